Background: an optimization exercise with open tools, aiming at a short achievable clock period and few clock cycles per item. Do not read the settings as production practice.
Function was checked by simulation only, so behaviour that the tests miss may differ from the original.
Runs are listed by start time; runs that overlapped did not see each other's results, and the first one shown may already differ from the original design.
The series may have gaps, and a smaller design here may also do less where the tests do not look.
Power and IR drop assume default switching activity.

--- config.mk ---
export PLATFORM = sky130hd
export DESIGN_NAME = lc4_superscalar
export DESIGN_NICKNAME = lc4_superscalar
export VERILOG_FILES = /design/flow/design.v
export SDC_FILE = /design/flow/constraint.sdc
export NUM_CORES = 4
export LEC_CHECK = 0
export CAP_MARGIN = 20
export CORE_MARGIN = 2
export CORE_UTILIZATION = 40
export SLEW_MARGIN = 20
--- constraint.sdc ---
create_clock -name core_clock -period 6.5 [get_ports {gwe}]
set_input_delay 1.3000 -clock core_clock [delete_from_list [all_inputs] [get_ports {gwe}]]
set_output_delay 1.3000 -clock core_clock [all_outputs]
set_load 0.01 [all_outputs]
--- design.v ---
`timescale 1ns/1ps
module lc4_decoder (
   input  logic [15:0] i_insn,
   output logic [3:0]  o_op,
   output logic [2:0]  o_rs,
   output logic [2:0]  o_rt,         
   output logic [2:0]  o_rd,
   output logic        o_rs_re,
   output logic        o_rt_re,
   output logic        o_rd_we,
   output logic        o_is_load,
   output logic        o_is_store,
   output logic [15:0] o_imm         
);
   localparam logic [3:0] op_nop = 4'd0, op_add = 4'd1, op_sub = 4'd2, op_add_imm = 4'd3,
                          op_and = 4'd4, op_or = 4'd5, op_xor = 4'd6, op_const = 4'd7,
                          op_ldr = 4'd8, op_str = 4'd9;
   logic [3:0]  op;
   logic [15:0] imm5;
   logic [15:0] imm6;
   logic [15:0] imm9;
   assign imm5 = {{11{i_insn[4]}}, i_insn[4:0]};
   assign imm6 = {{10{i_insn[5]}}, i_insn[5:0]};
   assign imm9 = {{7{i_insn[8]}}, i_insn[8:0]};
   always_comb begin
      case (i_insn[15:12])
         4'b0001: casez (i_insn[5:3])
            3'b000:  op = op_add;
            3'b010:  op = op_sub;
            3'b1??:  op = op_add_imm;
            default: op = op_nop;      
         endcase
         4'b0101: case (i_insn[5:3])
            3'b000:  op = op_and;
            3'b010:  op = op_or;
            3'b011:  op = op_xor;
            default: op = op_nop;
         endcase
         4'b0110: op = op_ldr;
         4'b0111: op = op_str;
         4'b1001: op = op_const;
         default: op = op_nop;         
      endcase
   end
   always_comb begin
      o_op       = op;
      o_rd       = i_insn[11:9];
      o_rs       = i_insn[8:6];
      o_rt       = (op == op_str) ? i_insn[11:9] : i_insn[2:0];
      o_rs_re    = (op != op_nop) && (op != op_const);
      o_rt_re    = (op == op_add) || (op == op_sub) || (op == op_and) || (op == op_or)
                   || (op == op_xor) || (op == op_str);
      o_rd_we    = (op != op_nop) && (op != op_str);
      o_is_load  = (op == op_ldr);
      o_is_store = (op == op_str);
      case (op)
         op_add_imm:     o_imm = imm5;
         op_ldr, op_str: o_imm = imm6;
         op_const:       o_imm = imm9;
         default:        o_imm = 16'd0;
      endcase
   end
endmodule
`timescale 1ns/1ps
module lc4_regfile_ss (
   input  logic        gwe,
   input  logic        i_rst_n,
   input  logic [2:0]  i_rs_a,
   input  logic [2:0]  i_rt_a,
   input  logic [2:0]  i_rs_b,
   input  logic [2:0]  i_rt_b,
   input  logic [2:0]  i_w_rd_a,
   input  logic        i_w_rd_we_a,
   input  logic [15:0] i_w_data_a,
   input  logic [2:0]  i_w_rd_b,
   input  logic        i_w_rd_we_b,
   input  logic [15:0] i_w_data_b,
   output logic [15:0] o_rs_data_a,
   output logic [15:0] o_rt_data_a,
   output logic [15:0] o_rs_data_b,
   output logic [15:0] o_rt_data_b
);
   logic [15:0] regs [0:7];
   always_ff @(posedge gwe) begin
      if (!i_rst_n) begin
         for (int i = 0; i < 8; i++)
            regs[i] <= 16'd0;
      end else begin
         if (i_w_rd_we_a) regs[i_w_rd_a] <= i_w_data_a;
         if (i_w_rd_we_b) regs[i_w_rd_b] <= i_w_data_b;   
      end
   end
   logic [2:0]  rsel [0:3];
   logic [15:0] rdat [0:3];
   assign rsel[0] = i_rs_a;
   assign rsel[1] = i_rt_a;
   assign rsel[2] = i_rs_b;
   assign rsel[3] = i_rt_b;
   always_comb begin
      for (int i = 0; i < 4; i++) begin
         rdat[i] = regs[rsel[i]];
         if (i_w_rd_we_a && i_w_rd_a == rsel[i]) rdat[i] = i_w_data_a;
         if (i_w_rd_we_b && i_w_rd_b == rsel[i]) rdat[i] = i_w_data_b;
      end
   end
   assign o_rs_data_a = rdat[0];
   assign o_rt_data_a = rdat[1];
   assign o_rs_data_b = rdat[2];
   assign o_rt_data_b = rdat[3];
endmodule
`timescale 1ns/1ps
module hazard_ctrl (
   input  logic [2:0] i_rs_a,
   input  logic [2:0] i_rt_a,
   input  logic [2:0] i_rd_a,
   input  logic       i_rs_re_a,
   input  logic       i_rt_re_a,
   input  logic       i_rd_we_a,
   input  logic       i_mem_a,       
   input  logic [2:0] i_rs_b,
   input  logic [2:0] i_rt_b,
   input  logic       i_rs_re_b,
   input  logic       i_rt_re_b,
   input  logic       i_is_store_b,
   input  logic       i_mem_b,
   input  logic [2:0] i_x_rd_a,
   input  logic       i_x_rd_we_a,
   input  logic       i_x_is_load_a,
   input  logic [1:0] i_x_stall_a,
   input  logic [2:0] i_x_rd_b,
   input  logic       i_x_rd_we_b,
   input  logic       i_x_is_load_b,
   input  logic [1:0] i_x_stall_b,
   output logic [1:0] o_stall_kind,
   output logic [1:0] o_bubble_a,
   output logic [1:0] o_bubble_b
);
   logic ld_a;        
   logic ld_b;
   logic use_a;
   logic use_b;
   logic dep_ab;
   logic mem_both;
   assign ld_b = (i_x_stall_b == 2'd0) && i_x_is_load_b;
   assign ld_a = (i_x_stall_a == 2'd0) && i_x_is_load_a
                 && !((i_x_stall_b == 2'd0) && i_x_rd_we_b && i_x_rd_b == i_x_rd_a);
   assign use_a = (ld_a && ((i_rs_re_a && i_rs_a == i_x_rd_a) || (i_rt_re_a && i_rt_a == i_x_rd_a)))
                  || (ld_b && ((i_rs_re_a && i_rs_a == i_x_rd_b) || (i_rt_re_a && i_rt_a == i_x_rd_b)));
   assign use_b = (ld_a && ((i_rs_re_b && i_rs_b == i_x_rd_a) || (i_rt_re_b && i_rt_b == i_x_rd_a)))
                  || (ld_b && ((i_rs_re_b && i_rs_b == i_x_rd_b) || (i_rt_re_b && i_rt_b == i_x_rd_b)));
   assign dep_ab = i_rd_we_a
                   && ((i_rs_re_b && i_rs_b == i_rd_a)
                       || (!i_is_store_b && i_rt_re_b && i_rt_b == i_rd_a));
   assign mem_both = i_mem_a && i_mem_b;
   always_comb begin
      o_stall_kind = 2'd0;
      o_bubble_a   = 2'd0;
      o_bubble_b   = 2'd0;
      if (use_a) begin                         
         o_stall_kind = 2'd1;
         o_bubble_a   = 2'd3;
         o_bubble_b   = 2'd3;
      end else if (dep_ab || mem_both) begin   
         o_stall_kind = 2'd3;
         o_bubble_b   = 2'd1;
      end else if (use_b) begin                
         o_stall_kind = 2'd2;
         o_bubble_b   = 2'd3;
      end
   end
endmodule
`timescale 1ns/1ps
module fetch_pair #(
   parameter logic [15:0] p_pc_reset = 16'h8200
) (
   input  logic        gwe,
   input  logic        i_rst_n,
   input  logic [15:0] i_insn_a,
   input  logic [15:0] i_insn_b,
   input  logic [1:0]  i_stall_kind,
   output logic [15:0] o_pc,
   output logic [15:0] o_d_insn_a,
   output logic [15:0] o_d_insn_b,
   output logic [15:0] o_d_pc_a,
   output logic [15:0] o_d_pc_b
);
   always_ff @(posedge gwe) begin
      if (!i_rst_n) begin
         o_pc       <= p_pc_reset;
         o_d_insn_a <= 16'd0;    
         o_d_insn_b <= 16'd0;
         o_d_pc_a   <= 16'd0;
         o_d_pc_b   <= 16'd0;
      end else begin
         case (i_stall_kind)
            2'd0: begin                     
               o_pc       <= o_pc + 16'd2;
               o_d_insn_a <= i_insn_a;
               o_d_insn_b <= i_insn_b;
               o_d_pc_a   <= o_pc;
               o_d_pc_b   <= o_pc + 16'd1;
            end
            2'd2, 2'd3: begin               
               o_pc       <= o_pc + 16'd1;
               o_d_insn_a <= o_d_insn_b;
               o_d_insn_b <= i_insn_a;
               o_d_pc_a   <= o_d_pc_b;
               o_d_pc_b   <= o_pc;
            end
            default: ;                      
         endcase
      end
   end
endmodule
`timescale 1ns/1ps
module exec_lane #(
   parameter bit p_is_b = 1'b0    
) (
   input  logic        gwe,
   input  logic        i_rst_n,
   input  logic [3:0]  i_op,
   input  logic [2:0]  i_rs,
   input  logic [2:0]  i_rt,
   input  logic [2:0]  i_rd,
   input  logic        i_rd_we,
   input  logic        i_is_load,
   input  logic        i_is_store,
   input  logic [15:0] i_imm,
   input  logic [15:0] i_pc,
   input  logic [15:0] i_rs_data,
   input  logic [15:0] i_rt_data,
   input  logic [1:0]  i_bubble,
   input  logic [15:0] i_dmem_rdata,
   output logic [2:0]  o_x_rd,
   output logic        o_x_rd_we,
   output logic        o_x_is_load,
   output logic [1:0]  o_x_stall,
   output logic [2:0]  o_m_rd,
   output logic        o_m_rd_we,
   output logic [15:0] o_m_result,      
   output logic        o_m_is_load,
   output logic        o_m_is_store,
   output logic [2:0]  o_m_rt,
   output logic [15:0] o_m_store_data,
   output logic [1:0]  o_m_stall,
   output logic [2:0]  o_w_rd,
   output logic        o_w_rd_we,
   output logic [15:0] o_w_data,
   input  logic [2:0]  i_p_m_rd,
   input  logic        i_p_m_rd_we,
   input  logic [15:0] i_p_m_result,
   input  logic [1:0]  i_p_m_stall,
   input  logic [2:0]  i_p_w_rd,
   input  logic        i_p_w_rd_we,
   input  logic [15:0] i_p_w_data,
   output logic [1:0]  o_wb_stall,
   output logic [15:0] o_wb_pc,
   output logic        o_wb_rf_we,
   output logic [2:0]  o_wb_rf_wsel,
   output logic [15:0] o_wb_rf_data,
   output logic [2:0]  o_wb_nzp
);
   localparam logic [3:0] op_nop = 4'd0, op_add = 4'd1, op_sub = 4'd2, op_add_imm = 4'd3,
                          op_and = 4'd4, op_or = 4'd5, op_xor = 4'd6, op_const = 4'd7,
                          op_ldr = 4'd8, op_str = 4'd9;
   logic        d_empty;      
   logic [1:0]  d_code;
   logic        d_live;
   logic [3:0]  x_op;
   logic [2:0]  x_rs, x_rt, x_rd;
   logic        x_rd_we, x_is_load, x_is_store;
   logic [15:0] x_imm;
   logic [15:0] x_pc, x_rs_data, x_rt_data;
   logic [1:0]  x_stall, m_stall, w_stall;
   logic [15:0] rs_fwd, rt_fwd, alu;
   logic [2:0]  m_rd, m_rt, w_rd;
   logic        m_rd_we, m_is_load, m_is_store;
   logic        w_rd_we, w_is_load;
   logic [15:0] m_result, m_store_data, m_pc;
   logic [15:0] w_result, w_ldata, w_pc, w_data;
   logic [2:0]  src_rd [0:3];    
   logic        src_ok [0:3];
   logic [15:0] src_data [0:3];
   assign d_code = d_empty ? 2'd2 : i_bubble;
   assign d_live = (d_code == 2'd0);
   always_ff @(posedge gwe) begin
      if (!i_rst_n) begin
         d_empty    <= 1'b1;
         x_stall    <= 2'd2;
         x_op       <= 4'd0;
         x_rs       <= 3'd0;
         x_rt       <= 3'd0;
         x_rd       <= 3'd0;
         x_rd_we    <= 1'b0;
         x_is_load  <= 1'b0;
         x_is_store <= 1'b0;
         x_imm      <= 16'd0;
         m_stall    <= 2'd2;
         m_rd_we    <= 1'b0;
         m_is_load  <= 1'b0;
         m_is_store <= 1'b0;
         w_stall    <= 2'd2;
         w_rd_we    <= 1'b0;
         w_is_load  <= 1'b0;
      end else begin
         d_empty    <= 1'b0;
         x_stall    <= d_code;
         x_op       <= d_live ? i_op : 4'd0;
         x_rs       <= d_live ? i_rs : 3'd0;
         x_rt       <= d_live ? i_rt : 3'd0;
         x_rd       <= d_live ? i_rd : 3'd0;
         x_rd_we    <= d_live && i_rd_we;
         x_is_load  <= d_live && i_is_load;
         x_is_store <= d_live && i_is_store;
         x_imm      <= d_live ? i_imm : 16'd0;
         m_stall    <= x_stall;
         m_rd_we    <= x_rd_we;
         m_is_load  <= x_is_load;
         m_is_store <= x_is_store;
         w_stall    <= m_stall;
         w_rd_we    <= m_rd_we;
         w_is_load  <= m_is_load;
      end
   end
   always_ff @(posedge gwe) begin
      x_pc         <= i_pc;
      x_rs_data    <= i_rs_data;
      x_rt_data    <= i_rt_data;
      m_pc         <= x_pc;
      m_rd         <= x_rd;
      m_rt         <= x_rt;
      m_result     <= alu;
      m_store_data <= rt_fwd;
      w_pc         <= m_pc;
      w_rd         <= m_rd;
      w_result     <= m_result;
      w_ldata      <= i_dmem_rdata;    
   end
   always_comb begin
      if (p_is_b) begin
         src_rd[0]   = m_rd;
         src_rd[1]   = i_p_m_rd;
         src_rd[2]   = w_rd;
         src_rd[3]   = i_p_w_rd;
         src_ok[0]   = m_rd_we && m_stall == 2'd0;
         src_ok[1]   = i_p_m_rd_we && i_p_m_stall == 2'd0;
         src_ok[2]   = w_rd_we;
         src_ok[3]   = i_p_w_rd_we;
         src_data[0] = m_result;
         src_data[1] = i_p_m_result;
         src_data[2] = w_data;
         src_data[3] = i_p_w_data;
      end else begin
         src_rd[0]   = i_p_m_rd;
         src_rd[1]   = m_rd;
         src_rd[2]   = i_p_w_rd;
         src_rd[3]   = w_rd;
         src_ok[0]   = i_p_m_rd_we && i_p_m_stall == 2'd0;
         src_ok[1]   = m_rd_we && m_stall == 2'd0;
         src_ok[2]   = i_p_w_rd_we;
         src_ok[3]   = w_rd_we;
         src_data[0] = i_p_m_result;
         src_data[1] = m_result;
         src_data[2] = i_p_w_data;
         src_data[3] = w_data;
      end
   end
   always_comb begin
      rs_fwd = x_rs_data;
      rt_fwd = x_rt_data;
      for (int i = 3; i >= 0; i--) begin
         if (src_ok[i] && src_rd[i] == x_rs) rs_fwd = src_data[i];
         if (src_ok[i] && src_rd[i] == x_rt) rt_fwd = src_data[i];
      end
   end
   always_comb begin
      case (x_op)
         op_add:                     alu = rs_fwd + rt_fwd;
         op_sub:                     alu = rs_fwd - rt_fwd;
         op_add_imm, op_ldr, op_str: alu = rs_fwd + x_imm;   
         op_and:                     alu = rs_fwd & rt_fwd;
         op_or:                      alu = rs_fwd | rt_fwd;
         op_xor:                     alu = rs_fwd ^ rt_fwd;
         op_const:                   alu = x_imm;
         default:                    alu = 16'd0;
      endcase
   end
   assign w_data = w_is_load ? w_ldata : w_result;
   assign o_x_rd         = x_rd;
   assign o_x_rd_we      = x_rd_we;
   assign o_x_is_load    = x_is_load;
   assign o_x_stall      = x_stall;
   assign o_m_rd         = m_rd;
   assign o_m_rd_we      = m_rd_we;
   assign o_m_result     = m_result;
   assign o_m_is_load    = m_is_load;
   assign o_m_is_store   = m_is_store;
   assign o_m_rt         = m_rt;
   assign o_m_store_data = m_store_data;
   assign o_m_stall      = m_stall;
   assign o_w_rd         = w_rd;
   assign o_w_rd_we      = w_rd_we;
   assign o_w_data       = w_data;
   assign o_wb_stall   = w_stall;
   assign o_wb_pc      = w_pc;
   assign o_wb_rf_we   = w_rd_we;
   assign o_wb_rf_wsel = w_rd;
   assign o_wb_rf_data = w_data;
   assign o_wb_nzp     = w_data[15] ? 3'b100 : (w_data == 16'd0) ? 3'b010 : 3'b001;
endmodule
`timescale 1ns/1ps
module dmem_port (
   input  logic [2:0]  i_m_rd_a,
   input  logic        i_m_rd_we_a,
   input  logic [15:0] i_m_result_a,
   input  logic        i_m_is_load_a,
   input  logic        i_m_is_store_a,
   input  logic [15:0] i_m_store_data_a,
   input  logic [1:0]  i_m_stall_a,
   input  logic [15:0] i_m_result_b,
   input  logic        i_m_is_load_b,
   input  logic        i_m_is_store_b,
   input  logic [2:0]  i_m_rt_b,
   input  logic [15:0] i_m_store_data_b,
   input  logic [1:0]  i_m_stall_b,
   input  logic [15:0] i_dmem_data,
   output logic [15:0] o_dmem_addr,
   output logic        o_dmem_we,
   output logic [15:0] o_dmem_wdata,
   output logic [15:0] o_rdata
);
   logic        acc_a;
   logic        acc_b;
   logic        mm_hit;
   logic [15:0] wdata_b;
   assign acc_a = (i_m_stall_a == 2'd0) && (i_m_is_load_a || i_m_is_store_a);
   assign acc_b = (i_m_stall_b == 2'd0) && (i_m_is_load_b || i_m_is_store_b);
   assign mm_hit  = (i_m_stall_a == 2'd0) && i_m_rd_we_a
                    && !i_m_is_load_a && (i_m_rd_a == i_m_rt_b);
   assign wdata_b = mm_hit ? i_m_result_a : i_m_store_data_b;
   assign o_dmem_addr  = acc_a ? i_m_result_a : acc_b ? i_m_result_b : 16'd0;
   assign o_dmem_we    = (acc_a && i_m_is_store_a) || (acc_b && i_m_is_store_b);
   assign o_dmem_wdata = (acc_a && i_m_is_store_a) ? i_m_store_data_a : wdata_b;
   assign o_rdata      = i_dmem_data;
endmodule
`timescale 1ns/1ps
module lc4_superscalar #(
   parameter logic [15:0] p_pc_reset = 16'h8200
) (
   input  logic        gwe,
   input  logic        i_rst_n,
   input  logic [15:0] i_insn_a,
   input  logic [15:0] i_insn_b,
   input  logic [15:0] i_dmem_data,
   output logic [15:0] o_pc,
   output logic [15:0] o_dmem_addr,
   output logic        o_dmem_we,
   output logic [15:0] o_dmem_wdata,
   output logic [1:0]  o_wb_stall_a,
   output logic [1:0]  o_wb_stall_b,
   output logic [15:0] o_wb_pc_a,
   output logic [15:0] o_wb_pc_b,
   output logic        o_wb_rf_we_a,
   output logic        o_wb_rf_we_b,
   output logic [2:0]  o_wb_rf_wsel_a,
   output logic [2:0]  o_wb_rf_wsel_b,
   output logic [15:0] o_wb_rf_data_a,
   output logic [15:0] o_wb_rf_data_b,
   output logic [2:0]  o_wb_nzp_a,
   output logic [2:0]  o_wb_nzp_b
);
   logic [15:0] d_insn_a, d_insn_b, d_pc_a, d_pc_b;
   logic [1:0]  stall_kind;
   logic [1:0]  bubble_a, bubble_b;
   logic [15:0] rs_data_a, rt_data_a, rs_data_b, rt_data_b;
   logic [15:0] dmem_rdata;
   logic [3:0]  op_a, op_b;
   logic [2:0]  rs_a, rt_a, rd_a, rs_b, rt_b, rd_b;
   logic        rs_re_a, rt_re_a, rd_we_a, is_load_a, is_store_a;
   logic        rs_re_b, rt_re_b, rd_we_b, is_load_b, is_store_b;
   logic [15:0] imm_a, imm_b;
   logic [2:0]  x_rd_a, x_rd_b, m_rd_a, m_rd_b, m_rt_a, m_rt_b, w_rd_a, w_rd_b;
   logic        x_rd_we_a, x_rd_we_b, x_is_load_a, x_is_load_b;
   logic [1:0]  x_stall_a, x_stall_b, m_stall_a, m_stall_b;
   logic        m_rd_we_a, m_rd_we_b, m_is_load_a, m_is_load_b, m_is_store_a, m_is_store_b;
   logic [15:0] m_result_a, m_result_b, m_store_data_a, m_store_data_b;
   logic        w_rd_we_a, w_rd_we_b;
   logic [15:0] w_data_a, w_data_b;
   fetch_pair #(.p_pc_reset(p_pc_reset)) u_fetch (
      .gwe(gwe), .i_rst_n(i_rst_n),
      .i_insn_a(i_insn_a), .i_insn_b(i_insn_b), .i_stall_kind(stall_kind),
      .o_pc(o_pc), .o_d_insn_a(d_insn_a), .o_d_insn_b(d_insn_b),
      .o_d_pc_a(d_pc_a), .o_d_pc_b(d_pc_b)
   );
   lc4_decoder u_dec_a (
      .i_insn(d_insn_a), .o_op(op_a), .o_rs(rs_a), .o_rt(rt_a), .o_rd(rd_a),
      .o_rs_re(rs_re_a), .o_rt_re(rt_re_a), .o_rd_we(rd_we_a),
      .o_is_load(is_load_a), .o_is_store(is_store_a), .o_imm(imm_a)
   );
   lc4_decoder u_dec_b (
      .i_insn(d_insn_b), .o_op(op_b), .o_rs(rs_b), .o_rt(rt_b), .o_rd(rd_b),
      .o_rs_re(rs_re_b), .o_rt_re(rt_re_b), .o_rd_we(rd_we_b),
      .o_is_load(is_load_b), .o_is_store(is_store_b), .o_imm(imm_b)
   );
   hazard_ctrl u_hazard (
      .i_rs_a(rs_a), .i_rt_a(rt_a), .i_rd_a(rd_a), .i_rs_re_a(rs_re_a), .i_rt_re_a(rt_re_a),
      .i_rd_we_a(rd_we_a), .i_mem_a(is_load_a || is_store_a),
      .i_rs_b(rs_b), .i_rt_b(rt_b), .i_rs_re_b(rs_re_b), .i_rt_re_b(rt_re_b),
      .i_is_store_b(is_store_b), .i_mem_b(is_load_b || is_store_b),
      .i_x_rd_a(x_rd_a), .i_x_rd_we_a(x_rd_we_a), .i_x_is_load_a(x_is_load_a),
      .i_x_stall_a(x_stall_a),
      .i_x_rd_b(x_rd_b), .i_x_rd_we_b(x_rd_we_b), .i_x_is_load_b(x_is_load_b),
      .i_x_stall_b(x_stall_b),
      .o_stall_kind(stall_kind), .o_bubble_a(bubble_a), .o_bubble_b(bubble_b)
   );
   lc4_regfile_ss u_rf (
      .gwe(gwe), .i_rst_n(i_rst_n),
      .i_rs_a(rs_a), .i_rt_a(rt_a), .i_rs_b(rs_b), .i_rt_b(rt_b),
      .i_w_rd_a(w_rd_a), .i_w_rd_we_a(w_rd_we_a), .i_w_data_a(w_data_a),
      .i_w_rd_b(w_rd_b), .i_w_rd_we_b(w_rd_we_b), .i_w_data_b(w_data_b),
      .o_rs_data_a(rs_data_a), .o_rt_data_a(rt_data_a),
      .o_rs_data_b(rs_data_b), .o_rt_data_b(rt_data_b)
   );
   exec_lane #(.p_is_b(1'b0)) u_lane_a (
      .gwe(gwe), .i_rst_n(i_rst_n),
      .i_op(op_a), .i_rs(rs_a), .i_rt(rt_a), .i_rd(rd_a), .i_rd_we(rd_we_a),
      .i_is_load(is_load_a), .i_is_store(is_store_a), .i_imm(imm_a), .i_pc(d_pc_a),
      .i_rs_data(rs_data_a), .i_rt_data(rt_data_a), .i_bubble(bubble_a),
      .i_dmem_rdata(dmem_rdata),
      .o_x_rd(x_rd_a), .o_x_rd_we(x_rd_we_a), .o_x_is_load(x_is_load_a),
      .o_x_stall(x_stall_a), .o_m_rd(m_rd_a), .o_m_rd_we(m_rd_we_a),
      .o_m_result(m_result_a), .o_m_is_load(m_is_load_a), .o_m_is_store(m_is_store_a),
      .o_m_rt(m_rt_a), .o_m_store_data(m_store_data_a), .o_m_stall(m_stall_a),
      .o_w_rd(w_rd_a), .o_w_rd_we(w_rd_we_a), .o_w_data(w_data_a),
      .i_p_m_rd(m_rd_b), .i_p_m_rd_we(m_rd_we_b), .i_p_m_result(m_result_b),
      .i_p_m_stall(m_stall_b), .i_p_w_rd(w_rd_b), .i_p_w_rd_we(w_rd_we_b),
      .i_p_w_data(w_data_b),
      .o_wb_stall(o_wb_stall_a), .o_wb_pc(o_wb_pc_a), .o_wb_rf_we(o_wb_rf_we_a),
      .o_wb_rf_wsel(o_wb_rf_wsel_a), .o_wb_rf_data(o_wb_rf_data_a), .o_wb_nzp(o_wb_nzp_a)
   );
   exec_lane #(.p_is_b(1'b1)) u_lane_b (
      .gwe(gwe), .i_rst_n(i_rst_n),
      .i_op(op_b), .i_rs(rs_b), .i_rt(rt_b), .i_rd(rd_b), .i_rd_we(rd_we_b),
      .i_is_load(is_load_b), .i_is_store(is_store_b), .i_imm(imm_b), .i_pc(d_pc_b),
      .i_rs_data(rs_data_b), .i_rt_data(rt_data_b), .i_bubble(bubble_b),
      .i_dmem_rdata(dmem_rdata),
      .o_x_rd(x_rd_b), .o_x_rd_we(x_rd_we_b), .o_x_is_load(x_is_load_b),
      .o_x_stall(x_stall_b), .o_m_rd(m_rd_b), .o_m_rd_we(m_rd_we_b),
      .o_m_result(m_result_b), .o_m_is_load(m_is_load_b), .o_m_is_store(m_is_store_b),
      .o_m_rt(m_rt_b), .o_m_store_data(m_store_data_b), .o_m_stall(m_stall_b),
      .o_w_rd(w_rd_b), .o_w_rd_we(w_rd_we_b), .o_w_data(w_data_b),
      .i_p_m_rd(m_rd_a), .i_p_m_rd_we(m_rd_we_a), .i_p_m_result(m_result_a),
      .i_p_m_stall(m_stall_a), .i_p_w_rd(w_rd_a), .i_p_w_rd_we(w_rd_we_a),
      .i_p_w_data(w_data_a),
      .o_wb_stall(o_wb_stall_b), .o_wb_pc(o_wb_pc_b), .o_wb_rf_we(o_wb_rf_we_b),
      .o_wb_rf_wsel(o_wb_rf_wsel_b), .o_wb_rf_data(o_wb_rf_data_b), .o_wb_nzp(o_wb_nzp_b)
   );
   dmem_port u_dmem (
      .i_m_rd_a(m_rd_a), .i_m_rd_we_a(m_rd_we_a), .i_m_result_a(m_result_a),
      .i_m_is_load_a(m_is_load_a), .i_m_is_store_a(m_is_store_a),
      .i_m_store_data_a(m_store_data_a), .i_m_stall_a(m_stall_a),
      .i_m_result_b(m_result_b), .i_m_is_load_b(m_is_load_b), .i_m_is_store_b(m_is_store_b),
      .i_m_rt_b(m_rt_b), .i_m_store_data_b(m_store_data_b), .i_m_stall_b(m_stall_b),
      .i_dmem_data(i_dmem_data),
      .o_dmem_addr(o_dmem_addr), .o_dmem_we(o_dmem_we), .o_dmem_wdata(o_dmem_wdata),
      .o_rdata(dmem_rdata)
   );
endmodule
--- run.sh ---
#!/bin/bash
# synth_recipe.tcl (not shown) runs the flow's synth.tcl, then flattens the netlist and writes it again
# the make line also repeats each setting of config.mk as NAME=value (left out here)
make -C /OpenROAD-flow-scripts/flow DESIGN_CONFIG=/design/flow/config.mk WORK_HOME=/design/flow/orfs CLKGATE_MAP_FILE= SYNTH_SCRIPT=/design/flow/synth_recipe.tcl finish
==> impl_metrics.tcl, run 1 <==
set metrics [dict create \
    viasPerCell 6.08 \
    cp_data_required_time_ps 7020 \
    drtIter0Drc 3080 \
    first_pass_iters 8 \
    die_y_um 283 \
    sw_frac_of_total_pct 29.0 \
    end_kind "flip-flop" \
    drive_gt1_share_pct 12.3 \
    worst_slew_pin_slew_ps 1210 \
    grt_pass1_vias 24891 \
    crit_chain "or3b_4, nor4_2, buf_4, nand2b_1, a2bb2oi_1, o221ai_1, inv_1, ha_1, nand3_1, nor4_1, xnor2_1, o221ai_1, ha_1, nand3_1, a2111oi_1, o31ai_1, o21a_1, o21a_1, nor3b_1, nor4_1, nand2_1" \
    largest_reg_flops 128 \
    critical_path.max_stage_delay_ps 450 \
    cts_tree "done" \
    synth.largest_area_cell "dfxtp_1" \
    synthArstFlopShare_pct 0 \
    syn_area_per_cell_um2 9.91 \
    synth_comb_area_leader "compound AO/OA/AOI/OAI gates" \
    synth-adder-area-share_pct 4.32 \
    groute.usage.overall_pct 28.2 \
    yosys-top-cells-area "dfxtp_1, edfxtp_1, mux4_2" \
    cts_made_buffers 67 \
    slew_violations 0 \
    cts_hold_buf 0 \
    synth-seq-cells 574 \
    p_clk_share_pct 40.8 \
    insertedDiodeCount 0 \
    ir_drop_v 0.000181 \
    synth_edf_count 128 \
    setup_viol 0 \
    grt_use_met1_pct 36.7 \
    path_class "reg2reg" \
    hpwlAfterDp_mm 78.0 \
    slowest_stage "dfxtp_1" \
    drc_errors 0 \
    yosysUniqueCellTypes 78 \
    hold_viol 0 \
    synth_common_cells "dfxtp_1, nand2_1, clkbuf_1" \
    drt-wirelength-per-cell_um 26.5 \
    root_buffer "clkbuf_16" \
    synth_xor_area_share_pct 5.02 \
    synthMostInstantiatedCell "dfxtp_1" \
    synth_simple_gate_area_share_pct 11.2 \
    seq_power_share_pct 41.2 \
    finalClockSkew_ps 47.9 \
    synth.area.mux_share_pct 16.1 \
    slew_headroom_pct 19.0 \
    timing.max_cap.violations 0 \
    final.setup.tns_ps 0 \
    syn2layout_area_growth_pct 17.3 \
    top_register "u_rf.regs" \
    period_share_pct 92.6 \
    post-cts-setup-buffers 0 \
    htree_levels 3 \
    pwr_density_cell_mw_per_mm2 267 \
    cts_sinks 574 \
    outcome "no timing/DRC/antenna violations" \
    gp_congestion 0.969 \
    pwr-share-comb_pct 18.0 \
    synthFlopType "dfxtp_1" \
    internal-power_uw 6900 \
    port_buffers 180 \
    yosysTopAreaCellShare_pct 28.8 \
    clock_path_buffers 3 \
    min_period_ps 6020 \
    pre_cts_ws_ps 397 \
    cp_max_fo 20 \
    final_nets 3370 \
    ios 181 \
    fmax_mhz 166 \
    crit_family "simple AND/OR/NAND/NOR gates" \
    synth_compound_area_share_pct 17.3 \
    die_area_mm2 0.0798 \
    rows 102 \
    crit_arrival_ps 6540 \
    num_vias 26166 \
    hold_path_class "reg2reg" \
    grt.overflow.total 0 \
    antenna_left 0 \
    clk_pin_slew_ps 60 \
    top_usage_layer "met2" \
    use_met2_pct 44.7 \
    clk_latency_ps 650 \
    critPathBufInv 2 \
    netlist_instances 3132 \
    start_util_pct 40.3 \
    grtUsageMet3_pct 5.70 \
    fin_ws_ps 482 \
    syn_area_mm2 0.0310 \
    die_w_um 283 \
    cp-start-kind "flip-flop" \
    synth_warnings 14 \
    switching_power_uw 2820 \
    grt_max_degree 68 \
    p_leak_uw 0.0143 \
    antenna_found_initial 3 \
    synth_seq_area_share_pct 41.1 \
    grt_pass1_wl_mm 167 \
    finalWirelength_mm 114 \
    rsz0062_at_grt "false" \
    coreArea_mm2 0.0771 \
]
==> routing by layer <==
| layer | part of all wire [%] | vias to the layer above |
|---|---|---|
| met4 | 5.1 | 2 |
| met5 | 0.011 | - |
| li1 | - | 11785 |
| met2 | 46 | 1402 |
| met3 | 9.5 | 290 |
| met1 | 40 | 12687 |
==> timing repair <==
action / in CTS / in global routing
setup endpoints to repair: 0 / 1
resized for setup: 0 / 1
endpoints found under the hold margin: 0 / 0
==> through the flow <==
stage / instances / power (uW) / cell area, um2 / utilization [%] / hold slack, ps
3_5_place_dp: 4185 / 5780 / 34100 / 44.2 / 312
3_3_place_gp: 4185 / 5770 / 34100 / 44.2 / 310
5_1_grt: 4306 / 10100 / 36400 / 47.3 / 316
6_report: 4306 / 9720 / 36400 / 47.3 / 323
4_1_cts: 4306 / 9730 / 36400 / 47.2 / 321
2_1_floorplan: 3132 / 5130 / 31000 / - / 310
==> worst register-to-register path: stages (launching register included) <==
cell       delay [ps]
dfxtp_1           450
or3b_4            450
nor4_2            270
buf_4             290
nand2b_1          340
a2bb2oi_1         230
o221ai_1          350
inv_1             190
ha_1              200
nand3_1           240
nor4_1            430
xnor2_1           160
o221ai_1          160
ha_1              410
nand3_1            90
a2111oi_1         440
o31ai_1           210
o21a_1            240
o21a_1            250
nor3b_1           160
nor4_1            310
nand2_1            80
==> power groups by stage <==
stage	registers [uW]	logic (uW)	clock network, uW
5_1_grt	4020	1890	4150
4_1_cts	4000	1710	4020
2_1_floorplan	3980	1150	0
6_report	4000	1750	3970
3_3_place_gp	4070	1700	0
3_5_place_dp	4070	1700	0
==> layout by cell type, fill, tap and decap left out, types with 26 or more instances in the layout <==
master | netlist | layout
nor2_1 | 164 | 163
nand2b_1 | 26 | 26
nand2_1 | 284 | 284
clkbuf_16 | 0 | 68
dfxtp_1 | 446 | 444
buf_4 | 2 | 111
nor3_1 | 37 | 36
xnor2_1 | 115 | 115
and3_1 | 29 | 29
ha_1 | 104 | 104
a21oi_1 | 90 | 90
o22ai_1 | 130 | 130
mux2i_1 | 203 | 190
o221ai_1 | 36 | 36
clkdlybuf4s50_1 | 0 | 179
nand3_1 | 38 | 37
o211ai_1 | 121 | 121
a211oi_1 | 54 | 54
xor2_1 | 63 | 63
mux4_2 | 128 | 128
o21ai_0 | 222 | 222
edfxtp_1 | 128 | 128
nand4_1 | 36 | 36
and2_1 | 27 | 27
inv_1 | 114 | 113
==> area by class of cell <==
cell class                      count  area [um2]
Tap cell                         1040        1300
Timing Repair Buffer              292        2650
Clock inverter                     27         450
Clock buffer                       94        1890
Multi-Input combinational cell   2163       16900
Fill cell                        7311       40700
Sequential cell                   574       12800
Inverter                          116         435
==> cells by family (layout without fill, tap and decap cells) <==
logic type                 count (synthesis)  after routing
muxes                                    339            339
and+or+nand+nor                          732            732
buffers and inverters                    395            529
AOI/OAI and AO/OA                        808            808
DFF                                      574            574
xor gates and xnor gates                 178            178
adders and majority gates                106            106
==> final timing paths <==
check | startpoint | endpoint | slack, ps | cells after the start
min reg2reg | u_lane_a.x_pc[9] | u_lane_a.m_pc[9] | 320 | 0
min | u_lane_a.x_pc[9] | u_lane_a.m_pc[9] | 320 | 0
max reg2reg | u_lane_a.m_rd_we | u_lane_a.m_result[15] | 480 | 21
max | u_lane_a.m_rd_we | u_lane_a.m_result[15] | 480 | 21
Testbench counts, summed over its fixed seeds: cycles 9,452, items 16,000.
==> run 2, diff against run 1 <==
--- a/config.mk
+++ b/config.mk
@@ -6,6 +6,8 @@
 export NUM_CORES = 4
 export LEC_CHECK = 0
+export ABC_CLOCK_PERIOD_IN_PS = 3000
 export CAP_MARGIN = 20
 export CORE_MARGIN = 2
 export CORE_UTILIZATION = 40
+export SETUP_SLACK_MARGIN = 3.0
 export SLEW_MARGIN = 20
==> run 2 against run 1 <==
Global-route usage is 2.7 points higher. Via count is 9.0% higher. Clock skew is 11 ps lower. Wire length is 12% higher. Utilization is 6.2 points higher. Area after synthesis stayed put. Design area is 13% higher. Register-to-register slack better by 1300 ps. Sequential share of layout area is 3.9 points lower. Non-clock buffer count is 293 higher. Sequential cell count stayed put. Largest power group unchanged.
==> impl_metrics.tcl, run 2 <==
set metrics [dict create \
    cp_common_cell "buf_6" \
    crit_arrival_ps 5230 \
    critPathBufInv 8 \
    cp_max_fo 6 \
    synth_common_cells "dfxtp_1, nand2_1, clkbuf_1" \
    critical_path.max_stage_delay_ps 660 \
    grt_max_degree 82 \
    largest_reg_flops 128 \
    cts_tree "done" \
    rsz0062_at_grt "true" \
    die_area_mm2 0.0798 \
    min_period_ps 4740 \
    synthFlopType "dfxtp_1" \
    rows 102 \
    synth_edf_count 128 \
    synth_compound_area_share_pct 17.3 \
    synth-seq-cells 574 \
    crit_family "compound AO/OA/AOI/OAI gates" \
    cp_data_required_time_ps 6990 \
    synth.area.mux_share_pct 16.1 \
    critical_path.startpoint "u_lane_a.w_is_load" \
    yosysTopAreaCellShare_pct 28.8 \
    num_vias 28511 \
    syn2layout_area_growth_pct 32.8 \
    cts_made_buffers 67 \
    seqCellArea_mm2 0.0129 \
    finalWirelength_mm 128 \
    synth_simple_gate_area_share_pct 11.2 \
    port_buffers 180 \
    yosysUniqueCellTypes 78 \
    grt.overflow.total 0 \
    stdcell_count 4608 \
    clk_pin_slew_ps 60 \
    slew_headroom_pct 16.8 \
    clock_path_buffers 3 \
    cts_sinks 574 \
    slowest_stage "mux2i_1" \
    dpl_cell_area_mm2 0.0343 \
    path_class "reg2reg" \
    die_y_um 283 \
    synthMostInstantiatedCell "dfxtp_1" \
    timing.max_cap.violations 0 \
    antenna_left 0 \
    fill_cells 6714 \
    antenna_found_initial 2 \
    finalClockSkew_ps 36.5 \
    fin_ws_ps 1760 \
    period_share_pct 72.9 \
    grt_use_met1_pct 38.6 \
    syn_area_per_cell_um2 9.91 \
    drtIter0Drc 3261 \
    htree_levels 3 \
    root_buffer "clkbuf_16" \
    placed_cells 4172 \
    yosys-top-cells-area "dfxtp_1, edfxtp_1, mux4_2" \
    worst_slew_pin_slew_ps 1250 \
    die_w_um 283 \
    p_total_uw 10300 \
    synth-adder-area-share_pct 4.32 \
    final.setup.tns_ps 0 \
    postLayoutCellArea_mm2 0.0412 \
    synth_warnings 14 \
    groute.usage.overall_pct 30.9 \
    ir_drop_v 0.000200 \
    syn_area_mm2 0.0310 \
    netlist_instances 3132 \
    hpwlAfterDp_mm 82.6 \
    synth_seq_area_share_pct 41.1 \
    synthArstFlopShare_pct 0 \
    setup_viol 0 \
    synth_xor_area_share_pct 5.02 \
    grt_pass1_wl_mm 183 \
    slew_violations 0 \
    r2r_start "u_lane_a.w_is_load" \
    layout_common_cells "dfxtp_1, nand2_1, buf_4, o21ai_0, nor2_1" \
    final_common_cell "dfxtp_1" \
    hp-start "u_lane_b.x_pc[0]" \
    drc_errors 0 \
    fmax_mhz 211 \
    coreArea_mm2 0.0771 \
    cp-start-kind "flip-flop" \
    start_util_pct 40.3 \
    gp_congestion 0.992 \
    first_pass_iters 6 \
    crit_chain "buf_12, buf_6, buf_6, buf_6, buf_12, mux2i_4, buf_6, clkinvlp_4, mux2i_1, o221a_2, inv_1, nor4_1, nand2_1, xnor2_1, o221ai_1, ha_1, a21oi_1, o21ai_2, xor2_1, o211ai_2" \
    synth.largest_area_cell "dfxtp_1" \
    pwr_density_cell_mw_per_mm2 250 \
    pre_cts_ws_ps 1030 \
    grtUsageMet3_pct 6.81 \
    top_register "u_rf.regs" \
    multi_input_area_mm2 0.0185 \
    synth_comb_area_leader "compound AO/OA/AOI/OAI gates" \
    ios 181 \
    clk_latency_ps 640 \
    drive_gt1_share_pct 28.5 \
    hold_viol 0 \
    use_met2_pct 50.0 \
    end_kind "flip-flop" \
    outcome "no timing/DRC/antenna violations" \
    top_usage_layer "met2" \
    viasPerCell 6.19 \
    hold_path_class "reg2reg" \
    grt_pass1_vias 27308 \
    drt-wirelength-per-cell_um 27.8 \
    final_nets 3667 \
    p_leak_uw 0.0165 \
]
-- run 2: cell types whose count changed in the layout (fill, tap and decap cells not counted), moves of 21 or more --
| cell | previous run | this run |
|---|---|---|
| buf_2 | 1 | 24 |
| clkbuf_2 | 0 | 21 |
| inv_1 | 113 | 85 |
| mux2i_1 | 190 | 153 |
| dfxtp_1 | 444 | 411 |
| o21ai_0 | 222 | 188 |
| buf_12 | 1 | 35 |
| clkdlybuf4s50_1 | 179 | 109 |
| mux2i_4 | 6 | 30 |
| buf_6 | 0 | 107 |
| buf_4 | 111 | 255 |
-- run 2: metal layers --
metal	vias up	share of wire [%]
met3	416	10
met1	13993	38
met4	2	6.2
met5	-	0.0094
li1	12370	-
met2	1730	46
-- run 2: logic make-up after synthesis --
| logic type | count (synthesis) |
|---|---|
| AO/OA/AOI/OAI | 808 |
| AND/OR/NAND/NOR | 732 |
| flip-flops | 574 |
| buffers and inverters | 395 |
| multiplexers | 339 |
| XOR/XNOR | 178 |
| adder cells (fa/ha/maj) | 106 |
-- run 2: final cells by class --
| cell class | instances | area share, % |
|---|---|---|
| tap | 1040 | 3.16 |
| sequential | 574 | 31.2 |
| inverter | 116 | 1.24 |
| multi-input combinational | 2167 | 44.9 |
| antenna | 2 | 0.0121 |
| clock inverter | 33 | 1.24 |
| clock buffer | 91 | 4.60 |
| timing repair buffer | 585 | 13.7 |
-- run 2: final timing paths --
| check | cells past startpoint | end | slack [ps] |
|---|---|---|---|
| setup / recovery | 20 | u_lane_b.m_result[15] | 1760 |
| hold / removal | 0 | u_lane_b.m_pc[0] | 300 |
| setup reg to reg | 20 | u_lane_b.m_result[15] | 1760 |
| hold reg to reg | 0 | u_lane_b.m_pc[0] | 300 |
-- run 2: through the flow --
stage                     utilization (%)  hold WS, ps
after detailed placement             44.5          312
final                                53.5          301
after global routing                 53.5          298
after floorplan                         -          310
after CTS                            51.5          304
after global placement               44.5          310
-- run 2: timing repair --
action / CTS / global route
gates resized for setup: 517 / 235
endpoints found under the setup margin: 358 / 290
setup buffers: 208 / 91
hold buffers: 0 / 0
gates cloned: 6 / 5
pin swaps: 105 / 78
-- run 2: power breakdown --
part | internal, uW | leakage (uW) | switching, uW
registers | 3830 | 0.00500 | 203
logic | 1050 | 0.0103 | 1220
clock network | 2350 | 0.00115 | 1680
total | 7230 | 0.0165 | 3100
-- run 2: worst reg2reg max path, delay by kind of cell (launching register included) --
kind,cells,cell delay [ps]
XOR/XNOR,2,340
AND/OR/NAND/NOR,2,600
adder cells (fa/ha/maj),1,380
AO/OA/AOI/OAI,5,1000
multiplexers,2,920
buffers and inverters,8,980
flip-flops,1,380
==> run 3, diff against run 2 <==
==> design.v (replaced) <==
`timescale 1ns/1ps
module lc4_decoder (
   input  logic [15:0] i_insn,
   output logic [2:0]  o_rd,
   output logic [2:0]  o_rs,
   output logic [2:0]  o_rt,
   output logic        o_we,         
   output logic        o_rs_re,
   output logic        o_rt_re,
   output logic        o_is_load,
   output logic        o_is_store,
   output logic        o_is_const,
   output logic [4:0]  o_op,
   output logic        o_b_imm,      
   output logic [15:0] o_imm,        
   output logic [7:0]  o_rmask,      
   output logic [7:0]  o_wmask       
);
   logic [3:0] opc;
   logic [2:0] sub;
   logic       add, subt, addi, andr, orr, xorr, ld, st, cst;
   assign opc  = i_insn[15:12];
   assign sub  = i_insn[5:3];
   assign add  = (opc == 4'b0001) && (sub == 3'b000);
   assign subt = (opc == 4'b0001) && (sub == 3'b010);
   assign addi = (opc == 4'b0001) && sub[2];
   assign andr = (opc == 4'b0101) && (sub == 3'b000);
   assign orr  = (opc == 4'b0101) && (sub == 3'b010);
   assign xorr = (opc == 4'b0101) && (sub == 3'b011);
   assign ld   = (opc == 4'b0110);
   assign st   = (opc == 4'b0111);
   assign cst  = (opc == 4'b1001);
   assign o_rd       = i_insn[11:9];
   assign o_rs       = i_insn[8:6];
   assign o_rt       = i_insn[2:0];
   assign o_we       = add || subt || addi || andr || orr || xorr || ld || cst;
   assign o_rs_re    = add || subt || addi || andr || orr || xorr || ld || st;
   assign o_rt_re    = add || subt || andr || orr || xorr;
   assign o_is_load  = ld;
   assign o_is_store = st;
   assign o_is_const = cst;
   assign o_op       = {xorr, orr, andr, subt, add || addi || cst};
   assign o_b_imm    = addi || cst;
   always_comb begin
      if (cst)       o_imm = {{7{i_insn[8]}}, i_insn[8:0]};
      else if (addi) o_imm = {{11{i_insn[4]}}, i_insn[4:0]};
      else           o_imm = {{10{i_insn[5]}}, i_insn[5:0]};
   end
   always_comb begin
      o_rmask = 8'd0;
      if (o_rs_re) o_rmask[o_rs] = 1'b1;
      if (o_rt_re) o_rmask[o_rt] = 1'b1;
      if (st)      o_rmask[o_rd] = 1'b1;
      o_wmask = 8'd0;
      if (o_we)    o_wmask[o_rd] = 1'b1;
   end
endmodule
`timescale 1ns/1ps
module lc4_regfile_ss (
   input  logic         gwe,
   input  logic         i_rst_n,
   input  logic [2:0]   i_w_rd_a,
   input  logic         i_w_rd_we_a,
   input  logic [15:0]  i_w_data_a,
   input  logic [2:0]   i_w_rd_b,
   input  logic         i_w_rd_we_b,
   input  logic [15:0]  i_w_data_b,
   output logic [127:0] o_regs
);
   logic [15:0] regs [0:7];
   always_ff @(posedge gwe) begin
      if (!i_rst_n) begin
         for (int i = 0; i < 8; i++)
            regs[i] <= 16'd0;
      end else begin
         for (int i = 0; i < 8; i++) begin
            if (i_w_rd_we_b && i_w_rd_b == i)      regs[i] <= i_w_data_b;
            else if (i_w_rd_we_a && i_w_rd_a == i) regs[i] <= i_w_data_a;
         end
      end
   end
   always_comb
      for (int i = 0; i < 8; i++)
         o_regs[16*i +: 16] = regs[i];
endmodule
`timescale 1ns/1ps
module hazard_ctrl (
   input  logic [2:0]   i_r,
   input  logic         i_force,       
   input  logic [15:0]  i_force_val,
   input  logic         i_pa_we,       
   input  logic [2:0]   i_pa_rd,
   input  logic [15:0]  i_pa_imm,
   input  logic         i_xa_we,
   input  logic [2:0]   i_xa_rd,
   input  logic         i_xb_we,
   input  logic [2:0]   i_xb_rd,
   input  logic         i_ma_we,
   input  logic         i_ma_ld,
   input  logic [2:0]   i_ma_rd,
   input  logic [15:0]  i_ma_res,
   input  logic         i_mb_we,
   input  logic         i_mb_ld,
   input  logic [2:0]   i_mb_rd,
   input  logic [15:0]  i_mb_res,
   input  logic         i_wa_we,
   input  logic [2:0]   i_wa_rd,
   input  logic [15:0]  i_wa_res,
   input  logic         i_wb_we,
   input  logic [2:0]   i_wb_rd,
   input  logic [15:0]  i_wb_res,
   input  logic [127:0] i_regs,
   output logic [15:0]  o_dval,
   output logic [3:0]   o_sel
);
   logic h_pa, h_xa, h_xb, h_ma, h_mb, h_wa, h_wb;
   logic s_f, s_pa, s_xb, s_xa, s_mb, s_ma, s_wb, s_wa, s_rf;
   assign h_pa = i_pa_we && (i_pa_rd == i_r);
   assign h_xa = i_xa_we && (i_xa_rd == i_r);
   assign h_xb = i_xb_we && (i_xb_rd == i_r);
   assign h_ma = i_ma_we && (i_ma_rd == i_r);
   assign h_mb = i_mb_we && (i_mb_rd == i_r);
   assign h_wa = i_wa_we && (i_wa_rd == i_r);
   assign h_wb = i_wb_we && (i_wb_rd == i_r);
   assign s_f  = i_force;
   assign s_pa = !i_force && h_pa;
   assign s_xb = !i_force && !h_pa && h_xb;
   assign s_xa = !i_force && !h_pa && !h_xb && h_xa;
   assign s_mb = !i_force && !h_pa && !h_xb && !h_xa && h_mb;
   assign s_ma = !i_force && !h_pa && !h_xb && !h_xa && !h_mb && h_ma;
   assign s_wb = !i_force && !h_pa && !h_xb && !h_xa && !h_mb && !h_ma && h_wb;
   assign s_wa = !i_force && !h_pa && !h_xb && !h_xa && !h_mb && !h_ma && !h_wb && h_wa;
   assign s_rf = !i_force && !h_pa && !h_xb && !h_xa && !h_mb && !h_ma && !h_wb && !h_wa;
   assign o_dval = ({16{s_f}} & i_force_val) | ({16{s_pa}} & i_pa_imm)
                 | ({16{s_mb && !i_mb_ld}} & i_mb_res) | ({16{s_ma && !i_ma_ld}} & i_ma_res)
                 | ({16{s_wb}} & i_wb_res) | ({16{s_wa}} & i_wa_res)
                 | ({16{s_rf}} & i_regs[16*i_r +: 16]);
   assign o_sel  = {(s_mb && i_mb_ld) || (s_ma && i_ma_ld), s_xb, s_xa,
                    !(s_xb || s_xa || (s_mb && i_mb_ld) || (s_ma && i_ma_ld))};
endmodule
`timescale 1ns/1ps
module fetch_pair (
   input  logic       i_o_mem,
   input  logic       i_o_we,
   input  logic       i_o_const,
   input  logic [7:0] i_o_wmask,
   input  logic       i_y_mem,
   input  logic [7:0] i_y_rmask,
   output logic       o_conflict
);
   assign o_conflict = (i_o_mem && i_y_mem)
                       || (i_o_we && !i_o_const && |(i_o_wmask & i_y_rmask));
endmodule
`timescale 1ns/1ps
module ks_add16 (
   input  logic [15:0] i_a,
   input  logic [15:0] i_b,
   input  logic        i_cin,
   output logic [15:0] o_s
);
   logic [15:0] g [0:4];
   logic [15:0] p [0:4];
   logic [15:0] c;
   always_comb begin
      g[0] = i_a & i_b;
      p[0] = i_a ^ i_b;
      g[0][0] = (i_a[0] & i_b[0]) | ((i_a[0] ^ i_b[0]) & i_cin);
      for (int l = 1; l <= 4; l++) begin
         for (int k = 0; k < 16; k++) begin
            if (k >= (1 << (l - 1))) begin
               g[l][k] = g[l-1][k] | (p[l-1][k] & g[l-1][k - (1 << (l - 1))]);
               p[l][k] = p[l-1][k] & p[l-1][k - (1 << (l - 1))];
            end else begin
               g[l][k] = g[l-1][k];
               p[l][k] = p[l-1][k];
            end
         end
      end
      c[0] = i_cin;
      for (int k = 1; k < 16; k++) c[k] = g[4][k-1];
      o_s = p[0] ^ c;
   end
endmodule
module add_off6 (
   input  logic [15:0] i_base,
   input  logic [5:0]  i_off,
   output logic [15:0] o_s
);
   logic [6:0] lo;
   logic [9:0] hi, hi_inc, hi_dec;
   assign lo     = {1'b0, i_base[5:0]} + {1'b0, i_off};
   assign hi     = i_base[15:6];
   assign hi_inc = hi + 10'd1;
   assign hi_dec = hi - 10'd1;
   assign o_s[5:0]  = lo[5:0];
   assign o_s[15:6] = (lo[6] && !i_off[5]) ? hi_inc : (!lo[6] && i_off[5]) ? hi_dec : hi;
endmodule
module exec_byp (
   input  logic [3:0]  i_sel,
   input  logic [15:0] i_d,
   input  logic [15:0] i_xa,
   input  logic [15:0] i_xb,
   input  logic [15:0] i_ld,
   output logic [15:0] o_v
);
   assign o_v = ({16{i_sel[0]}} & i_d) | ({16{i_sel[1]}} & i_xa)
              | ({16{i_sel[2]}} & i_xb) | ({16{i_sel[3]}} & i_ld);
endmodule
module exec_lane (
   input  logic [4:0]  i_op,
   input  logic [15:0] i_a,
   input  logic [15:0] i_b,
   output logic [15:0] o_res
);
   logic [15:0] s, d;
   ks_add16 u_add (.i_a(i_a), .i_b(i_b), .i_cin(1'b0), .o_s(s));
   ks_add16 u_sub (.i_a(i_a), .i_b(~i_b), .i_cin(1'b1), .o_s(d));
   assign o_res = ({16{i_op[0]}} & s) | ({16{i_op[1]}} & d) | ({16{i_op[2]}} & (i_a & i_b))
                | ({16{i_op[3]}} & (i_a | i_b)) | ({16{i_op[4]}} & (i_a ^ i_b));
endmodule
`timescale 1ns/1ps
module dmem_port (
   input  logic [15:0] i_base,
   input  logic [5:0]  i_off,
   output logic [15:0] o_addr
);
   add_off6 u_add (.i_base(i_base), .i_off(i_off), .o_s(o_addr));
endmodule
`timescale 1ns/1ps
module lc4_superscalar #(
   parameter logic [15:0] p_pc_reset = 16'h8200
) (
   input  logic        gwe,
   input  logic        i_rst_n,
   input  logic [15:0] i_insn_a,
   input  logic [15:0] i_insn_b,
   input  logic [15:0] i_dmem_data,
   output logic [15:0] o_pc,
   output logic [15:0] o_dmem_addr,
   output logic        o_dmem_we,
   output logic [15:0] o_dmem_wdata,
   output logic [1:0]  o_wb_stall_a,
   output logic [1:0]  o_wb_stall_b,
   output logic [15:0] o_wb_pc_a,
   output logic [15:0] o_wb_pc_b,
   output logic        o_wb_rf_we_a,
   output logic        o_wb_rf_we_b,
   output logic [2:0]  o_wb_rf_wsel_a,
   output logic [2:0]  o_wb_rf_wsel_b,
   output logic [15:0] o_wb_rf_data_a,
   output logic [15:0] o_wb_rf_data_b,
   output logic [2:0]  o_wb_nzp_a,
   output logic [2:0]  o_wb_nzp_b
);
   localparam int W = 53;
   logic        pv, dv;                  
   logic [15:0] p0, p1;
   logic [W-1:0] dp0, dp1;               
   logic [W-1:0] da, db;                 
   logic        c_ab;                    
   logic        c_p01, c_bp0;
   logic [2:0]  g_rs, g_rd;
   logic [15:0] g_imm;
   logic        g_pwe;
   logic [2:0]  q0_rd, q0_rs, q0_rt, q1_rd, q1_rs, q1_rt;
   logic        q0_we, q0_rsre, q0_rtre, q0_ld, q0_st, q0_cst, q0_bimm;
   logic        q1_we, q1_rsre, q1_rtre, q1_ld, q1_st, q1_cst, q1_bimm;
   logic [4:0]  q0_op, q1_op;
   logic [15:0] q0_imm, q1_imm;
   logic [7:0]  q0_rm, q0_wm, q1_rm, q1_wm;
   lc4_decoder u_dec0 (
      .i_insn(p0), .o_rd(q0_rd), .o_rs(q0_rs), .o_rt(q0_rt), .o_we(q0_we), .o_rs_re(q0_rsre),
      .o_rt_re(q0_rtre), .o_is_load(q0_ld), .o_is_store(q0_st), .o_is_const(q0_cst),
      .o_op(q0_op), .o_b_imm(q0_bimm), .o_imm(q0_imm), .o_rmask(q0_rm), .o_wmask(q0_wm)
   );
   lc4_decoder u_dec1 (
      .i_insn(p1), .o_rd(q1_rd), .o_rs(q1_rs), .o_rt(q1_rt), .o_we(q1_we), .o_rs_re(q1_rsre),
      .o_rt_re(q1_rtre), .o_is_load(q1_ld), .o_is_store(q1_st), .o_is_const(q1_cst),
      .o_op(q1_op), .o_b_imm(q1_bimm), .o_imm(q1_imm), .o_rmask(q1_rm), .o_wmask(q1_wm)
   );
   assign dp0 = {q0_rd, q0_rs, q0_rt, q0_we, q0_rsre, q0_rtre, q0_ld, q0_st, q0_cst,
                 q0_op, q0_bimm, q0_imm, q0_rm, q0_wm};
   assign dp1 = {q1_rd, q1_rs, q1_rt, q1_we, q1_rsre, q1_rtre, q1_ld, q1_st, q1_cst,
                 q1_op, q1_bimm, q1_imm, q1_rm, q1_wm};
   logic [15:0] a_imm, b_imm;
   logic [2:0]  a_rd, a_rs, a_rt, b_rd, b_rs, b_rt;
   logic        a_we, a_rsre, a_rtre, a_ld, a_st, a_cst, a_bimm, a_mem;
   logic        b_we, b_rsre, b_rtre, b_ld, b_st, b_cst, b_bimm, b_mem;
   logic [4:0]  a_op, b_op;
   logic [7:0]  a_rm, a_wm, b_rm, b_wm;
   assign {a_rd, a_rs, a_rt, a_we, a_rsre, a_rtre, a_ld, a_st, a_cst, a_op, a_bimm, a_imm,
           a_rm, a_wm} = da;
   assign {b_rd, b_rs, b_rt, b_we, b_rsre, b_rtre, b_ld, b_st, b_cst, b_op, b_bimm, b_imm,
           b_rm, b_wm} = db;
   assign a_mem = a_ld || a_st;
   assign b_mem = b_ld || b_st;
   fetch_pair u_c01 (
      .i_o_mem(q0_ld || q0_st), .i_o_we(q0_we), .i_o_const(q0_cst), .i_o_wmask(q0_wm),
      .i_y_mem(q1_ld || q1_st), .i_y_rmask(q1_rm), .o_conflict(c_p01)
   );
   fetch_pair u_cb0 (
      .i_o_mem(b_mem), .i_o_we(b_we), .i_o_const(b_cst), .i_o_wmask(b_wm),
      .i_y_mem(q0_ld || q0_st), .i_y_rmask(q0_rm), .o_conflict(c_bp0)
   );
   logic       use_a, use_b, iss_a, iss_b;
   logic [7:0] l2m, l1m;      
   logic       use_a_n, use_b_n;
   assign iss_a = dv && !use_a;
   assign iss_b = dv && !use_a && !c_ab && !use_b;
   assign l2m = (a_ld ? a_wm : 8'd0) & ~b_wm | (b_ld ? b_wm : 8'd0);
   assign l1m = a_ld ? a_wm : 8'd0;
   logic [15:0] pc_1, pc_2, pc_3, pc_4;
   logic        load2, load1;    
   assign load2 = !pv || !dv || iss_b;
   assign load1 = iss_a;
   always_comb begin
      if (load2) begin
         use_a_n = dv && |(q0_rm & l2m);
         use_b_n = dv && |(q1_rm & ~q0_wm & l2m);
      end else if (load1) begin
         use_a_n = |(b_rm & l1m);
         use_b_n = |(q0_rm & ~b_wm & l1m);
      end else begin
         use_a_n = 1'b0;
         use_b_n = 1'b0;
      end
   end
   always_ff @(posedge gwe) begin
      if (!i_rst_n) begin
         use_a <= 1'b0;
         use_b <= 1'b0;
      end else begin
         use_a <= use_a_n;
         use_b <= use_b_n;
      end
   end
   always_ff @(posedge gwe) begin
      if (!i_rst_n) begin
         pv   <= 1'b0;
         dv   <= 1'b0;
         o_pc <= p_pc_reset;
         pc_1 <= p_pc_reset + 16'd1;
         pc_2 <= p_pc_reset + 16'd2;
         pc_3 <= p_pc_reset + 16'd3;
         pc_4 <= p_pc_reset + 16'd4;
      end else if (load2) begin
         pv   <= 1'b1;
         dv   <= pv;
         o_pc <= pc_2;
         pc_1 <= pc_3;
         pc_2 <= pc_4;
         pc_3 <= pc_2 + 16'd3;
         pc_4 <= pc_2 + 16'd4;
      end else if (load1) begin
         o_pc <= pc_1;
         pc_1 <= pc_2;
         pc_2 <= pc_3;
         pc_3 <= pc_4;
         pc_4 <= pc_3 + 16'd2;
      end
   end
   always_ff @(posedge gwe) begin
      if (load2) begin
         p0    <= i_insn_a;
         p1    <= i_insn_b;
         da    <= dp0;
         db    <= dp1;
         c_ab  <= c_p01;
         g_rs  <= (q0_ld || q0_st) ? q0_rs : q1_rs;
         g_rd  <= (q0_ld || q0_st) ? q0_rd : q1_rd;
         g_imm <= (q0_ld || q0_st) ? q0_imm : q1_imm;
         g_pwe <= !(q0_ld || q0_st) && q0_we;
      end else if (load1) begin
         p0    <= p1;
         p1    <= i_insn_a;
         da    <= db;
         db    <= dp0;
         c_ab  <= c_bp0;
         g_rs  <= b_mem ? b_rs : q0_rs;
         g_rd  <= b_mem ? b_rd : q0_rd;
         g_imm <= b_mem ? b_imm : q0_imm;
         g_pwe <= !b_mem && b_we;
      end
   end
   logic [127:0] regs;
   logic        xv_a, xv_b, xwe_a, xwe_b, xld_a, xld_b, xmv, xst;
   logic [2:0]  xrd_a, xrd_b;
   logic [4:0]  xop_a, xop_b;
   logic [15:0] xda_a, xdb_a, xda_b, xdb_b, xdg, xds;
   logic [5:0]  xgimm;
   logic        mv_a, mv_b, mwe_a, mwe_b, mld_a, mld_b;
   logic [15:0] mres_a, mres_b;
   logic [2:0]  mrd_a, mrd_b;
   logic        wv_a, wv_b, wwe_a, wwe_b;
   logic [15:0] wres_a, wres_b;
   logic [2:0]  wrd_a, wrd_b;
   logic [15:0] nda_a, ndb_a, nda_b, ndb_b, ndg, nds;
   logic [3:0]  nsa_a, nsb_a, nsa_b, nsb_b, nsg, nss;
   hazard_ctrl u_src_aa ( 
      .i_r(a_rs), .i_force(!a_rsre), .i_force_val(16'd0), 
      .i_pa_we(1'b0), .i_pa_rd(a_rd), .i_pa_imm(a_imm), 
      .i_xa_we(xwe_a), .i_xa_rd(xrd_a), .i_xb_we(xwe_b), .i_xb_rd(xrd_b), 
      .i_ma_we(mwe_a), .i_ma_ld(mld_a), .i_ma_rd(mrd_a), .i_ma_res(mres_a), 
      .i_mb_we(mwe_b), .i_mb_ld(mld_b), .i_mb_rd(mrd_b), .i_mb_res(mres_b), 
      .i_wa_we(wwe_a), .i_wa_rd(wrd_a), .i_wa_res(wres_a), 
      .i_wb_we(wwe_b), .i_wb_rd(wrd_b), .i_wb_res(wres_b), 
      .i_regs(regs), .o_dval(nda_a), .o_sel(nsa_a) 
   );
   hazard_ctrl u_src_ab ( 
      .i_r(a_rt), .i_force(a_bimm), .i_force_val(a_imm), 
      .i_pa_we(1'b0), .i_pa_rd(a_rd), .i_pa_imm(a_imm), 
      .i_xa_we(xwe_a), .i_xa_rd(xrd_a), .i_xb_we(xwe_b), .i_xb_rd(xrd_b), 
      .i_ma_we(mwe_a), .i_ma_ld(mld_a), .i_ma_rd(mrd_a), .i_ma_res(mres_a), 
      .i_mb_we(mwe_b), .i_mb_ld(mld_b), .i_mb_rd(mrd_b), .i_mb_res(mres_b), 
      .i_wa_we(wwe_a), .i_wa_rd(wrd_a), .i_wa_res(wres_a), 
      .i_wb_we(wwe_b), .i_wb_rd(wrd_b), .i_wb_res(wres_b), 
      .i_regs(regs), .o_dval(ndb_a), .o_sel(nsb_a) 
   );
   hazard_ctrl u_src_ba ( 
      .i_r(b_rs), .i_force(!b_rsre), .i_force_val(16'd0), 
      .i_pa_we(a_we), .i_pa_rd(a_rd), .i_pa_imm(a_imm), 
      .i_xa_we(xwe_a), .i_xa_rd(xrd_a), .i_xb_we(xwe_b), .i_xb_rd(xrd_b), 
      .i_ma_we(mwe_a), .i_ma_ld(mld_a), .i_ma_rd(mrd_a), .i_ma_res(mres_a), 
      .i_mb_we(mwe_b), .i_mb_ld(mld_b), .i_mb_rd(mrd_b), .i_mb_res(mres_b), 
      .i_wa_we(wwe_a), .i_wa_rd(wrd_a), .i_wa_res(wres_a), 
      .i_wb_we(wwe_b), .i_wb_rd(wrd_b), .i_wb_res(wres_b), 
      .i_regs(regs), .o_dval(nda_b), .o_sel(nsa_b) 
   );
   hazard_ctrl u_src_bb ( 
      .i_r(b_rt), .i_force(b_bimm), .i_force_val(b_imm), 
      .i_pa_we(a_we), .i_pa_rd(a_rd), .i_pa_imm(a_imm), 
      .i_xa_we(xwe_a), .i_xa_rd(xrd_a), .i_xb_we(xwe_b), .i_xb_rd(xrd_b), 
      .i_ma_we(mwe_a), .i_ma_ld(mld_a), .i_ma_rd(mrd_a), .i_ma_res(mres_a), 
      .i_mb_we(mwe_b), .i_mb_ld(mld_b), .i_mb_rd(mrd_b), .i_mb_res(mres_b), 
      .i_wa_we(wwe_a), .i_wa_rd(wrd_a), .i_wa_res(wres_a), 
      .i_wb_we(wwe_b), .i_wb_rd(wrd_b), .i_wb_res(wres_b), 
      .i_regs(regs), .o_dval(ndb_b), .o_sel(nsb_b) 
   );
   hazard_ctrl u_src_g ( 
      .i_r(g_rs), .i_force(1'b0), .i_force_val(16'd0), 
      .i_pa_we(g_pwe), .i_pa_rd(a_rd), .i_pa_imm(a_imm), 
      .i_xa_we(xwe_a), .i_xa_rd(xrd_a), .i_xb_we(xwe_b), .i_xb_rd(xrd_b), 
      .i_ma_we(mwe_a), .i_ma_ld(mld_a), .i_ma_rd(mrd_a), .i_ma_res(mres_a), 
      .i_mb_we(mwe_b), .i_mb_ld(mld_b), .i_mb_rd(mrd_b), .i_mb_res(mres_b), 
      .i_wa_we(wwe_a), .i_wa_rd(wrd_a), .i_wa_res(wres_a), 
      .i_wb_we(wwe_b), .i_wb_rd(wrd_b), .i_wb_res(wres_b), 
      .i_regs(regs), .o_dval(ndg), .o_sel(nsg) 
   );
   hazard_ctrl u_src_s ( 
      .i_r(g_rd), .i_force(1'b0), .i_force_val(16'd0), 
      .i_pa_we(g_pwe), .i_pa_rd(a_rd), .i_pa_imm(a_imm), 
      .i_xa_we(xwe_a), .i_xa_rd(xrd_a), .i_xb_we(xwe_b), .i_xb_rd(xrd_b), 
      .i_ma_we(mwe_a), .i_ma_ld(mld_a), .i_ma_rd(mrd_a), .i_ma_res(mres_a), 
      .i_mb_we(mwe_b), .i_mb_ld(mld_b), .i_mb_rd(mrd_b), .i_mb_res(mres_b), 
      .i_wa_we(wwe_a), .i_wa_rd(wrd_a), .i_wa_res(wres_a), 
      .i_wb_we(wwe_b), .i_wb_rd(wrd_b), .i_wb_res(wres_b), 
      .i_regs(regs), .o_dval(nds), .o_sel(nss) 
   );
   logic [15:0] alu_a, alu_b, agu;
   logic [15:0] fa_a, fb_a, fa_b, fb_b, fg, fs;
   exec_byp u_fa_a (.i_sel(nsa_a), .i_d(nda_a), .i_xa(alu_a), .i_xb(alu_b), .i_ld(i_dmem_data), .o_v(fa_a));
   exec_byp u_fb_a (.i_sel(nsb_a), .i_d(ndb_a), .i_xa(alu_a), .i_xb(alu_b), .i_ld(i_dmem_data), .o_v(fb_a));
   exec_byp u_fa_b (.i_sel(nsa_b), .i_d(nda_b), .i_xa(alu_a), .i_xb(alu_b), .i_ld(i_dmem_data), .o_v(fa_b));
   exec_byp u_fb_b (.i_sel(nsb_b), .i_d(ndb_b), .i_xa(alu_a), .i_xb(alu_b), .i_ld(i_dmem_data), .o_v(fb_b));
   exec_byp u_fg   (.i_sel(nsg),   .i_d(ndg),   .i_xa(alu_a), .i_xb(alu_b), .i_ld(i_dmem_data), .o_v(fg));
   exec_byp u_fs   (.i_sel(nss),   .i_d(nds),   .i_xa(alu_a), .i_xb(alu_b), .i_ld(i_dmem_data), .o_v(fs));
   always_ff @(posedge gwe) begin
      if (!i_rst_n) begin
         xv_a  <= 1'b0;
         xv_b  <= 1'b0;
         xwe_a <= 1'b0;
         xwe_b <= 1'b0;
         xmv   <= 1'b0;
         xst   <= 1'b0;
      end else begin
         xv_a  <= iss_a;
         xv_b  <= iss_b;
         xwe_a <= iss_a && a_we;
         xwe_b <= iss_b && b_we;
         xmv   <= (iss_a && a_mem) || (iss_b && b_mem);
         xst   <= (iss_a && a_st) || (iss_b && b_st);
      end
   end
   always_ff @(posedge gwe) begin
      xrd_a <= a_rd;
      xrd_b <= b_rd;
      xld_a <= a_ld;
      xld_b <= b_ld;
      xop_a <= a_op;
      xop_b <= b_op;
      xda_a <= fa_a;
      xdb_a <= fb_a;
      xda_b <= fa_b;
      xdb_b <= fb_b;
      xdg   <= fg;
      xds   <= fs;
      xgimm <= g_imm[5:0];
   end
   exec_lane u_alu_a (.i_op(xop_a), .i_a(xda_a), .i_b(xdb_a), .o_res(alu_a));
   exec_lane u_alu_b (.i_op(xop_b), .i_a(xda_b), .i_b(xdb_b), .o_res(alu_b));
   dmem_port u_agu (.i_base(xdg), .i_off(xgimm), .o_addr(agu));
   always_ff @(posedge gwe) begin
      if (!i_rst_n) begin
         mv_a      <= 1'b0;
         mv_b      <= 1'b0;
         mwe_a     <= 1'b0;
         mwe_b     <= 1'b0;
         o_dmem_we <= 1'b0;
      end else begin
         mv_a      <= xv_a;
         mv_b      <= xv_b;
         mwe_a     <= xwe_a;
         mwe_b     <= xwe_b;
         o_dmem_we <= xmv && xst;
      end
   end
   always_ff @(posedge gwe) begin
      mrd_a        <= xrd_a;
      mrd_b        <= xrd_b;
      mld_a        <= xld_a;
      mld_b        <= xld_b;
      mres_a       <= alu_a;
      mres_b       <= alu_b;
      o_dmem_addr  <= agu;
      o_dmem_wdata <= xds;
   end
   always_ff @(posedge gwe) begin
      if (!i_rst_n) begin
         wv_a  <= 1'b0;
         wv_b  <= 1'b0;
         wwe_a <= 1'b0;
         wwe_b <= 1'b0;
      end else begin
         wv_a  <= mv_a;
         wv_b  <= mv_b;
         wwe_a <= mwe_a;
         wwe_b <= mwe_b;
      end
   end
   always_ff @(posedge gwe) begin
      wrd_a  <= mrd_a;
      wrd_b  <= mrd_b;
      wres_a <= mld_a ? i_dmem_data : mres_a;
      wres_b <= mld_b ? i_dmem_data : mres_b;
   end
   lc4_regfile_ss u_rf (
      .gwe(gwe), .i_rst_n(i_rst_n),
      .i_w_rd_a(wrd_a), .i_w_rd_we_a(wwe_a), .i_w_data_a(wres_a),
      .i_w_rd_b(wrd_b), .i_w_rd_we_b(wwe_b), .i_w_data_b(wres_b),
      .o_regs(regs)
   );
   logic [2:0] nzp_a, nzp_b;
   assign nzp_a = wres_a[15] ? 3'b100 : (wres_a == 16'd0) ? 3'b010 : 3'b001;
   assign nzp_b = wres_b[15] ? 3'b100 : (wres_b == 16'd0) ? 3'b010 : 3'b001;
   always_ff @(posedge gwe) begin
      if (!i_rst_n) begin
         o_wb_stall_a <= 2'd2;
         o_wb_stall_b <= 2'd2;
         o_wb_rf_we_a <= 1'b0;
         o_wb_rf_we_b <= 1'b0;
      end else begin
         o_wb_stall_a <= wv_a ? 2'd0 : 2'd2;
         o_wb_stall_b <= wv_b ? 2'd0 : 2'd2;
         o_wb_rf_we_a <= wwe_a;
         o_wb_rf_we_b <= wwe_b;
      end
   end
   logic [15:0] ret_pc, ret_pc1;
   always_ff @(posedge gwe) begin
      if (!i_rst_n) begin
         ret_pc  <= p_pc_reset;
         ret_pc1 <= p_pc_reset + 16'd1;
      end else if (wv_b) begin
         ret_pc  <= ret_pc + 16'd2;
         ret_pc1 <= ret_pc1 + 16'd2;
      end else if (wv_a) begin
         ret_pc  <= ret_pc1;
         ret_pc1 <= ret_pc1 + 16'd1;
      end
   end
   always_ff @(posedge gwe) begin
      o_wb_pc_a      <= ret_pc;
      o_wb_pc_b      <= ret_pc1;
      o_wb_rf_wsel_a <= wrd_a;
      o_wb_rf_wsel_b <= wrd_b;
      o_wb_rf_data_a <= wres_a;
      o_wb_rf_data_b <= wres_b;
      o_wb_nzp_a     <= nzp_a;
      o_wb_nzp_b     <= nzp_b;
   end
endmodule
--- a/config.mk
+++ b/config.mk
@@ -6,8 +6,8 @@
 export NUM_CORES = 4
 export LEC_CHECK = 0
-export ABC_CLOCK_PERIOD_IN_PS = 3000
+export ABC_CLOCK_PERIOD_IN_PS = 2000
 export CAP_MARGIN = 20
 export CORE_MARGIN = 2
 export CORE_UTILIZATION = 40
-export SETUP_SLACK_MARGIN = 3.0
+export SETUP_SLACK_MARGIN = 4.0
 export SLEW_MARGIN = 20
==> run 3 against run 2 <==
Still clean on timing, DRC and antenna. Synthesized cell count is 53% higher. Critical path depth is 8 lower. Via count is 51% higher. Global-route usage is 1.8 points higher. Sequential power is 15% higher. Design area is 38% higher. Clock power is 19% higher. Clock skew is 12 ps lower. Power is 4.5% higher. Final cell count is 45% higher. Setup slack better by 1800 ps. Wire length is 51% higher. Critical path type unchanged. Highest routed layer unchanged.
==> impl_metrics.tcl, run 3 <==
set metrics [dict create \
    timing.max_cap.violations 0 \
    crit_arrival_ps 3520 \
    switching_power_uw 2970 \
    cts_sinks 690 \
    hpwlAfterDp_mm 121 \
    reg.largest.list "u_rf.regs (128), db (42), da (33)" \
    pwr_density_cell_mw_per_mm2 190 \
    min_period_ps 2970 \
    slew_violations 0 \
    largest_reg_flops 128 \
    antenna_found_initial 9 \
    drt-wirelength-per-cell_um 29.1 \
    fmax_mhz 337 \
    period_share_pct 45.7 \
    first_pass_iters 9 \
    p_total_uw 10800 \
    slew_headroom_pct 10.2 \
    drc_errors 0 \
    synthMostInstantiatedCell "nand2_1" \
    ios 181 \
    synth-adder-area-share_pct 3.80 \
    root_buffer "clkbuf_16" \
    cp_max_fo 5 \
    synth_seq_area_share_pct 34.0 \
    rsz0062_at_grt "true" \
    final_nets 5298 \
    hold_path_class "reg2reg" \
    coreArea_mm2 0.109 \
    synthFlopType "dfxtp_1" \
    fin_hold_ws_ps 326 \
    top_register "u_rf.regs" \
    drive_gt1_share_pct 30.2 \
    layout_common_cells "nand2_1, dfxtp_1, buf_4, nor2_1, mux2i_1" \
    clock_path_buffers 3 \
    cts_tree "done" \
    hold_viol 0 \
    synth_common_cells "nand2_1, dfxtp_1, nor2_1" \
    start_util_pct 40.4 \
    netlist_instances 4784 \
    viasPerCell 6.48 \
    synth_compound_area_share_pct 21.3 \
    setup_viol 0 \
    syn2layout_area_growth_pct 28.7 \
    finalWirelength_mm 194 \
    final_common_cell "nand2_1" \
    clk_latency_ps 690 \
    p_leak_uw 0.0237 \
    synth_simple_gate_area_share_pct 15.6 \
    groute.usage.overall_pct 32.7 \
    grt_pass1_wl_mm 276 \
    clk_pin_slew_ps 60 \
    worst_slew_pin_slew_ps 1340 \
    outcome "no timing/DRC/antenna violations" \
    antenna_left 0 \
    stdcell_count 6662 \
    die_y_um 336 \
    num_vias 43185 \
    dpl_cell_area_mm2 0.0468 \
    die_w_um 336 \
    cts_made_buffers 82 \
    yosys-top-cells-area "dfxtp_1, mux4_2, edfxtp_1" \
    finalClockSkew_ps 24.2 \
    synth_edf_count 121 \
    gp_congestion 1.08 \
    htree_levels 3 \
    grt_max_degree 155 \
    drtIter0Drc 6026 \
    postLayoutCellArea_mm2 0.0568 \
    synth.largest_area_cell "dfxtp_1" \
    grt.overflow.total 0 \
    sw_frac_of_total_pct 27.5 \
    path_class "reg2reg" \
    ir_drop_v 0.000183 \
    placed_cells 6099 \
    cp-start-kind "flip-flop" \
    synth_comb_area_leader "compound AO/OA/AOI/OAI gates" \
    seq_power_share_pct 43.0 \
    cp_data_required_time_ps 7050 \
    p_clk_share_pct 44.5 \
    synth_warnings 7 \
    grt_pass1_vias 40410 \
    die_area_mm2 0.113 \
    pwr-share-comb_pct 12.5 \
    end_kind "flip-flop" \
    internal-power_uw 7820 \
    cts_hold_buf 0 \
    syn_area_mm2 0.0441 \
    port_buffers 178 \
    syn_area_per_cell_um2 9.23 \
    yosysTopAreaCellShare_pct 25.8 \
    yosysUniqueCellTypes 113 \
    fill_cells 9773 \
    synthArstFlopShare_pct 0 \
    synth.area.mux_share_pct 15.5 \
    rows 121 \
    synth_xor_area_share_pct 4.09 \
    synth-seq-cells 690 \
    final.setup.tns_ps 0 \
]
## run 3: what timing repair did
item	CTS	global route
gates cloned	22	8
pin swaps	217	172
gates resized for setup	1143	297
endpoints found under the setup margin	504	184
setup buffers	260	120
## run 3: power groups by stage
stage          Sequential, uW  Clock, uW  Combinational, uW
6_report                 4640       4800               1350
3_3_place_gp             4750          0                914
3_5_place_dp             4740          0                922
4_1_cts                  4630       4870               1190
5_1_grt                  4640       5030               1400
2_1_floorplan            4630          0                654
## run 3: area by class of cell
| class | instances | area (um2) | area share [%] |
|---|---|---|---|
| Inverter | 161 | 641 | 1.13 |
| Clock buffer | 110 | 2360 | 4.16 |
| Sequential cell | 690 | 15100 | 26.7 |
| Timing Repair Buffer | 667 | 6440 | 11.3 |
| Clock inverter | 39 | 407 | 0.716 |
| Tap cell | 1476 | 1850 | 3.25 |
| Antenna cell | 4 | 10.0 | 0.0176 |
| Multi-Input combinational cell | 3515 | 29900 | 52.7 |
## run 3: final timing paths
path                               start        end  slack [ps]  cells after the start
worst max-delay path            xda_b[0]  xda_a[12]        3530                     12
worst min-delay path               xld_a      mld_a         330                      0
worst max register to register  xda_b[0]  xda_a[12]        3530                     12
worst min register to register     xld_a      mld_a         330                      0
## run 3: logic make-up after synthesis
| logic type | after synthesis |
|---|---|
| xor+xnor | 206 |
| simple gates | 1455 |
| flops | 690 |
| compound gates | 1270 |
| other cells | 1 |
| mux | 444 |
| fa+ha+maj | 131 |
| buf+inv | 587 |
## run 3: worst max-delay path: stages (launching register included)
cell	delay [ps]
dfxtp_4	370
buf_6	120
ha_4	160
fa_2	400
a211oi_4	300
buf_4	170
o41ai_4	70
a311oi_2	280
mux2i_1	140
a21oi_2	190
o21ai_4	150
a221oi_2	330
o21ai_1	120
## run 3: per-stage QoR
step	util (%)	worst slack, ps
3_5_place_dp	42.9	2550
2_1_floorplan	-	3390
4_1_cts	49.9	3530
5_1_grt	52.0	3460
3_3_place_gp	42.9	2500
6_report	52.0	3530
## run 3: routing by layer
layer | track usage (%) | routed length, um | vias to the layer above
li1 | - | - | 18469
met1 | 41.4 | 72800 | 20982
met2 | 49.5 | 82500 | 2888
met3 | 8.62 | 22500 | 834
met4 | 20.7 | 15700 | 12
met5 | 0 | 184 | -
Testbench counts for the RTL of run 3, summed over its fixed seeds: cycles 9,444, items 16,000.
==> run 4, diff against run 3 <==
--- a/design.v
+++ b/design.v
@@ -4,5 +4,5 @@
    output logic [2:0]  o_rd,
    output logic [2:0]  o_rs,
-   output logic [2:0]  o_rt,
+   output logic [2:0]  o_rt,         
    output logic        o_we,         
    output logic        o_rs_re,
@@ -15,4 +15,5 @@
    output logic [15:0] o_imm,        
    output logic [7:0]  o_rmask,      
+   output logic [7:0]  o_amask,      
    output logic [7:0]  o_wmask       
 );
@@ -33,5 +34,5 @@
    assign o_rd       = i_insn[11:9];
    assign o_rs       = i_insn[8:6];
-   assign o_rt       = i_insn[2:0];
+   assign o_rt       = st ? i_insn[11:9] : i_insn[2:0];
    assign o_we       = add || subt || addi || andr || orr || xorr || ld || cst;
    assign o_rs_re    = add || subt || addi || andr || orr || xorr || ld || st;
@@ -51,4 +52,5 @@
       if (o_rs_re) o_rmask[o_rs] = 1'b1;
       if (o_rt_re) o_rmask[o_rt] = 1'b1;
+      o_amask = o_rmask;
       if (st)      o_rmask[o_rd] = 1'b1;
       o_wmask = 8'd0;
@@ -86,34 +88,26 @@
 `timescale 1ns/1ps
 module hazard_ctrl (
-   input  logic [2:0]   i_r,
-   input  logic         i_force,       
-   input  logic [15:0]  i_force_val,
-   input  logic         i_pa_we,       
-   input  logic [2:0]   i_pa_rd,
-   input  logic [15:0]  i_pa_imm,
-   input  logic         i_xa_we,
-   input  logic [2:0]   i_xa_rd,
-   input  logic         i_xb_we,
-   input  logic [2:0]   i_xb_rd,
-   input  logic         i_ma_we,
-   input  logic         i_ma_ld,
-   input  logic [2:0]   i_ma_rd,
-   input  logic [15:0]  i_ma_res,
-   input  logic         i_mb_we,
-   input  logic         i_mb_ld,
-   input  logic [2:0]   i_mb_rd,
-   input  logic [15:0]  i_mb_res,
-   input  logic         i_wa_we,
-   input  logic [2:0]   i_wa_rd,
-   input  logic [15:0]  i_wa_res,
-   input  logic         i_wb_we,
-   input  logic [2:0]   i_wb_rd,
-   input  logic [15:0]  i_wb_res,
-   input  logic [127:0] i_regs,
-   output logic [15:0]  o_dval,
-   output logic [3:0]   o_sel
+   input  logic [2:0] i_r,
+   input  logic       i_force,
+   input  logic       i_pa_we,
+   input  logic [2:0] i_pa_rd,
+   input  logic       i_xa_we,
+   input  logic [2:0] i_xa_rd,
+   input  logic       i_xb_we,
+   input  logic [2:0] i_xb_rd,
+   input  logic       i_ma_we,
+   input  logic       i_ma_ld,
+   input  logic [2:0] i_ma_rd,
+   input  logic       i_mb_we,
+   input  logic       i_mb_ld,
+   input  logic [2:0] i_mb_rd,
+   input  logic       i_wa_we,
+   input  logic [2:0] i_wa_rd,
+   input  logic       i_wb_we,
+   input  logic [2:0] i_wb_rd,
+   output logic [9:0] o_sel
 );
    logic h_pa, h_xa, h_xb, h_ma, h_mb, h_wa, h_wb;
-   logic s_f, s_pa, s_xb, s_xa, s_mb, s_ma, s_wb, s_wa, s_rf;
+   logic s_pa, s_xb, s_xa, s_mb, s_ma, s_wb, s_wa, s_rf;
    assign h_pa = i_pa_we && (i_pa_rd == i_r);
    assign h_xa = i_xa_we && (i_xa_rd == i_r);
@@ -123,5 +117,4 @@
    assign h_wa = i_wa_we && (i_wa_rd == i_r);
    assign h_wb = i_wb_we && (i_wb_rd == i_r);
-   assign s_f  = i_force;
    assign s_pa = !i_force && h_pa;
    assign s_xb = !i_force && !h_pa && h_xb;
@@ -132,10 +125,25 @@
    assign s_wa = !i_force && !h_pa && !h_xb && !h_xa && !h_mb && !h_ma && !h_wb && h_wa;
    assign s_rf = !i_force && !h_pa && !h_xb && !h_xa && !h_mb && !h_ma && !h_wb && !h_wa;
-   assign o_dval = ({16{s_f}} & i_force_val) | ({16{s_pa}} & i_pa_imm)
-                 | ({16{s_mb && !i_mb_ld}} & i_mb_res) | ({16{s_ma && !i_ma_ld}} & i_ma_res)
-                 | ({16{s_wb}} & i_wb_res) | ({16{s_wa}} & i_wa_res)
-                 | ({16{s_rf}} & i_regs[16*i_r +: 16]);
-   assign o_sel  = {(s_mb && i_mb_ld) || (s_ma && i_ma_ld), s_xb, s_xa,
-                    !(s_xb || s_xa || (s_mb && i_mb_ld) || (s_ma && i_ma_ld))};
+   assign o_sel = {s_rf, s_wb, s_wa, (s_mb && i_mb_ld) || (s_ma && i_ma_ld), s_mb && !i_mb_ld,
+                   s_ma && !i_ma_ld, s_xb, s_xa, s_pa, i_force};
+endmodule
+module opnd_val (
+   input  logic [9:0]   i_sel,
+   input  logic [15:0]  i_force_val,
+   input  logic [15:0]  i_pa_imm,
+   input  logic [15:0]  i_ma_res,
+   input  logic [15:0]  i_mb_res,
+   input  logic [15:0]  i_wa_res,
+   input  logic [15:0]  i_wb_res,
+   input  logic [15:0]  i_rf,
+   output logic [15:0]  o_dval,
+   output logic [3:0]   o_sel
+);
+   assign o_dval = ({16{i_sel[0]}} & i_force_val) | ({16{i_sel[1]}} & i_pa_imm)
+                 | ({16{i_sel[4]}} & i_ma_res) | ({16{i_sel[5]}} & i_mb_res)
+                 | ({16{i_sel[7]}} & i_wa_res) | ({16{i_sel[8]}} & i_wb_res)
+                 | ({16{i_sel[9]}} & i_rf);
+   assign o_sel  = {i_sel[6], i_sel[3], i_sel[2],
+                    i_sel[0] || i_sel[1] || i_sel[4] || i_sel[5] || i_sel[7] || i_sel[8] || i_sel[9]};
 endmodule
 `timescale 1ns/1ps
@@ -146,9 +154,9 @@
    input  logic [7:0] i_o_wmask,
    input  logic       i_y_mem,
-   input  logic [7:0] i_y_rmask,
+   input  logic [7:0] i_y_amask,
    output logic       o_conflict
 );
    assign o_conflict = (i_o_mem && i_y_mem)
-                       || (i_o_we && !i_o_const && |(i_o_wmask & i_y_rmask));
+                       || (i_o_we && !i_o_const && |(i_o_wmask & i_y_amask));
 endmodule
 `timescale 1ns/1ps
@@ -199,11 +207,25 @@
    input  logic [3:0]  i_sel,
    input  logic [15:0] i_d,
-   input  logic [15:0] i_xa,
-   input  logic [15:0] i_xb,
+   input  logic [4:0]  i_op_a,
+   input  logic [15:0] i_sum_a,
+   input  logic [15:0] i_dif_a,
+   input  logic [15:0] i_lg_a,
+   input  logic [4:0]  i_op_b,
+   input  logic [15:0] i_sum_b,
+   input  logic [15:0] i_dif_b,
+   input  logic [15:0] i_lg_b,
    input  logic [15:0] i_ld,
    output logic [15:0] o_v
 );
-   assign o_v = ({16{i_sel[0]}} & i_d) | ({16{i_sel[1]}} & i_xa)
-              | ({16{i_sel[2]}} & i_xb) | ({16{i_sel[3]}} & i_ld);
+   logic ss_a, sd_a, sl_a, ss_b, sd_b, sl_b;
+   assign ss_a = i_sel[1] && i_op_a[0];
+   assign sd_a = i_sel[1] && i_op_a[1];
+   assign sl_a = i_sel[1] && |i_op_a[4:2];
+   assign ss_b = i_sel[2] && i_op_b[0];
+   assign sd_b = i_sel[2] && i_op_b[1];
+   assign sl_b = i_sel[2] && |i_op_b[4:2];
+   assign o_v = ({16{i_sel[0]}} & i_d) | ({16{i_sel[3]}} & i_ld)
+              | ({16{ss_a}} & i_sum_a) | ({16{sd_a}} & i_dif_a) | ({16{sl_a}} & i_lg_a)
+              | ({16{ss_b}} & i_sum_b) | ({16{sd_b}} & i_dif_b) | ({16{sl_b}} & i_lg_b);
 endmodule
 module exec_lane (
@@ -211,11 +233,14 @@
    input  logic [15:0] i_a,
    input  logic [15:0] i_b,
+   output logic [15:0] o_sum,
+   output logic [15:0] o_dif,
+   output logic [15:0] o_lg,       
    output logic [15:0] o_res
 );
-   logic [15:0] s, d;
-   ks_add16 u_add (.i_a(i_a), .i_b(i_b), .i_cin(1'b0), .o_s(s));
-   ks_add16 u_sub (.i_a(i_a), .i_b(~i_b), .i_cin(1'b1), .o_s(d));
-   assign o_res = ({16{i_op[0]}} & s) | ({16{i_op[1]}} & d) | ({16{i_op[2]}} & (i_a & i_b))
-                | ({16{i_op[3]}} & (i_a | i_b)) | ({16{i_op[4]}} & (i_a ^ i_b));
+   ks_add16 u_add (.i_a(i_a), .i_b(i_b), .i_cin(1'b0), .o_s(o_sum));
+   ks_add16 u_sub (.i_a(i_a), .i_b(~i_b), .i_cin(1'b1), .o_s(o_dif));
+   assign o_lg  = ({16{i_op[2]}} & (i_a & i_b)) | ({16{i_op[3]}} & (i_a | i_b))
+                | ({16{i_op[4]}} & (i_a ^ i_b));
+   assign o_res = ({16{i_op[0]}} & o_sum) | ({16{i_op[1]}} & o_dif) | o_lg;
 endmodule
 `timescale 1ns/1ps
@@ -255,12 +280,35 @@
    localparam int W = 53;
    logic        pv, dv;                  
-   logic [15:0] p0, p1;
-   logic [W-1:0] dp0, dp1;               
+   logic [W+7:0] pq0, pq1;               
+   logic [W-1:0] dp0, dp1;
    logic [W-1:0] da, db;                 
    logic        c_ab;                    
-   logic        c_p01, c_bp0;
-   logic [2:0]  g_rs, g_rd;
+   logic        pc01;                    
+   logic        c_bp0, c_f01, c_q1f0;
    logic [15:0] g_imm;
-   logic        g_pwe;
+   logic        g_b;
+   logic [W+7:0] df0, df1;
+   logic [2:0]  f0_rd, f0_rs, f0_rt, f1_rd, f1_rs, f1_rt;
+   logic        f0_we, f0_rsre, f0_rtre, f0_ld, f0_st, f0_cst, f0_bimm;
+   logic        f1_we, f1_rsre, f1_rtre, f1_ld, f1_st, f1_cst, f1_bimm;
+   logic [4:0]  f0_op, f1_op;
+   logic [15:0] f0_imm, f1_imm;
+   logic [7:0]  f0_rm, f0_wm, f1_rm, f1_wm, f0_am, f1_am;
+   lc4_decoder u_dec0 (
+      .i_insn(i_insn_a), .o_rd(f0_rd), .o_rs(f0_rs), .o_rt(f0_rt), .o_we(f0_we),
+      .o_rs_re(f0_rsre), .o_rt_re(f0_rtre), .o_is_load(f0_ld), .o_is_store(f0_st),
+      .o_is_const(f0_cst), .o_op(f0_op), .o_b_imm(f0_bimm), .o_imm(f0_imm), .o_rmask(f0_rm),
+      .o_amask(f0_am), .o_wmask(f0_wm)
+   );
+   lc4_decoder u_dec1 (
+      .i_insn(i_insn_b), .o_rd(f1_rd), .o_rs(f1_rs), .o_rt(f1_rt), .o_we(f1_we),
+      .o_rs_re(f1_rsre), .o_rt_re(f1_rtre), .o_is_load(f1_ld), .o_is_store(f1_st),
+      .o_is_const(f1_cst), .o_op(f1_op), .o_b_imm(f1_bimm), .o_imm(f1_imm), .o_rmask(f1_rm),
+      .o_amask(f1_am), .o_wmask(f1_wm)
+   );
+   assign df0 = {f0_rd, f0_rs, f0_rt, f0_we, f0_rsre, f0_rtre, f0_ld, f0_st, f0_cst,
+                 f0_op, f0_bimm, f0_imm, f0_rm, f0_wm, f0_am};
+   assign df1 = {f1_rd, f1_rs, f1_rt, f1_we, f1_rsre, f1_rtre, f1_ld, f1_st, f1_cst,
+                 f1_op, f1_bimm, f1_imm, f1_rm, f1_wm, f1_am};
    logic [2:0]  q0_rd, q0_rs, q0_rt, q1_rd, q1_rs, q1_rt;
    logic        q0_we, q0_rsre, q0_rtre, q0_ld, q0_st, q0_cst, q0_bimm;
@@ -268,19 +316,11 @@
    logic [4:0]  q0_op, q1_op;
    logic [15:0] q0_imm, q1_imm;
-   logic [7:0]  q0_rm, q0_wm, q1_rm, q1_wm;
-   lc4_decoder u_dec0 (
-      .i_insn(p0), .o_rd(q0_rd), .o_rs(q0_rs), .o_rt(q0_rt), .o_we(q0_we), .o_rs_re(q0_rsre),
-      .o_rt_re(q0_rtre), .o_is_load(q0_ld), .o_is_store(q0_st), .o_is_const(q0_cst),
-      .o_op(q0_op), .o_b_imm(q0_bimm), .o_imm(q0_imm), .o_rmask(q0_rm), .o_wmask(q0_wm)
-   );
-   lc4_decoder u_dec1 (
-      .i_insn(p1), .o_rd(q1_rd), .o_rs(q1_rs), .o_rt(q1_rt), .o_we(q1_we), .o_rs_re(q1_rsre),
-      .o_rt_re(q1_rtre), .o_is_load(q1_ld), .o_is_store(q1_st), .o_is_const(q1_cst),
-      .o_op(q1_op), .o_b_imm(q1_bimm), .o_imm(q1_imm), .o_rmask(q1_rm), .o_wmask(q1_wm)
-   );
-   assign dp0 = {q0_rd, q0_rs, q0_rt, q0_we, q0_rsre, q0_rtre, q0_ld, q0_st, q0_cst,
-                 q0_op, q0_bimm, q0_imm, q0_rm, q0_wm};
-   assign dp1 = {q1_rd, q1_rs, q1_rt, q1_we, q1_rsre, q1_rtre, q1_ld, q1_st, q1_cst,
-                 q1_op, q1_bimm, q1_imm, q1_rm, q1_wm};
+   logic [7:0]  q0_rm, q0_wm, q1_rm, q1_wm, q0_am, q1_am;
+   assign {q0_rd, q0_rs, q0_rt, q0_we, q0_rsre, q0_rtre, q0_ld, q0_st, q0_cst,
+           q0_op, q0_bimm, q0_imm, q0_rm, q0_wm, q0_am} = pq0;
+   assign {q1_rd, q1_rs, q1_rt, q1_we, q1_rsre, q1_rtre, q1_ld, q1_st, q1_cst,
+           q1_op, q1_bimm, q1_imm, q1_rm, q1_wm, q1_am} = pq1;
+   assign dp0 = pq0[W+7:8];
+   assign dp1 = pq1[W+7:8];
    logic [15:0] a_imm, b_imm;
    logic [2:0]  a_rd, a_rs, a_rt, b_rd, b_rs, b_rt;
@@ -295,11 +335,15 @@
    assign a_mem = a_ld || a_st;
    assign b_mem = b_ld || b_st;
-   fetch_pair u_c01 (
-      .i_o_mem(q0_ld || q0_st), .i_o_we(q0_we), .i_o_const(q0_cst), .i_o_wmask(q0_wm),
-      .i_y_mem(q1_ld || q1_st), .i_y_rmask(q1_rm), .o_conflict(c_p01)
+   fetch_pair u_cf01 (
+      .i_o_mem(f0_ld || f0_st), .i_o_we(f0_we), .i_o_const(f0_cst), .i_o_wmask(f0_wm),
+      .i_y_mem(f1_ld || f1_st), .i_y_amask(f1_am), .o_conflict(c_f01)
+   );
+   fetch_pair u_cq1f0 (
+      .i_o_mem(q1_ld || q1_st), .i_o_we(q1_we), .i_o_const(q1_cst), .i_o_wmask(q1_wm),
+      .i_y_mem(f0_ld || f0_st), .i_y_amask(f0_am), .o_conflict(c_q1f0)
    );
    fetch_pair u_cb0 (
       .i_o_mem(b_mem), .i_o_we(b_we), .i_o_const(b_cst), .i_o_wmask(b_wm),
-      .i_y_mem(q0_ld || q0_st), .i_y_rmask(q0_rm), .o_conflict(c_bp0)
+      .i_y_mem(q0_ld || q0_st), .i_y_amask(q0_am), .o_conflict(c_bp0)
    );
    logic       use_a, use_b, iss_a, iss_b;
@@ -362,23 +406,21 @@
    always_ff @(posedge gwe) begin
       if (load2) begin
-         p0    <= i_insn_a;
-         p1    <= i_insn_b;
+         pq0   <= df0;
+         pq1   <= df1;
+         pc01  <= c_f01;
          da    <= dp0;
          db    <= dp1;
-         c_ab  <= c_p01;
-         g_rs  <= (q0_ld || q0_st) ? q0_rs : q1_rs;
-         g_rd  <= (q0_ld || q0_st) ? q0_rd : q1_rd;
+         c_ab  <= pc01;
          g_imm <= (q0_ld || q0_st) ? q0_imm : q1_imm;
-         g_pwe <= !(q0_ld || q0_st) && q0_we;
+         g_b   <= !(q0_ld || q0_st);
       end else if (load1) begin
-         p0    <= p1;
-         p1    <= i_insn_a;
+         pq0   <= pq1;
+         pq1   <= df0;
+         pc01  <= c_q1f0;
          da    <= db;
          db    <= dp0;
          c_ab  <= c_bp0;
-         g_rs  <= b_mem ? b_rs : q0_rs;
-         g_rd  <= b_mem ? b_rd : q0_rd;
          g_imm <= b_mem ? b_imm : q0_imm;
-         g_pwe <= !b_mem && b_we;
+         g_b   <= !b_mem;
       end
    end
@@ -387,5 +429,7 @@
    logic [2:0]  xrd_a, xrd_b;
    logic [4:0]  xop_a, xop_b;
-   logic [15:0] xda_a, xdb_a, xda_b, xdb_b, xdg, xds;
+   logic [15:0] xda_a, xdb_a, xda_b, xdb_b;
+   logic        xmb;        
+   logic        xsda;       
    logic [5:0]  xgimm;
    logic        mv_a, mv_b, mwe_a, mwe_b, mld_a, mld_b;
@@ -395,74 +439,148 @@
    logic [15:0] wres_a, wres_b;
    logic [2:0]  wrd_a, wrd_b;
-   logic [15:0] nda_a, ndb_a, nda_b, ndb_b, ndg, nds;
-   logic [3:0]  nsa_a, nsb_a, nsa_b, nsb_b, nsg, nss;
-   hazard_ctrl u_src_aa ( 
-      .i_r(a_rs), .i_force(!a_rsre), .i_force_val(16'd0), 
-      .i_pa_we(1'b0), .i_pa_rd(a_rd), .i_pa_imm(a_imm), 
-      .i_xa_we(xwe_a), .i_xa_rd(xrd_a), .i_xb_we(xwe_b), .i_xb_rd(xrd_b), 
-      .i_ma_we(mwe_a), .i_ma_ld(mld_a), .i_ma_rd(mrd_a), .i_ma_res(mres_a), 
-      .i_mb_we(mwe_b), .i_mb_ld(mld_b), .i_mb_rd(mrd_b), .i_mb_res(mres_b), 
-      .i_wa_we(wwe_a), .i_wa_rd(wrd_a), .i_wa_res(wres_a), 
-      .i_wb_we(wwe_b), .i_wb_rd(wrd_b), .i_wb_res(wres_b), 
-      .i_regs(regs), .o_dval(nda_a), .o_sel(nsa_a) 
-   );
-   hazard_ctrl u_src_ab ( 
-      .i_r(a_rt), .i_force(a_bimm), .i_force_val(a_imm), 
-      .i_pa_we(1'b0), .i_pa_rd(a_rd), .i_pa_imm(a_imm), 
-      .i_xa_we(xwe_a), .i_xa_rd(xrd_a), .i_xb_we(xwe_b), .i_xb_rd(xrd_b), 
-      .i_ma_we(mwe_a), .i_ma_ld(mld_a), .i_ma_rd(mrd_a), .i_ma_res(mres_a), 
-      .i_mb_we(mwe_b), .i_mb_ld(mld_b), .i_mb_rd(mrd_b), .i_mb_res(mres_b), 
-      .i_wa_we(wwe_a), .i_wa_rd(wrd_a), .i_wa_res(wres_a), 
-      .i_wb_we(wwe_b), .i_wb_rd(wrd_b), .i_wb_res(wres_b), 
-      .i_regs(regs), .o_dval(ndb_a), .o_sel(nsb_a) 
-   );
-   hazard_ctrl u_src_ba ( 
-      .i_r(b_rs), .i_force(!b_rsre), .i_force_val(16'd0), 
-      .i_pa_we(a_we), .i_pa_rd(a_rd), .i_pa_imm(a_imm), 
-      .i_xa_we(xwe_a), .i_xa_rd(xrd_a), .i_xb_we(xwe_b), .i_xb_rd(xrd_b), 
-      .i_ma_we(mwe_a), .i_ma_ld(mld_a), .i_ma_rd(mrd_a), .i_ma_res(mres_a), 
-      .i_mb_we(mwe_b), .i_mb_ld(mld_b), .i_mb_rd(mrd_b), .i_mb_res(mres_b), 
-      .i_wa_we(wwe_a), .i_wa_rd(wrd_a), .i_wa_res(wres_a), 
-      .i_wb_we(wwe_b), .i_wb_rd(wrd_b), .i_wb_res(wres_b), 
-      .i_regs(regs), .o_dval(nda_b), .o_sel(nsa_b) 
-   );
-   hazard_ctrl u_src_bb ( 
-      .i_r(b_rt), .i_force(b_bimm), .i_force_val(b_imm), 
-      .i_pa_we(a_we), .i_pa_rd(a_rd), .i_pa_imm(a_imm), 
-      .i_xa_we(xwe_a), .i_xa_rd(xrd_a), .i_xb_we(xwe_b), .i_xb_rd(xrd_b), 
-      .i_ma_we(mwe_a), .i_ma_ld(mld_a), .i_ma_rd(mrd_a), .i_ma_res(mres_a), 
-      .i_mb_we(mwe_b), .i_mb_ld(mld_b), .i_mb_rd(mrd_b), .i_mb_res(mres_b), 
-      .i_wa_we(wwe_a), .i_wa_rd(wrd_a), .i_wa_res(wres_a), 
-      .i_wb_we(wwe_b), .i_wb_rd(wrd_b), .i_wb_res(wres_b), 
-      .i_regs(regs), .o_dval(ndb_b), .o_sel(nsb_b) 
-   );
-   hazard_ctrl u_src_g ( 
-      .i_r(g_rs), .i_force(1'b0), .i_force_val(16'd0), 
-      .i_pa_we(g_pwe), .i_pa_rd(a_rd), .i_pa_imm(a_imm), 
-      .i_xa_we(xwe_a), .i_xa_rd(xrd_a), .i_xb_we(xwe_b), .i_xb_rd(xrd_b), 
-      .i_ma_we(mwe_a), .i_ma_ld(mld_a), .i_ma_rd(mrd_a), .i_ma_res(mres_a), 
-      .i_mb_we(mwe_b), .i_mb_ld(mld_b), .i_mb_rd(mrd_b), .i_mb_res(mres_b), 
-      .i_wa_we(wwe_a), .i_wa_rd(wrd_a), .i_wa_res(wres_a), 
-      .i_wb_we(wwe_b), .i_wb_rd(wrd_b), .i_wb_res(wres_b), 
-      .i_regs(regs), .o_dval(ndg), .o_sel(nsg) 
-   );
-   hazard_ctrl u_src_s ( 
-      .i_r(g_rd), .i_force(1'b0), .i_force_val(16'd0), 
-      .i_pa_we(g_pwe), .i_pa_rd(a_rd), .i_pa_imm(a_imm), 
-      .i_xa_we(xwe_a), .i_xa_rd(xrd_a), .i_xb_we(xwe_b), .i_xb_rd(xrd_b), 
-      .i_ma_we(mwe_a), .i_ma_ld(mld_a), .i_ma_rd(mrd_a), .i_ma_res(mres_a), 
-      .i_mb_we(mwe_b), .i_mb_ld(mld_b), .i_mb_rd(mrd_b), .i_mb_res(mres_b), 
-      .i_wa_we(wwe_a), .i_wa_rd(wrd_a), .i_wa_res(wres_a), 
-      .i_wb_we(wwe_b), .i_wb_rd(wrd_b), .i_wb_res(wres_b), 
-      .i_regs(regs), .o_dval(nds), .o_sel(nss) 
-   );
-   logic [15:0] alu_a, alu_b, agu;
-   logic [15:0] fa_a, fb_a, fa_b, fb_b, fg, fs;
-   exec_byp u_fa_a (.i_sel(nsa_a), .i_d(nda_a), .i_xa(alu_a), .i_xb(alu_b), .i_ld(i_dmem_data), .o_v(fa_a));
-   exec_byp u_fb_a (.i_sel(nsb_a), .i_d(ndb_a), .i_xa(alu_a), .i_xb(alu_b), .i_ld(i_dmem_data), .o_v(fb_a));
-   exec_byp u_fa_b (.i_sel(nsa_b), .i_d(nda_b), .i_xa(alu_a), .i_xb(alu_b), .i_ld(i_dmem_data), .o_v(fa_b));
-   exec_byp u_fb_b (.i_sel(nsb_b), .i_d(ndb_b), .i_xa(alu_a), .i_xb(alu_b), .i_ld(i_dmem_data), .o_v(fb_b));
-   exec_byp u_fg   (.i_sel(nsg),   .i_d(ndg),   .i_xa(alu_a), .i_xb(alu_b), .i_ld(i_dmem_data), .o_v(fg));
-   exec_byp u_fs   (.i_sel(nss),   .i_d(nds),   .i_xa(alu_a), .i_xb(alu_b), .i_ld(i_dmem_data), .o_v(fs));
+   logic [15:0] nda_a, ndb_a, nda_b, ndb_b;
+   logic [3:0]  nsa_a, nsb_a, nsa_b, nsb_b;
+   logic [9:0] s2_aa, s2_ab, s2_ba, s2_bb, s1_aa, s1_ab, s1_ba, s1_bb;
+   logic [9:0] s0_aa, s0_ab, s0_ba, s0_bb, sq_aa, sq_ab, sq_ba, sq_bb;
+   hazard_ctrl u_s2_aa ( 
+      .i_r(q0_rs), .i_force(!q0_rsre), .i_pa_we(1'b0), .i_pa_rd(q0_rd), 
+      .i_xa_we(dv && a_we), .i_xa_rd(a_rd), .i_xb_we(dv && b_we), .i_xb_rd(b_rd), 
+      .i_ma_we(xwe_a), .i_ma_ld(xld_a), .i_ma_rd(xrd_a), 
+      .i_mb_we(xwe_b), .i_mb_ld(xld_b), .i_mb_rd(xrd_b), 
+      .i_wa_we(mwe_a), .i_wa_rd(mrd_a), .i_wb_we(mwe_b), .i_wb_rd(mrd_b), 
+      .o_sel(s2_aa) 
+   );
+   hazard_ctrl u_s2_ab ( 
+      .i_r(q0_rt), .i_force(q0_bimm), .i_pa_we(1'b0), .i_pa_rd(q0_rd), 
+      .i_xa_we(dv && a_we), .i_xa_rd(a_rd), .i_xb_we(dv && b_we), .i_xb_rd(b_rd), 
+      .i_ma_we(xwe_a), .i_ma_ld(xld_a), .i_ma_rd(xrd_a), 
+      .i_mb_we(xwe_b), .i_mb_ld(xld_b), .i_mb_rd(xrd_b), 
+      .i_wa_we(mwe_a), .i_wa_rd(mrd_a), .i_wb_we(mwe_b), .i_wb_rd(mrd_b), 
+      .o_sel(s2_ab) 
+   );
+   hazard_ctrl u_s2_ba ( 
+      .i_r(q1_rs), .i_force(!q1_rsre), .i_pa_we(q0_we), .i_pa_rd(q0_rd), 
+      .i_xa_we(dv && a_we), .i_xa_rd(a_rd), .i_xb_we(dv && b_we), .i_xb_rd(b_rd), 
+      .i_ma_we(xwe_a), .i_ma_ld(xld_a), .i_ma_rd(xrd_a), 
+      .i_mb_we(xwe_b), .i_mb_ld(xld_b), .i_mb_rd(xrd_b), 
+      .i_wa_we(mwe_a), .i_wa_rd(mrd_a), .i_wb_we(mwe_b), .i_wb_rd(mrd_b), 
+      .o_sel(s2_ba) 
+   );
+   hazard_ctrl u_s2_bb ( 
+      .i_r(q1_rt), .i_force(q1_bimm), .i_pa_we(q0_we), .i_pa_rd(q0_rd), 
+      .i_xa_we(dv && a_we), .i_xa_rd(a_rd), .i_xb_we(dv && b_we), .i_xb_rd(b_rd), 
+      .i_ma_we(xwe_a), .i_ma_ld(xld_a), .i_ma_rd(xrd_a), 
+      .i_mb_we(xwe_b), .i_mb_ld(xld_b), .i_mb_rd(xrd_b), 
+      .i_wa_we(mwe_a), .i_wa_rd(mrd_a), .i_wb_we(mwe_b), .i_wb_rd(mrd_b), 
+      .o_sel(s2_bb) 
+   );
+   hazard_ctrl u_s1_aa ( 
+      .i_r(b_rs), .i_force(!b_rsre), .i_pa_we(1'b0), .i_pa_rd(b_rd), 
+      .i_xa_we(a_we), .i_xa_rd(a_rd), .i_xb_we(1'b0), .i_xb_rd(b_rd), 
+      .i_ma_we(xwe_a), .i_ma_ld(xld_a), .i_ma_rd(xrd_a), 
+      .i_mb_we(xwe_b), .i_mb_ld(xld_b), .i_mb_rd(xrd_b), 
+      .i_wa_we(mwe_a), .i_wa_rd(mrd_a), .i_wb_we(mwe_b), .i_wb_rd(mrd_b), 
+      .o_sel(s1_aa) 
+   );
+   hazard_ctrl u_s1_ab ( 
+      .i_r(b_rt), .i_force(b_bimm), .i_pa_we(1'b0), .i_pa_rd(b_rd), 
+      .i_xa_we(a_we), .i_xa_rd(a_rd), .i_xb_we(1'b0), .i_xb_rd(b_rd), 
+      .i_ma_we(xwe_a), .i_ma_ld(xld_a), .i_ma_rd(xrd_a), 
+      .i_mb_we(xwe_b), .i_mb_ld(xld_b), .i_mb_rd(xrd_b), 
+      .i_wa_we(mwe_a), .i_wa_rd(mrd_a), .i_wb_we(mwe_b), .i_wb_rd(mrd_b), 
+      .o_sel(s1_ab) 
+   );
+   hazard_ctrl u_s1_ba ( 
+      .i_r(q0_rs), .i_force(!q0_rsre), .i_pa_we(b_we), .i_pa_rd(b_rd), 
+      .i_xa_we(a_we), .i_xa_rd(a_rd), .i_xb_we(1'b0), .i_xb_rd(b_rd), 
+      .i_ma_we(xwe_a), .i_ma_ld(xld_a), .i_ma_rd(xrd_a), 
+      .i_mb_we(xwe_b), .i_mb_ld(xld_b), .i_mb_rd(xrd_b), 
+      .i_wa_we(mwe_a), .i_wa_rd(mrd_a), .i_wb_we(mwe_b), .i_wb_rd(mrd_b), 
+      .o_sel(s1_ba) 
+   );
+   hazard_ctrl u_s1_bb ( 
+      .i_r(q0_rt), .i_force(q0_bimm), .i_pa_we(b_we), .i_pa_rd(b_rd), 
+      .i_xa_we(a_we), .i_xa_rd(a_rd), .i_xb_we(1'b0), .i_xb_rd(b_rd), 
+      .i_ma_we(xwe_a), .i_ma_ld(xld_a), .i_ma_rd(xrd_a), 
+      .i_mb_we(xwe_b), .i_mb_ld(xld_b), .i_mb_rd(xrd_b), 
+      .i_wa_we(mwe_a), .i_wa_rd(mrd_a), .i_wb_we(mwe_b), .i_wb_rd(mrd_b), 
+      .o_sel(s1_bb) 
+   );
+   hazard_ctrl u_s0_aa ( 
+      .i_r(a_rs), .i_force(!a_rsre), .i_pa_we(1'b0), .i_pa_rd(a_rd), 
+      .i_xa_we(1'b0), .i_xa_rd(a_rd), .i_xb_we(1'b0), .i_xb_rd(b_rd), 
+      .i_ma_we(xwe_a), .i_ma_ld(xld_a), .i_ma_rd(xrd_a), 
+      .i_mb_we(xwe_b), .i_mb_ld(xld_b), .i_mb_rd(xrd_b), 
+      .i_wa_we(mwe_a), .i_wa_rd(mrd_a), .i_wb_we(mwe_b), .i_wb_rd(mrd_b), 
+      .o_sel(s0_aa) 
+   );
+   hazard_ctrl u_s0_ab ( 
+      .i_r(a_rt), .i_force(a_bimm), .i_pa_we(1'b0), .i_pa_rd(a_rd), 
+      .i_xa_we(1'b0), .i_xa_rd(a_rd), .i_xb_we(1'b0), .i_xb_rd(b_rd), 
+      .i_ma_we(xwe_a), .i_ma_ld(xld_a), .i_ma_rd(xrd_a), 
+      .i_mb_we(xwe_b), .i_mb_ld(xld_b), .i_mb_rd(xrd_b), 
+      .i_wa_we(mwe_a), .i_wa_rd(mrd_a), .i_wb_we(mwe_b), .i_wb_rd(mrd_b), 
+      .o_sel(s0_ab) 
+   );
+   hazard_ctrl u_s0_ba ( 
+      .i_r(b_rs), .i_force(!b_rsre), .i_pa_we(a_we), .i_pa_rd(a_rd), 
+      .i_xa_we(1'b0), .i_xa_rd(a_rd), .i_xb_we(1'b0), .i_xb_rd(b_rd), 
+      .i_ma_we(xwe_a), .i_ma_ld(xld_a), .i_ma_rd(xrd_a), 
+      .i_mb_we(xwe_b), .i_mb_ld(xld_b), .i_mb_rd(xrd_b), 
+      .i_wa_we(mwe_a), .i_wa_rd(mrd_a), .i_wb_we(mwe_b), .i_wb_rd(mrd_b), 
+      .o_sel(s0_ba) 
+   );
+   hazard_ctrl u_s0_bb ( 
+      .i_r(b_rt), .i_force(b_bimm), .i_pa_we(a_we), .i_pa_rd(a_rd), 
+      .i_xa_we(1'b0), .i_xa_rd(a_rd), .i_xb_we(1'b0), .i_xb_rd(b_rd), 
+      .i_ma_we(xwe_a), .i_ma_ld(xld_a), .i_ma_rd(xrd_a), 
+      .i_mb_we(xwe_b), .i_mb_ld(xld_b), .i_mb_rd(xrd_b), 
+      .i_wa_we(mwe_a), .i_wa_rd(mrd_a), .i_wb_we(mwe_b), .i_wb_rd(mrd_b), 
+      .o_sel(s0_bb) 
+   );
+   always_ff @(posedge gwe) begin
+      if (load2) begin
+         sq_aa <= s2_aa;
+         sq_ab <= s2_ab;
+         sq_ba <= s2_ba;
+         sq_bb <= s2_bb;
+      end else if (load1) begin
+         sq_aa <= s1_aa;
+         sq_ab <= s1_ab;
+         sq_ba <= s1_ba;
+         sq_bb <= s1_bb;
+      end else begin
+         sq_aa <= s0_aa;
+         sq_ab <= s0_ab;
+         sq_ba <= s0_ba;
+         sq_bb <= s0_bb;
+      end
+   end
+   opnd_val u_v_aa ( 
+      .i_sel(sq_aa), .i_force_val(16'd0), .i_pa_imm(a_imm), .i_ma_res(mres_a), .i_mb_res(mres_b), 
+      .i_wa_res(wres_a), .i_wb_res(wres_b), .i_rf(regs[16*a_rs +: 16]), .o_dval(nda_a), .o_sel(nsa_a) 
+   );
+   opnd_val u_v_ab ( 
+      .i_sel(sq_ab), .i_force_val(a_imm), .i_pa_imm(a_imm), .i_ma_res(mres_a), .i_mb_res(mres_b), 
+      .i_wa_res(wres_a), .i_wb_res(wres_b), .i_rf(regs[16*a_rt +: 16]), .o_dval(ndb_a), .o_sel(nsb_a) 
+   );
+   opnd_val u_v_ba ( 
+      .i_sel(sq_ba), .i_force_val(16'd0), .i_pa_imm(a_imm), .i_ma_res(mres_a), .i_mb_res(mres_b), 
+      .i_wa_res(wres_a), .i_wb_res(wres_b), .i_rf(regs[16*b_rs +: 16]), .o_dval(nda_b), .o_sel(nsa_b) 
+   );
+   opnd_val u_v_bb ( 
+      .i_sel(sq_bb), .i_force_val(b_imm), .i_pa_imm(a_imm), .i_ma_res(mres_a), .i_mb_res(mres_b), 
+      .i_wa_res(wres_a), .i_wb_res(wres_b), .i_rf(regs[16*b_rt +: 16]), .o_dval(ndb_b), .o_sel(nsb_b) 
+   );
+   logic [15:0] alu_a, alu_b, agu, sum_a, dif_a, lg_a, sum_b, dif_b, lg_b;
+   logic [15:0] fa_a, fb_a, fa_b, fb_b;
+   exec_byp u_fa_a (.i_sel(nsa_a), .i_d(nda_a), .i_op_a(xop_a), .i_sum_a(sum_a), .i_dif_a(dif_a), .i_lg_a(lg_a),
+                   .i_op_b(xop_b), .i_sum_b(sum_b), .i_dif_b(dif_b), .i_lg_b(lg_b), .i_ld(i_dmem_data), .o_v(fa_a));
+   exec_byp u_fb_a (.i_sel(nsb_a), .i_d(ndb_a), .i_op_a(xop_a), .i_sum_a(sum_a), .i_dif_a(dif_a), .i_lg_a(lg_a),
+                   .i_op_b(xop_b), .i_sum_b(sum_b), .i_dif_b(dif_b), .i_lg_b(lg_b), .i_ld(i_dmem_data), .o_v(fb_a));
+   exec_byp u_fa_b (.i_sel(nsa_b), .i_d(nda_b), .i_op_a(xop_a), .i_sum_a(sum_a), .i_dif_a(dif_a), .i_lg_a(lg_a),
+                   .i_op_b(xop_b), .i_sum_b(sum_b), .i_dif_b(dif_b), .i_lg_b(lg_b), .i_ld(i_dmem_data), .o_v(fa_b));
+   exec_byp u_fb_b (.i_sel(nsb_b), .i_d(ndb_b), .i_op_a(xop_a), .i_sum_a(sum_a), .i_dif_a(dif_a), .i_lg_a(lg_a),
+                   .i_op_b(xop_b), .i_sum_b(sum_b), .i_dif_b(dif_b), .i_lg_b(lg_b), .i_ld(i_dmem_data), .o_v(fb_b));
    always_ff @(posedge gwe) begin
       if (!i_rst_n) begin
@@ -493,11 +611,16 @@
       xda_b <= fa_b;
       xdb_b <= fb_b;
-      xdg   <= fg;
-      xds   <= fs;
+      xmb   <= g_b;
+      xsda  <= a_we && !a_cst && (a_rd == b_rd);
       xgimm <= g_imm[5:0];
    end
-   exec_lane u_alu_a (.i_op(xop_a), .i_a(xda_a), .i_b(xdb_a), .o_res(alu_a));
-   exec_lane u_alu_b (.i_op(xop_b), .i_a(xda_b), .i_b(xdb_b), .o_res(alu_b));
-   dmem_port u_agu (.i_base(xdg), .i_off(xgimm), .o_addr(agu));
+   exec_lane u_alu_a (.i_op(xop_a), .i_a(xda_a), .i_b(xdb_a), .o_sum(sum_a), .o_dif(dif_a),
+                      .o_lg(lg_a), .o_res(alu_a));
+   exec_lane u_alu_b (.i_op(xop_b), .i_a(xda_b), .i_b(xdb_b), .o_sum(sum_b), .o_dif(dif_b),
+                      .o_lg(lg_b), .o_res(alu_b));
+   logic [15:0] agu_a, agu_b;
+   dmem_port u_agu_a (.i_base(xda_a), .i_off(xgimm), .o_addr(agu_a));
+   dmem_port u_agu_b (.i_base(xda_b), .i_off(xgimm), .o_addr(agu_b));
+   assign agu = xmb ? agu_b : agu_a;
    always_ff @(posedge gwe) begin
       if (!i_rst_n) begin
@@ -523,5 +646,5 @@
       mres_b       <= alu_b;
       o_dmem_addr  <= agu;
-      o_dmem_wdata <= xds;
+      o_dmem_wdata <= !xmb ? xdb_a : xsda ? alu_a : xdb_b;
    end
    always_ff @(posedge gwe) begin
==> run 4 against run 3 <==
Still clean on timing, DRC and antenna. Clock skew rose by 16 ps. Sequential power up 13%. Design area down 1.8%. Combinational power is 14% lower. First-iteration DRC count fell by 4.6%. Register-to-register slack worse by 160 ps. Critical path type unchanged. Highest routed layer unchanged.
==> impl_metrics.tcl, run 4 <==
set metrics [dict create \
    outcome "no timing/DRC/antenna violations" \
    synth_common_cells "nand2_1, dfxtp_1, clkbuf_1" \
    end_kind "flip-flop" \
    placed_cells 6221 \
    viasPerCell 6.23 \
    setup_viol 0 \
    drtIter0Drc 5747 \
    synthArstFlopShare_pct 0 \
    syn2layout_area_growth_pct 23.3 \
    antenna_left 0 \
    cp_data_required_time_ps 7060 \
    min_period_ps 3130 \
    die_w_um 340 \
    syn_area_per_cell_um2 9.28 \
    p_leak_uw 0.0233 \
    die_area_mm2 0.116 \
    final_nets 5233 \
    ios 181 \
    fill_cells 10385 \
    crit_arrival_ps 3690 \
    top_register "u_rf.regs" \
    slew_headroom_pct 7.66 \
    gp_congestion 0.989 \
    syn_area_mm2 0.0452 \
    finalClockSkew_ps 40.3 \
    timing.max_cap.violations 0 \
    grt_pass1_wl_mm 257 \
    num_vias 41255 \
    root_buffer "clkbuf_16" \
    antenna_found_initial 5 \
    path_class "reg2reg" \
    start_util_pct 40.3 \
    layout_common_cells "nand2_1, dfxtp_1, nor2_1, buf_4, edfxtp_1" \
    synth_warnings 7 \
    grt.overflow.total 0 \
    reg.largest.list "u_rf.regs (128), pq0 (53), pq1 (53)" \
    htree_levels 3 \
    cts_tree "done" \
    hold_viol 0 \
    port_buffers 178 \
    drt-wirelength-per-cell_um 26.6 \
    coreArea_mm2 0.112 \
    cp_max_fo 5 \
    final.setup.tns_ps 0 \
    p_total_uw 12100 \
    slew_violations 0 \
    hold_path_class "reg2reg" \
    clk_pin_slew_ps 60 \
    synthFlopType "dfxtp_1" \
    synthMostInstantiatedCell "nand2_1" \
    fmax_mhz 319 \
    synth.largest_area_cell "dfxtp_1" \
    groute.usage.overall_pct 29.1 \
    final_common_cell "nand2_1" \
    drc_errors 0 \
    yosys-top-cells-area "dfxtp_1, edfxtp_1, nand2_1" \
    synth_edf_count 197 \
    synth_seq_area_share_pct 38.5 \
    first_pass_iters 13 \
    largest_reg_flops 128 \
    clk_latency_ps 710 \
    rsz0062_at_grt "true" \
    ir_drop_v 0.000216 \
    hpwlAfterDp_mm 117 \
    yosysTopAreaCellShare_pct 25.5 \
    period_share_pct 48.2 \
    cts_hold_buf 0 \
    netlist_instances 4875 \
    stdcell_count 6623 \
    synth-seq-cells 772 \
    cts_sinks 772 \
    worst_slew_pin_slew_ps 1380 \
    cp-start-kind "flip-flop" \
    rows 123 \
    clock_path_buffers 3 \
    grt_max_degree 164 \
    grt_pass1_vias 38985 \
    die_y_um 340 \
    drive_gt1_share_pct 25.5 \
    yosysUniqueCellTypes 85 \
    cts_made_buffers 92 \
    finalWirelength_mm 176 \
    pwr_density_cell_mw_per_mm2 218 \
]
-- run 4: cell types whose count changed after synthesis, sizes merged, moves of 66 or more --
cell | before | now
nand2 | 626 | 772
mux2 | 10 | 104
edfxtp | 121 | 197
a22oi | 82 | 148
buf | 169 | 46
mux2i | 242 | 160
clkbuf | 257 | 365
-- run 4: worst max-delay path: stages (launching register included) --
cell and delay, ps:
dfxtp_4 350, inv_4 60, ha_4 130, fa_2 220, nor2_2 50, o311a_1 330, o211a_1 250, o41a_1 370
a221o_1 390, buf_6 160, a221oi_4 280, a21oi_4 70, a221o_1 360
-- run 4: metrics by stage --
stage	utilization [%]	hold slack (ps)	area (um2)	worst slack, ps
floorplan	-	323	45900	2240
CTS	48.1	348	54000	3260
finish	49.6	343	55800	3370
global route	49.6	350	55800	3320
detailed placement	43.2	331	48500	2010
global placement	43.2	328	48500	2000
-- run 4: cell families after synthesis --
logic type,Yosys count,share of synthesized area (%)
simple gates,1573,15.8
compound gates,1174,19.3
flops,772,38.5
buf+inv,562,4.74
mux,392,12.5
xor+xnor,259,5.02
fa+ha+maj,142,4.03
other cells,1,0.00829
-- run 4: worst paths after layout --
path         slack [ps]   endpoint  startpoint  depth (start not counted)
max                3370  xdb_a[12]    xda_b[0]                         12
min                 340   xop_a[3]      da[36]                          0
max reg2reg        3370  xdb_a[12]    xda_b[0]                         12
min reg2reg         340   xop_a[3]      da[36]                          0
-- run 4: metal layers --
metal / vias up / part of all wire, % / track usage [%] / routed length [um]
met5: - / 0.0074 / 0 / 13
met4: 2 / 6.0 / 15.7 / 10600
met3: 536 / 8.7 / 4.96 / 15300
met2: 2215 / 45 / 46.0 / 79900
met1: 20156 / 40 / 37.9 / 70200
li1: 18346 / - / - / -
-- run 4: where the power goes --
group	leakage, uW	switching, uW	internal, uW
sequential	0.00698	206	5040
clock	0.00166	2250	3470
combinational	0.0147	657	506
total	0.0233	3110	9020
-- run 4: layout make-up --
type,count,area [um2],share of cell area [%]
multi-input combinational,3548,28400,50.9
inverter,151,619,1.11
sequential,772,17600,31.5
clock inverter,49,744,1.34
antenna,4,10.0,0.0179
timing repair buffer,476,3890,6.97
tap,1500,1880,3.37
clock buffer,123,2640,4.74
-- run 4: repair_timing --
action                                  CTS  global route
gates resized for setup                 981           244
gates cloned                              7             0
pin swaps                               134           128
endpoints found under the setup margin  712           213
setup buffers                           123            96
Testbench counts for the RTL of run 4, summed over its fixed seeds: cycles 9,397, items 16,000.
==> run 5, diff against run 4 <==
==> design.v: back to that of run 3 <==
--- a/config.mk
+++ b/config.mk
@@ -10,4 +10,4 @@
 export CORE_MARGIN = 2
 export CORE_UTILIZATION = 40
-export SETUP_SLACK_MARGIN = 4.0
+export SETUP_SLACK_MARGIN = 4.5
 export SLEW_MARGIN = 20
==> run 5 against run 4 <==
Still clean. Sequential cell count decreased by 82. Via count increased by 7.3%. Die area decreased by 2.4%. Power decreased by 9.0%. Largest cell class unchanged.
==> impl_metrics.tcl, run 5 <==
set metrics [dict create \
    cp_max_fo 4 \
    num_vias 44249 \
    port_buffers 178 \
    grt_pass1_vias 40683 \
    die_y_um 336 \
    reg2reg_depth 10 \
    crit_arrival_ps 3550 \
    critical_path.max_stage_delay_ps 860 \
    slew_violations 0 \
    largest_reg_flops 128 \
    cp_common_cell "buf_6" \
    grt_pass1_wl_mm 279 \
    gp_congestion 1.06 \
    synthArstFlopShare_pct 0 \
    rsz0062_at_grt "true" \
    period_share_pct 46.2 \
    final_nets 5411 \
    path_depth 10 \
    sw_frac_of_total_pct 27.4 \
    drive_gt1_share_pct 35.9 \
    cts_hold_buf 0 \
    finalClockSkew_ps 39.0 \
    slowest_stage "a222oi_1" \
    timing.max_cap.violations 0 \
    yosysUniqueCellTypes 113 \
    crit_family "compound AO/OA/AOI/OAI gates" \
    p_clk_share_pct 44.8 \
    seq_power_share_pct 42.1 \
    die_w_um 336 \
    clock_path_buffers 3 \
    internal-power_uw 8010 \
    switching_power_uw 3020 \
    coreArea_mm2 0.109 \
    critPathBufInv 3 \
    reg.largest.list "u_rf.regs (128), db (42), da (33)" \
    synthMostInstantiatedCell "nand2_1" \
    grt.overflow.total 0 \
    yosysTopAreaCellShare_pct 25.8 \
    antenna_found_initial 11 \
    final.setup.tns_ps 0 \
    finalWirelength_mm 198 \
    synth_warnings 7 \
    syn_area_per_cell_um2 9.23 \
    start_util_pct 40.4 \
    pwr_density_cell_mw_per_mm2 186 \
    drtIter0Drc 5835 \
    setup_viol 0 \
    hold_path_class "reg2reg" \
    crit_chain "buf_6, buf_6, xnor2_4, a41oi_2, nor2b_4, buf_6, a222oi_1, o21ai_1, a221oi_2, o211ai_1" \
    netlist_instances 4784 \
    first_pass_iters 11 \
    cp_data_required_time_ps 7040 \
    synth_edf_count 121 \
    rows 121 \
    drt-wirelength-per-cell_um 29.2 \
    cts_tree "done" \
    dpl_cell_area_mm2 0.0475 \
    p_total_uw 11000 \
    syn2layout_area_growth_pct 34.7 \
    final_common_cell "nand2_1" \
    htree_levels 3 \
    synth_seq_area_share_pct 34.0 \
    synth.largest_area_cell "dfxtp_1" \
    viasPerCell 6.52 \
    path_class "reg2reg" \
    clk_latency_ps 690 \
    antenna_left 0 \
    grt_max_degree 99 \
    groute.usage.overall_pct 33.3 \
    layout_common_cells "nand2_1, dfxtp_1, buf_4, nor2_1, mux2i_1" \
    top_register "u_rf.regs" \
    p_leak_uw 0.0247 \
    postLayoutCellArea_mm2 0.0594 \
    yosys-top-cells-area "dfxtp_1, mux4_2, edfxtp_1" \
    synth_common_cells "nand2_1, dfxtp_1, nor2_1" \
    synth-seq-cells 690 \
    drc_errors 0 \
    end_kind "flip-flop" \
    outcome "no timing/DRC/antenna violations" \
    fmax_mhz 333 \
    synthFlopType "dfxtp_1" \
    die_area_mm2 0.113 \
    holdPathStages 0 \
    fin_hold_ws_ps 327 \
    root_buffer "clkbuf_16" \
    slew_headroom_pct 14.4 \
    min_period_ps 3010 \
    cts_made_buffers 83 \
    cp-start-kind "flip-flop" \
    pwr-share-comb_pct 13.1 \
    cts_sinks 690 \
    ios 181 \
    ir_drop_v 0.000164 \
    hpwlAfterDp_mm 124 \
    clk_pin_slew_ps 70 \
    worst_slew_pin_slew_ps 1280 \
    syn_area_mm2 0.0441 \
    hold_viol 0 \
]
run 5: per-stage QoR:
step           worst slack (ps)  instances  util [%]
4_1_cts                    3590       6640      51.8
3_5_place_dp               2620       6110      43.5
2_1_floorplan              3390       4785         -
3_3_place_gp               2630       6107      43.5
5_1_grt                    3440       6777      54.4
6_report                   3490       6783      54.4
run 5: power groups by stage:
stage	Clock (uW)	Combinational, uW	Sequential, uW
final	4950	1440	4650
after global routing	5150	1490	4650
after CTS	4990	1270	4630
after detailed placement	0	954	4750
after global placement	0	946	4750
after floorplan	0	700	4630
run 5: path summary, 6_finish.rpt:
path,slack [ps],from,endpoint
max,3490,db[46],xdb_b[0]
min,330,xld_a,mld_a
max reg2reg,3490,db[46],xdb_b[0]
min reg2reg,330,xld_a,mld_a
run 5: cell type report:
| cell class | count | area [um2] |
|---|---|---|
| multi-input combinational | 3514 | 30900 |
| fill | 9456 | 49700 |
| sequential | 690 | 15300 |
| inverter | 161 | 641 |
| antenna | 7 | 17.5 |
| clock buffer | 109 | 2360 |
| tap | 1476 | 1850 |
| timing repair buffer | 780 | 7860 |
| clock inverter | 46 | 518 |
run 5: worst register-to-register path: stages, from the launching register on:
cell      delay, ps
edfxtp_1        480
buf_6           170
buf_6           130
xnor2_4         150
a41oi_2         150
nor2b_4         150
buf_6           120
a222oi_1        860
o21ai_1         270
a221oi_2        260
o211ai_1        140
run 5: routing by layer:
layer  vias up  GRT usage [%]  share of wire (%)
met4         6           21.1                7.6
met5         -              0              0.022
met3       857           9.66                 12
li1      18744              -                  -
met1     21563           42.4                 38
met2      3079           49.2                 43
run 5: kinds of logic (layout without fill, tap and decap cells):
kind of cell,after synthesis,in the layout,synth area share [%]
flops,690,690,34.0
mux,444,444,15.5
fa+ha+maj,131,131,3.80
other cells,1,9,0.00850
compound gates,1270,1271,21.3
xor+xnor,206,206,4.09
simple gates,1455,1460,15.6
buf+inv,587,1096,5.63
run 5: repair_timing:
item                                    4_1_cts  5_1_grt
gates resized for setup                    1300      388
setup buffers                               352      130
gates cloned                                 23        6
pin swaps                                   232      214
endpoints found under the setup margin      747      427
Testbench counts for the RTL of run 5, summed over its fixed seeds: cycles 9,444, items 16,000.
==> run 6, diff against run 5 <==
--- a/design.v
+++ b/design.v
@@ -4,5 +4,5 @@
    output logic [2:0]  o_rd,
    output logic [2:0]  o_rs,
-   output logic [2:0]  o_rt,
+   output logic [2:0]  o_rt,         
    output logic        o_we,         
    output logic        o_rs_re,
@@ -15,4 +15,5 @@
    output logic [15:0] o_imm,        
    output logic [7:0]  o_rmask,      
+   output logic [7:0]  o_amask,      
    output logic [7:0]  o_wmask       
 );
@@ -33,5 +34,5 @@
    assign o_rd       = i_insn[11:9];
    assign o_rs       = i_insn[8:6];
-   assign o_rt       = i_insn[2:0];
+   assign o_rt       = st ? i_insn[11:9] : i_insn[2:0];
    assign o_we       = add || subt || addi || andr || orr || xorr || ld || cst;
    assign o_rs_re    = add || subt || addi || andr || orr || xorr || ld || st;
@@ -51,4 +52,5 @@
       if (o_rs_re) o_rmask[o_rs] = 1'b1;
       if (o_rt_re) o_rmask[o_rt] = 1'b1;
+      o_amask = o_rmask;
       if (st)      o_rmask[o_rd] = 1'b1;
       o_wmask = 8'd0;
@@ -86,34 +88,26 @@
 `timescale 1ns/1ps
 module hazard_ctrl (
-   input  logic [2:0]   i_r,
-   input  logic         i_force,       
-   input  logic [15:0]  i_force_val,
-   input  logic         i_pa_we,       
-   input  logic [2:0]   i_pa_rd,
-   input  logic [15:0]  i_pa_imm,
-   input  logic         i_xa_we,
-   input  logic [2:0]   i_xa_rd,
-   input  logic         i_xb_we,
-   input  logic [2:0]   i_xb_rd,
-   input  logic         i_ma_we,
-   input  logic         i_ma_ld,
-   input  logic [2:0]   i_ma_rd,
-   input  logic [15:0]  i_ma_res,
-   input  logic         i_mb_we,
-   input  logic         i_mb_ld,
-   input  logic [2:0]   i_mb_rd,
-   input  logic [15:0]  i_mb_res,
-   input  logic         i_wa_we,
-   input  logic [2:0]   i_wa_rd,
-   input  logic [15:0]  i_wa_res,
-   input  logic         i_wb_we,
-   input  logic [2:0]   i_wb_rd,
-   input  logic [15:0]  i_wb_res,
-   input  logic [127:0] i_regs,
-   output logic [15:0]  o_dval,
-   output logic [3:0]   o_sel
+   input  logic [2:0] i_r,
+   input  logic       i_force,
+   input  logic       i_pa_we,
+   input  logic [2:0] i_pa_rd,
+   input  logic       i_xa_we,
+   input  logic [2:0] i_xa_rd,
+   input  logic       i_xb_we,
+   input  logic [2:0] i_xb_rd,
+   input  logic       i_ma_we,
+   input  logic       i_ma_ld,
+   input  logic [2:0] i_ma_rd,
+   input  logic       i_mb_we,
+   input  logic       i_mb_ld,
+   input  logic [2:0] i_mb_rd,
+   input  logic       i_wa_we,
+   input  logic [2:0] i_wa_rd,
+   input  logic       i_wb_we,
+   input  logic [2:0] i_wb_rd,
+   output logic [9:0] o_sel
 );
    logic h_pa, h_xa, h_xb, h_ma, h_mb, h_wa, h_wb;
-   logic s_f, s_pa, s_xb, s_xa, s_mb, s_ma, s_wb, s_wa, s_rf;
+   logic s_pa, s_xb, s_xa, s_mb, s_ma, s_wb, s_wa, s_rf;
    assign h_pa = i_pa_we && (i_pa_rd == i_r);
    assign h_xa = i_xa_we && (i_xa_rd == i_r);
@@ -123,5 +117,4 @@
    assign h_wa = i_wa_we && (i_wa_rd == i_r);
    assign h_wb = i_wb_we && (i_wb_rd == i_r);
-   assign s_f  = i_force;
    assign s_pa = !i_force && h_pa;
    assign s_xb = !i_force && !h_pa && h_xb;
@@ -132,10 +125,25 @@
    assign s_wa = !i_force && !h_pa && !h_xb && !h_xa && !h_mb && !h_ma && !h_wb && h_wa;
    assign s_rf = !i_force && !h_pa && !h_xb && !h_xa && !h_mb && !h_ma && !h_wb && !h_wa;
-   assign o_dval = ({16{s_f}} & i_force_val) | ({16{s_pa}} & i_pa_imm)
-                 | ({16{s_mb && !i_mb_ld}} & i_mb_res) | ({16{s_ma && !i_ma_ld}} & i_ma_res)
-                 | ({16{s_wb}} & i_wb_res) | ({16{s_wa}} & i_wa_res)
-                 | ({16{s_rf}} & i_regs[16*i_r +: 16]);
-   assign o_sel  = {(s_mb && i_mb_ld) || (s_ma && i_ma_ld), s_xb, s_xa,
-                    !(s_xb || s_xa || (s_mb && i_mb_ld) || (s_ma && i_ma_ld))};
+   assign o_sel = {s_rf, s_wb, s_wa, (s_mb && i_mb_ld) || (s_ma && i_ma_ld), s_mb && !i_mb_ld,
+                   s_ma && !i_ma_ld, s_xb, s_xa, s_pa, i_force};
+endmodule
+module opnd_val (
+   input  logic [9:0]   i_sel,
+   input  logic [15:0]  i_force_val,
+   input  logic [15:0]  i_pa_imm,
+   input  logic [15:0]  i_ma_res,
+   input  logic [15:0]  i_mb_res,
+   input  logic [15:0]  i_wa_res,
+   input  logic [15:0]  i_wb_res,
+   input  logic [15:0]  i_rf,
+   output logic [15:0]  o_dval,
+   output logic [3:0]   o_sel
+);
+   assign o_dval = ({16{i_sel[0]}} & i_force_val) | ({16{i_sel[1]}} & i_pa_imm)
+                 | ({16{i_sel[4]}} & i_ma_res) | ({16{i_sel[5]}} & i_mb_res)
+                 | ({16{i_sel[7]}} & i_wa_res) | ({16{i_sel[8]}} & i_wb_res)
+                 | ({16{i_sel[9]}} & i_rf);
+   assign o_sel  = {i_sel[6], i_sel[3], i_sel[2],
+                    i_sel[0] || i_sel[1] || i_sel[4] || i_sel[5] || i_sel[7] || i_sel[8] || i_sel[9]};
 endmodule
 `timescale 1ns/1ps
@@ -146,9 +154,9 @@
    input  logic [7:0] i_o_wmask,
    input  logic       i_y_mem,
-   input  logic [7:0] i_y_rmask,
+   input  logic [7:0] i_y_amask,
    output logic       o_conflict
 );
    assign o_conflict = (i_o_mem && i_y_mem)
-                       || (i_o_we && !i_o_const && |(i_o_wmask & i_y_rmask));
+                       || (i_o_we && !i_o_const && |(i_o_wmask & i_y_amask));
 endmodule
 `timescale 1ns/1ps
@@ -199,11 +207,25 @@
    input  logic [3:0]  i_sel,
    input  logic [15:0] i_d,
-   input  logic [15:0] i_xa,
-   input  logic [15:0] i_xb,
+   input  logic [4:0]  i_op_a,
+   input  logic [15:0] i_sum_a,
+   input  logic [15:0] i_dif_a,
+   input  logic [15:0] i_lg_a,
+   input  logic [4:0]  i_op_b,
+   input  logic [15:0] i_sum_b,
+   input  logic [15:0] i_dif_b,
+   input  logic [15:0] i_lg_b,
    input  logic [15:0] i_ld,
    output logic [15:0] o_v
 );
-   assign o_v = ({16{i_sel[0]}} & i_d) | ({16{i_sel[1]}} & i_xa)
-              | ({16{i_sel[2]}} & i_xb) | ({16{i_sel[3]}} & i_ld);
+   logic ss_a, sd_a, sl_a, ss_b, sd_b, sl_b;
+   assign ss_a = i_sel[1] && i_op_a[0];
+   assign sd_a = i_sel[1] && i_op_a[1];
+   assign sl_a = i_sel[1] && |i_op_a[4:2];
+   assign ss_b = i_sel[2] && i_op_b[0];
+   assign sd_b = i_sel[2] && i_op_b[1];
+   assign sl_b = i_sel[2] && |i_op_b[4:2];
+   assign o_v = ({16{i_sel[0]}} & i_d) | ({16{i_sel[3]}} & i_ld)
+              | ({16{ss_a}} & i_sum_a) | ({16{sd_a}} & i_dif_a) | ({16{sl_a}} & i_lg_a)
+              | ({16{ss_b}} & i_sum_b) | ({16{sd_b}} & i_dif_b) | ({16{sl_b}} & i_lg_b);
 endmodule
 module exec_lane (
@@ -211,11 +233,14 @@
    input  logic [15:0] i_a,
    input  logic [15:0] i_b,
+   output logic [15:0] o_sum,
+   output logic [15:0] o_dif,
+   output logic [15:0] o_lg,       
    output logic [15:0] o_res
 );
-   logic [15:0] s, d;
-   ks_add16 u_add (.i_a(i_a), .i_b(i_b), .i_cin(1'b0), .o_s(s));
-   ks_add16 u_sub (.i_a(i_a), .i_b(~i_b), .i_cin(1'b1), .o_s(d));
-   assign o_res = ({16{i_op[0]}} & s) | ({16{i_op[1]}} & d) | ({16{i_op[2]}} & (i_a & i_b))
-                | ({16{i_op[3]}} & (i_a | i_b)) | ({16{i_op[4]}} & (i_a ^ i_b));
+   ks_add16 u_add (.i_a(i_a), .i_b(i_b), .i_cin(1'b0), .o_s(o_sum));
+   ks_add16 u_sub (.i_a(i_a), .i_b(~i_b), .i_cin(1'b1), .o_s(o_dif));
+   assign o_lg  = ({16{i_op[2]}} & (i_a & i_b)) | ({16{i_op[3]}} & (i_a | i_b))
+                | ({16{i_op[4]}} & (i_a ^ i_b));
+   assign o_res = ({16{i_op[0]}} & o_sum) | ({16{i_op[1]}} & o_dif) | o_lg;
 endmodule
 `timescale 1ns/1ps
@@ -255,12 +280,35 @@
    localparam int W = 53;
    logic        pv, dv;                  
-   logic [15:0] p0, p1;
-   logic [W-1:0] dp0, dp1;               
+   logic [W+7:0] pq0, pq1;               
+   logic [W-1:0] dp0, dp1;
    logic [W-1:0] da, db;                 
    logic        c_ab;                    
-   logic        c_p01, c_bp0;
-   logic [2:0]  g_rs, g_rd;
+   logic        pc01;                    
+   logic        c_bp0, c_f01, c_q1f0;
    logic [15:0] g_imm;
-   logic        g_pwe;
+   logic        g_b;
+   logic [W+7:0] df0, df1;
+   logic [2:0]  f0_rd, f0_rs, f0_rt, f1_rd, f1_rs, f1_rt;
+   logic        f0_we, f0_rsre, f0_rtre, f0_ld, f0_st, f0_cst, f0_bimm;
+   logic        f1_we, f1_rsre, f1_rtre, f1_ld, f1_st, f1_cst, f1_bimm;
+   logic [4:0]  f0_op, f1_op;
+   logic [15:0] f0_imm, f1_imm;
+   logic [7:0]  f0_rm, f0_wm, f1_rm, f1_wm, f0_am, f1_am;
+   lc4_decoder u_dec0 (
+      .i_insn(i_insn_a), .o_rd(f0_rd), .o_rs(f0_rs), .o_rt(f0_rt), .o_we(f0_we),
+      .o_rs_re(f0_rsre), .o_rt_re(f0_rtre), .o_is_load(f0_ld), .o_is_store(f0_st),
+      .o_is_const(f0_cst), .o_op(f0_op), .o_b_imm(f0_bimm), .o_imm(f0_imm), .o_rmask(f0_rm),
+      .o_amask(f0_am), .o_wmask(f0_wm)
+   );
+   lc4_decoder u_dec1 (
+      .i_insn(i_insn_b), .o_rd(f1_rd), .o_rs(f1_rs), .o_rt(f1_rt), .o_we(f1_we),
+      .o_rs_re(f1_rsre), .o_rt_re(f1_rtre), .o_is_load(f1_ld), .o_is_store(f1_st),
+      .o_is_const(f1_cst), .o_op(f1_op), .o_b_imm(f1_bimm), .o_imm(f1_imm), .o_rmask(f1_rm),
+      .o_amask(f1_am), .o_wmask(f1_wm)
+   );
+   assign df0 = {f0_rd, f0_rs, f0_rt, f0_we, f0_rsre, f0_rtre, f0_ld, f0_st, f0_cst,
+                 f0_op, f0_bimm, f0_imm, f0_rm, f0_wm, f0_am};
+   assign df1 = {f1_rd, f1_rs, f1_rt, f1_we, f1_rsre, f1_rtre, f1_ld, f1_st, f1_cst,
+                 f1_op, f1_bimm, f1_imm, f1_rm, f1_wm, f1_am};
    logic [2:0]  q0_rd, q0_rs, q0_rt, q1_rd, q1_rs, q1_rt;
    logic        q0_we, q0_rsre, q0_rtre, q0_ld, q0_st, q0_cst, q0_bimm;
@@ -268,19 +316,11 @@
    logic [4:0]  q0_op, q1_op;
    logic [15:0] q0_imm, q1_imm;
-   logic [7:0]  q0_rm, q0_wm, q1_rm, q1_wm;
-   lc4_decoder u_dec0 (
-      .i_insn(p0), .o_rd(q0_rd), .o_rs(q0_rs), .o_rt(q0_rt), .o_we(q0_we), .o_rs_re(q0_rsre),
-      .o_rt_re(q0_rtre), .o_is_load(q0_ld), .o_is_store(q0_st), .o_is_const(q0_cst),
-      .o_op(q0_op), .o_b_imm(q0_bimm), .o_imm(q0_imm), .o_rmask(q0_rm), .o_wmask(q0_wm)
-   );
-   lc4_decoder u_dec1 (
-      .i_insn(p1), .o_rd(q1_rd), .o_rs(q1_rs), .o_rt(q1_rt), .o_we(q1_we), .o_rs_re(q1_rsre),
-      .o_rt_re(q1_rtre), .o_is_load(q1_ld), .o_is_store(q1_st), .o_is_const(q1_cst),
-      .o_op(q1_op), .o_b_imm(q1_bimm), .o_imm(q1_imm), .o_rmask(q1_rm), .o_wmask(q1_wm)
-   );
-   assign dp0 = {q0_rd, q0_rs, q0_rt, q0_we, q0_rsre, q0_rtre, q0_ld, q0_st, q0_cst,
-                 q0_op, q0_bimm, q0_imm, q0_rm, q0_wm};
-   assign dp1 = {q1_rd, q1_rs, q1_rt, q1_we, q1_rsre, q1_rtre, q1_ld, q1_st, q1_cst,
-                 q1_op, q1_bimm, q1_imm, q1_rm, q1_wm};
+   logic [7:0]  q0_rm, q0_wm, q1_rm, q1_wm, q0_am, q1_am;
+   assign {q0_rd, q0_rs, q0_rt, q0_we, q0_rsre, q0_rtre, q0_ld, q0_st, q0_cst,
+           q0_op, q0_bimm, q0_imm, q0_rm, q0_wm, q0_am} = pq0;
+   assign {q1_rd, q1_rs, q1_rt, q1_we, q1_rsre, q1_rtre, q1_ld, q1_st, q1_cst,
+           q1_op, q1_bimm, q1_imm, q1_rm, q1_wm, q1_am} = pq1;
+   assign dp0 = pq0[W+7:8];
+   assign dp1 = pq1[W+7:8];
    logic [15:0] a_imm, b_imm;
    logic [2:0]  a_rd, a_rs, a_rt, b_rd, b_rs, b_rt;
@@ -295,11 +335,15 @@
    assign a_mem = a_ld || a_st;
    assign b_mem = b_ld || b_st;
-   fetch_pair u_c01 (
-      .i_o_mem(q0_ld || q0_st), .i_o_we(q0_we), .i_o_const(q0_cst), .i_o_wmask(q0_wm),
-      .i_y_mem(q1_ld || q1_st), .i_y_rmask(q1_rm), .o_conflict(c_p01)
+   fetch_pair u_cf01 (
+      .i_o_mem(f0_ld || f0_st), .i_o_we(f0_we), .i_o_const(f0_cst), .i_o_wmask(f0_wm),
+      .i_y_mem(f1_ld || f1_st), .i_y_amask(f1_am), .o_conflict(c_f01)
+   );
+   fetch_pair u_cq1f0 (
+      .i_o_mem(q1_ld || q1_st), .i_o_we(q1_we), .i_o_const(q1_cst), .i_o_wmask(q1_wm),
+      .i_y_mem(f0_ld || f0_st), .i_y_amask(f0_am), .o_conflict(c_q1f0)
    );
    fetch_pair u_cb0 (
       .i_o_mem(b_mem), .i_o_we(b_we), .i_o_const(b_cst), .i_o_wmask(b_wm),
-      .i_y_mem(q0_ld || q0_st), .i_y_rmask(q0_rm), .o_conflict(c_bp0)
+      .i_y_mem(q0_ld || q0_st), .i_y_amask(q0_am), .o_conflict(c_bp0)
    );
    logic       use_a, use_b, iss_a, iss_b;
@@ -362,23 +406,21 @@
    always_ff @(posedge gwe) begin
       if (load2) begin
-         p0    <= i_insn_a;
-         p1    <= i_insn_b;
+         pq0   <= df0;
+         pq1   <= df1;
+         pc01  <= c_f01;
          da    <= dp0;
          db    <= dp1;
-         c_ab  <= c_p01;
-         g_rs  <= (q0_ld || q0_st) ? q0_rs : q1_rs;
-         g_rd  <= (q0_ld || q0_st) ? q0_rd : q1_rd;
+         c_ab  <= pc01;
          g_imm <= (q0_ld || q0_st) ? q0_imm : q1_imm;
-         g_pwe <= !(q0_ld || q0_st) && q0_we;
+         g_b   <= !(q0_ld || q0_st);
       end else if (load1) begin
-         p0    <= p1;
-         p1    <= i_insn_a;
+         pq0   <= pq1;
+         pq1   <= df0;
+         pc01  <= c_q1f0;
          da    <= db;
          db    <= dp0;
          c_ab  <= c_bp0;
-         g_rs  <= b_mem ? b_rs : q0_rs;
-         g_rd  <= b_mem ? b_rd : q0_rd;
          g_imm <= b_mem ? b_imm : q0_imm;
-         g_pwe <= !b_mem && b_we;
+         g_b   <= !b_mem;
       end
    end
@@ -387,5 +429,7 @@
    logic [2:0]  xrd_a, xrd_b;
    logic [4:0]  xop_a, xop_b;
-   logic [15:0] xda_a, xdb_a, xda_b, xdb_b, xdg, xds;
+   logic [15:0] xda_a, xdb_a, xda_b, xdb_b;
+   logic        xmb;        
+   logic        xsda;       
    logic [5:0]  xgimm;
    logic        mv_a, mv_b, mwe_a, mwe_b, mld_a, mld_b;
@@ -395,74 +439,148 @@
    logic [15:0] wres_a, wres_b;
    logic [2:0]  wrd_a, wrd_b;
-   logic [15:0] nda_a, ndb_a, nda_b, ndb_b, ndg, nds;
-   logic [3:0]  nsa_a, nsb_a, nsa_b, nsb_b, nsg, nss;
-   hazard_ctrl u_src_aa ( 
-      .i_r(a_rs), .i_force(!a_rsre), .i_force_val(16'd0), 
-      .i_pa_we(1'b0), .i_pa_rd(a_rd), .i_pa_imm(a_imm), 
-      .i_xa_we(xwe_a), .i_xa_rd(xrd_a), .i_xb_we(xwe_b), .i_xb_rd(xrd_b), 
-      .i_ma_we(mwe_a), .i_ma_ld(mld_a), .i_ma_rd(mrd_a), .i_ma_res(mres_a), 
-      .i_mb_we(mwe_b), .i_mb_ld(mld_b), .i_mb_rd(mrd_b), .i_mb_res(mres_b), 
-      .i_wa_we(wwe_a), .i_wa_rd(wrd_a), .i_wa_res(wres_a), 
-      .i_wb_we(wwe_b), .i_wb_rd(wrd_b), .i_wb_res(wres_b), 
-      .i_regs(regs), .o_dval(nda_a), .o_sel(nsa_a) 
-   );
-   hazard_ctrl u_src_ab ( 
-      .i_r(a_rt), .i_force(a_bimm), .i_force_val(a_imm), 
-      .i_pa_we(1'b0), .i_pa_rd(a_rd), .i_pa_imm(a_imm), 
-      .i_xa_we(xwe_a), .i_xa_rd(xrd_a), .i_xb_we(xwe_b), .i_xb_rd(xrd_b), 
-      .i_ma_we(mwe_a), .i_ma_ld(mld_a), .i_ma_rd(mrd_a), .i_ma_res(mres_a), 
-      .i_mb_we(mwe_b), .i_mb_ld(mld_b), .i_mb_rd(mrd_b), .i_mb_res(mres_b), 
-      .i_wa_we(wwe_a), .i_wa_rd(wrd_a), .i_wa_res(wres_a), 
-      .i_wb_we(wwe_b), .i_wb_rd(wrd_b), .i_wb_res(wres_b), 
-      .i_regs(regs), .o_dval(ndb_a), .o_sel(nsb_a) 
-   );
-   hazard_ctrl u_src_ba ( 
-      .i_r(b_rs), .i_force(!b_rsre), .i_force_val(16'd0), 
-      .i_pa_we(a_we), .i_pa_rd(a_rd), .i_pa_imm(a_imm), 
-      .i_xa_we(xwe_a), .i_xa_rd(xrd_a), .i_xb_we(xwe_b), .i_xb_rd(xrd_b), 
-      .i_ma_we(mwe_a), .i_ma_ld(mld_a), .i_ma_rd(mrd_a), .i_ma_res(mres_a), 
-      .i_mb_we(mwe_b), .i_mb_ld(mld_b), .i_mb_rd(mrd_b), .i_mb_res(mres_b), 
-      .i_wa_we(wwe_a), .i_wa_rd(wrd_a), .i_wa_res(wres_a), 
-      .i_wb_we(wwe_b), .i_wb_rd(wrd_b), .i_wb_res(wres_b), 
-      .i_regs(regs), .o_dval(nda_b), .o_sel(nsa_b) 
-   );
-   hazard_ctrl u_src_bb ( 
-      .i_r(b_rt), .i_force(b_bimm), .i_force_val(b_imm), 
-      .i_pa_we(a_we), .i_pa_rd(a_rd), .i_pa_imm(a_imm), 
-      .i_xa_we(xwe_a), .i_xa_rd(xrd_a), .i_xb_we(xwe_b), .i_xb_rd(xrd_b), 
-      .i_ma_we(mwe_a), .i_ma_ld(mld_a), .i_ma_rd(mrd_a), .i_ma_res(mres_a), 
-      .i_mb_we(mwe_b), .i_mb_ld(mld_b), .i_mb_rd(mrd_b), .i_mb_res(mres_b), 
-      .i_wa_we(wwe_a), .i_wa_rd(wrd_a), .i_wa_res(wres_a), 
-      .i_wb_we(wwe_b), .i_wb_rd(wrd_b), .i_wb_res(wres_b), 
-      .i_regs(regs), .o_dval(ndb_b), .o_sel(nsb_b) 
-   );
-   hazard_ctrl u_src_g ( 
-      .i_r(g_rs), .i_force(1'b0), .i_force_val(16'd0), 
-      .i_pa_we(g_pwe), .i_pa_rd(a_rd), .i_pa_imm(a_imm), 
-      .i_xa_we(xwe_a), .i_xa_rd(xrd_a), .i_xb_we(xwe_b), .i_xb_rd(xrd_b), 
-      .i_ma_we(mwe_a), .i_ma_ld(mld_a), .i_ma_rd(mrd_a), .i_ma_res(mres_a), 
-      .i_mb_we(mwe_b), .i_mb_ld(mld_b), .i_mb_rd(mrd_b), .i_mb_res(mres_b), 
-      .i_wa_we(wwe_a), .i_wa_rd(wrd_a), .i_wa_res(wres_a), 
-      .i_wb_we(wwe_b), .i_wb_rd(wrd_b), .i_wb_res(wres_b), 
-      .i_regs(regs), .o_dval(ndg), .o_sel(nsg) 
-   );
-   hazard_ctrl u_src_s ( 
-      .i_r(g_rd), .i_force(1'b0), .i_force_val(16'd0), 
-      .i_pa_we(g_pwe), .i_pa_rd(a_rd), .i_pa_imm(a_imm), 
-      .i_xa_we(xwe_a), .i_xa_rd(xrd_a), .i_xb_we(xwe_b), .i_xb_rd(xrd_b), 
-      .i_ma_we(mwe_a), .i_ma_ld(mld_a), .i_ma_rd(mrd_a), .i_ma_res(mres_a), 
-      .i_mb_we(mwe_b), .i_mb_ld(mld_b), .i_mb_rd(mrd_b), .i_mb_res(mres_b), 
-      .i_wa_we(wwe_a), .i_wa_rd(wrd_a), .i_wa_res(wres_a), 
-      .i_wb_we(wwe_b), .i_wb_rd(wrd_b), .i_wb_res(wres_b), 
-      .i_regs(regs), .o_dval(nds), .o_sel(nss) 
-   );
-   logic [15:0] alu_a, alu_b, agu;
-   logic [15:0] fa_a, fb_a, fa_b, fb_b, fg, fs;
-   exec_byp u_fa_a (.i_sel(nsa_a), .i_d(nda_a), .i_xa(alu_a), .i_xb(alu_b), .i_ld(i_dmem_data), .o_v(fa_a));
-   exec_byp u_fb_a (.i_sel(nsb_a), .i_d(ndb_a), .i_xa(alu_a), .i_xb(alu_b), .i_ld(i_dmem_data), .o_v(fb_a));
-   exec_byp u_fa_b (.i_sel(nsa_b), .i_d(nda_b), .i_xa(alu_a), .i_xb(alu_b), .i_ld(i_dmem_data), .o_v(fa_b));
-   exec_byp u_fb_b (.i_sel(nsb_b), .i_d(ndb_b), .i_xa(alu_a), .i_xb(alu_b), .i_ld(i_dmem_data), .o_v(fb_b));
-   exec_byp u_fg   (.i_sel(nsg),   .i_d(ndg),   .i_xa(alu_a), .i_xb(alu_b), .i_ld(i_dmem_data), .o_v(fg));
-   exec_byp u_fs   (.i_sel(nss),   .i_d(nds),   .i_xa(alu_a), .i_xb(alu_b), .i_ld(i_dmem_data), .o_v(fs));
+   logic [15:0] nda_a, ndb_a, nda_b, ndb_b;
+   logic [3:0]  nsa_a, nsb_a, nsa_b, nsb_b;
+   logic [9:0] s2_aa, s2_ab, s2_ba, s2_bb, s1_aa, s1_ab, s1_ba, s1_bb;
+   logic [9:0] s0_aa, s0_ab, s0_ba, s0_bb, sq_aa, sq_ab, sq_ba, sq_bb;
+   hazard_ctrl u_s2_aa ( 
+      .i_r(q0_rs), .i_force(!q0_rsre), .i_pa_we(1'b0), .i_pa_rd(q0_rd), 
+      .i_xa_we(dv && a_we), .i_xa_rd(a_rd), .i_xb_we(dv && b_we), .i_xb_rd(b_rd), 
+      .i_ma_we(xwe_a), .i_ma_ld(xld_a), .i_ma_rd(xrd_a), 
+      .i_mb_we(xwe_b), .i_mb_ld(xld_b), .i_mb_rd(xrd_b), 
+      .i_wa_we(mwe_a), .i_wa_rd(mrd_a), .i_wb_we(mwe_b), .i_wb_rd(mrd_b), 
+      .o_sel(s2_aa) 
+   );
+   hazard_ctrl u_s2_ab ( 
+      .i_r(q0_rt), .i_force(q0_bimm), .i_pa_we(1'b0), .i_pa_rd(q0_rd), 
+      .i_xa_we(dv && a_we), .i_xa_rd(a_rd), .i_xb_we(dv && b_we), .i_xb_rd(b_rd), 
+      .i_ma_we(xwe_a), .i_ma_ld(xld_a), .i_ma_rd(xrd_a), 
+      .i_mb_we(xwe_b), .i_mb_ld(xld_b), .i_mb_rd(xrd_b), 
+      .i_wa_we(mwe_a), .i_wa_rd(mrd_a), .i_wb_we(mwe_b), .i_wb_rd(mrd_b), 
+      .o_sel(s2_ab) 
+   );
+   hazard_ctrl u_s2_ba ( 
+      .i_r(q1_rs), .i_force(!q1_rsre), .i_pa_we(q0_we), .i_pa_rd(q0_rd), 
+      .i_xa_we(dv && a_we), .i_xa_rd(a_rd), .i_xb_we(dv && b_we), .i_xb_rd(b_rd), 
+      .i_ma_we(xwe_a), .i_ma_ld(xld_a), .i_ma_rd(xrd_a), 
+      .i_mb_we(xwe_b), .i_mb_ld(xld_b), .i_mb_rd(xrd_b), 
+      .i_wa_we(mwe_a), .i_wa_rd(mrd_a), .i_wb_we(mwe_b), .i_wb_rd(mrd_b), 
+      .o_sel(s2_ba) 
+   );
+   hazard_ctrl u_s2_bb ( 
+      .i_r(q1_rt), .i_force(q1_bimm), .i_pa_we(q0_we), .i_pa_rd(q0_rd), 
+      .i_xa_we(dv && a_we), .i_xa_rd(a_rd), .i_xb_we(dv && b_we), .i_xb_rd(b_rd), 
+      .i_ma_we(xwe_a), .i_ma_ld(xld_a), .i_ma_rd(xrd_a), 
+      .i_mb_we(xwe_b), .i_mb_ld(xld_b), .i_mb_rd(xrd_b), 
+      .i_wa_we(mwe_a), .i_wa_rd(mrd_a), .i_wb_we(mwe_b), .i_wb_rd(mrd_b), 
+      .o_sel(s2_bb) 
+   );
+   hazard_ctrl u_s1_aa ( 
+      .i_r(b_rs), .i_force(!b_rsre), .i_pa_we(1'b0), .i_pa_rd(b_rd), 
+      .i_xa_we(a_we), .i_xa_rd(a_rd), .i_xb_we(1'b0), .i_xb_rd(b_rd), 
+      .i_ma_we(xwe_a), .i_ma_ld(xld_a), .i_ma_rd(xrd_a), 
+      .i_mb_we(xwe_b), .i_mb_ld(xld_b), .i_mb_rd(xrd_b), 
+      .i_wa_we(mwe_a), .i_wa_rd(mrd_a), .i_wb_we(mwe_b), .i_wb_rd(mrd_b), 
+      .o_sel(s1_aa) 
+   );
+   hazard_ctrl u_s1_ab ( 
+      .i_r(b_rt), .i_force(b_bimm), .i_pa_we(1'b0), .i_pa_rd(b_rd), 
+      .i_xa_we(a_we), .i_xa_rd(a_rd), .i_xb_we(1'b0), .i_xb_rd(b_rd), 
+      .i_ma_we(xwe_a), .i_ma_ld(xld_a), .i_ma_rd(xrd_a), 
+      .i_mb_we(xwe_b), .i_mb_ld(xld_b), .i_mb_rd(xrd_b), 
+      .i_wa_we(mwe_a), .i_wa_rd(mrd_a), .i_wb_we(mwe_b), .i_wb_rd(mrd_b), 
+      .o_sel(s1_ab) 
+   );
+   hazard_ctrl u_s1_ba ( 
+      .i_r(q0_rs), .i_force(!q0_rsre), .i_pa_we(b_we), .i_pa_rd(b_rd), 
+      .i_xa_we(a_we), .i_xa_rd(a_rd), .i_xb_we(1'b0), .i_xb_rd(b_rd), 
+      .i_ma_we(xwe_a), .i_ma_ld(xld_a), .i_ma_rd(xrd_a), 
+      .i_mb_we(xwe_b), .i_mb_ld(xld_b), .i_mb_rd(xrd_b), 
+      .i_wa_we(mwe_a), .i_wa_rd(mrd_a), .i_wb_we(mwe_b), .i_wb_rd(mrd_b), 
+      .o_sel(s1_ba) 
+   );
+   hazard_ctrl u_s1_bb ( 
+      .i_r(q0_rt), .i_force(q0_bimm), .i_pa_we(b_we), .i_pa_rd(b_rd), 
+      .i_xa_we(a_we), .i_xa_rd(a_rd), .i_xb_we(1'b0), .i_xb_rd(b_rd), 
+      .i_ma_we(xwe_a), .i_ma_ld(xld_a), .i_ma_rd(xrd_a), 
+      .i_mb_we(xwe_b), .i_mb_ld(xld_b), .i_mb_rd(xrd_b), 
+      .i_wa_we(mwe_a), .i_wa_rd(mrd_a), .i_wb_we(mwe_b), .i_wb_rd(mrd_b), 
+      .o_sel(s1_bb) 
+   );
+   hazard_ctrl u_s0_aa ( 
+      .i_r(a_rs), .i_force(!a_rsre), .i_pa_we(1'b0), .i_pa_rd(a_rd), 
+      .i_xa_we(1'b0), .i_xa_rd(a_rd), .i_xb_we(1'b0), .i_xb_rd(b_rd), 
+      .i_ma_we(xwe_a), .i_ma_ld(xld_a), .i_ma_rd(xrd_a), 
+      .i_mb_we(xwe_b), .i_mb_ld(xld_b), .i_mb_rd(xrd_b), 
+      .i_wa_we(mwe_a), .i_wa_rd(mrd_a), .i_wb_we(mwe_b), .i_wb_rd(mrd_b), 
+      .o_sel(s0_aa) 
+   );
+   hazard_ctrl u_s0_ab ( 
+      .i_r(a_rt), .i_force(a_bimm), .i_pa_we(1'b0), .i_pa_rd(a_rd), 
+      .i_xa_we(1'b0), .i_xa_rd(a_rd), .i_xb_we(1'b0), .i_xb_rd(b_rd), 
+      .i_ma_we(xwe_a), .i_ma_ld(xld_a), .i_ma_rd(xrd_a), 
+      .i_mb_we(xwe_b), .i_mb_ld(xld_b), .i_mb_rd(xrd_b), 
+      .i_wa_we(mwe_a), .i_wa_rd(mrd_a), .i_wb_we(mwe_b), .i_wb_rd(mrd_b), 
+      .o_sel(s0_ab) 
+   );
+   hazard_ctrl u_s0_ba ( 
+      .i_r(b_rs), .i_force(!b_rsre), .i_pa_we(a_we), .i_pa_rd(a_rd), 
+      .i_xa_we(1'b0), .i_xa_rd(a_rd), .i_xb_we(1'b0), .i_xb_rd(b_rd), 
+      .i_ma_we(xwe_a), .i_ma_ld(xld_a), .i_ma_rd(xrd_a), 
+      .i_mb_we(xwe_b), .i_mb_ld(xld_b), .i_mb_rd(xrd_b), 
+      .i_wa_we(mwe_a), .i_wa_rd(mrd_a), .i_wb_we(mwe_b), .i_wb_rd(mrd_b), 
+      .o_sel(s0_ba) 
+   );
+   hazard_ctrl u_s0_bb ( 
+      .i_r(b_rt), .i_force(b_bimm), .i_pa_we(a_we), .i_pa_rd(a_rd), 
+      .i_xa_we(1'b0), .i_xa_rd(a_rd), .i_xb_we(1'b0), .i_xb_rd(b_rd), 
+      .i_ma_we(xwe_a), .i_ma_ld(xld_a), .i_ma_rd(xrd_a), 
+      .i_mb_we(xwe_b), .i_mb_ld(xld_b), .i_mb_rd(xrd_b), 
+      .i_wa_we(mwe_a), .i_wa_rd(mrd_a), .i_wb_we(mwe_b), .i_wb_rd(mrd_b), 
+      .o_sel(s0_bb) 
+   );
+   always_ff @(posedge gwe) begin
+      if (load2) begin
+         sq_aa <= s2_aa;
+         sq_ab <= s2_ab;
+         sq_ba <= s2_ba;
+         sq_bb <= s2_bb;
+      end else if (load1) begin
+         sq_aa <= s1_aa;
+         sq_ab <= s1_ab;
+         sq_ba <= s1_ba;
+         sq_bb <= s1_bb;
+      end else begin
+         sq_aa <= s0_aa;
+         sq_ab <= s0_ab;
+         sq_ba <= s0_ba;
+         sq_bb <= s0_bb;
+      end
+   end
+   opnd_val u_v_aa ( 
+      .i_sel(sq_aa), .i_force_val(16'd0), .i_pa_imm(a_imm), .i_ma_res(mres_a), .i_mb_res(mres_b), 
+      .i_wa_res(wres_a), .i_wb_res(wres_b), .i_rf(regs[16*a_rs +: 16]), .o_dval(nda_a), .o_sel(nsa_a) 
+   );
+   opnd_val u_v_ab ( 
+      .i_sel(sq_ab), .i_force_val(a_imm), .i_pa_imm(a_imm), .i_ma_res(mres_a), .i_mb_res(mres_b), 
+      .i_wa_res(wres_a), .i_wb_res(wres_b), .i_rf(regs[16*a_rt +: 16]), .o_dval(ndb_a), .o_sel(nsb_a) 
+   );
+   opnd_val u_v_ba ( 
+      .i_sel(sq_ba), .i_force_val(16'd0), .i_pa_imm(a_imm), .i_ma_res(mres_a), .i_mb_res(mres_b), 
+      .i_wa_res(wres_a), .i_wb_res(wres_b), .i_rf(regs[16*b_rs +: 16]), .o_dval(nda_b), .o_sel(nsa_b) 
+   );
+   opnd_val u_v_bb ( 
+      .i_sel(sq_bb), .i_force_val(b_imm), .i_pa_imm(a_imm), .i_ma_res(mres_a), .i_mb_res(mres_b), 
+      .i_wa_res(wres_a), .i_wb_res(wres_b), .i_rf(regs[16*b_rt +: 16]), .o_dval(ndb_b), .o_sel(nsb_b) 
+   );
+   logic [15:0] alu_a, alu_b, agu, sum_a, dif_a, lg_a, sum_b, dif_b, lg_b;
+   logic [15:0] fa_a, fb_a, fa_b, fb_b;
+   exec_byp u_fa_a (.i_sel(nsa_a), .i_d(nda_a), .i_op_a(xop_a), .i_sum_a(sum_a), .i_dif_a(dif_a), .i_lg_a(lg_a),
+                   .i_op_b(xop_b), .i_sum_b(sum_b), .i_dif_b(dif_b), .i_lg_b(lg_b), .i_ld(i_dmem_data), .o_v(fa_a));
+   exec_byp u_fb_a (.i_sel(nsb_a), .i_d(ndb_a), .i_op_a(xop_a), .i_sum_a(sum_a), .i_dif_a(dif_a), .i_lg_a(lg_a),
+                   .i_op_b(xop_b), .i_sum_b(sum_b), .i_dif_b(dif_b), .i_lg_b(lg_b), .i_ld(i_dmem_data), .o_v(fb_a));
+   exec_byp u_fa_b (.i_sel(nsa_b), .i_d(nda_b), .i_op_a(xop_a), .i_sum_a(sum_a), .i_dif_a(dif_a), .i_lg_a(lg_a),
+                   .i_op_b(xop_b), .i_sum_b(sum_b), .i_dif_b(dif_b), .i_lg_b(lg_b), .i_ld(i_dmem_data), .o_v(fa_b));
+   exec_byp u_fb_b (.i_sel(nsb_b), .i_d(ndb_b), .i_op_a(xop_a), .i_sum_a(sum_a), .i_dif_a(dif_a), .i_lg_a(lg_a),
+                   .i_op_b(xop_b), .i_sum_b(sum_b), .i_dif_b(dif_b), .i_lg_b(lg_b), .i_ld(i_dmem_data), .o_v(fb_b));
    always_ff @(posedge gwe) begin
       if (!i_rst_n) begin
@@ -493,11 +611,13 @@
       xda_b <= fa_b;
       xdb_b <= fb_b;
-      xdg   <= fg;
-      xds   <= fs;
+      xmb   <= g_b;
+      xsda  <= a_we && !a_cst && (a_rd == b_rd);
       xgimm <= g_imm[5:0];
    end
-   exec_lane u_alu_a (.i_op(xop_a), .i_a(xda_a), .i_b(xdb_a), .o_res(alu_a));
-   exec_lane u_alu_b (.i_op(xop_b), .i_a(xda_b), .i_b(xdb_b), .o_res(alu_b));
-   dmem_port u_agu (.i_base(xdg), .i_off(xgimm), .o_addr(agu));
+   exec_lane u_alu_a (.i_op(xop_a), .i_a(xda_a), .i_b(xdb_a), .o_sum(sum_a), .o_dif(dif_a),
+                      .o_lg(lg_a), .o_res(alu_a));
+   exec_lane u_alu_b (.i_op(xop_b), .i_a(xda_b), .i_b(xdb_b), .o_sum(sum_b), .o_dif(dif_b),
+                      .o_lg(lg_b), .o_res(alu_b));
+   dmem_port u_agu (.i_base(xmb ? xda_b : xda_a), .i_off(xgimm), .o_addr(agu));
    always_ff @(posedge gwe) begin
       if (!i_rst_n) begin
@@ -523,5 +643,5 @@
       mres_b       <= alu_b;
       o_dmem_addr  <= agu;
-      o_dmem_wdata <= xds;
+      o_dmem_wdata <= !xmb ? xdb_a : xsda ? alu_a : xdb_b;
    end
    always_ff @(posedge gwe) begin
--- a/config.mk
+++ b/config.mk
@@ -10,4 +10,4 @@
 export CORE_MARGIN = 2
 export CORE_UTILIZATION = 40
-export SETUP_SLACK_MARGIN = 4.5
+export SETUP_SLACK_MARGIN = 4.0
 export SLEW_MARGIN = 20
==> run 6 against run 5 <==
Critical endpoint is now xdb_a[10]. Largest cell class unchanged. Final cell count fell by 2.7%. Clock power rose by 6.5%. Sequential share of layout area rose by 5.9 points. Largest power group is now sequential cells. Still clean on timing, DRC and antenna. Hold slack improved by 14 ps.
==> impl_metrics.tcl, run 6 <==
set metrics [dict create \
    worst_slew_pin_slew_ps 1270 \
    drt-wirelength-per-cell_um 27.2 \
    final_nets 5201 \
    die_w_um 340 \
    min_period_ps 2930 \
    cts_hold_buf 0 \
    ir_drop_v 0.000207 \
    syn_area_per_cell_um2 9.32 \
    end_kind "flip-flop" \
    grt_max_degree 173 \
    final_common_cell "nand2_1" \
    synthFlopType "dfxtp_1" \
    fmax_mhz 341 \
    synth_edf_count 197 \
    clock_path_buffers 3 \
    reg.largest.list "u_rf.regs (128), pq0 (53), pq1 (53)" \
    hpwlAfterDp_mm 120 \
    setup_viol 0 \
    syn_area_mm2 0.0453 \
    outcome "no timing/DRC/antenna violations" \
    htree_levels 3 \
    grt_pass1_wl_mm 261 \
    cts_made_buffers 90 \
    hold_path_class "reg2reg" \
    die_area_mm2 0.116 \
    first_pass_iters 7 \
    crit_arrival_ps 3460 \
    post-route-util_pct 49.3 \
    pre_cts_ws_ps 2050 \
    grt.overflow.total 0 \
    syn2layout_area_growth_pct 22.3 \
    cp-start-kind "flip-flop" \
    cts_sinks 772 \
    root_buffer "clkbuf_16" \
    netlist_instances 4859 \
    clk_latency_ps 700 \
    synth-seq-cells 772 \
    top_register "u_rf.regs" \
    yosys-top-cells-area "dfxtp_1, edfxtp_1, nand2_1" \
    groute.usage.overall_pct 29.6 \
    gp_congestion 1.01 \
    synth_warnings 7 \
    rows 123 \
    cts_tree "done" \
    cp_data_required_time_ps 7020 \
    antenna_left 0 \
    timing.max_cap.violations 0 \
    drtIter0Drc 5284 \
    layout_common_cells "nand2_1, dfxtp_1, nor2_1, buf_4, edfxtp_1" \
    coreArea_mm2 0.112 \
    period_share_pct 45.1 \
    finalClockSkew_ps 43.6 \
    yosysUniqueCellTypes 106 \
    fin_ws_ps 3570 \
    synthMostInstantiatedCell "nand2_1" \
    clk_pin_slew_ps 60 \
    placed_cells 6207 \
    grt_pass1_vias 38761 \
    port_buffers 178 \
    slew_headroom_pct 15.1 \
    yosysTopAreaCellShare_pct 25.4 \
    num_vias 41630 \
    path_class "reg2reg" \
    p_leak_uw 0.0232 \
    rsz0062_at_grt "true" \
    synth_seq_area_share_pct 38.5 \
    hold_viol 0 \
    antenna_found_initial 6 \
    slew_violations 0 \
    synth_common_cells "nand2_1, dfxtp_1, clkbuf_1" \
    cp_max_fo 5 \
    pwr_density_cell_mw_per_mm2 217 \
    drc_errors 0 \
    largest_reg_flops 128 \
    stdcell_count 6599 \
    ios 181 \
    drive_gt1_share_pct 25.1 \
    synthArstFlopShare_pct 0 \
    viasPerCell 6.31 \
    synth.largest_area_cell "dfxtp_1" \
    die_y_um 340 \
    finalWirelength_mm 179 \
    start_util_pct 40.3 \
    final.setup.tns_ps 0 \
]
==> run 6: cell count changes after synthesis, sizes merged, moves of 36 or more <==
cell,before,now
mux2,10,98
o21ai,239,203
nor2,286,234
mux2i,242,160
a21oi,225,161
a22oi,82,134
nand2,626,809
buf,169,108
clkbuf,257,301
a21boi,47,11
a211oi,75,12
a222oi,46,85
edfxtp,121,197
mux4,192,128
==> run 6: final cells by class <==
class                           count  area (um2)
Timing Repair inverter              2        12.5
Sequential cell                   772       17500
Fill cell                       10503       57000
Antenna cell                        6        15.0
Tap cell                         1500        1880
Inverter                          157         637
Clock inverter                     46         519
Multi-Input combinational cell   3526       28300
Timing Repair Buffer              469        3950
Clock buffer                      121        2550
==> run 6: repair_timing <==
action,in CTS,in global routing
setup buffers,129,78
gates resized for setup,951,249
gates cloned,10,2
endpoints found under the hold margin,0,0
pin swaps,103,128
setup endpoints to repair,710,141
==> run 6: kinds of logic (layout without fill, tap and decap cells) <==
group	count (synthesis)	in the layout	synth area share, %
fa+ha+maj	134	134	3.78
simple gates	1574	1578	16.0
flops	772	772	38.5
compound gates	1193	1193	19.9
buf+inv	566	795	4.94
mux	386	386	12.4
other cells	1	8	0.00828
xor+xnor	233	233	4.51
==> run 6: final timing paths <==
path | startpoint | end | slack (ps) | cells after the start
max | xda_a[0] | xdb_a[10] | 3570 | 12
min | da[35] | xop_a[2] | 340 | 0
max reg2reg | xda_a[0] | xdb_a[10] | 3570 | 12
min reg2reg | da[35] | xop_a[2] | 340 | 0
==> run 6: metal layers <==
| layer | track usage (%) | vias to the layer above | wire length [um] |
|---|---|---|---|
| li1 | - | 18277 | - |
| met1 | 39.1 | 20464 | 72200 |
| met2 | 46.2 | 2370 | 80800 |
| met3 | 5.37 | 513 | 16100 |
| met4 | 15.6 | 6 | 10300 |
| met5 | 0 | - | 43 |
==> run 6: worst max-delay path, cell delays in order, from the launching register on <==
cell and delay, ps:
dfxtp_4 370, inv_6 50, ha_4 150, fa_2 360
o21ba_4 230, o2111ai_4 250, a41oi_4 200, o21ai_2 260
xor2_1 200, o32ai_2 110, buf_6 160, a221oi_2 300
o21ai_1 150
==> run 6: where the power goes <==
group | switching [uW] | total (uW) | internal [uW]
Clock | 2210 | 5270 | 3060
Sequential | 220 | 5270 | 5060
Combinational | 827 | 1470 | 647
==> run 6: through the flow <==
stage	hold slack [ps]	power, uW	area (um2)
finish	341	12000	55400
global route	354	12400	55400
CTS	346	11900	53700
detailed placement	327	6510	48500
global placement	329	6500	48500
floorplan	323	6050	45900
Testbench counts for the RTL of run 6, summed over its fixed seeds: cycles 9,397, items 16,000.
==> run 7, diff against run 6 <==
--- a/config.mk
+++ b/config.mk
@@ -8,6 +8,9 @@
 export ABC_CLOCK_PERIOD_IN_PS = 2000
 export CAP_MARGIN = 20
+export CELL_PAD_IN_SITES_DETAIL_PLACEMENT = 0
+export CELL_PAD_IN_SITES_GLOBAL_PLACEMENT = 0
 export CORE_MARGIN = 2
 export CORE_UTILIZATION = 40
+export PLACE_DENSITY = 0.75
 export SETUP_SLACK_MARGIN = 4.0
 export SLEW_MARGIN = 20
==> run 7 against run 6 <==
Non-clock buffer count fell by 24. Count of clock-buffer cells in the layout decreased by 10. Largest cell class unchanged. Register-to-register slack barely moved. Clock skew up 23 ps. First-iteration DRC count grew 16%. Area after synthesis stayed put. Critical endpoint is now o_dmem_addr[15]. Sequential share of layout area rose by 0.39 points. Synthesized cell count unchanged.
==> impl_metrics.tcl, run 7 <==
set metrics [dict create \
    pwr_density_cell_mw_per_mm2 216 \
    die_y_um 340 \
    groute.usage.overall_pct 28.6 \
    setup_viol 0 \
    antenna_left 0 \
    port_buffers 178 \
    p_total_uw 11800 \
    critPathBufInv 2 \
    slowest_stage "o21ai_0" \
    drt-wirelength-per-cell_um 26.5 \
    gp_congestion 0.998 \
    num_vias 42399 \
    synthFlopType "dfxtp_1" \
    largest_reg_flops 128 \
    multi_input_area_mm2 0.0281 \
    synth_common_cells "nand2_1, dfxtp_1, clkbuf_1" \
    rows 123 \
    netlist_instances 4859 \
    seqCellArea_mm2 0.0175 \
    cts_made_buffers 86 \
    top_register "u_rf.regs" \
    ios 181 \
    syn_area_mm2 0.0453 \
    first_pass_iters 13 \
    timing.max_cap.violations 0 \
    synth_seq_area_share_pct 38.5 \
    min_period_ps 2930 \
    outcome "no timing/DRC/antenna violations" \
    pre_cts_ws_ps 2030 \
    synth_edf_count 197 \
    crit_chain "buf_4, bufbuf_16, o21ai_0, o2111ai_4, or4_1, o21a_1, xor2_1" \
    grt_pass1_vias 40167 \
    syn_area_per_cell_um2 9.32 \
    root_buffer "clkbuf_16" \
    viasPerCell 6.45 \
    start_util_pct 40.3 \
    crit_arrival_ps 3460 \
    drc_errors 0 \
    yosys-top-cells-area "dfxtp_1, edfxtp_1, nand2_1" \
    reg.largest.list "u_rf.regs (128), pq0 (53), pq1 (53)" \
    dpl_cell_area_mm2 0.0485 \
    final.setup.tns_ps 0 \
    slew_headroom_pct 18.5 \
    layout_common_cells "nand2_1, dfxtp_1, buf_4, nor2_1, edfxtp_1" \
    die_area_mm2 0.116 \
    worst_slew_pin_slew_ps 1220 \
    critical_path.max_stage_delay_ps 930 \
    end_kind "flip-flop" \
    grtUsageMet3_pct 7.11 \
    period_share_pct 45.1 \
    cp_data_required_time_ps 7030 \
    clk_latency_ps 710 \
    fill_cells 10146 \
    finalClockSkew_ps 66.9 \
    yosysUniqueCellTypes 106 \
    top_usage_layer "met2" \
    use_met2_pct 43.6 \
    drtIter0Drc 6144 \
    rsz0062_at_grt "true" \
    grt_max_degree 171 \
    final_common_cell "nand2_1" \
    slew_violations 0 \
    synth_warnings 7 \
    synthMostInstantiatedCell "nand2_1" \
    fmax_mhz 341 \
    hold_path_class "reg2reg" \
    postLayoutCellArea_mm2 0.0547 \
    yosysTopAreaCellShare_pct 25.4 \
    fin_ws_ps 3570 \
    ir_drop_v 0.000214 \
    synth-seq-cells 772 \
    coreArea_mm2 0.112 \
    clk_pin_slew_ps 60 \
    cts_hold_buf 0 \
    ff2ff_setup_slack_ps 3570 \
    cp-start-kind "flip-flop" \
    crit_family "compound AO/OA/AOI/OAI gates" \
    clock_path_buffers 3 \
    cts_sinks 772 \
    synthArstFlopShare_pct 0 \
    cp_max_fo 16 \
    finalWirelength_mm 174 \
    syn2layout_area_growth_pct 20.9 \
    grt.overflow.total 0 \
    htree_levels 3 \
    path_class "reg2reg" \
    cts_tree "done" \
    final_nets 5173 \
    die_w_um 340 \
    synth.largest_area_cell "dfxtp_1" \
    drive_gt1_share_pct 24.6 \
    grt_use_met1_pct 36.7 \
    hpwlAfterDp_mm 114 \
    antenna_found_initial 8 \
    hold_viol 0 \
    grt_pass1_wl_mm 255 \
    p_leak_uw 0.0230 \
]
## run 7: cell counts after synthesis
No cell type changed its count.
## run 7: path summary, 6_finish.rpt
| path | startpoint | endpoint | cells past startpoint |
|---|---|---|---|
| setup / recovery | xmb | o_dmem_addr[15] | 7 |
| hold reg to reg | da[37] | xop_a[4] | 0 |
| hold / removal | da[37] | xop_a[4] | 0 |
| setup reg to reg | xmb | o_dmem_addr[15] | 7 |
## run 7: power by group
group	leakage (uW)	switching [uW]	internal, uW
clock network	0.00143	2220	2930
registers	0.00697	199	5060
logic	0.0146	811	599
## run 7: stage by stage
| stage | cells | hold slack, ps | utilization [%] |
|---|---|---|---|
| final | 6569 | 336 | 48.7 |
| after global routing | 6565 | 347 | 48.7 |
| after CTS | 6496 | 340 | 47.5 |
| after detailed placement | 6212 | 328 | 43.2 |
| after global placement | 6212 | 326 | 43.2 |
| after floorplan | 4860 | 323 | - |
## run 7: kinds of logic (layout without fill, tap and decap cells)
family,count (synthesis),in the layout,synth area share (%)
flops,772,772,38.5
xor+xnor,233,233,4.51
other cells,1,7,0.00828
fa+ha+maj,134,134,3.78
simple gates,1574,1579,16.0
buf+inv,566,765,4.94
mux,386,386,12.4
compound gates,1193,1193,19.9
## run 7: per-layer routing
layer | share of wire (%) | vias up
li1 | - | 18216
met1 | 38 | 20539
met2 | 44 | 2991
met3 | 12 | 649
met4 | 6.5 | 4
met5 | 0.072 | -
## run 7: cell type report
class / count / share of cell area (%)
Multi-Input combinational cell: 3527 / 51.3
Sequential cell: 772 / 32.0
Timing Repair Buffer: 445 / 6.63
Clock buffer: 111 / 4.31
Tap cell: 1500 / 3.43
Inverter: 157 / 1.13
Clock inverter: 51 / 1.12
Antenna cell: 5 / 0.0229
Timing Repair inverter: 1 / 0.00915
## run 7: what timing repair did
action / CTS / global route
endpoints found under the setup margin: 716 / 272
gates cloned: 10 / 2
setup buffers: 112 / 65
pin swaps: 124 / 80
gates resized for setup: 939 / 191
==> run 8, diff against run 7 <==
--- a/config.mk
+++ b/config.mk
@@ -8,9 +8,7 @@
 export ABC_CLOCK_PERIOD_IN_PS = 2000
 export CAP_MARGIN = 20
-export CELL_PAD_IN_SITES_DETAIL_PLACEMENT = 0
-export CELL_PAD_IN_SITES_GLOBAL_PLACEMENT = 0
 export CORE_MARGIN = 2
 export CORE_UTILIZATION = 40
-export PLACE_DENSITY = 0.75
+export GPL_ROUTABILITY_DRIVEN = 0
 export SETUP_SLACK_MARGIN = 4.0
 export SLEW_MARGIN = 20
==> run 8 against run 7 <==
Still clean. Die area stayed put. Count of clock-buffer cells in the layout is 18 higher. Area after synthesis stayed put. Register-to-register slack better by 30 ps. Design area is 1.0% higher. Highest routed layer unchanged.
==> impl_metrics.tcl, run 8 <==
set metrics [dict create \
    dr_wl_met2_mm 75.7 \
    hold_viol 0 \
    placed_cells 6194 \
    pre_cts_ws_ps 2050 \
    yosys-top-cells-area "dfxtp_1, edfxtp_1, nand2_1" \
    antenna_left 0 \
    cts_sinks 772 \
    slew_violations 0 \
    finalClockSkew_ps 79.3 \
    drc_errors 0 \
    stdcell_count 6573 \
    wl_met1_mm 69.0 \
    pwr_density_cell_mw_per_mm2 222 \
    largest_reg_flops 128 \
    setup_viol 0 \
    grt_pass1_vias 39626 \
    internal-power_uw 9000 \
    cts_hold_buf 0 \
    port_buffers 178 \
    coreArea_mm2 0.112 \
    synthFlopType "dfxtp_1" \
    cts_made_buffers 90 \
    topRoutingLayerUsed "met5" \
    pwr-share-comb_pct 11.9 \
    top_register "u_rf.regs" \
    drt-wirelength-per-cell_um 26.6 \
    p_leak_uw 0.0231 \
    drive_gt1_share_pct 24.7 \
    grt_max_degree 145 \
    switching_power_uw 3250 \
    syn_area_mm2 0.0453 \
    grt.overflow.total 0 \
    clk_pin_slew_ps 60 \
    htree_levels 3 \
    slew_headroom_pct 24.5 \
    ir_drop_v 0.000192 \
    drtIter0Drc 5896 \
    cp_max_fo 3 \
    first_pass_iters 15 \
    worst_slew_pin_slew_ps 1130 \
    ios 181 \
    start_util_pct 40.3 \
    synth_common_cells "nand2_1, dfxtp_1, clkbuf_1" \
    viasPerCell 6.35 \
    netlist_instances 4859 \
    wl_met3_mm 18.8 \
    seq_power_share_pct 43.0 \
    path_class "reg2reg" \
    sw_frac_of_total_pct 26.6 \
    layout_common_cells "nand2_1, dfxtp_1, nor2_1, edfxtp_1, buf_4" \
    syn_area_per_cell_um2 9.32 \
    hpwlAfterDp_mm 115 \
    root_buffer "clkbuf_16" \
    fin_ws_ps 3600 \
    synth_edf_count 197 \
    rsz0062_at_grt "true" \
    rows 123 \
    outcome "no timing/DRC/antenna violations" \
    groute.usage.overall_pct 28.9 \
    hold_path_class "reg2reg" \
    yosysUniqueCellTypes 106 \
    postLayoutCellArea_mm2 0.0553 \
    synth-seq-cells 772 \
    end_kind "flip-flop" \
    num_vias 41725 \
    cts_tree "done" \
    fmax_mhz 345 \
    fill_cells 10273 \
    finalWirelength_mm 175 \
    yosysTopAreaCellShare_pct 25.4 \
    synth.largest_area_cell "dfxtp_1" \
    cp_data_required_time_ps 7000 \
    grt_pass1_wl_mm 257 \
    dpl_cell_area_mm2 0.0484 \
    die_area_mm2 0.116 \
    synth_seq_area_share_pct 38.5 \
    cp-start-kind "flip-flop" \
    die_w_um 340 \
    period_share_pct 44.7 \
    die_y_um 340 \
    final.setup.tns_ps 0 \
    synthArstFlopShare_pct 0 \
    clk_latency_ps 720 \
    synthMostInstantiatedCell "nand2_1" \
    syn2layout_area_growth_pct 22.1 \
    timing.max_cap.violations 0 \
    synth_warnings 7 \
    reg.largest.list "u_rf.regs (128), pq0 (53), pq1 (53)" \
    final_common_cell "nand2_1" \
    antenna_found_initial 4 \
    min_period_ps 2900 \
    final_nets 5176 \
    p_total_uw 12300 \
    p_clk_share_pct 45.1 \
    crit_arrival_ps 3400 \
    clock_path_buffers 3 \
]
[run 8: final timing paths]
path	from	endpoint	slack, ps	depth (start not counted)
worst max-delay path	xda_a[0]	o_dmem_wdata[14]	3600	12
worst min-delay path	g_imm[0]	xgimm[0]	340	0
worst max register to register	xda_a[0]	o_dmem_wdata[14]	3600	12
worst min register to register	g_imm[0]	xgimm[0]	340	0
[run 8: cells by family after synthesis]
logic type / Yosys count / share of synthesized area [%]
XOR/XNOR: 233 / 4.51
flip-flops: 772 / 38.5
other: 1 / 0.00828
multiplexers: 386 / 12.4
buffers and inverters: 566 / 4.94
AO/OA/AOI/OAI: 1193 / 19.9
adder cells (fa/ha/maj): 134 / 3.78
AND/OR/NAND/NOR: 1574 / 16.0
[run 8: power by group through the flow]
stage	Clock, uW	Combinational, uW	Sequential, uW
after floorplan	0	800	5250
after detailed placement	0	1110	5380
after global placement	0	1090	5380
final	5520	1460	5270
after global routing	5790	1550	5280
after CTS	5590	1300	5260
[run 8: area by class of cell]
cell class / count / area [um2] / share of cell area, %
antenna: 2 / 5.00 / 0.00905
clock buffer: 129 / 2670 / 4.82
clock inverter: 41 / 619 / 1.12
inverter: 157 / 633 / 1.15
multi-input combinational: 3526 / 28200 / 51.0
sequential: 772 / 17500 / 31.7
tap: 1500 / 1880 / 3.39
timing repair buffer: 445 / 3730 / 6.76
timing repair inverter: 1 / 5.00 / 0.00905
[run 8: worst max-delay path: stages (launching register included)]
cell,delay [ps]
dfxtp_4,370
inv_4,50
ha_4,160
fa_2,370
o21ba_4,230
o2111ai_4,270
a41oi_4,220
buf_12,190
o21ai_4,200
xnor2_1,90
a221o_1,360
nand3_1,90
o211ai_1,170
[run 8: what timing repair did]
action	in CTS	in global routing
setup buffers	124	74
resized for setup	973	214
setup endpoints to repair	733	220
pin swaps	128	104
cloned	8	1
[run 8: metal layers]
layer | global-route usage [%] | vias to the layer above
met1 | 38.2 | 20214
li1 | - | 18220
met4 | 15.6 | 4
met3 | 6.52 | 625
met2 | 43.9 | 2662
met5 | 0.531 | -
[run 8: metrics by stage]
stage	hold slack, ps	utilization, %
after global placement	329	43.1
after CTS	338	47.9
final	336	49.2
after floorplan	323	-
after detailed placement	328	43.1
after global routing	345	49.2
==> run 9, diff against run 8 <==
--- a/config.mk
+++ b/config.mk
@@ -11,4 +11,4 @@
 export CORE_UTILIZATION = 40
 export GPL_ROUTABILITY_DRIVEN = 0
-export SETUP_SLACK_MARGIN = 4.0
+export SETUP_SLACK_MARGIN = 4.3
 export SLEW_MARGIN = 20
==> run 9 against run 8 <==
Wire length grew 1.9%. Sequential cell count is the same. Non-clock buffer count grew 151. First-iteration DRC count grew 0.24%. Clock power shrank 5.8%. Power shrank 1.3%. Design area grew 5.0%. Clock skew shrank 42 ps. Via count grew 1.5%.
==> impl_metrics.tcl, run 9 <==
set metrics [dict create \
    outcome "no timing/DRC/antenna violations" \
    syn_area_per_cell_um2 9.32 \
    clock_path_buffers 3 \
    synthMostInstantiatedCell "nand2_1" \
    synth.largest_area_cell "dfxtp_1" \
    critical_path.max_stage_delay_ps 510 \
    timing.max_cap.violations 0 \
    grt_max_degree 148 \
    fill_cells 10015 \
    p_leak_uw 0.0242 \
    cts_made_buffers 87 \
    syn_area_mm2 0.0453 \
    yosys-top-cells-area "dfxtp_1, edfxtp_1, nand2_1" \
    reg2reg_depth 10 \
    rsz0062_at_grt "true" \
    layout_common_cells "nand2_1, dfxtp_1, buf_4, edfxtp_1, nor2_1" \
    pwr_density_cell_mw_per_mm2 208 \
    worst_slew_pin_slew_ps 1200 \
    synth_seq_area_share_pct 38.5 \
    root_buffer "clkbuf_16" \
    cp-start-kind "flip-flop" \
    port_buffers 178 \
    start_util_pct 40.3 \
    largest_reg_flops 128 \
    drtIter0Drc 5910 \
    yosysUniqueCellTypes 106 \
    die_w_um 340 \
    slew_violations 0 \
    antenna_found_initial 7 \
    coreArea_mm2 0.112 \
    critPathBufInv 1 \
    reg2reg_to "xda_b[15]" \
    ir_drop_v 0.000193 \
    num_vias 42367 \
    synthFlopType "dfxtp_1" \
    groute.usage.overall_pct 29.2 \
    final_common_cell "nand2_1" \
    die_y_um 340 \
    final_nets 5325 \
    first_pass_iters 12 \
    synthArstFlopShare_pct 0 \
    path_class "reg2reg" \
    cp_max_fo 6 \
    cts_sinks 772 \
    slew_headroom_pct 19.9 \
    drc_errors 0 \
    synth_warnings 7 \
    min_period_ps 2980 \
    syn2layout_area_growth_pct 28.2 \
    pre_cts_ws_ps 1900 \
    clk_latency_ps 710 \
    clk_pin_slew_ps 60 \
    r2r_start "xdb_a[2]" \
    grt.overflow.total 0 \
    rows 123 \
    synth_common_cells "nand2_1, dfxtp_1, clkbuf_1" \
    drt-wirelength-per-cell_um 26.5 \
    finalClockSkew_ps 37.2 \
    grt_pass1_wl_mm 259 \
    grt_pass1_vias 40072 \
    die_area_mm2 0.116 \
    hpwlAfterDp_mm 114 \
    cts_tree "done" \
    reg.largest.list "u_rf.regs (128), pq0 (53), pq1 (53)" \
    synth_edf_count 197 \
    htree_levels 3 \
    fin_ws_ps 3520 \
    antenna_left 0 \
    yosysTopAreaCellShare_pct 25.4 \
    fin_hold_ws_ps 342 \
    hp-start "da[34]" \
    end_kind "flip-flop" \
    holdPathStages 0 \
    fmax_mhz 336 \
    ff2ff_setup_slack_ps 3520 \
    cp_data_required_time_ps 7030 \
    hold_viol 0 \
    placed_cells 6211 \
    period_share_pct 45.8 \
    crit_chain "ha_1, a211o_4, a2111oi_4, nor2_4, o21ai_4, o41ai_4, mux2i_2, buf_6, a221oi_4, o211ai_1" \
    final.setup.tns_ps 0 \
    stdcell_count 6717 \
    crit_family "compound AO/OA/AOI/OAI gates" \
    ios 181 \
    slowest_stage "a2111oi_4" \
    netlist_instances 4859 \
    synth-seq-cells 772 \
    post-route-util_pct 51.7 \
    top_register "u_rf.regs" \
    finalWirelength_mm 178 \
    drive_gt1_share_pct 30.8 \
    setup_viol 0 \
    crit_arrival_ps 3510 \
    worstHoldEndpoint "xop_a[1]" \
    viasPerCell 6.31 \
    hold_path_class "reg2reg" \
]
-- run 9: cell counts after synthesis --
Identical to the previous run, type by type.
-- run 9: per-stage QoR --
stage	total power, uW	instance area [um2]
after floorplan	6080	46500
after global placement	6500	48900
after detailed placement	6510	48900
after CTS	11900	55600
after global routing	12400	58000
final	12100	58000
-- run 9: worst max path at each step --
stage,slack [ps],startpoint,end,cells past startpoint
3_3_place_gp,1970,i_insn_a[14],pc01,11
5_1_grt,3480,i_insn_b[15],pc01,11
2_1_floorplan,2260,use_a,sq_ba[1],6
3_5_place_dp,1900,i_insn_a[14],pc01,11
6_report,3520,xdb_a[2],xda_b[15],10
4_1_cts,3610,i_insn_b[15],pc01,10
-- run 9: metal layers --
metal / global-route usage (%) / up-vias / part of all wire, %
met4: 16.9 / 8 / 6.8
met3: 6.42 / 677 / 10
li1: - / 18515 / -
met2: 45.2 / 2642 / 44
met5: 0 / - / 0.068
met1: 37.5 / 20525 / 39
-- run 9: area by class of cell --
class | instances | area (um2) | share of cell area, %
Timing Repair Buffer | 596 | 5630 | 9.70
Multi-Input combinational cell | 3527 | 29200 | 50.3
Inverter | 157 | 641 | 1.10
Clock buffer | 119 | 2540 | 4.38
Tap cell | 1500 | 1880 | 3.23
Clock inverter | 43 | 497 | 0.856
Sequential cell | 772 | 17600 | 30.4
Timing Repair inverter | 1 | 5.00 | 0.00862
Antenna cell | 2 | 5.00 | 0.00862
-- run 9: cell families (layout without fill, tap and decap cells) --
family	Yosys count	count (layout)	synth area share, %
AND/OR/NAND/NOR	1574	1579	16.0
AO/OA/AOI/OAI	1193	1193	19.9
flip-flops	772	772	38.5
buffers and inverters	566	916	4.94
multiplexers	386	386	12.4
XOR/XNOR	233	233	4.51
adder cells (fa/ha/maj)	134	134	3.78
other	1	4	0.00828
-- run 9: report_power, final --
part	internal, uW	switching [uW]	total, uW
logic	743	896	1640
clock network	3010	2180	5200
registers	5060	205	5260
-- run 9: what timing repair did --
item,in CTS,in global routing
setup endpoints to repair,758,490
hold endpoints to repair,0,0
hold buffers,0,0
gates resized for setup,1155,355
pin swaps,182,160
cloned,14,5
setup buffers,210,113

-- re-timing with driven ports --
How much do the figures lean on ideal ports? The routed layouts below were timed once more, with nothing changed but the port constraints.
Step 1, drivers: a clkbuf_16 drives gwe and a buf_2 each remaining input, both assumed.
Step 2 adds t to the input delays and takes it off the output delays; t is the mean of the earliest and latest rising clock arrival at the registers after step 1. Input paths then give back, and output paths get back, about the clock's delay inside the block.
Three values: ideal ports, drivers, drivers and shift; two values: the first two.
run	t, ns	slack for setup (ns)	worst hold slack (ns)	worst data-port slew with drivers (ns)
run 1	0.685	0.482 / 0.482 / 0.482	0.323 / 0.323 / 0.323	0.07
run 2	0.687	1.759 / 1.759 / 1.759	0.301 / 0.301 / 0.301	0.06
run 3	0.749	3.531 / 3.531 / 3.046	0.326 / 0.326 / 0.326	0.10
run 4	0.760	3.370 / 3.370 / 2.960	0.343 / 0.343 / 0.343	0.17
run 5	0.748	3.494 / 3.494 / 3.090	0.327 / 0.327 / 0.327	0.14
run 6	0.749	3.566 / 3.566 / 2.867	0.341 / 0.341 / 0.341	0.22
run 7	0.748	3.567 / 3.567 / 2.866	0.336 / 0.336 / 0.336	0.12
run 8	0.750	3.597 / 3.597 / 2.922	0.336 / 0.336 / 0.336	0.26
run 9	0.754	3.522 / 3.522 / 2.798	0.342 / 0.342 / 0.342	0.17
After both steps setup and hold are still met in every run listed. For run 9, which loses most, drivers alone change the setup slack by 0.000 ns; drivers and shift together by -0.724 ns.
